This is an optimization exercise on Yosys and OpenROAD, whose aim is a short achievable clock period and few clock cycles per item, not a production implementation. Function was checked by simulation only, so behaviour that the tests miss may differ from the original. Runs are listed by start time; runs that overlapped did not see each other's results, and the first one shown may already differ from the original design. Not every run is shown, and edits may drop behaviour that the tests do not exercise. Power figures rest on the tool's default switching activity, not on a simulated workload.

--- design/flow/config.mk ---
export PLATFORM = sky130hd
export DESIGN_NAME = ohlc_bar_aggregator_top
export DESIGN_NICKNAME = ohlc_bar_aggregator_top
export VERILOG_FILES = /design/flow/design.v
export SDC_FILE = /design/flow/constraint.sdc
export NUM_CORES = 4
export LEC_CHECK = 0
export CAP_MARGIN = 20
export CORE_MARGIN = 2
export CORE_UTILIZATION = 40
export PLACE_DENSITY = 0.6
export SLEW_MARGIN = 20
--- design/flow/constraint.sdc ---
create_clock -name core_clock -period 7.0 [get_ports {clk_i}]
set_input_delay 1.4000 -clock core_clock [delete_from_list [all_inputs] [get_ports {clk_i}]]
set_output_delay 1.4000 -clock core_clock [all_outputs]
set_load 0.01 [all_outputs]
--- design/flow/design.v ---
`default_nettype none
package ohlc_pkg;
  localparam int unsigned TIME_W  = 32;
  localparam int unsigned PRICE_W = 40;
  localparam int unsigned BW_W    = 17;
  localparam int unsigned END_W   = TIME_W + 1;
  localparam logic [BW_W-1:0] BIN_WIDTH_RESET = BW_W'(3600);
  localparam int unsigned     MAX_GAP_BARS_DEF = 16;
  localparam int unsigned APB_DATA_W = 32;
  localparam int unsigned APB_ADDR_W = 2;
  localparam logic [APB_ADDR_W-1:0] REG_BIN_WIDTH = APB_ADDR_W'(0);
  localparam int unsigned DIV_STEPS = TIME_W;
  localparam int unsigned DIV_CNT_W = $clog2(DIV_STEPS + 1);
  typedef enum logic [1:0] {
    KIND_FIRST  = 2'd0,
    KIND_NORMAL = 2'd1,
    KIND_GAP    = 2'd2
  } bar_kind_e;
  typedef struct packed {
    logic [TIME_W-1:0]  bar_time;
    logic [PRICE_W-1:0] bar_open;
    logic [PRICE_W-1:0] bar_high;
    logic [PRICE_W-1:0] bar_low;
    logic [PRICE_W-1:0] bar_close;
    bar_kind_e          bar_kind;
    logic               gaps_dropped;
    logic               last_result;
  } bar_t;
  typedef struct packed {
    logic latch;        
    logic first_bar;    
    logic update;       
    logic div_start;    
    logic div_short;    
    logic setup;        
    logic emit_cur;     
    logic emit_gap;     
    logic emit_eob;     
  } ctrl_cmd_t;
  typedef struct packed {
    logic started;
    logic beyond;
    logic small_step;
    logic has_trade;
    logic eob;
    logic shown_zero;
    logic gap_cnt_zero;
    logic gap_cnt_last;
    logic out_free;
    logic div_done;
  } ctrl_stat_t;
endpackage
`default_nettype wire
`default_nettype none
import ohlc_pkg::*;
module ohlc_div (
  input  wire logic              clk_i,
  input  wire logic              rst_ni,
  input  wire logic              start_i,
  input  wire logic              short_i,
  input  wire logic [TIME_W-1:0] dividend_i,
  input  wire logic [BW_W-1:0]   divisor_i,
  output logic                   done_o,
  output logic [TIME_W-1:0]      quo_o,
  output logic [BW_W-1:0]        rem_o
);
  logic [DIV_CNT_W-1:0] cnt_q;
  logic [TIME_W-1:0]    quo_q;
  logic [BW_W-1:0]      rem_q;
  logic [BW_W:0]        shifted;
  logic [BW_W:0]        diff;
  logic                 fits;
  logic [BW_W-1:0]      rem_step;
  always_comb begin
    shifted  = {rem_q, quo_q[TIME_W-1]};
    diff     = shifted - {1'b0, divisor_i};
    fits     = shifted >= {1'b0, divisor_i};
    rem_step = fits ? diff[BW_W-1:0] : shifted[BW_W-1:0];
  end
  always_ff @(posedge clk_i or negedge rst_ni) begin
    if (!rst_ni) begin
      cnt_q <= '0;
    end else if (start_i) begin
      cnt_q <= short_i ? '0 : DIV_CNT_W'(DIV_STEPS);
    end else if (cnt_q != '0) begin
      cnt_q <= cnt_q - DIV_CNT_W'(1);
    end
  end
  always_ff @(posedge clk_i) begin
    if (start_i) begin
      if (short_i) begin
        quo_q <= '0;
        rem_q <= dividend_i[BW_W-1:0];
      end else begin
        quo_q <= dividend_i;
        rem_q <= '0;
      end
    end else if (cnt_q != '0) begin
      quo_q <= {quo_q[TIME_W-2:0], fits};
      rem_q <= rem_step;
    end
  end
  assign done_o = (cnt_q == '0);
  assign quo_o  = quo_q;
  assign rem_o  = rem_q;
endmodule
`default_nettype wire
`default_nettype none
import ohlc_pkg::*;
module ohlc_ctrl (
  input  wire logic       clk_i,
  input  wire logic       rst_ni,
  input  wire logic       in_valid_i,
  output logic            in_ready_o,
  input  ohlc_pkg::ctrl_stat_t stat_i,
  output ohlc_pkg::ctrl_cmd_t cmd_o
);
  typedef enum logic [7:0] {
    ST_IDLE   = 8'b0000_0001,
    ST_DECIDE = 8'b0000_0010,
    ST_DIV    = 8'b0000_0100,
    ST_SETUP  = 8'b0000_1000,
    ST_CUR    = 8'b0001_0000,
    ST_GAP    = 8'b0010_0000,
    ST_UPD    = 8'b0100_0000,
    ST_EOB    = 8'b1000_0000
  } ctrl_state_e;
  ctrl_state_e state_q;
  ctrl_state_e state_d;
  always_comb begin
    state_d    = state_q;
    cmd_o      = '0;
    in_ready_o = 1'b0;
    case (state_q)
      ST_IDLE: begin
        in_ready_o = 1'b1;
        if (in_valid_i) begin
          cmd_o.latch = 1'b1;
          state_d     = ST_DECIDE;
        end
      end
      ST_DECIDE: begin
        if (!stat_i.started) begin
          if (stat_i.out_free) begin
            cmd_o.first_bar = 1'b1;
            state_d         = ST_IDLE;
          end
        end else if (stat_i.beyond) begin
          cmd_o.div_start = 1'b1;
          cmd_o.div_short = stat_i.small_step;
          state_d         = ST_DIV;
        end else begin
          cmd_o.update = 1'b1;
          state_d      = stat_i.eob ? ST_EOB : ST_IDLE;
        end
      end
      ST_DIV: begin
        if (stat_i.div_done) begin
          state_d = ST_SETUP;
        end
      end
      ST_SETUP: begin
        cmd_o.setup = 1'b1;
        if (stat_i.has_trade) begin
          state_d = ST_CUR;
        end else if (!stat_i.shown_zero) begin
          state_d = ST_GAP;
        end else begin
          state_d = ST_UPD;
        end
      end
      ST_CUR: begin
        if (stat_i.out_free) begin
          cmd_o.emit_cur = 1'b1;
          state_d        = stat_i.gap_cnt_zero ? ST_UPD : ST_GAP;
        end
      end
      ST_GAP: begin
        if (stat_i.out_free) begin
          cmd_o.emit_gap = 1'b1;
          if (stat_i.gap_cnt_last) begin
            state_d = ST_UPD;
          end
        end
      end
      ST_UPD: begin
        cmd_o.update = 1'b1;
        state_d      = stat_i.eob ? ST_EOB : ST_IDLE;
      end
      ST_EOB: begin
        if (stat_i.out_free) begin
          cmd_o.emit_eob = 1'b1;
          state_d        = ST_IDLE;
        end
      end
      default: begin
        state_d = ST_IDLE;
      end
    endcase
  end
  always_ff @(posedge clk_i or negedge rst_ni) begin
    if (!rst_ni) begin
      state_q <= ST_IDLE;
    end else begin
      state_q <= state_d;
    end
  end
endmodule
`default_nettype wire
`default_nettype none
import ohlc_pkg::*;
module ohlc_dp #(
  parameter int unsigned MAX_GAP_BARS = MAX_GAP_BARS_DEF
) (
  input  wire logic               clk_i,
  input  wire logic               rst_ni,
  input  ohlc_pkg::ctrl_cmd_t         cmd_i,
  output ohlc_pkg::ctrl_stat_t         stat_o,
  input  wire logic [BW_W-1:0]    bin_width_i,
  input  wire logic [TIME_W-1:0]  trade_time_i,
  input  wire logic [PRICE_W-1:0] trade_price_i,
  input  wire logic               end_of_batch_i,
  input  wire logic               out_ready_i,
  output logic                    out_valid_o,
  output ohlc_pkg::bar_t          bar_o
);
  localparam int unsigned GAP_W = $clog2(MAX_GAP_BARS + 2);
  logic [TIME_W-1:0]  t_q;
  logic [PRICE_W-1:0] p_q;
  logic               eob_q;
  logic               started_q;
  logic               has_trade_q;
  logic               drop_flag_q;
  logic               drop_pend_q;
  logic [END_W-1:0]   bin_end_q;
  logic [PRICE_W-1:0] cur_open_q;
  logic [PRICE_W-1:0] cur_high_q;
  logic [PRICE_W-1:0] cur_low_q;
  logic [PRICE_W-1:0] last_price_q;
  logic [TIME_W-1:0]  last_time_q;
  logic [TIME_W-1:0]  last_bar_key_q;
  logic [TIME_W-1:0]  gap_key_q;
  logic [GAP_W-1:0]   gap_cnt_q;
  logic               out_valid_q;
  ohlc_pkg::bar_t     bar_q;
  ohlc_pkg::bar_t     bar_n;
  logic               load;
  logic [BW_W-1:0]    w_eff;
  logic [END_W-1:0]   t_ext;
  logic [END_W-1:0]   dm1;
  logic               beyond;
  logic               small_step;
  logic [END_W-1:0]   gaps;
  logic               drop;
  logic [GAP_W-1:0]   shown;
  logic [END_W-1:0]   new_end;
  logic [TIME_W-1:0]  gap_key_next;
  logic               div_done;
  logic [TIME_W-1:0]  quo;
  logic [BW_W-1:0]    rem;
  always_comb begin
    w_eff        = (bin_width_i == '0) ? BW_W'(1) : bin_width_i;
    t_ext        = {1'b0, t_q};
    beyond       = t_ext > bin_end_q;
    dm1          = t_ext - bin_end_q - END_W'(1);
    small_step   = dm1 < END_W'(w_eff);
    gaps         = END_W'(quo) + END_W'(!has_trade_q);
    drop         = gaps > END_W'(MAX_GAP_BARS);
    shown        = drop ? GAP_W'(MAX_GAP_BARS) : gaps[GAP_W-1:0];
    new_end      = t_ext + END_W'(w_eff) - END_W'(1) - END_W'(rem);
    gap_key_next = gap_key_q + TIME_W'(w_eff);
  end
  ohlc_div u_div (
    .clk_i      (clk_i),
    .rst_ni     (rst_ni),
    .start_i    (cmd_i.div_start),
    .short_i    (cmd_i.div_short),
    .dividend_i (dm1[TIME_W-1:0]),
    .divisor_i  (w_eff),
    .done_o     (div_done),
    .quo_o      (quo),
    .rem_o      (rem)
  );
  always_comb begin
    bar_n.bar_time     = last_time_q;
    bar_n.bar_open     = cur_open_q;
    bar_n.bar_high     = cur_high_q;
    bar_n.bar_low      = cur_low_q;
    bar_n.bar_close    = last_price_q;
    bar_n.bar_kind     = KIND_NORMAL;
    bar_n.gaps_dropped = drop_flag_q;
    bar_n.last_result  = 1'b1;
    if (cmd_i.first_bar) begin
      bar_n.bar_time  = t_q;
      bar_n.bar_open  = p_q;
      bar_n.bar_high  = p_q;
      bar_n.bar_low   = p_q;
      bar_n.bar_close = p_q;
      bar_n.bar_kind  = KIND_FIRST;
    end else if (cmd_i.emit_cur) begin
      bar_n.last_result = (gap_cnt_q == '0) && !eob_q;
    end else if (cmd_i.emit_gap) begin
      bar_n.bar_time    = gap_key_next;
      bar_n.bar_open    = last_price_q;
      bar_n.bar_high    = last_price_q;
      bar_n.bar_low     = last_price_q;
      bar_n.bar_kind    = KIND_GAP;
      bar_n.last_result = (gap_cnt_q == GAP_W'(1)) && !eob_q;
    end
    load = cmd_i.first_bar | cmd_i.emit_cur | cmd_i.emit_gap | cmd_i.emit_eob;
  end
  always_ff @(posedge clk_i or negedge rst_ni) begin
    if (!rst_ni) begin
      started_q   <= 1'b0;
      has_trade_q <= 1'b0;
      drop_flag_q <= 1'b0;
      drop_pend_q <= 1'b0;
      gap_cnt_q   <= '0;
      out_valid_q <= 1'b0;
    end else begin
      if (cmd_i.first_bar) begin
        started_q   <= !eob_q;
        has_trade_q <= 1'b0;
        drop_flag_q <= 1'b0;
      end else if (cmd_i.setup) begin
        has_trade_q <= 1'b0;
        drop_pend_q <= drop;
        gap_cnt_q   <= shown;
      end else if (cmd_i.update) begin
        has_trade_q <= 1'b1;
        drop_flag_q <= drop_flag_q | drop_pend_q;
        drop_pend_q <= 1'b0;
      end else if (cmd_i.emit_cur) begin
        drop_flag_q <= 1'b0;
      end else if (cmd_i.emit_gap) begin
        drop_flag_q <= 1'b0;
        gap_cnt_q   <= gap_cnt_q - GAP_W'(1);
      end else if (cmd_i.emit_eob) begin
        started_q   <= 1'b0;
        has_trade_q <= 1'b0;
        drop_flag_q <= 1'b0;
      end
      if (load) begin
        out_valid_q <= 1'b1;
      end else if (out_ready_i) begin
        out_valid_q <= 1'b0;
      end
    end
  end
  always_ff @(posedge clk_i) begin
    if (cmd_i.latch) begin
      t_q   <= trade_time_i;
      p_q   <= trade_price_i;
      eob_q <= end_of_batch_i;
    end
    if (cmd_i.first_bar) begin
      bin_end_q      <= t_ext + END_W'(w_eff);
      last_price_q   <= p_q;
      last_time_q    <= t_q;
      last_bar_key_q <= t_q;
    end
    if (cmd_i.setup) begin
      bin_end_q <= new_end;
      gap_key_q <= has_trade_q ? last_time_q : last_bar_key_q;
    end
    if (cmd_i.update) begin
      if (!has_trade_q) begin
        cur_open_q <= last_price_q;
        cur_high_q <= p_q;
        cur_low_q  <= p_q;
      end else begin
        if (p_q > cur_high_q) begin
          cur_high_q <= p_q;
        end
        if (p_q < cur_low_q) begin
          cur_low_q <= p_q;
        end
      end
      last_price_q <= p_q;
      last_time_q  <= t_q;
    end
    if (cmd_i.emit_cur) begin
      last_bar_key_q <= last_time_q;
    end
    if (cmd_i.emit_gap) begin
      gap_key_q <= gap_key_next;
    end
    if (load) begin
      bar_q <= bar_n;
    end
  end
  always_comb begin
    stat_o.started      = started_q;
    stat_o.beyond       = beyond;
    stat_o.small_step   = small_step;
    stat_o.has_trade    = has_trade_q;
    stat_o.eob          = eob_q;
    stat_o.shown_zero   = (shown == '0);
    stat_o.gap_cnt_zero = (gap_cnt_q == '0);
    stat_o.gap_cnt_last = (gap_cnt_q == GAP_W'(1));
    stat_o.out_free     = !out_valid_q || out_ready_i;
    stat_o.div_done     = div_done;
  end
  assign out_valid_o = out_valid_q;
  assign bar_o       = bar_q;
endmodule
`default_nettype wire
`default_nettype none
import ohlc_pkg::*;
module ohlc_bar_aggregator_top #(
  parameter int unsigned MAX_GAP_BARS = MAX_GAP_BARS_DEF
) (
  input  wire logic                  clk_i,
  input  wire logic                  rst_ni,
  input  wire logic                  trade_valid_i,
  output logic                       trade_ready_o,
  input  wire logic [TIME_W-1:0]     trade_time_i,
  input  wire logic [PRICE_W-1:0]    trade_price_i,
  input  wire logic                  trade_end_of_batch_i,
  output logic                       bar_valid_o,
  input  wire logic                  bar_ready_i,
  output logic [TIME_W-1:0]          bar_time_o,
  output logic [PRICE_W-1:0]         bar_open_o,
  output logic [PRICE_W-1:0]         bar_high_o,
  output logic [PRICE_W-1:0]         bar_low_o,
  output logic [PRICE_W-1:0]         bar_close_o,
  output logic [1:0]                 bar_kind_o,
  output logic                       bar_gaps_dropped_o,
  output logic                       bar_last_result_o,
  input  wire logic                  psel,
  input  wire logic                  penable,
  input  wire logic                  pwrite,
  input  wire logic [APB_ADDR_W-1:0] paddr,
  input  wire logic [APB_DATA_W-1:0] pwdata,
  output logic [APB_DATA_W-1:0]      prdata,
  output logic                       pready
);
  logic [BW_W-1:0] bin_width_q;
  ohlc_pkg::ctrl_cmd_t cmd;
  ohlc_pkg::ctrl_stat_t stat;
  ohlc_pkg::bar_t  bar;
  logic            in_ready;
  logic            out_valid;
  always_ff @(posedge clk_i or negedge rst_ni) begin
    if (!rst_ni) begin
      bin_width_q <= BIN_WIDTH_RESET;
    end else if (psel && penable && pwrite && (paddr == REG_BIN_WIDTH)) begin
      bin_width_q <= pwdata[BW_W-1:0];
    end
  end
  assign pready = 1'b1;
  assign prdata = (paddr == REG_BIN_WIDTH) ? APB_DATA_W'(bin_width_q) : '0;
  ohlc_ctrl u_ctrl (
    .clk_i      (clk_i),
    .rst_ni     (rst_ni),
    .in_valid_i (trade_valid_i),
    .in_ready_o (in_ready),
    .stat_i     (stat),
    .cmd_o      (cmd)
  );
  ohlc_dp #(
    .MAX_GAP_BARS (MAX_GAP_BARS)
  ) u_dp (
    .clk_i          (clk_i),
    .rst_ni         (rst_ni),
    .cmd_i          (cmd),
    .stat_o         (stat),
    .bin_width_i    (bin_width_q),
    .trade_time_i   (trade_time_i),
    .trade_price_i  (trade_price_i),
    .end_of_batch_i (trade_end_of_batch_i),
    .out_ready_i    (bar_ready_i),
    .out_valid_o    (out_valid),
    .bar_o          (bar)
  );
  assign trade_ready_o      = in_ready;
  assign bar_valid_o        = out_valid;
  assign bar_time_o         = bar.bar_time;
  assign bar_open_o         = bar.bar_open;
  assign bar_high_o         = bar.bar_high;
  assign bar_low_o          = bar.bar_low;
  assign bar_close_o        = bar.bar_close;
  assign bar_kind_o         = bar.bar_kind;
  assign bar_gaps_dropped_o = bar.gaps_dropped;
  assign bar_last_result_o  = bar.last_result;
endmodule
`default_nettype wire
--- design/flow/run.sh ---
#!/bin/bash
# synth_recipe.tcl (not shown) runs the flow's synth.tcl, then flattens the netlist and writes it again
# the make line also repeats each setting of config.mk as NAME=value (left out here)
make -C /OpenROAD-flow-scripts/flow DESIGN_CONFIG=/design/flow/config.mk WORK_HOME=/design/flow/orfs CLKGATE_MAP_FILE= SYNTH_SCRIPT=/design/flow/synth_recipe.tcl finish
==> results.toml, run 1 <==
[clock_network]
cts.sinks = 648
cts_setup_buffers = 0
cts-resized-gates = 0
clk_pin_slew_ps = 60
insertion_delay_ps = 640
cts.path.max_buffers = 3
clock-root-buffer = "clkbuf_16"
ctsHoldBuffers = 0
cts_tree = "done"
cts_buffers = 75
htree_levels = 3

[synth]
yosysSeqAreaShare = 0.542
yosys_warnings = 4
ys_types = 100
ys_top_cells_by_area = "edfxtp_1 (49%), ha_1 (7.3%), nand2_1 (4.9%), a21oi_1 (4.6%), dfrtp_1 (2.6%)"
netlist_area_um2 = 34800
yosysTopAreaCell = "edfxtp_1"
synth-edff-count = 567
async_flop_share = 0.0633
syn_inst = 3220
syn_area_per_cell_um2 = 10.8
synth-seq-cells = 648
synthFlopType = "edfxtp_1"
synth_top_area_frac = 0.489

[worst_setup_path]
max_stage_delay_ps = 530
crit_family = "compound AO/OA/AOI/OAI gates"
r2r_start = "u_dp.t_q[0]"
arrival_ps = 6140
cp_num_buf_inv = 0
cpMostUsedCell = "o21ai_0"
critPathMaxFanout = 35
cp_slowest_cell = "o21ai_0"
cp-end-kind = "register"
setup.worst_path.start = "u_dp.t_q[0]"
required_ps = 7370
path_cells = "ha_1 > fa_1 > a21oi_1 > o21ai_0 > a41o_1 > o21ai_0 > xnor2_1 > ha_1 > a21o_1 > a21o_1 > a21oi_1 > o21ai_0 > a31oi_1 > nand3_1 > nor3b_1 > and4_1 > nand4b_4 > o211a_1"
startpoint_type = "register"
critPathKind = "register to register"

[global_routing]
grt_pass1_vias = 24760
grt_max_degree = 81
grt_use_total = 0.211
grt.overflow.total = 0
antenna_found_initial = 1
grt_pass1_wl_um = 147000

[finish]
syn_to_final_growth_pct = 19.8
nets = 3827
multi_input_area_um2 = 14600
drive_gt1_frac = 0.0821
regArea_um2 = 18900
antennaDiodeCount = 0
fillers = 8007

[sta]
rsz0062_at_grt = "no"
final-hold-violation-count = 0
relSlewSlack = 0.295
fin_crit_ps = 5770
clock.fmax_mhz = 173
finalSetupTns_ps = 0
timing.hold.ws_ps = 447
drv_slew = 0
worstMarginPinSlew_ps = 1030
skew_ps = 32.7
finalSetupViolCount = 0
fin_crit_sh = 0.824

[drt]
drt_drc_violations_left = 0
drtAntennaViolNets = 0
viasPerCell = 5.43
num_vias = 25657
wire_per_inst_um = 20.5
dr.pass1.iters = 6
finalWirelength_um = 96700
drtIter0Drc = 1796

[placed_design]
gp_congestion = 0.891
portBuffers = 313
hpwl_um = 69600

[flow_run]
maxCapViolations = 0

[floorplan]
coreArea_um2 = 86500
initial_core_util = 0.402
die_x_um = 299
rows = 108
die_y_um = 299
die-area_um2 = 89400
io_pins = 345

[min_path]
worstHoldStart = "u_dp.last_price_q[33]"
hold_path.class = "register to register"

[pwr]
vdd_ir_drop_max_mv = 0.189
p_leak_nw = 16.4
powerDensity_nw_per_um2 = 404

[status]
status = "no timing/DRC/antenna violations"
report_power, final:
part	switching (mW)	leakage, nW	total (mW)	internal [mW]
clock	1.65	1.25	4.04	2.39
combinational	3.85	9.10	6.54	2.69
sequential	0.724	6.06	6.28	5.55
per-stage QoR:
stage               area (um2)  utilization  setup WS, ps  std cells  power (mW)
finish                   41700        0.482          1230       4724        16.9
detailed placement       39100        0.452          1200       4584        12.9
CTS                      41700        0.482          1160       4724        16.9
global route             41700        0.482           882       4724        17.9
global placement         39100        0.452          1290       4584        12.7
floorplan                34900            -           449       3234        10.7
cells in the mapped netlist (all sizes together), types with 49 or more instances:
cell type  number
a21o           76
a21oi         317
clkbuf        117
edfxtp        567
ha            202
inv           211
mux2           77
nand2         454
nand3          63
nor2          144
nor3           49
o21ai         160
xnor2          85
path summary, 6_finish.rpt:
check | to | slack, ps | cells after the start
worst min-delay path | u_dp.cur_open_q[33] | 450 | 0
max in group asynchronous | u_dp.has_trade_q | 5610 | 2
worst max-delay path | u_dp.u_div.quo_q[2] | 1230 | 18
min in group asynchronous | bin_width_q[13] | 890 | 2
worst max register to register | u_dp.u_div.quo_q[2] | 1230 | 18
worst min register to register | u_dp.cur_open_q[33] | 450 | 0
area by class of cell:
class	instances	area share
Sequential cell	648	0.452
Multi-Input combinational cell	2219	0.349
Timing Repair Buffer	351	0.0828
Clock buffer	96	0.0491
Tap cell	1155	0.0347
Inverter	211	0.0191
Clock inverter	44	0.0126
logic make-up (layout without fill, tap and decap cells):
family,after synthesis,count (layout),synth area share
mux,101,101,0.0318
simple gates,944,944,0.128
fa+ha+maj,207,207,0.0755
flops,648,648,0.542
other cells,2,16,0.000216
compound gates,823,823,0.147
buf+inv,367,702,0.0433
xor+xnor,128,128,0.0324
metal layers:
metal / vias to the layer above / part of all wire / GRT usage
met1: 12383 / 0.44 / 0.281
met4: 0 / 0.024 / 0.0637
met2: 750 / 0.48 / 0.356
li1: 12377 / - / -
met3: 147 / 0.052 / 0.0313
met5: - / 0 / 0
layout by cell type, fill, tap and decap left out, types with 40 or more instances in the layout:
cell             instances
a21o_1                  75
a21oi_1                316
clkbuf_16               76
clkdlybuf4s50_1        312
dfxtp_1                 40
edfxtp_1               567
ha_1                   202
inv_1                  210
mux2_2                  77
nand2_1                449
nand3_1                 62
nand4_1                 45
nor2_1                 143
nor3_1                  45
o21ai_0                157
xnor2_1                 84
xor2_1                  43
flip-flops by register name, indices dropped and copies added, names as in the netlist, 8 cells and up:
signal and count:
u_dp.bin_end_q 33, u_dp.p_q 40, u_ctrl.state_q 8, u_dp.bar_q 196
u_dp.cur_high_q 40, u_dp.u_div.rem_q 17, u_dp.cur_low_q 40, u_dp.t_q 32
u_dp.last_price_q 40, u_dp.last_bar_key_q 32, u_dp.cur_open_q 40, u_dp.u_div.quo_q 32
bin_width_q 17, u_dp.last_time_q 32, u_dp.gap_key_q 32
worst register-to-register path, cell delays in order (launching register included):
cell	delay, ps
edfxtp_1	480
ha_1	290
fa_1	410
a21oi_1	200
o21ai_0	230
a41o_1	380
o21ai_0	530
xnor2_1	290
ha_1	320
a21o_1	170
a21o_1	170
a21oi_1	160
o21ai_0	120
a31oi_1	280
nand3_1	130
nor3b_1	250
and4_1	280
nand4b_4	480
o211a_1	340
Testbench counts, summed over its fixed seeds: cycles 37,398, trades 4,696.
==> inputs of run 2 (changes only) <==
==> design/flow/design.v (replaced) <==
`default_nettype none
package ohlc_pkg;
  localparam int unsigned TIME_W  = 32;
  localparam int unsigned PRICE_W = 40;
  localparam int unsigned BW_W    = 17;
  localparam int unsigned END_W   = TIME_W + 1;
  localparam int unsigned MUL_W   = 22;    
  localparam int unsigned NFINE   = 17;    
  localparam logic [BW_W-1:0] BIN_WIDTH_RESET = BW_W'(3600);
  localparam int unsigned     MAX_GAP_BARS_DEF = 16;
  localparam int unsigned APB_DATA_W = 32;
  localparam int unsigned APB_ADDR_W = 2;
  localparam logic [APB_ADDR_W-1:0] REG_BIN_WIDTH = APB_ADDR_W'(0);
  typedef struct packed {
    logic               a_v;
    logic               a_norm;      
    logic [TIME_W-1:0]  a_time;
    logic [PRICE_W-1:0] a_o;
    logic [PRICE_W-1:0] a_h;
    logic [PRICE_W-1:0] a_l;
    logic [PRICE_W-1:0] a_c;
    logic [4:0]         g_cnt;       
    logic               g_trunc;     
    logic [TIME_W-1:0]  g_time;      
    logic [PRICE_W-1:0] g_price;
    logic               b_v;
    logic [TIME_W-1:0]  b_time;
    logic [PRICE_W-1:0] b_o;
    logic [PRICE_W-1:0] b_h;
    logic [PRICE_W-1:0] b_l;
    logic [PRICE_W-1:0] b_c;
  } entry_t;
  localparam int unsigned ENTRY_W = 465;    
endpackage
`default_nettype wire
`default_nettype none
import ohlc_pkg::*;
module ohlc_div (
  input  wire logic              clk_i,
  input  wire logic              rst_ni,
  input  wire logic              start_i,
  input  wire logic [END_W-1:0]  dm1_i,
  input  wire logic [TIME_W-1:0] t_i,
  input  wire logic [BW_W-1:0]   w_i,
  output logic                   done_o,
  output logic [END_W-1:0]       end_o
);
  typedef enum logic [2:0] {
    S_IDLE = 3'd0,
    S_NORM = 3'd1,
    S_ITER = 3'd2,
    S_FIN1 = 3'd3,
    S_FIN2 = 3'd4
  } st_e;
  st_e               st_q;
  logic [END_W-1:0]  r_q;
  logic [END_W-1:0]  ws_q;
  logic [5:0]        cnt_q;
  logic [TIME_W-1:0] t_q;
  logic [BW_W-1:0]   x_q;
  function automatic logic [5:0] lzc(input logic [END_W-1:0] v);
    lzc = 6'(END_W);
    for (int i = 0; i < END_W; i++) begin
      if (v[i]) lzc = 6'(END_W - 1 - i);
    end
  endfunction
  logic [5:0] sh;
  always_comb begin
    sh = lzc({16'd0, w_i}) - lzc(r_q);
  end
  always_ff @(posedge clk_i or negedge rst_ni) begin
    if (!rst_ni) begin
      st_q <= S_IDLE;
    end else begin
      case (st_q)
        S_IDLE: if (start_i) st_q <= S_NORM;
        S_NORM: st_q <= S_ITER;
        S_ITER: if (cnt_q == '0) st_q <= S_FIN1;
        S_FIN1: st_q <= S_FIN2;
        default: st_q <= S_IDLE;
      endcase
    end
  end
  always_ff @(posedge clk_i) begin
    case (st_q)
      S_IDLE: begin
        r_q <= dm1_i;
        t_q <= t_i;
      end
      S_NORM: begin
        ws_q  <= END_W'({16'd0, w_i} << sh);
        cnt_q <= sh;
      end
      S_ITER: begin
        if (r_q >= ws_q) r_q <= r_q - ws_q;
        ws_q  <= ws_q >> 1;
        cnt_q <= cnt_q - 6'd1;
      end
      S_FIN1: begin
        x_q <= w_i - BW_W'(1) - r_q[BW_W-1:0];
      end
      default: ;
    endcase
  end
  assign done_o = (st_q == S_FIN2);
  assign end_o  = {1'b0, t_q} + END_W'(x_q);
endmodule
`default_nettype wire
`default_nettype none
import ohlc_pkg::*;
module ohlc_ctrl #(
  parameter int unsigned DEPTH = 8
) (
  input  wire logic              clk_i,
  input  wire logic              rst_ni,
  input  wire logic [BW_W-1:0]   w_i,
  input  wire logic              push_i,
  input  ohlc_pkg::entry_t       entry_i,
  output logic                   room_o,
  input  wire logic              out_ready_i,
  output logic                   out_valid_o,
  output logic [TIME_W-1:0]      bar_time_o,
  output logic [PRICE_W-1:0]     bar_open_o,
  output logic [PRICE_W-1:0]     bar_high_o,
  output logic [PRICE_W-1:0]     bar_low_o,
  output logic [PRICE_W-1:0]     bar_close_o,
  output logic [1:0]             bar_kind_o,
  output logic                   bar_dropped_o,
  output logic                   bar_last_o
);
  localparam int unsigned PW = $clog2(DEPTH);
  typedef enum logic [1:0] {
    PH_START = 2'd0,
    PH_GAP   = 2'd1,
    PH_B     = 2'd2
  } ph_e;
  logic [DEPTH-1:0][ENTRY_W-1:0] mem_q;
  logic [PW-1:0]      wp_q, rp_q;
  logic [PW:0]        cnt_q;
  ph_e                ph_q;
  logic [4:0]         gl_q;
  logic [TIME_W-1:0]  gt_q;
  logic               pend_q;
  logic               valid_q;
  ohlc_pkg::entry_t   hd;
  logic               fire;
  logic               pop;
  ph_e                ph;        
  logic [1:0]         part;      
  logic [4:0]         gl;
  logic [TIME_W-1:0]  gt;
  ph_e                ph_n;
  logic [4:0]         gl_n;
  logic [TIME_W-1:0]  gt_n;
  logic               done;
  assign room_o = (cnt_q != (PW+1)'(DEPTH));
  assign hd     = mem_q[rp_q];
  assign fire   = (cnt_q != '0) && (!valid_q || out_ready_i);
  always_comb begin
    if (ph_q == PH_START) begin
      part = hd.a_v ? 2'd0 : ((hd.g_cnt != '0) ? 2'd1 : 2'd2);
      gl   = hd.g_cnt;
      gt   = hd.g_time;
    end else begin
      part = (ph_q == PH_GAP) ? 2'd1 : 2'd2;
      gl   = gl_q;
      gt   = gt_q;
    end
    gt_n = gt + TIME_W'(w_i);
    ph_n = PH_START;
    gl_n = gl;
    done = 1'b0;
    case (part)
      2'd0: begin
        if (hd.g_cnt != '0) begin
          ph_n = PH_GAP;
          gt_n = hd.g_time;
        end else if (hd.b_v) begin
          ph_n = PH_B;
        end else begin
          done = 1'b1;
        end
      end
      2'd1: begin
        gl_n = gl - 5'd1;
        if (gl != 5'd1) begin
          ph_n = PH_GAP;
        end else if (hd.b_v) begin
          ph_n = PH_B;
        end else begin
          done = 1'b1;
        end
      end
      default: begin
        done = 1'b1;
      end
    endcase
    pop = fire && done;
  end
  always_ff @(posedge clk_i or negedge rst_ni) begin
    if (!rst_ni) begin
      wp_q    <= '0;
      rp_q    <= '0;
      cnt_q   <= '0;
      ph_q    <= PH_START;
      pend_q  <= 1'b0;
      valid_q <= 1'b0;
    end else begin
      if (push_i) wp_q <= wp_q + PW'(1);
      if (pop)    rp_q <= rp_q + PW'(1);
      cnt_q <= cnt_q + (PW+1)'(push_i) - (PW+1)'(pop);
      if (fire) begin
        ph_q   <= ph_n;
        pend_q <= (part == 2'd1) && (gl == 5'd1) && hd.g_trunc;
      end
      if (fire) valid_q <= 1'b1;
      else if (out_ready_i) valid_q <= 1'b0;
    end
  end
  always_ff @(posedge clk_i) begin
    for (int i = 0; i < DEPTH; i++) begin
      if (room_o && (wp_q == PW'(i))) mem_q[i] <= entry_i;
    end
    if (fire) begin
      gl_q          <= gl_n;
      gt_q          <= gt_n;
      bar_dropped_o <= pend_q;
      bar_last_o    <= done;
      case (part)
        2'd0: begin
          bar_time_o  <= hd.a_time;
          bar_open_o  <= hd.a_o;
          bar_high_o  <= hd.a_h;
          bar_low_o   <= hd.a_l;
          bar_close_o <= hd.a_c;
          bar_kind_o  <= hd.a_norm ? 2'd1 : 2'd0;
        end
        2'd1: begin
          bar_time_o  <= gt;
          bar_open_o  <= hd.g_price;
          bar_high_o  <= hd.g_price;
          bar_low_o   <= hd.g_price;
          bar_close_o <= hd.g_price;
          bar_kind_o  <= 2'd2;
        end
        default: begin
          bar_time_o  <= hd.b_time;
          bar_open_o  <= hd.b_o;
          bar_high_o  <= hd.b_h;
          bar_low_o   <= hd.b_l;
          bar_close_o <= hd.b_c;
          bar_kind_o  <= 2'd1;
        end
      endcase
    end
  end
  assign out_valid_o = valid_q;
endmodule
`default_nettype wire
`default_nettype none
import ohlc_pkg::*;
module ohlc_dp (
  input  wire logic                     clk_i,
  input  wire logic                     rst_ni,
  input  wire logic [BW_W-1:0]          w_i,
  input  wire logic [NFINE:1][MUL_W-1:0] mul_i,    
  input  wire logic                     in_valid_i,
  output logic                          in_take_o,
  input  wire logic [TIME_W-1:0]        in_time_i,
  input  wire logic [PRICE_W-1:0]       in_price_i,
  input  wire logic                     in_eob_i,
  input  wire logic                     q_room_i,
  output logic                          push_o,
  output ohlc_pkg::entry_t              entry_o
);
  localparam int unsigned CW = END_W + 1;    
  logic                        r1_v_q;
  logic [TIME_W-1:0]           r1_t_q;
  logic [PRICE_W-1:0]          r1_p_q;
  logic                        r1_eob_q;
  logic [NFINE:1][CW-1:0]      r1_tm_q;    
  logic [END_W-1:0]            r1_tw_q;    
  logic [16:1][CW-1:0]         r1_tc_q;    
  logic [TIME_W-1:0]           rd_t_q;     
  logic [NFINE:1][CW-1:0]      rd_tm_q;    
  logic                 open_q;
  logic                 filled_q;
  logic                 busy_q;
  logic                 redo_q;
  logic [END_W-1:0]     end_q;
  logic [PRICE_W-1:0]   o_q, h_q, l_q, px_q;
  logic [TIME_W-1:0]    t_q, key_q;
  logic                 go;
  logic [NFINE:0]       c;
  logic [NFINE:1][END_W-1:0] cand;
  logic [NFINE:1]       sel;
  logic [END_W-1:0]     end_fine;
  logic                 crs;
  logic                 far;
  logic                 huge;
  logic [16:1]          cc;
  logic [16:1][END_W-1:0] cadv;
  logic [END_W-1:0]     end_adv;
  logic [TIME_W-1:0]    op_t;
  logic [NFINE:1][CW-1:0] op_tm;
  logic                 a_cross;
  logic [4:0]           cnt16;
  logic [5:0]           g;
  logic [4:0]           shown;
  logic                 trunc;
  logic                 restart;
  logic [PRICE_W-1:0]   o_n, h_n, l_n;
  logic                 hi_up, lo_dn;
  logic [TIME_W-1:0]    key_n;
  logic                 div_done;
  logic [END_W-1:0]     div_end;
  assign go        = r1_v_q && !busy_q && !redo_q && q_room_i;
  assign in_take_o = !r1_v_q || go;
  always_ff @(posedge clk_i or negedge rst_ni) begin
    if (!rst_ni) begin
      r1_v_q <= 1'b0;
    end else if (in_take_o) begin
      r1_v_q <= in_valid_i;
    end
  end
  always_ff @(posedge clk_i) begin
    if (in_take_o) begin
      r1_t_q   <= in_time_i;
      r1_p_q   <= in_price_i;
      r1_eob_q <= in_eob_i;
      r1_tw_q  <= {1'b0, in_time_i} + END_W'(w_i);
      for (int k = 1; k <= NFINE; k++) begin
        r1_tm_q[k] <= {2'b00, in_time_i} - CW'(mul_i[k]);
      end
      for (int j = 1; j <= 16; j++) begin
        r1_tc_q[j] <= {2'b00, in_time_i} - CW'({mul_i[j], 4'b0000});
      end
    end
    if (go) begin
      rd_t_q  <= r1_t_q;
      rd_tm_q <= r1_tm_q;
    end
  end
  always_comb begin
    op_t  = redo_q ? rd_t_q  : r1_t_q;
    op_tm = redo_q ? rd_tm_q : r1_tm_q;
    c[0] = {1'b0, op_t} > end_q;
    for (int k = 1; k <= NFINE; k++) begin
      c[k]    = {!op_tm[k][CW-1], op_tm[k][CW-2:0]} > {1'b1, end_q};
      cand[k] = end_q + END_W'(mul_i[k]);
    end
    sel[1] = !c[1];
    for (int k = 2; k <= NFINE; k++) sel[k] = c[k-1] && !c[k];
    end_fine = '0;
    for (int k = 1; k <= NFINE; k++) end_fine = end_fine | (sel[k] ? cand[k] : '0);
    for (int j = 1; j <= 16; j++) begin
      cc[j]   = {!r1_tc_q[j][CW-1], r1_tc_q[j][CW-2:0]} > {1'b1, end_q};
      cadv[j] = end_q + END_W'({mul_i[j], 4'b0000});
    end
    end_adv = '0;
    for (int j = 1; j <= 15; j++) end_adv = end_adv | ((cc[j] && !cc[j+1]) ? cadv[j] : '0);
    huge = cc[16];
    cnt16 = '0;
    for (int k = 1; k <= 16; k++) cnt16 = cnt16 + 5'(c[k]);
  end
  always_comb begin
    crs   = open_q && c[0];
    far     = c[NFINE];
    a_cross = crs && filled_q;
    restart = !filled_q || crs;
    g       = 6'(cnt16) + 6'(!filled_q);
    trunc   = far || (g > 6'd16);
    shown   = crs ? (trunc ? 5'd16 : g[4:0]) : 5'd0;
    hi_up   = r1_p_q > h_q;
    lo_dn   = r1_p_q < l_q;
    o_n     = restart ? px_q : o_q;
    h_n     = (restart || hi_up) ? r1_p_q : h_q;
    l_n     = (restart || lo_dn) ? r1_p_q : l_q;
    key_n   = a_cross ? t_q : key_q;
  end
  always_comb begin
    entry_o.a_v     = !open_q || a_cross;
    entry_o.a_norm  = open_q;
    entry_o.a_time  = open_q ? t_q  : r1_t_q;
    entry_o.a_o     = open_q ? o_q  : r1_p_q;
    entry_o.a_h     = open_q ? h_q  : r1_p_q;
    entry_o.a_l     = open_q ? l_q  : r1_p_q;
    entry_o.a_c     = open_q ? px_q : r1_p_q;
    entry_o.g_cnt   = shown;
    entry_o.g_trunc = crs && trunc;
    entry_o.g_time  = key_n + TIME_W'(w_i);
    entry_o.g_price = px_q;
    entry_o.b_v     = open_q && r1_eob_q;
    entry_o.b_time  = r1_t_q;
    entry_o.b_o     = o_n;
    entry_o.b_h     = h_n;
    entry_o.b_l     = l_n;
    entry_o.b_c     = r1_p_q;
    push_o = go && (!open_q || a_cross || (shown != '0) || r1_eob_q);
  end
  always_ff @(posedge clk_i or negedge rst_ni) begin
    if (!rst_ni) begin
      open_q   <= 1'b0;
      filled_q <= 1'b0;
      busy_q   <= 1'b0;
      redo_q   <= 1'b0;
    end else begin
      redo_q   <= go && crs && far && !huge && !r1_eob_q;
      if (go) begin
        open_q   <= !r1_eob_q;
        filled_q <= open_q && !r1_eob_q;
        busy_q   <= crs && far && huge && !r1_eob_q;
      end else if (div_done) begin
        busy_q   <= 1'b0;
      end
    end
  end
  always_ff @(posedge clk_i) begin
    if (go) begin
      px_q <= r1_p_q;
      t_q  <= r1_t_q;
      if (!open_q) begin
        end_q <= r1_tw_q;
        key_q <= r1_t_q;
      end else begin
        if (crs && !far) end_q <= end_fine;
        if (crs && far && !huge) end_q <= end_adv;
        key_q <= key_n;
        o_q   <= o_n;
        h_q   <= h_n;
        l_q   <= l_n;
      end
    end else if (redo_q) begin
      end_q <= end_fine;
    end else if (div_done) begin
      end_q <= div_end;
    end
  end
  ohlc_div u_div (
    .clk_i   (clk_i),
    .rst_ni  (rst_ni),
    .start_i (go && crs && far && huge && !r1_eob_q),
    .dm1_i   ({1'b0, r1_t_q} - end_q - END_W'(1)),
    .t_i     (r1_t_q),
    .w_i     (w_i),
    .done_o  (div_done),
    .end_o   (div_end)
  );
endmodule
`default_nettype wire
`default_nettype none
import ohlc_pkg::*;
module ohlc_bar_aggregator_top #(
  parameter int unsigned MAX_GAP_BARS = MAX_GAP_BARS_DEF
) (
  input  wire logic                  clk_i,
  input  wire logic                  rst_ni,
  input  wire logic                  trade_valid_i,
  output logic                       trade_ready_o,
  input  wire logic [TIME_W-1:0]     trade_time_i,
  input  wire logic [PRICE_W-1:0]    trade_price_i,
  input  wire logic                  trade_end_of_batch_i,
  output logic                       bar_valid_o,
  input  wire logic                  bar_ready_i,
  output logic [TIME_W-1:0]          bar_time_o,
  output logic [PRICE_W-1:0]         bar_open_o,
  output logic [PRICE_W-1:0]         bar_high_o,
  output logic [PRICE_W-1:0]         bar_low_o,
  output logic [PRICE_W-1:0]         bar_close_o,
  output logic [1:0]                 bar_kind_o,
  output logic                       bar_gaps_dropped_o,
  output logic                       bar_last_result_o,
  input  wire logic                  psel,
  input  wire logic                  penable,
  input  wire logic                  pwrite,
  input  wire logic [APB_ADDR_W-1:0] paddr,
  input  wire logic [APB_DATA_W-1:0] pwdata,
  output logic [APB_DATA_W-1:0]      prdata,
  output logic                       pready
);
  localparam int unsigned IQ_D = 2;
  logic [BW_W-1:0]            bin_width_q;
  logic [BW_W-1:0]            w_q;
  logic [NFINE:1][MUL_W-1:0]  mul_q;
  logic [1:0]                 cfg_wait_q;
  logic [APB_DATA_W-1:0]      prdata_q;
  always_ff @(posedge clk_i or negedge rst_ni) begin
    if (!rst_ni) begin
      bin_width_q <= BIN_WIDTH_RESET;
      cfg_wait_q  <= 2'd3;
      prdata_q    <= '0;
    end else begin
      if (psel && penable && pwrite && (paddr == REG_BIN_WIDTH)) begin
        bin_width_q <= pwdata[BW_W-1:0];
        cfg_wait_q  <= 2'd3;
      end else if (cfg_wait_q != '0) begin
        cfg_wait_q  <= cfg_wait_q - 2'd1;
      end
      prdata_q <= (paddr == REG_BIN_WIDTH) ? APB_DATA_W'(bin_width_q) : '0;
    end
  end
  assign pready = 1'b1;
  assign prdata = prdata_q;
  always_ff @(posedge clk_i) begin
    w_q <= (bin_width_q == '0) ? BW_W'(1) : bin_width_q;
    for (int k = 1; k <= NFINE; k++) begin
      mul_q[k] <= MUL_W'(w_q) * MUL_W'(k);
    end
  end
  logic [TIME_W-1:0]  iq_t_q   [IQ_D];
  logic [PRICE_W-1:0] iq_p_q   [IQ_D];
  logic               iq_eob_q [IQ_D];
  logic               iq_wp_q, iq_rp_q;
  logic [1:0]         iq_cnt_q;
  logic               ready_q;
  logic               acc;
  logic               take;
  logic               deq;
  logic [1:0]         iq_cnt_n;
  assign acc = trade_valid_i && ready_q;
  assign deq = take && (iq_cnt_q != '0);
  assign iq_cnt_n = iq_cnt_q + 2'(acc) - 2'(deq);
  always_ff @(posedge clk_i or negedge rst_ni) begin
    if (!rst_ni) begin
      iq_wp_q  <= 1'b0;
      iq_rp_q  <= 1'b0;
      iq_cnt_q <= '0;
      ready_q  <= 1'b0;
    end else begin
      if (acc) iq_wp_q <= !iq_wp_q;
      if (deq) iq_rp_q <= !iq_rp_q;
      iq_cnt_q <= iq_cnt_n;
      ready_q  <= (iq_cnt_n < 2'(IQ_D)) && (cfg_wait_q == '0) &&
                  !(psel && penable && pwrite);
    end
  end
  always_ff @(posedge clk_i) begin
    if (ready_q) begin
      iq_t_q[iq_wp_q]   <= trade_time_i;
      iq_p_q[iq_wp_q]   <= trade_price_i;
      iq_eob_q[iq_wp_q] <= trade_end_of_batch_i;
    end
  end
  assign trade_ready_o = ready_q;
  logic             push;
  logic             room;
  ohlc_pkg::entry_t entry;
  ohlc_dp u_dp (
    .clk_i      (clk_i),
    .rst_ni     (rst_ni),
    .w_i        (w_q),
    .mul_i      (mul_q),
    .in_valid_i (iq_cnt_q != '0),
    .in_take_o  (take),
    .in_time_i  (iq_t_q[iq_rp_q]),
    .in_price_i (iq_p_q[iq_rp_q]),
    .in_eob_i   (iq_eob_q[iq_rp_q]),
    .q_room_i   (room),
    .push_o     (push),
    .entry_o    (entry)
  );
  ohlc_ctrl u_ctrl (
    .clk_i         (clk_i),
    .rst_ni        (rst_ni),
    .w_i           (w_q),
    .push_i        (push),
    .entry_i       (entry),
    .room_o        (room),
    .out_ready_i   (bar_ready_i),
    .out_valid_o   (bar_valid_o),
    .bar_time_o    (bar_time_o),
    .bar_open_o    (bar_open_o),
    .bar_high_o    (bar_high_o),
    .bar_low_o     (bar_low_o),
    .bar_close_o   (bar_close_o),
    .bar_kind_o    (bar_kind_o),
    .bar_dropped_o (bar_gaps_dropped_o),
    .bar_last_o    (bar_last_result_o)
  );
endmodule
`default_nettype wire
==> results.toml, run 2 <==
[sta]
timing.hold.ws_ps = 137
finalSetupViolCount = 74
layout_setup_ws_ps = -1420
rsz0062_at_grt = "yes"
relSlewSlack = 0.0985
final-hold-violation-count = 0
skew_ps = 151
drv_slew = 0
fin_crit_sh = 1.20
finalSetupTns_ps = -69660
fin_crit_ps = 8420
worstMarginPinSlew_ps = 1350
clock.fmax_mhz = 119

[placed_design]
hpwl_um = 964000
dp_cells = 37382
portBuffers = 313
gp_congestion = 1.09
dp_slack_ps = -1790

[clock_network]
clock-root-buffer = "clkbuf_16"
cts_buffers = 671
htree_levels = 6
clk_pin_slew_ps = 60
cts.path.max_buffers = 4
cts_tree = "done"
insertion_delay_ps = 1200
cts.sinks = 6259

[synth]
async_flop_share = 0.0101
ys_types = 109
yosys_warnings = 4
yosysSeqAreaShare = 0.557
yosysTopAreaCell = "edfxtp_1"
muxShareOfSynthArea = 0.107
syn_inst = 24832
synth-seq-cells = 6259
yosys.cell_count.top_type = "edfxtp_1"
ys_top_cells_by_area = "edfxtp_1 (54%), ha_1 (9.4%), mux4_2 (6.3%), xnor2_1 (3.1%), mux2_2 (2.8%)"
syn_area_per_cell_um2 = 13.4
synth_compound_area_frac = 0.101
synth_simple_gate_area_frac = 0.0755
synth_commonest_cells = "edfxtp_1 (6018), ha_1 (2501), nand2_1 (1684), a21oi_1 (1426), nor2_1 (1297)"
synthAdderAreaFrac = 0.101
netlist_area_um2 = 334000
synth-edff-count = 6018
synthFlopType = "edfxtp_1"
synth_top_area_frac = 0.541
synth_comb_area_leader = "multiplexers"
synthXorXnorAreaFrac = 0.0391

[global_routing]
grt_max_degree = 148
grt.overflow.total = 0
grt_use_total = 0.306
antenna_found_initial = 178
grt_pass1_vias = 225476
grt_pass1_wl_um = 1810000

[worst_setup_path]
r2r-end = "u_ctrl.cnt_q[2]"
critPathMaxFanout = 7
r2r_start = "u_dp.redo_q"
required_ps = 8010
cp-end-kind = "register"
startpoint_type = "register"
reg2reg_depth = 36
reg2reg_slack_ps = -1420
endpoint = "u_ctrl.cnt_q[2]"
cp_slowest_cell = "fa_2"
cpMostUsedCell = "inv_2"
setup.worst_path.start = "u_dp.redo_q"
critPathKind = "register to register"
max_stage_delay_ps = 640
arrival_ps = 9420

[floorplan]
die-area_um2 = 842000
rows = 335
io_pins = 345
initial_core_util = 0.401
coreArea_um2 = 832000
die_x_um = 918
die_y_um = 918

[finish]
nets = 29708
drive_gt1_frac = 0.183
reg.largest.list = "u_ctrl.mem_q: 3720 flops, u_dp.rd_tm_q: 519 flops, u_dp.r1_tm_q: 490 flops"
syn_to_final_growth_pct = 16.4
final_common_cell = "edfxtp_1"
top_register = "u_ctrl.mem_q"
final_cells = 38746
largest_reg_flops = 3720
most-common-layout-cells = "edfxtp_1 (6018), ha_1 (2489), nand2_1 (1676), buf_4 (1648), a21oi_1 (1411)"

[status]
so_faults = "negative setup slack"
status = "failed layout checks"

[flow_run]
maxCapViolations = 0

[drt]
drtAntennaViolNets = 0
viasPerCell = 6.16
wire_per_inst_um = 34.4
drt_drc_violations_left = 0
num_vias = 238704
drtIter0Drc = 31734
dr.pass1.iters = 10
finalWirelength_um = 1330000

[min_path]
hold_path.class = "primary input to async pin"
==> run 2: cell types whose count changed in the layout (fill, tap and decap cells not counted), sizes merged, moves of 936 or more <==
cell    delta
edfxtp  +5451
nor2    +1153
nand2   +1230
a21oi   +1110
buf     +1825
mux4     +936
xnor2   +1084
ha      +2299
==> run 2: stage by stage <==
stage | cell area (um2) | utilization
2_1_floorplan | 334000 | -
3_3_place_gp | 365000 | 0.439
3_5_place_dp | 365000 | 0.439
4_1_cts | 388000 | 0.466
5_1_grt | 388000 | 0.467
6_report | 389000 | 0.467
==> run 2: logic make-up (layout without fill, tap and decap cells) <==
group,after synthesis,in the layout
xor+xnor,1492,1492
mux,2295,2295
compound gates,5151,5151
other cells,2,125
flops,6259,6259
simple gates,5345,5345
buf+inv,1659,4329
fa+ha+maj,2629,2629
==> run 2: layout make-up <==
cell class,instances,area [um2]
diodes,109,273
clock buffers,834,17600
clock inverters,390,4430
fillers,72931,443000
inverters,926,3520
multi-input cells,16928,143000
flip-flops and latches,6259,186000
well taps,11121,13900
repair buffers,2179,19800
==> run 2: worst min path at each step <==
stage | startpoint | endpoint | slack [ps] | depth (start not counted)
after global routing | rst_ni | prdata_q[0] | 130 | 1
after floorplan | u_dp.r1_tm_q[169] | u_dp.rd_tm_q[169] | 420 | 0
final | rst_ni | prdata_q[0] | 140 | 1
after detailed placement | bin_width_q[5] | w_q[5] | 400 | 0
after global placement | bin_width_q[3] | w_q[3] | 390 | 0
after CTS | rst_ni | prdata_q[0] | 80 | 1
==> run 2: what timing repair did <==
action	in CTS	in global routing
setup endpoints to repair	194	204
pin swaps	20	13
hold buffers	0	0
gates resized for setup	100	63
setup buffers	25	4
cloned	3	1
==> run 2: critical path, delay by kind of cell (launching register included) <==
family,cells,cell delay [ps]
compound gates,3,580
buf+inv,12,1100
xor+xnor,1,150
mux,1,310
fa+ha+maj,12,4140
flops,1,560
simple gates,7,1420
==> run 2: layer usage <==
layer | GRT usage | routed length (um) | vias up
met5 | 0 | 369 | -
met4 | 0.190 | 100000 | 56
met3 | 0.0661 | 125000 | 3058
met2 | 0.454 | 573000 | 13193
met1 | 0.409 | 533000 | 121076
li1 | - | - | 101321
Testbench counts for the RTL of run 2, summed over its fixed seeds: cycles 5,822, trades 4,696.
Power of run 2 is not shown: default switching activity piles up to over one toggle a cycle in this logic, so the estimate is an artifact.
==> inputs of run 3 (changes only) <==
--- a/design/flow/design.v
+++ b/design/flow/design.v
@@ -7,4 +7,5 @@
   localparam int unsigned MUL_W   = 22;    
   localparam int unsigned NFINE   = 17;    
+  localparam int unsigned NCOARSE = 4;     
   localparam logic [BW_W-1:0] BIN_WIDTH_RESET = BW_W'(3600);
   localparam int unsigned     MAX_GAP_BARS_DEF = 16;
@@ -13,23 +14,18 @@
   localparam logic [APB_ADDR_W-1:0] REG_BIN_WIDTH = APB_ADDR_W'(0);
   typedef struct packed {
-    logic               a_v;
-    logic               a_norm;      
-    logic [TIME_W-1:0]  a_time;
-    logic [PRICE_W-1:0] a_o;
-    logic [PRICE_W-1:0] a_h;
-    logic [PRICE_W-1:0] a_l;
-    logic [PRICE_W-1:0] a_c;
+    logic               bar_v;
+    logic               bar_norm;    
+    logic [TIME_W-1:0]  bar_time;
+    logic [PRICE_W-1:0] bar_o;
+    logic [PRICE_W-1:0] bar_h;
+    logic [PRICE_W-1:0] bar_l;
+    logic [PRICE_W-1:0] bar_c;
+    logic               last;        
     logic [4:0]         g_cnt;       
     logic               g_trunc;     
     logic [TIME_W-1:0]  g_time;      
     logic [PRICE_W-1:0] g_price;
-    logic               b_v;
-    logic [TIME_W-1:0]  b_time;
-    logic [PRICE_W-1:0] b_o;
-    logic [PRICE_W-1:0] b_h;
-    logic [PRICE_W-1:0] b_l;
-    logic [PRICE_W-1:0] b_c;
   } entry_t;
-  localparam int unsigned ENTRY_W = 465;    
+  localparam int unsigned ENTRY_W = 273;    
 endpackage
 `default_nettype wire
@@ -115,6 +111,7 @@
   input  wire logic              rst_ni,
   input  wire logic [BW_W-1:0]   w_i,
-  input  wire logic              push_i,
-  input  ohlc_pkg::entry_t       entry_i,
+  input  wire logic [1:0]        push_i,
+  input  ohlc_pkg::entry_t       entry1_i,
+  input  ohlc_pkg::entry_t       entry2_i,
   output logic                   room_o,
   input  wire logic              out_ready_i,
@@ -130,15 +127,10 @@
 );
   localparam int unsigned PW = $clog2(DEPTH);
-  typedef enum logic [1:0] {
-    PH_START = 2'd0,
-    PH_GAP   = 2'd1,
-    PH_B     = 2'd2
-  } ph_e;
   logic [DEPTH-1:0][ENTRY_W-1:0] mem_q;
   logic [PW-1:0]      wp_q, rp_q;
   logic [PW:0]        cnt_q;
-  ph_e                ph_q;
-  logic [4:0]         gl_q;
-  logic [TIME_W-1:0]  gt_q;
+  logic               in_gap_q;    
+  logic [4:0]         gl_q;        
+  logic [TIME_W-1:0]  gt_q;        
   logic               pend_q;
   logic               valid_q;
@@ -146,71 +138,34 @@
   logic               fire;
   logic               pop;
-  ph_e                ph;        
-  logic [1:0]         part;      
+  logic               is_gap;
   logic [4:0]         gl;
   logic [TIME_W-1:0]  gt;
-  ph_e                ph_n;
-  logic [4:0]         gl_n;
-  logic [TIME_W-1:0]  gt_n;
   logic               done;
-  assign room_o = (cnt_q != (PW+1)'(DEPTH));
+  assign room_o = (cnt_q <= (PW+1)'(DEPTH - 2));
   assign hd     = mem_q[rp_q];
   assign fire   = (cnt_q != '0) && (!valid_q || out_ready_i);
   always_comb begin
-    if (ph_q == PH_START) begin
-      part = hd.a_v ? 2'd0 : ((hd.g_cnt != '0) ? 2'd1 : 2'd2);
-      gl   = hd.g_cnt;
-      gt   = hd.g_time;
-    end else begin
-      part = (ph_q == PH_GAP) ? 2'd1 : 2'd2;
-      gl   = gl_q;
-      gt   = gt_q;
-    end
-    gt_n = gt + TIME_W'(w_i);
-    ph_n = PH_START;
-    gl_n = gl;
-    done = 1'b0;
-    case (part)
-      2'd0: begin
-        if (hd.g_cnt != '0) begin
-          ph_n = PH_GAP;
-          gt_n = hd.g_time;
-        end else if (hd.b_v) begin
-          ph_n = PH_B;
-        end else begin
-          done = 1'b1;
-        end
-      end
-      2'd1: begin
-        gl_n = gl - 5'd1;
-        if (gl != 5'd1) begin
-          ph_n = PH_GAP;
-        end else if (hd.b_v) begin
-          ph_n = PH_B;
-        end else begin
-          done = 1'b1;
-        end
-      end
-      default: begin
-        done = 1'b1;
-      end
-    endcase
+    is_gap = in_gap_q || !hd.bar_v;
+    gl     = in_gap_q ? gl_q : hd.g_cnt;
+    gt     = in_gap_q ? gt_q : hd.g_time;
+    if (is_gap) done = (gl == 5'd1);
+    else        done = (hd.g_cnt == '0);
     pop = fire && done;
   end
   always_ff @(posedge clk_i or negedge rst_ni) begin
     if (!rst_ni) begin
-      wp_q    <= '0;
-      rp_q    <= '0;
-      cnt_q   <= '0;
-      ph_q    <= PH_START;
-      pend_q  <= 1'b0;
-      valid_q <= 1'b0;
+      wp_q     <= '0;
+      rp_q     <= '0;
+      cnt_q    <= '0;
+      in_gap_q <= 1'b0;
+      pend_q   <= 1'b0;
+      valid_q  <= 1'b0;
     end else begin
-      if (push_i) wp_q <= wp_q + PW'(1);
-      if (pop)    rp_q <= rp_q + PW'(1);
+      wp_q  <= wp_q + PW'(push_i);
+      if (pop) rp_q <= rp_q + PW'(1);
       cnt_q <= cnt_q + (PW+1)'(push_i) - (PW+1)'(pop);
       if (fire) begin
-        ph_q   <= ph_n;
-        pend_q <= (part == 2'd1) && (gl == 5'd1) && hd.g_trunc;
+        in_gap_q <= !done;
+        pend_q   <= is_gap && (gl == 5'd1) && hd.g_trunc;
       end
       if (fire) valid_q <= 1'b1;
@@ -220,37 +175,27 @@
   always_ff @(posedge clk_i) begin
     for (int i = 0; i < DEPTH; i++) begin
-      if (room_o && (wp_q == PW'(i))) mem_q[i] <= entry_i;
+      if (room_o && (wp_q == PW'(i)))          mem_q[i] <= entry1_i;
+      if (room_o && (wp_q + PW'(1) == PW'(i))) mem_q[i] <= entry2_i;
     end
     if (fire) begin
-      gl_q          <= gl_n;
-      gt_q          <= gt_n;
+      gl_q          <= is_gap ? (gl - 5'd1) : hd.g_cnt;
+      gt_q          <= is_gap ? (gt + TIME_W'(w_i)) : hd.g_time;
       bar_dropped_o <= pend_q;
-      bar_last_o    <= done;
-      case (part)
-        2'd0: begin
-          bar_time_o  <= hd.a_time;
-          bar_open_o  <= hd.a_o;
-          bar_high_o  <= hd.a_h;
-          bar_low_o   <= hd.a_l;
-          bar_close_o <= hd.a_c;
-          bar_kind_o  <= hd.a_norm ? 2'd1 : 2'd0;
-        end
-        2'd1: begin
-          bar_time_o  <= gt;
-          bar_open_o  <= hd.g_price;
-          bar_high_o  <= hd.g_price;
-          bar_low_o   <= hd.g_price;
-          bar_close_o <= hd.g_price;
-          bar_kind_o  <= 2'd2;
-        end
-        default: begin
-          bar_time_o  <= hd.b_time;
-          bar_open_o  <= hd.b_o;
-          bar_high_o  <= hd.b_h;
-          bar_low_o   <= hd.b_l;
-          bar_close_o <= hd.b_c;
-          bar_kind_o  <= 2'd1;
-        end
-      endcase
+      bar_last_o    <= done && hd.last;
+      if (is_gap) begin
+        bar_time_o  <= gt;
+        bar_open_o  <= hd.g_price;
+        bar_high_o  <= hd.g_price;
+        bar_low_o   <= hd.g_price;
+        bar_close_o <= hd.g_price;
+        bar_kind_o  <= 2'd2;
+      end else begin
+        bar_time_o  <= hd.bar_time;
+        bar_open_o  <= hd.bar_o;
+        bar_high_o  <= hd.bar_h;
+        bar_low_o   <= hd.bar_l;
+        bar_close_o <= hd.bar_c;
+        bar_kind_o  <= hd.bar_norm ? 2'd1 : 2'd0;
+      end
     end
   end
@@ -270,9 +215,11 @@
   input  wire logic [PRICE_W-1:0]       in_price_i,
   input  wire logic                     in_eob_i,
-  input  wire logic                     q_room_i,
-  output logic                          push_o,
-  output ohlc_pkg::entry_t              entry_o
+  input  wire logic                     q_room_i,    
+  output logic [1:0]                    push_o,      
+  output ohlc_pkg::entry_t              entry1_o,
+  output ohlc_pkg::entry_t              entry2_o
 );
   localparam int unsigned CW = END_W + 1;    
+  localparam int unsigned DW = MUL_W + 1;    
   logic                        r1_v_q;
   logic [TIME_W-1:0]           r1_t_q;
@@ -280,8 +227,6 @@
   logic                        r1_eob_q;
   logic [NFINE:1][CW-1:0]      r1_tm_q;    
+  logic [NCOARSE:1][CW-1:0]    r1_tc_q;    
   logic [END_W-1:0]            r1_tw_q;    
-  logic [16:1][CW-1:0]         r1_tc_q;    
-  logic [TIME_W-1:0]           rd_t_q;     
-  logic [NFINE:1][CW-1:0]      rd_tm_q;    
   logic                 open_q;
   logic                 filled_q;
@@ -289,6 +234,8 @@
   logic                 redo_q;
   logic [END_W-1:0]     end_q;
+  logic [DW-1:0]        dist_q;
   logic [PRICE_W-1:0]   o_q, h_q, l_q, px_q;
-  logic [TIME_W-1:0]    t_q, key_q;
+  logic [TIME_W-1:0]    t_q, tw_q;           
+  logic [TIME_W-1:0]    key_q, kw_q;         
   logic                 go;
   logic [NFINE:0]       c;
@@ -296,21 +243,23 @@
   logic [NFINE:1]       sel;
   logic [END_W-1:0]     end_fine;
+  logic [16:1]          cd;
+  logic [16:1]          seld;
+  logic [END_W-1:0]     end_redo;
+  logic [NCOARSE:1]     cc;
+  logic [NCOARSE:1][END_W-1:0] cadv;
+  logic [NCOARSE:1][CW-1:0]    cdist;
+  logic [END_W-1:0]     end_adv;
+  logic [DW-1:0]        dist_adv;
   logic                 crs;
   logic                 far;
   logic                 huge;
-  logic [16:1]          cc;
-  logic [16:1][END_W-1:0] cadv;
-  logic [END_W-1:0]     end_adv;
-  logic [TIME_W-1:0]    op_t;
-  logic [NFINE:1][CW-1:0] op_tm;
-  logic                 a_cross;
-  logic [4:0]           cnt16;
-  logic [5:0]           g;
+  logic                 two_pass;
+  logic                 a_crs;
+  logic [4:0]           hm1;
   logic [4:0]           shown;
   logic                 trunc;
   logic                 restart;
-  logic [PRICE_W-1:0]   o_n, h_n, l_n;
   logic                 hi_up, lo_dn;
-  logic [TIME_W-1:0]    key_n;
+  logic [PRICE_W-1:0]   o_n, h_n, l_n;
   logic                 div_done;
   logic [END_W-1:0]     div_end;
@@ -333,19 +282,13 @@
         r1_tm_q[k] <= {2'b00, in_time_i} - CW'(mul_i[k]);
       end
-      for (int j = 1; j <= 16; j++) begin
+      for (int j = 1; j <= NCOARSE; j++) begin
         r1_tc_q[j] <= {2'b00, in_time_i} - CW'({mul_i[j], 4'b0000});
       end
     end
-    if (go) begin
-      rd_t_q  <= r1_t_q;
-      rd_tm_q <= r1_tm_q;
-    end
   end
   always_comb begin
-    op_t  = redo_q ? rd_t_q  : r1_t_q;
-    op_tm = redo_q ? rd_tm_q : r1_tm_q;
-    c[0] = {1'b0, op_t} > end_q;
+    c[0] = {1'b0, r1_t_q} > end_q;
     for (int k = 1; k <= NFINE; k++) begin
-      c[k]    = {!op_tm[k][CW-1], op_tm[k][CW-2:0]} > {1'b1, end_q};
+      c[k]    = {!r1_tm_q[k][CW-1], r1_tm_q[k][CW-2:0]} > {1'b1, end_q};
       cand[k] = end_q + END_W'(mul_i[k]);
     end
@@ -354,48 +297,84 @@
     end_fine = '0;
     for (int k = 1; k <= NFINE; k++) end_fine = end_fine | (sel[k] ? cand[k] : '0);
-    for (int j = 1; j <= 16; j++) begin
-      cc[j]   = {!r1_tc_q[j][CW-1], r1_tc_q[j][CW-2:0]} > {1'b1, end_q};
-      cadv[j] = end_q + END_W'({mul_i[j], 4'b0000});
-    end
-    end_adv = '0;
-    for (int j = 1; j <= 15; j++) end_adv = end_adv | ((cc[j] && !cc[j+1]) ? cadv[j] : '0);
-    huge = cc[16];
-    cnt16 = '0;
-    for (int k = 1; k <= 16; k++) cnt16 = cnt16 + 5'(c[k]);
+    hm1 = '0;
+    for (int k = 1; k <= NFINE; k++) hm1 = hm1 | (sel[k] ? 5'(k - 1) : 5'd0);
+    for (int j = 1; j <= NCOARSE; j++) begin
+      cc[j]    = {!r1_tc_q[j][CW-1], r1_tc_q[j][CW-2:0]} > {1'b1, end_q};
+      cadv[j]  = end_q + END_W'({mul_i[j], 4'b0000});
+      cdist[j] = r1_tc_q[j] - {1'b0, end_q};
+    end
+    end_adv  = '0;
+    dist_adv = '0;
+    for (int j = 1; j < NCOARSE; j++) begin
+      end_adv  = end_adv  | ((cc[j] && !cc[j+1]) ? cadv[j] : '0);
+      dist_adv = dist_adv | ((cc[j] && !cc[j+1]) ? cdist[j][DW-1:0] : '0);
+    end
+    huge = cc[NCOARSE];
+    for (int k = 1; k <= 16; k++) cd[k] = dist_q > DW'(mul_i[k]);
+    seld[1] = !cd[1];
+    for (int k = 2; k <= 16; k++) seld[k] = cd[k-1] && !cd[k];
+    end_redo = '0;
+    for (int k = 1; k <= 16; k++) end_redo = end_redo | (seld[k] ? cand[k] : '0);
   end
   always_comb begin
-    crs   = open_q && c[0];
-    far     = c[NFINE];
-    a_cross = crs && filled_q;
-    restart = !filled_q || crs;
-    g       = 6'(cnt16) + 6'(!filled_q);
-    trunc   = far || (g > 6'd16);
-    shown   = crs ? (trunc ? 5'd16 : g[4:0]) : 5'd0;
-    hi_up   = r1_p_q > h_q;
-    lo_dn   = r1_p_q < l_q;
-    o_n     = restart ? px_q : o_q;
-    h_n     = (restart || hi_up) ? r1_p_q : h_q;
-    l_n     = (restart || lo_dn) ? r1_p_q : l_q;
-    key_n   = a_cross ? t_q : key_q;
+    crs      = open_q && c[0];
+    far      = c[NFINE];
+    two_pass = crs && far && !r1_eob_q;
+    a_crs    = crs && filled_q;
+    restart  = !filled_q || crs;
+    trunc    = far || (!filled_q && sel[NFINE]);
+    if (!crs)       shown = 5'd0;
+    else if (trunc) shown = 5'd16;
+    else            shown = filled_q ? hm1 : (hm1 + 5'd1);
+    hi_up    = r1_p_q > h_q;
+    lo_dn    = r1_p_q < l_q;
+    o_n      = restart ? px_q : o_q;
+    h_n      = (restart || hi_up) ? r1_p_q : h_q;
+    l_n      = (restart || lo_dn) ? r1_p_q : l_q;
   end
   always_comb begin
-    entry_o.a_v     = !open_q || a_cross;
-    entry_o.a_norm  = open_q;
-    entry_o.a_time  = open_q ? t_q  : r1_t_q;
-    entry_o.a_o     = open_q ? o_q  : r1_p_q;
-    entry_o.a_h     = open_q ? h_q  : r1_p_q;
-    entry_o.a_l     = open_q ? l_q  : r1_p_q;
-    entry_o.a_c     = open_q ? px_q : r1_p_q;
-    entry_o.g_cnt   = shown;
-    entry_o.g_trunc = crs && trunc;
-    entry_o.g_time  = key_n + TIME_W'(w_i);
-    entry_o.g_price = px_q;
-    entry_o.b_v     = open_q && r1_eob_q;
-    entry_o.b_time  = r1_t_q;
-    entry_o.b_o     = o_n;
-    entry_o.b_h     = h_n;
-    entry_o.b_l     = l_n;
-    entry_o.b_c     = r1_p_q;
-    push_o = go && (!open_q || a_cross || (shown != '0) || r1_eob_q);
+    entry1_o.bar_v    = !open_q || !crs || filled_q;
+    entry1_o.bar_norm = open_q;
+    if (!open_q) begin
+      entry1_o.bar_time = r1_t_q;
+      entry1_o.bar_o    = r1_p_q;
+      entry1_o.bar_h    = r1_p_q;
+      entry1_o.bar_l    = r1_p_q;
+      entry1_o.bar_c    = r1_p_q;
+    end else if (crs) begin
+      entry1_o.bar_time = t_q;
+      entry1_o.bar_o    = o_q;
+      entry1_o.bar_h    = h_q;
+      entry1_o.bar_l    = l_q;
+      entry1_o.bar_c    = px_q;
+    end else begin
+      entry1_o.bar_time = r1_t_q;
+      entry1_o.bar_o    = o_n;
+      entry1_o.bar_h    = h_n;
+      entry1_o.bar_l    = l_n;
+      entry1_o.bar_c    = r1_p_q;
+    end
+    entry1_o.last    = !(crs && r1_eob_q);
+    entry1_o.g_cnt   = shown;
+    entry1_o.g_trunc = crs && trunc;
+    entry1_o.g_time  = a_crs ? tw_q : kw_q;
+    entry1_o.g_price = px_q;
+    entry2_o.bar_v    = 1'b1;
+    entry2_o.bar_norm = 1'b1;
+    entry2_o.bar_time = r1_t_q;
+    entry2_o.bar_o    = px_q;
+    entry2_o.bar_h    = r1_p_q;
+    entry2_o.bar_l    = r1_p_q;
+    entry2_o.bar_c    = r1_p_q;
+    entry2_o.last     = 1'b1;
+    entry2_o.g_cnt    = '0;
+    entry2_o.g_trunc  = 1'b0;
+    entry2_o.g_time   = '0;
+    entry2_o.g_price  = '0;
+    if (!go)                      push_o = 2'd0;
+    else if (!open_q)             push_o = 2'd1;
+    else if (crs && r1_eob_q)     push_o = 2'd2;
+    else if (crs || r1_eob_q)     push_o = 2'd1;
+    else                          push_o = 2'd0;
   end
   always_ff @(posedge clk_i or negedge rst_ni) begin
@@ -406,9 +385,9 @@
       redo_q   <= 1'b0;
     end else begin
-      redo_q   <= go && crs && far && !huge && !r1_eob_q;
+      redo_q <= go && two_pass && !huge;
       if (go) begin
         open_q   <= !r1_eob_q;
         filled_q <= open_q && !r1_eob_q;
-        busy_q   <= crs && far && huge && !r1_eob_q;
+        busy_q   <= two_pass && huge;
       end else if (div_done) begin
         busy_q   <= 1'b0;
@@ -420,17 +399,23 @@
       px_q <= r1_p_q;
       t_q  <= r1_t_q;
+      tw_q <= r1_tw_q[TIME_W-1:0];
+      dist_q <= dist_adv;
       if (!open_q) begin
         end_q <= r1_tw_q;
         key_q <= r1_t_q;
+        kw_q  <= r1_tw_q[TIME_W-1:0];
       end else begin
         if (crs && !far) end_q <= end_fine;
-        if (crs && far && !huge) end_q <= end_adv;
-        key_q <= key_n;
-        o_q   <= o_n;
-        h_q   <= h_n;
-        l_q   <= l_n;
+        if (two_pass && !huge) end_q <= end_adv;
+        if (a_crs) begin
+          key_q <= t_q;
+          kw_q  <= tw_q;
+        end
+        o_q <= o_n;
+        h_q <= h_n;
+        l_q <= l_n;
       end
     end else if (redo_q) begin
-      end_q <= end_fine;
+      end_q <= end_redo;
     end else if (div_done) begin
       end_q <= div_end;
@@ -440,5 +425,5 @@
     .clk_i   (clk_i),
     .rst_ni  (rst_ni),
-    .start_i (go && crs && far && huge && !r1_eob_q),
+    .start_i (go && two_pass && huge),
     .dm1_i   ({1'b0, r1_t_q} - end_q - END_W'(1)),
     .t_i     (r1_t_q),
@@ -543,7 +528,8 @@
   end
   assign trade_ready_o = ready_q;
-  logic             push;
+  logic [1:0]       push;
   logic             room;
-  ohlc_pkg::entry_t entry;
+  ohlc_pkg::entry_t entry1;
+  ohlc_pkg::entry_t entry2;
   ohlc_dp u_dp (
     .clk_i      (clk_i),
@@ -558,5 +544,6 @@
     .q_room_i   (room),
     .push_o     (push),
-    .entry_o    (entry)
+    .entry1_o   (entry1),
+    .entry2_o   (entry2)
   );
   ohlc_ctrl u_ctrl (
@@ -565,5 +552,6 @@
     .w_i           (w_q),
     .push_i        (push),
-    .entry_i       (entry),
+    .entry1_i      (entry1),
+    .entry2_i      (entry2),
     .room_o        (room),
     .out_ready_i   (bar_ready_i),
--- a/design/flow/config.mk
+++ b/design/flow/config.mk
@@ -10,3 +10,4 @@
 export CORE_UTILIZATION = 40
 export PLACE_DENSITY = 0.6
+export SETUP_SLACK_MARGIN = 2.5
 export SLEW_MARGIN = 20
==> results.toml, run 3 <==
[status]
status = "no timing/DRC/antenna violations"

[floorplan]
rows = 286
die_x_um = 785
die-area_um2 = 617000
initial_core_util = 0.402
coreArea_um2 = 607000
io_pins = 345
die_y_um = 785

[global_routing]
grt_pass1_wl_um = 1590000
grt_pass1_vias = 196101
grt.overflow.total = 0
grt_max_degree = 117
grt_use_total = 0.367
antenna_found_initial = 96

[sta]
final-hold-violation-count = 0
fin_crit_sh = 0.720
relSlewSlack = 0.181
finalSetupViolCount = 0
skew_ps = 116
finalSetupTns_ps = 0
worstMarginPinSlew_ps = 1230
clock.fmax_mhz = 198
fin_crit_ps = 5040
rsz0062_at_grt = "yes"
drv_slew = 0

[min_path]
hold_path.class = "primary input to async pin"

[flow_run]
maxCapViolations = 0

[worst_setup_path]
critPathMaxFanout = 8
cp-end-kind = "register"
required_ps = 7990
critPathKind = "register to register"
path_cells = "clkinv_4 > buf_12 > buf_16 > ha_4 > nand4_1 > nor4_4 > a31oi_2 > and2_1 > a22oi_2 > buf_6 > nand2b_4 > buf_12 > nand4_1 > nor4_2 > buf_4 > inv_4 > ha_4 > nor2_4 > a2111oi_4 > buf_6 > a22o_1"
endpoint = "u_ctrl.mem_q[1439]"
arrival_ps = 6030
crit_family = "simple AND/OR/NAND/NOR gates"
setup.worst_path.start = "u_dp.end_q[11]"
cp_slowest_cell = "nor4_4"
r2r_start = "u_dp.end_q[11]"
startpoint_type = "register"
reg2reg_depth = 21
cp_num_buf_inv = 8
reg2reg_slack_ps = 1960
r2r-end = "u_ctrl.mem_q[1439]"
cp_num_cells = 21
max_stage_delay_ps = 530

[synth]
async_flop_share = 0.0157
syn_inst = 22483
synth-seq-cells = 3944
synth-edff-count = 3056
yosysSeqAreaShare = 0.450
synth_commonest_cells = "edfxtp_1 (3056), ha_1 (1968), nand2_1 (1910), o21ai_0 (1637), a22o_1 (1397)"
ys_types = 115
yosys_warnings = 4
ys_top_cells_by_area = "edfxtp_1 (38%), ha_1 (10%), dfxtp_1 (6.8%), mux4_2 (5.1%), a22o_1 (5.0%)"
synthFlopType = "edfxtp_1"
synth_top_area_frac = 0.376
yosys.cell_count.top_type = "edfxtp_1"
netlist_area_um2 = 244000
yosysTopAreaCell = "edfxtp_1"
syn_area_per_cell_um2 = 10.9

[finish]
fillers = 53959
final_common_cell = "edfxtp_1"
top_register = "u_ctrl.mem_q"
syn_to_final_growth_pct = 23.2
drive_gt1_frac = 0.224
reg.largest.list = "u_ctrl.mem_q: 2184 flops, u_dp.r1_tm_q: 523 flops, mul_q: 161 flops"
nets = 26114
largest_reg_flops = 2184
most-common-layout-cells = "edfxtp_1 (3056), nand2_1 (1852), ha_1 (1846), buf_4 (1480), a22o_1 (1394)"

[clock_network]
ctsHoldBuffers = 0
insertion_delay_ps = 1130
cts_buffers = 437
cts.path.max_buffers = 4
cts_tree = "done"
cts.sinks = 3944
clock-root-buffer = "clkbuf_16"
clk_pin_slew_ps = 70
htree_levels = 5

[placed_design]
hpwl_um = 797000
portBuffers = 313
gp_congestion = 1.10

[drt]
num_vias = 213783
viasPerCell = 6.59
dr.pass1.iters = 11
drtIter0Drc = 30456
drt_drc_violations_left = 0
drtAntennaViolNets = 0
finalWirelength_um = 1220000
wire_per_inst_um = 37.5
## run 3: cell types whose count changed in the layout (fill, tap and decap cells not counted), sizes merged, moves of 173 or more
| cell | previous run | this run |
|---|---|---|
| nand3 | 390 | 569 |
| edfxtp | 6018 | 3056 |
| mux2 | 833 | 298 |
| dfxtp | 178 | 826 |
| nand2 | 1684 | 1911 |
| buf | 1864 | 2071 |
| a21oi | 1427 | 1163 |
| a22o | 15 | 1397 |
| mux4 | 936 | 552 |
| o21ai | 1035 | 1669 |
| xnor2 | 1169 | 883 |
| ha | 2501 | 1968 |
| clkbuf | 835 | 662 |
| mux2i | 526 | 332 |
## run 3: kinds of logic after synthesis
| family | after synthesis | share of synthesized area |
|---|---|---|
| compound gates | 6604 | 0.185 |
| xor+xnor | 1155 | 0.0414 |
| fa+ha+maj | 2079 | 0.110 |
| buf+inv | 2329 | 0.0368 |
| flops | 3944 | 0.450 |
| mux | 1181 | 0.0782 |
| other cells | 2 | 0.0000308 |
| simple gates | 5189 | 0.0980 |
## run 3: final cells by class
type / count / area [um2] / area share
multi-input cells: 16227 / 136000 / 0.452
inverters: 854 / 3710 / 0.0123
well taps: 8064 / 10100 / 0.0336
clock inverters: 218 / 2390 / 0.00795
repair buffers: 2456 / 26300 / 0.0874
repair inverters: 1 / 8.76 / 0.0000291
clock buffers: 597 / 12300 / 0.0407
diodes: 68 / 170 / 0.000566
flip-flops and latches: 3944 / 110000 / 0.366
## run 3: per-layer routing
| layer | wire length [um] | share of wire | track usage |
|---|---|---|---|
| met2 | 510000 | 0.42 | 0.546 |
| met3 | 147000 | 0.12 | 0.0924 |
| met5 | 437 | 0.00036 | 0 |
| met4 | 114000 | 0.094 | 0.266 |
| met1 | 444000 | 0.37 | 0.465 |
## run 3: worst min path at each step
stage                                start        endpoint  slack (ps)  cells past startpoint
after floorplan           u_dp.r1_tw_q[22]   u_dp.tw_q[22]         420                      0
after global placement      bin_width_q[6]          w_q[6]         400                      0
after detailed placement    bin_width_q[6]          w_q[6]         400                      0
after CTS                           rst_ni   u_ctrl.pend_q         240                      1
after global routing                rst_ni   u_ctrl.pend_q         330                      1
final                               rst_ni  bin_width_q[8]         300                      1
## run 3: repair_timing
| item | CTS | global route |
|---|---|---|
| cloned | 31 | 92 |
| setup buffers | 579 | 412 |
| pin swaps | 330 | 934 |
| endpoints found under the setup margin | 3107 | 2044 |
| resized for setup | 1545 | 1458 |
## run 3: through the flow
stage	cells	instance area [um2]	hold WS, ps	util	setup WS (ps)
3_3_place_gp	30426	262000	403	0.432	640
3_5_place_dp	30429	262000	398	0.432	617
2_1_floorplan	22497	244000	418	-	198
6_report	32429	301000	295	0.495	1960
4_1_cts	31854	290000	244	0.477	2220
5_1_grt	32368	301000	326	0.495	2020
Testbench counts for the RTL of run 3, summed over its fixed seeds: cycles 5,919, trades 4,696.
Power of run 3 is left out for the same reason.
==> inputs of run 4 (changes only) <==
==> design/flow/design.v (replaced) <==
`default_nettype none
package ohlc_pkg;
  localparam int unsigned TIME_W  = 32;
  localparam int unsigned PRICE_W = 40;
  localparam int unsigned BW_W    = 17;
  localparam int unsigned END_W   = TIME_W + 1;
  localparam int unsigned MUL_W   = 23;    
  localparam int unsigned NFINE   = 17;    
  localparam int unsigned NWIN    = 2 * NFINE;    
  localparam logic [BW_W-1:0] BIN_WIDTH_RESET = BW_W'(3600);
  localparam int unsigned     MAX_GAP_BARS_DEF = 16;
  localparam int unsigned APB_DATA_W = 32;
  localparam int unsigned APB_ADDR_W = 2;
  localparam logic [APB_ADDR_W-1:0] REG_BIN_WIDTH = APB_ADDR_W'(0);
  typedef struct packed {
    logic               bar_v;
    logic               bar_norm;    
    logic [TIME_W-1:0]  bar_time;
    logic [PRICE_W-1:0] bar_o;
    logic [PRICE_W-1:0] bar_h;
    logic [PRICE_W-1:0] bar_l;
    logic [PRICE_W-1:0] bar_c;
    logic               last;        
    logic [4:0]         nbm1;        
    logic [4:0]         g_cnt;       
    logic               g_trunc;     
    logic [TIME_W-1:0]  g_time;      
    logic [TIME_W-1:0]  g_time2;     
    logic [PRICE_W-1:0] g_price;
  } entry_t;
  localparam int unsigned ENTRY_W = 310;    
endpackage
`default_nettype wire
`default_nettype none
import ohlc_pkg::*;
module ohlc_div (
  input  wire logic              clk_i,
  input  wire logic              rst_ni,
  input  wire logic              start_i,
  input  wire logic [END_W-1:0]  dm1_i,
  input  wire logic [END_W-1:0]  tw_i,      
  input  wire logic [BW_W-1:0]   w_i,
  input  wire logic [MUL_W-1:0]  w3_i,      
  output logic                   done_o,    
  output logic [END_W-1:0]       end_o
);
  localparam int unsigned RW = 36;
  typedef enum logic [2:0] {
    S_IDLE  = 3'd0,
    S_NORM1 = 3'd1,
    S_NORM2 = 3'd2,
    S_ITER  = 3'd3,
    S_FIN   = 3'd4
  } st_e;
  st_e               st_q;
  logic [RW-1:0]     r_q;
  logic [RW-1:0]     ws1_q;     
  logic [RW-1:0]     ws3_q;     
  logic [5:0]        sh_q;
  logic [4:0]        cnt_q;
  logic [END_W-1:0]  twm1_q;    
  function automatic logic [5:0] lzc(input logic [RW-1:0] v);
    lzc = 6'(RW);
    for (int i = 0; i < RW; i++) begin
      if (v[i]) lzc = 6'(RW - 1 - i);
    end
  endfunction
  logic [5:0]    sh;
  logic [RW-1:0] d1, d2, d3;
  always_comb begin
    sh  = lzc(RW'(w_i)) - lzc(r_q);
    d1  = r_q - ws1_q;
    d2  = r_q - {ws1_q[RW-2:0], 1'b0};
    d3  = r_q - ws3_q;
  end
  always_ff @(posedge clk_i or negedge rst_ni) begin
    if (!rst_ni) begin
      st_q <= S_IDLE;
    end else begin
      case (st_q)
        S_IDLE:  if (start_i) st_q <= S_NORM1;
        S_NORM1: st_q <= S_NORM2;
        S_NORM2: st_q <= S_ITER;
        S_ITER:  if (cnt_q == '0) st_q <= S_FIN;
        default: st_q <= S_IDLE;
      endcase
    end
  end
  always_ff @(posedge clk_i) begin
    case (st_q)
      S_IDLE: begin
        r_q    <= RW'(dm1_i);
        twm1_q <= tw_i - END_W'(1);
      end
      S_NORM1: begin
        sh_q <= sh + 6'(sh[0]);
      end
      S_NORM2: begin
        ws1_q <= RW'(w_i)  << sh_q;
        ws3_q <= RW'(w3_i) << sh_q;
        cnt_q <= 5'(sh_q >> 1);
      end
      S_ITER: begin
        if (!d3[RW-1])      r_q <= d3;
        else if (!d2[RW-1]) r_q <= d2;
        else if (!d1[RW-1]) r_q <= d1;
        ws1_q <= ws1_q >> 2;
        ws3_q <= ws3_q >> 2;
        cnt_q <= cnt_q - 5'd1;
      end
      default: ;
    endcase
  end
  assign done_o = (st_q == S_FIN);
  assign end_o  = twm1_q - END_W'(r_q);
endmodule
`default_nettype wire
`default_nettype none
import ohlc_pkg::*;
module ohlc_ctrl #(
  parameter int unsigned DEPTH = 8
) (
  input  wire logic              clk_i,
  input  wire logic              rst_ni,
  input  wire logic [BW_W-1:0]   w_i,
  input  wire logic [1:0]        push_i,
  input  ohlc_pkg::entry_t       entry1_i,
  input  ohlc_pkg::entry_t       entry2_i,
  output logic                   room_o,
  input  wire logic              out_ready_i,
  output logic                   out_valid_o,
  output logic [TIME_W-1:0]      bar_time_o,
  output logic [PRICE_W-1:0]     bar_open_o,
  output logic [PRICE_W-1:0]     bar_high_o,
  output logic [PRICE_W-1:0]     bar_low_o,
  output logic [PRICE_W-1:0]     bar_close_o,
  output logic [1:0]             bar_kind_o,
  output logic                   bar_dropped_o,
  output logic                   bar_last_o
);
  localparam int unsigned PW = $clog2(DEPTH);
  logic [DEPTH-1:0][ENTRY_W-1:0] mem_q;
  logic [PW-1:0]      wp_q, rp_q;
  logic [DEPTH-1:0]   wsel_q;      
  logic [PW:0]        cnt_q;
  logic [PW:0]        cnt_n;
  logic               room_q;
  logic [4:0]         pos_q;       
  logic [TIME_W-1:0]  gt_q;        
  logic               pend_q;
  logic               valid_q;
  ohlc_pkg::entry_t   hd;
  logic               fire;
  logic               pop;
  logic               first;
  logic               is_bar;
  logic               done;
  assign room_o = room_q;
  assign cnt_n  = cnt_q + (PW+1)'(push_i) - (PW+1)'(pop);
  assign hd     = mem_q[rp_q];
  assign fire   = (cnt_q != '0) && (!valid_q || out_ready_i);
  always_comb begin
    first  = (pos_q == '0);
    is_bar = first && hd.bar_v;
    done   = (pos_q == hd.nbm1);
    pop    = fire && done;
  end
  always_ff @(posedge clk_i or negedge rst_ni) begin
    if (!rst_ni) begin
      wp_q    <= '0;
      wsel_q  <= DEPTH'(1);
      rp_q    <= '0;
      cnt_q   <= '0;
      room_q  <= 1'b1;
      pos_q   <= '0;
      pend_q  <= 1'b0;
      valid_q <= 1'b0;
    end else begin
      wp_q   <= wp_q + PW'(push_i);
      if (push_i == 2'd1) wsel_q <= {wsel_q[DEPTH-2:0], wsel_q[DEPTH-1]};
      if (push_i == 2'd2) wsel_q <= {wsel_q[DEPTH-3:0], wsel_q[DEPTH-1:DEPTH-2]};
      if (pop) rp_q <= rp_q + PW'(1);
      cnt_q  <= cnt_n;
      room_q <= (cnt_n <= (PW+1)'(DEPTH - 2));
      if (fire) begin
        pos_q  <= done ? 5'd0 : (pos_q + 5'd1);
        pend_q <= !is_bar && done && hd.g_trunc;
      end
      if (fire) valid_q <= 1'b1;
      else if (out_ready_i) valid_q <= 1'b0;
    end
  end
  always_ff @(posedge clk_i) begin
    for (int i = 0; i < DEPTH; i++) begin
      if (room_q && wsel_q[i])                   mem_q[i] <= entry1_i;
      if (room_q && wsel_q[(i + DEPTH - 1) % DEPTH]) mem_q[i] <= entry2_i;
    end
    if (fire) begin
      if (is_bar)     gt_q <= hd.g_time;
      else if (first) gt_q <= hd.g_time2;
      else            gt_q <= gt_q + TIME_W'(w_i);
      bar_dropped_o <= pend_q;
      bar_last_o    <= done && hd.last;
      if (is_bar) begin
        bar_time_o  <= hd.bar_time;
        bar_open_o  <= hd.bar_o;
        bar_high_o  <= hd.bar_h;
        bar_low_o   <= hd.bar_l;
        bar_close_o <= hd.bar_c;
        bar_kind_o  <= hd.bar_norm ? 2'd1 : 2'd0;
      end else begin
        bar_time_o  <= first ? hd.g_time : gt_q;
        bar_open_o  <= hd.g_price;
        bar_high_o  <= hd.g_price;
        bar_low_o   <= hd.g_price;
        bar_close_o <= hd.g_price;
        bar_kind_o  <= 2'd2;
      end
    end
  end
  assign out_valid_o = valid_q;
endmodule
`default_nettype wire
`default_nettype none
import ohlc_pkg::*;
module ohlc_dp (
  input  wire logic                     clk_i,
  input  wire logic                     rst_ni,
  input  wire logic [BW_W-1:0]          w_i,
  input  wire logic [NWIN:1][MUL_W-1:0] mul_i,    
  input  wire logic                     in_valid_i,
  output logic                          in_take_o,
  input  wire logic [TIME_W-1:0]        in_time_i,
  input  wire logic [PRICE_W-1:0]       in_price_i,
  input  wire logic                     in_eob_i,
  input  wire logic                     q_room_i,    
  output logic [1:0]                    push_o,      
  output ohlc_pkg::entry_t              entry1_o,
  output ohlc_pkg::entry_t              entry2_o
);
  localparam int unsigned SW = END_W + 2;    
  logic                 r_v_q;
  logic [TIME_W-1:0]    r_t_q;
  logic [PRICE_W-1:0]   r_p_q;
  logic                 r_eob_q;
  logic [END_W-1:0]     r_tw_q;       
  logic [TIME_W-1:0]    r_t2w_q;      
  logic [NWIN:0]        r_c_q;        
  logic [NFINE:0]       r_s_q;        
  logic                 r_prev_q;     
  logic                 r_prst_q;     
  logic                 r_hx_q, r_hy_q;    
  logic                 r_lx_q, r_ly_q;    
  logic                 open_q;
  logic                 filled_q;
  logic                 busy_q;
  logic [END_W-1:0]     end_q;
  logic [PRICE_W-1:0]   o_q, h_q, l_q, px_q;
  logic [TIME_W-1:0]    t_q, tw_q;           
  logic [TIME_W-1:0]    t2w_q;               
  logic [TIME_W-1:0]    key_q, kw_q;         
  logic [TIME_W-1:0]    k2w_q;               
  logic                 go;
  logic                 load;
  logic [NWIN:0]        cmp;
  logic [NFINE:0]       c;
  logic [NFINE:1][END_W-1:0] cand;
  logic [NFINE:1]       sel;
  logic [END_W-1:0]     end_fine;
  logic                 crs;
  logic                 far;
  logic                 slow;
  logic                 a_crs;
  logic [4:0]           hm1;
  logic [4:0]           shown;
  logic                 trunc;
  logic                 restart;
  logic                 hi_up, lo_dn;
  logic [PRICE_W-1:0]   o_n, h_n, l_n;
  logic                 div_done;
  logic [END_W-1:0]     div_end;
  assign go        = r_v_q && !busy_q && q_room_i;
  assign load      = (!r_v_q || go) && !(go && slow) && !busy_q;
  assign in_take_o = load;
  logic [SW-1:0]           a, b;
  logic [NWIN:1][SW-1:0]   d, sm, cy, tot;
  logic [END_W-1:0] cref;    
  always_comb begin
    cref = open_q ? end_q : r_tw_q;
    cmp[0] = {1'b0, in_time_i} > cref;
    for (int i = 1; i <= NWIN; i++) begin
      a   = {3'b000, in_time_i};
      b   = ~{2'b00, cref};
      d[i]   = ~{{(SW-MUL_W){1'b0}}, mul_i[i]};
      sm[i]  = a ^ b ^ d[i];
      cy[i]  = (a & b) | (a & d[i]) | (b & d[i]);
      tot[i] = sm[i] + {cy[i][SW-2:0], 1'b1};
      cmp[i] = !tot[i][SW-1];
    end
  end
  always_ff @(posedge clk_i or negedge rst_ni) begin
    if (!rst_ni) begin
      r_v_q     <= 1'b0;
    end else if (load) begin
      r_v_q     <= in_valid_i;
    end else if (go) begin
      r_v_q     <= 1'b0;
    end
  end
  always_ff @(posedge clk_i) begin
    if (load) begin
      r_t_q    <= in_time_i;
      r_p_q    <= in_price_i;
      r_eob_q  <= in_eob_i;
      r_tw_q   <= {1'b0, in_time_i} + END_W'(w_i);
      r_t2w_q  <= in_time_i + TIME_W'({w_i, 1'b0});
      r_prev_q <= go;
      r_prst_q <= restart;
      r_s_q    <= (go && crs && !far) ? {sel, 1'b0} : (NFINE+1)'(1);
      r_c_q    <= cmp;
      r_hx_q   <= in_price_i > r_p_q;
      r_hy_q   <= in_price_i > h_q;
      r_lx_q   <= in_price_i < r_p_q;
      r_ly_q   <= in_price_i < l_q;
    end
  end
  always_comb begin
    for (int j = 0; j <= NFINE; j++) begin
      c[j] = 1'b0;
      for (int s = 0; s <= NFINE; s++) c[j] = c[j] | (r_s_q[s] && r_c_q[s + j]);
    end
    for (int k = 1; k <= NFINE; k++) cand[k] = end_q + END_W'(mul_i[k]);
    sel[1] = !c[1];
    for (int k = 2; k <= NFINE; k++) sel[k] = c[k-1] && !c[k];
    end_fine = '0;
    for (int k = 1; k <= NFINE; k++) end_fine = end_fine | (sel[k] ? cand[k] : '0);
    hm1 = '0;
    for (int k = 1; k <= NFINE; k++) hm1 = hm1 | (sel[k] ? 5'(k - 1) : 5'd0);
  end
  always_comb begin
    crs      = open_q && c[0];
    far      = c[NFINE];
    slow     = crs && far && !r_eob_q;
    a_crs    = crs && filled_q;
    restart  = !filled_q || crs;
    trunc    = far || (!filled_q && sel[NFINE]);
    if (!crs)       shown = 5'd0;
    else if (trunc) shown = 5'd16;
    else            shown = filled_q ? hm1 : (hm1 + 5'd1);
    if (!r_prev_q) begin
      hi_up = r_hy_q;
      lo_dn = r_ly_q;
    end else if (r_prst_q) begin
      hi_up = r_hx_q;
      lo_dn = r_lx_q;
    end else begin
      hi_up = r_hx_q && r_hy_q;
      lo_dn = r_lx_q && r_ly_q;
    end
    o_n      = restart ? px_q : o_q;
    h_n      = (restart || hi_up) ? r_p_q : h_q;
    l_n      = (restart || lo_dn) ? r_p_q : l_q;
  end
  always_comb begin
    entry1_o.bar_v    = !open_q || !crs || filled_q;
    entry1_o.bar_norm = open_q;
    if (!open_q) begin
      entry1_o.bar_time = r_t_q;
      entry1_o.bar_o    = r_p_q;
      entry1_o.bar_h    = r_p_q;
      entry1_o.bar_l    = r_p_q;
      entry1_o.bar_c    = r_p_q;
    end else if (crs) begin
      entry1_o.bar_time = t_q;
      entry1_o.bar_o    = o_q;
      entry1_o.bar_h    = h_q;
      entry1_o.bar_l    = l_q;
      entry1_o.bar_c    = px_q;
    end else begin
      entry1_o.bar_time = r_t_q;
      entry1_o.bar_o    = o_n;
      entry1_o.bar_h    = h_n;
      entry1_o.bar_l    = l_n;
      entry1_o.bar_c    = r_p_q;
    end
    entry1_o.last    = !(crs && r_eob_q);
    entry1_o.g_cnt   = shown;
    entry1_o.g_trunc = crs && trunc;
    entry1_o.g_time  = a_crs ? tw_q : kw_q;
    entry1_o.g_time2 = k2w_q;
    if (!crs)       entry1_o.nbm1 = 5'd0;
    else if (trunc) entry1_o.nbm1 = filled_q ? 5'd16 : 5'd15;
    else            entry1_o.nbm1 = hm1;
    entry1_o.g_price = px_q;
    entry2_o.bar_v    = 1'b1;
    entry2_o.bar_norm = 1'b1;
    entry2_o.bar_time = r_t_q;
    entry2_o.bar_o    = px_q;
    entry2_o.bar_h    = r_p_q;
    entry2_o.bar_l    = r_p_q;
    entry2_o.bar_c    = r_p_q;
    entry2_o.last     = 1'b1;
    entry2_o.g_cnt    = '0;
    entry2_o.g_trunc  = 1'b0;
    entry2_o.g_time   = '0;
    entry2_o.g_time2  = '0;
    entry2_o.nbm1     = '0;
    entry2_o.g_price  = '0;
    if (!go)                      push_o = 2'd0;
    else if (!open_q)             push_o = 2'd1;
    else if (crs && r_eob_q)      push_o = 2'd2;
    else if (crs || r_eob_q)      push_o = 2'd1;
    else                          push_o = 2'd0;
  end
  always_ff @(posedge clk_i or negedge rst_ni) begin
    if (!rst_ni) begin
      open_q   <= 1'b0;
      filled_q <= 1'b0;
      busy_q   <= 1'b0;
    end else begin
      if (go) begin
        open_q   <= !r_eob_q;
        filled_q <= open_q && !r_eob_q;
        busy_q   <= slow;
      end else if (div_done) begin
        busy_q   <= 1'b0;
      end
    end
  end
  always_ff @(posedge clk_i) begin
    if (go) begin
      px_q <= r_p_q;
      t_q  <= r_t_q;
      tw_q  <= r_tw_q[TIME_W-1:0];
      t2w_q <= r_t2w_q;
      if (!open_q) begin
        end_q <= r_tw_q;
        key_q <= r_t_q;
        kw_q  <= r_tw_q[TIME_W-1:0];
        k2w_q <= r_t2w_q;
      end else begin
        if (crs && !far) end_q <= end_fine;
        if (a_crs) begin
          key_q <= t_q;
          kw_q  <= tw_q;
          k2w_q <= t2w_q;
        end
        o_q <= o_n;
        h_q <= h_n;
        l_q <= l_n;
      end
    end else if (div_done) begin
      end_q <= div_end;
    end
  end
  ohlc_div u_div (
    .clk_i   (clk_i),
    .rst_ni  (rst_ni),
    .start_i (go && slow),
    .dm1_i   ({1'b0, r_t_q} - end_q - END_W'(1)),
    .tw_i    (r_tw_q),
    .w_i     (w_i),
    .w3_i    (mul_i[3]),
    .done_o  (div_done),
    .end_o   (div_end)
  );
endmodule
`default_nettype wire
`default_nettype none
import ohlc_pkg::*;
module ohlc_bar_aggregator_top #(
  parameter int unsigned MAX_GAP_BARS = MAX_GAP_BARS_DEF
) (
  input  wire logic                  clk_i,
  input  wire logic                  rst_ni,
  input  wire logic                  trade_valid_i,
  output logic                       trade_ready_o,
  input  wire logic [TIME_W-1:0]     trade_time_i,
  input  wire logic [PRICE_W-1:0]    trade_price_i,
  input  wire logic                  trade_end_of_batch_i,
  output logic                       bar_valid_o,
  input  wire logic                  bar_ready_i,
  output logic [TIME_W-1:0]          bar_time_o,
  output logic [PRICE_W-1:0]         bar_open_o,
  output logic [PRICE_W-1:0]         bar_high_o,
  output logic [PRICE_W-1:0]         bar_low_o,
  output logic [PRICE_W-1:0]         bar_close_o,
  output logic [1:0]                 bar_kind_o,
  output logic                       bar_gaps_dropped_o,
  output logic                       bar_last_result_o,
  input  wire logic                  psel,
  input  wire logic                  penable,
  input  wire logic                  pwrite,
  input  wire logic [APB_ADDR_W-1:0] paddr,
  input  wire logic [APB_DATA_W-1:0] pwdata,
  output logic [APB_DATA_W-1:0]      prdata,
  output logic                       pready
);
  logic [BW_W-1:0]            bin_width_q;
  logic [BW_W-1:0]            w_q;
  logic [NWIN:1][MUL_W-1:0]   mul_q;
  logic [1:0]                 cfg_wait_q;
  logic [APB_DATA_W-1:0]      prdata_q;
  always_ff @(posedge clk_i or negedge rst_ni) begin
    if (!rst_ni) begin
      bin_width_q <= BIN_WIDTH_RESET;
      cfg_wait_q  <= 2'd3;
      prdata_q    <= '0;
    end else begin
      if (psel && penable && pwrite && (paddr == REG_BIN_WIDTH)) begin
        bin_width_q <= pwdata[BW_W-1:0];
        cfg_wait_q  <= 2'd3;
      end else if (cfg_wait_q != '0) begin
        cfg_wait_q  <= cfg_wait_q - 2'd1;
      end
      prdata_q <= (paddr == REG_BIN_WIDTH) ? APB_DATA_W'(bin_width_q) : '0;
    end
  end
  assign pready = 1'b1;
  assign prdata = prdata_q;
  logic [7:0][MUL_W-1:0] mlo_q;
  logic [4:0][MUL_W-1:0] mhi_q;
  always_ff @(posedge clk_i) begin
    w_q <= (bin_width_q == '0) ? BW_W'(1) : bin_width_q;
    for (int j = 0; j < 8; j++) mlo_q[j] <= MUL_W'(w_q) * MUL_W'(j);
    for (int i = 0; i < 5; i++) mhi_q[i] <= MUL_W'(w_q) * MUL_W'(8 * i);
    for (int k = 1; k <= NWIN; k++) begin
      mul_q[k] <= mlo_q[k % 8] + mhi_q[k / 8];
    end
  end
  logic [TIME_W-1:0]  iq0_t_q, iq1_t_q;
  logic [PRICE_W-1:0] iq0_p_q, iq1_p_q;
  logic               iq0_eob_q, iq1_eob_q;
  logic [1:0]         iq_cnt_q;
  logic               ready_q;
  logic               acc;
  logic               take;
  logic               deq;
  logic [1:0]         iq_cnt_n;
  assign acc = trade_valid_i && ready_q;
  assign deq = take && (iq_cnt_q != '0);
  assign iq_cnt_n = iq_cnt_q + 2'(acc) - 2'(deq);
  always_ff @(posedge clk_i or negedge rst_ni) begin
    if (!rst_ni) begin
      iq_cnt_q <= '0;
      ready_q  <= 1'b0;
    end else begin
      iq_cnt_q <= iq_cnt_n;
      ready_q  <= (iq_cnt_n < 2'd2) && (cfg_wait_q == '0) &&
                  !(psel && penable && pwrite);
    end
  end
  always_ff @(posedge clk_i) begin
    if (iq_cnt_q == 2'd2) begin
      if (deq) begin
        iq0_t_q   <= iq1_t_q;
        iq0_p_q   <= iq1_p_q;
        iq0_eob_q <= iq1_eob_q;
      end
    end else if ((iq_cnt_q == '0) || deq) begin
      iq0_t_q   <= trade_time_i;
      iq0_p_q   <= trade_price_i;
      iq0_eob_q <= trade_end_of_batch_i;
    end
    if ((iq_cnt_q == 2'd1) && !deq) begin
      iq1_t_q   <= trade_time_i;
      iq1_p_q   <= trade_price_i;
      iq1_eob_q <= trade_end_of_batch_i;
    end
  end
  assign trade_ready_o = ready_q;
  logic [1:0]       push;
  logic             room;
  ohlc_pkg::entry_t entry1;
  ohlc_pkg::entry_t entry2;
  ohlc_dp u_dp (
    .clk_i      (clk_i),
    .rst_ni     (rst_ni),
    .w_i        (w_q),
    .mul_i      (mul_q),
    .in_valid_i (iq_cnt_q != '0),
    .in_take_o  (take),
    .in_time_i  (iq0_t_q),
    .in_price_i (iq0_p_q),
    .in_eob_i   (iq0_eob_q),
    .q_room_i   (room),
    .push_o     (push),
    .entry1_o   (entry1),
    .entry2_o   (entry2)
  );
  ohlc_ctrl u_ctrl (
    .clk_i         (clk_i),
    .rst_ni        (rst_ni),
    .w_i           (w_q),
    .push_i        (push),
    .entry1_i      (entry1),
    .entry2_i      (entry2),
    .room_o        (room),
    .out_ready_i   (bar_ready_i),
    .out_valid_o   (bar_valid_o),
    .bar_time_o    (bar_time_o),
    .bar_open_o    (bar_open_o),
    .bar_high_o    (bar_high_o),
    .bar_low_o     (bar_low_o),
    .bar_close_o   (bar_close_o),
    .bar_kind_o    (bar_kind_o),
    .bar_dropped_o (bar_gaps_dropped_o),
    .bar_last_o    (bar_last_result_o)
  );
endmodule
`default_nettype wire
--- a/design/flow/config.mk
+++ b/design/flow/config.mk
@@ -6,8 +6,9 @@
 export NUM_CORES = 4
 export LEC_CHECK = 0
+export ABC_CLOCK_PERIOD_IN_PS = 3000
 export CAP_MARGIN = 20
 export CORE_MARGIN = 2
 export CORE_UTILIZATION = 40
 export PLACE_DENSITY = 0.6
-export SETUP_SLACK_MARGIN = 2.5
+export SETUP_SLACK_MARGIN = 3
 export SLEW_MARGIN = 20
==> results.toml, run 4 <==
[worst_setup_path]
cp-end-kind = "register"
reg2reg_depth = 18
startpoint_type = "register"
setup.worst_path.start = "u_dp.open_q"
r2r-end = "u_dp.r_c_q[30]"
reg2reg_slack_ps = 2620
critPathMaxFanout = 7
endpoint = "u_dp.r_c_q[30]"
r2r_start = "u_dp.open_q"
arrival_ps = 5220
required_ps = 7840
critPathKind = "register to register"

[finish]
top_register = "u_ctrl.mem_q"
regArea_um2 = 108000
fillers = 54335
most-common-layout-cells = "edfxtp_1 (2608), o21ai_0 (2127), nand2_1 (1724), ha_1 (1662), dfxtp_1 (1393)"
postLayoutCellArea_um2 = 285000
fin_util = 0.473
nets = 24827
final_common_cell = "edfxtp_1"
multi_input_area_um2 = 132000
final_cells = 30776
drive_gt1_frac = 0.176
largest_reg_flops = 2440
syn_to_final_growth_pct = 17.6
reg.largest.list = "u_ctrl.mem_q: 2440 flops, mul_q: 420 flops"

[sta]
timing.hold.ws_ps = 260
rsz0062_at_grt = "yes"
final-hold-violation-count = 0
fin_crit_sh = 0.626
clock.fmax_mhz = 228
worstMarginPinSlew_ps = 1350
drv_slew = 0
relSlewSlack = 0.0995
skew_ps = 120
fin_crit_ps = 4380
finalSetupViolCount = 0

[synth]
synth-edff-count = 2608
synthXorXnorAreaFrac = 0.0297
synth_simple_gate_area_frac = 0.0763
yosys.cell_count.top_type = "edfxtp_1"
synth_top_area_frac = 0.323
muxShareOfSynthArea = 0.0872
synthFlopType = "edfxtp_1"
synth-seq-cells = 4089
synth_commonest_cells = "edfxtp_1 (2608), o21ai_0 (2339), nand2_1 (1750), ha_1 (1736), dfxtp_1 (1412)"
ys_types = 115
yosysTopAreaCell = "edfxtp_1"
syn_inst = 21747
syn_area_per_cell_um2 = 11.1
ys_top_cells_by_area = "edfxtp_1 (32%), dfxtp_1 (12%), ha_1 (9.0%), mux4_2 (5.7%), fa_1 (5.5%)"
async_flop_share = 0.0169
synth_compound_area_frac = 0.175
yosys_warnings = 4
netlist_area_um2 = 242000
synth_comb_area_leader = "compound AO/OA/AOI/OAI gates"
yosysSeqAreaShare = 0.447
synthAdderAreaFrac = 0.145

[clock_network]
insertion_delay_ps = 1160
htree_levels = 5
cts_buffers = 449
cts.path.max_buffers = 4
cts_tree = "done"
clock-root-buffer = "clkbuf_16"
clk_pin_slew_ps = 60
cts.sinks = 4089

[floorplan]
initial_core_util = 0.402
die-area_um2 = 612000
io_pins = 345
coreArea_um2 = 603000
die_y_um = 783
rows = 285
die_x_um = 783

[drt]
dr.pass1.iters = 8
finalWirelength_um = 1000000
wire_per_inst_um = 32.6
viasPerCell = 6.30
drt_drc_violations_left = 0
drtIter0Drc = 25566
num_vias = 194024
drtAntennaViolNets = 0

[flow_run]
maxCapViolations = 0

[global_routing]
grt_pass1_wl_um = 1390000
grt.overflow.total = 0
grt_max_degree = 129
antenna_found_initial = 79
grt_use_total = 0.313
grt_pass1_vias = 185328

[status]
status = "no timing/DRC/antenna violations"

[placed_design]
gp_congestion = 1.03
dp_cells = 29260
portBuffers = 313
dpl_cell_area_um2 = 256000
hpwl_um = 666000

[min_path]
hold_path.class = "primary input to async pin"
[run 4: cell count changes in the layout (fill, tap and decap cells not counted), sizes merged, moves of 321 or more]
cell | previous run | this run
fa | 111 | 669
nand3 | 569 | 219
xnor2 | 883 | 562
o21ai | 1669 | 2354
inv | 789 | 1163
edfxtp | 3056 | 2608
buf | 2071 | 1125
dfxtp | 826 | 1412
[run 4: per-layer routing]
layer	track usage	up-vias	share of wire
li1	-	82312	-
met1	0.412	96997	0.38
met2	0.479	12005	0.43
met3	0.0619	2688	0.11
met4	0.187	22	0.075
met5	0	-	0.00024
[run 4: how the worst min path moves through the flow]
stage                    start               to  slack (ps)  cells after the start
global route            rst_ni  bin_width_q[13]         270                      1
floorplan           mlo_q[117]       mul_q[646]         310                      0
global placement    mlo_q[163]       mul_q[692]         320                      0
finish                  rst_ni  bin_width_q[13]         260                      1
CTS                     rst_ni  bin_width_q[13]         240                      1
detailed placement  mlo_q[163]       mul_q[692]         320                      0
[run 4: final cells by class]
type	instances	area share
clock buffer	606	0.0442
tap	8036	0.0353
antenna	34	0.000298
timing repair buffer	1457	0.0525
multi-input combinational	15151	0.463
sequential	4089	0.380
clock inverter	243	0.00851
inverter	1160	0.0159
[run 4: kinds of logic after synthesis]
| family | Yosys count |
|---|---|
| other | 2 |
| flip-flops | 4089 |
| buffers and inverters | 2526 |
| AND/OR/NAND/NOR | 4058 |
| AO/OA/AOI/OAI | 6544 |
| adder cells (fa/ha/maj) | 2405 |
| multiplexers | 1300 |
| XOR/XNOR | 823 |
[run 4: critical path, stage by stage, from the launching register on]
cell and delay, ps:
dfrtp_4 490, buf_12 160, nand2_2 60, a21boi_4 210
inv_4 90, fa_1 490, inv_1 40, ha_1 270
a21o_1 210, a21o_1 190, a21o_1 230, a21oi_2 180
nor2b_1 70, o21ai_1 120, nand2b_1 120, a21oi_4 210
nor2b_1 70, o211ai_1 700, a21oi_1 170
[run 4: per-stage QoR]
stage	setup slack (ps)	TNS, ps
2_1_floorplan	-3460	-252540
3_3_place_gp	1420	0
3_5_place_dp	1470	0
4_1_cts	2680	0
5_1_grt	2580	0
6_report	2620	0
[run 4: what timing repair did]
action                      CTS  global route
pin swaps                   324           398
setup endpoints to repair  3104          1128
setup buffers               386           205
cloned                       24            13
hold buffers                  0             0
gates resized for setup     890           852
Testbench counts for the RTL of run 4, summed over its fixed seeds: cycles 6,060, trades 4,696.
Power of run 4 is not shown: the default activity estimate is doubtful for this run.
==> inputs of run 5 (changes only) <==
--- a/design/flow/design.v
+++ b/design/flow/design.v
@@ -23,11 +23,8 @@
     logic               last;        
     logic [4:0]         nbm1;        
-    logic [4:0]         g_cnt;       
     logic               g_trunc;     
     logic [TIME_W-1:0]  g_time;      
-    logic [TIME_W-1:0]  g_time2;     
-    logic [PRICE_W-1:0] g_price;
   } entry_t;
-  localparam int unsigned ENTRY_W = 310;    
+  localparam int unsigned ENTRY_W = 233;    
 endpackage
 `default_nettype wire
@@ -41,5 +38,4 @@
   input  wire logic [END_W-1:0]  tw_i,      
   input  wire logic [BW_W-1:0]   w_i,
-  input  wire logic [MUL_W-1:0]  w3_i,      
   output logic                   done_o,    
   output logic [END_W-1:0]       end_o
@@ -56,7 +52,6 @@
   logic [RW-1:0]     r_q;
   logic [RW-1:0]     ws1_q;     
-  logic [RW-1:0]     ws3_q;     
   logic [5:0]        sh_q;
-  logic [4:0]        cnt_q;
+  logic [5:0]        cnt_q;
   logic [END_W-1:0]  twm1_q;    
   function automatic logic [5:0] lzc(input logic [RW-1:0] v);
@@ -67,10 +62,8 @@
   endfunction
   logic [5:0]    sh;
-  logic [RW-1:0] d1, d2, d3;
+  logic [RW-1:0] d1;
   always_comb begin
     sh  = lzc(RW'(w_i)) - lzc(r_q);
     d1  = r_q - ws1_q;
-    d2  = r_q - {ws1_q[RW-2:0], 1'b0};
-    d3  = r_q - ws3_q;
   end
   always_ff @(posedge clk_i or negedge rst_ni) begin
@@ -94,18 +87,14 @@
       end
       S_NORM1: begin
-        sh_q <= sh + 6'(sh[0]);
+        sh_q <= sh;
       end
       S_NORM2: begin
-        ws1_q <= RW'(w_i)  << sh_q;
-        ws3_q <= RW'(w3_i) << sh_q;
-        cnt_q <= 5'(sh_q >> 1);
+        ws1_q <= RW'(w_i) << sh_q;
+        cnt_q <= sh_q;
       end
       S_ITER: begin
-        if (!d3[RW-1])      r_q <= d3;
-        else if (!d2[RW-1]) r_q <= d2;
-        else if (!d1[RW-1]) r_q <= d1;
-        ws1_q <= ws1_q >> 2;
-        ws3_q <= ws3_q >> 2;
-        cnt_q <= cnt_q - 5'd1;
+        if (!d1[RW-1]) r_q <= d1;
+        ws1_q <= ws1_q >> 1;
+        cnt_q <= cnt_q - 6'd1;
       end
       default: ;
@@ -119,5 +108,5 @@
 import ohlc_pkg::*;
 module ohlc_ctrl #(
-  parameter int unsigned DEPTH = 8
+  parameter int unsigned DEPTH = 16
 ) (
   input  wire logic              clk_i,
@@ -198,5 +187,5 @@
     if (fire) begin
       if (is_bar)     gt_q <= hd.g_time;
-      else if (first) gt_q <= hd.g_time2;
+      else if (first) gt_q <= hd.bar_time;
       else            gt_q <= gt_q + TIME_W'(w_i);
       bar_dropped_o <= pend_q;
@@ -211,8 +200,8 @@
       end else begin
         bar_time_o  <= first ? hd.g_time : gt_q;
-        bar_open_o  <= hd.g_price;
-        bar_high_o  <= hd.g_price;
-        bar_low_o   <= hd.g_price;
-        bar_close_o <= hd.g_price;
+        bar_open_o  <= hd.bar_c;
+        bar_high_o  <= hd.bar_c;
+        bar_low_o   <= hd.bar_c;
+        bar_close_o <= hd.bar_c;
         bar_kind_o  <= 2'd2;
       end
@@ -234,4 +223,9 @@
   input  wire logic [PRICE_W-1:0]       in_price_i,
   input  wire logic                     in_eob_i,
+  input  wire logic                     in_eonly_i,   
+  output logic                          back_o,       
+  output logic [TIME_W-1:0]             back_time_o,
+  output logic [PRICE_W-1:0]            back_price_o,
+  output logic                          back_eob_o,
   input  wire logic                     q_room_i,    
   output logic [1:0]                    push_o,      
@@ -255,4 +249,6 @@
   logic                 filled_q;
   logic                 busy_q;
+  logic                 eonly_q;      
+  logic [1:0]           rnd_q;        
   logic [END_W-1:0]     end_q;
   logic [PRICE_W-1:0]   o_q, h_q, l_q, px_q;
@@ -262,8 +258,12 @@
   logic [TIME_W-1:0]    k2w_q;               
   logic                 go;
+  logic                 goe;
+  logic                 adv;
+  logic                 divs;
+  logic                 consume;
   logic                 load;
+  logic [NFINE:1]       sele;
   logic [NWIN:0]        cmp;
   logic [NFINE:0]       c;
-  logic [NFINE:1][END_W-1:0] cand;
   logic [NFINE:1]       sel;
   logic [END_W-1:0]     end_fine;
@@ -273,5 +273,4 @@
   logic                 a_crs;
   logic [4:0]           hm1;
-  logic [4:0]           shown;
   logic                 trunc;
   logic                 restart;
@@ -280,21 +279,36 @@
   logic                 div_done;
   logic [END_W-1:0]     div_end;
-  assign go        = r_v_q && !busy_q && q_room_i;
-  assign load      = (!r_v_q || go) && !(go && slow) && !busy_q;
-  assign in_take_o = load;
-  logic [SW-1:0]           a, b;
-  logic [NWIN:1][SW-1:0]   d, sm, cy, tot;
-  logic [END_W-1:0] cref;    
+  localparam logic [1:0] MAXR = 2'd2;
+  assign go        = r_v_q && !busy_q && !eonly_q && q_room_i;
+  assign goe       = r_v_q && eonly_q && !busy_q;
+  assign adv       = (go && slow) || (goe && far && (rnd_q != MAXR));
+  assign divs      = goe && far && (rnd_q == MAXR);
+  assign consume   = (go && !slow) || (goe && !far) || divs;
+  assign load      = (!r_v_q || consume) && !busy_q && !divs;
+  assign in_take_o    = load;
+  assign back_o       = adv;
+  assign back_time_o  = r_t_q;
+  assign back_price_o = r_p_q;
+  assign back_eob_o   = r_eob_q;
+  localparam int unsigned LO = MUL_W;
+  localparam int unsigned LW = LO + 2;
+  logic [LW-1:0]           a, b;
+  logic [NWIN:0][LW-1:0]   d, sm, cy, ls;
+  logic [END_W-LO:0]       dhi;
+  logic                    hi_ge2, hi_eq1, hi_eq0;
   always_comb begin
-    cref = open_q ? end_q : r_tw_q;
-    cmp[0] = {1'b0, in_time_i} > cref;
-    for (int i = 1; i <= NWIN; i++) begin
-      a   = {3'b000, in_time_i};
-      b   = ~{2'b00, cref};
-      d[i]   = ~{{(SW-MUL_W){1'b0}}, mul_i[i]};
+    dhi    = {2'b00, in_time_i[TIME_W-1:LO]} - {1'b0, end_q[END_W-1:LO]};
+    hi_eq0 = (dhi == '0);
+    hi_eq1 = (dhi == (END_W-LO+1)'(1));
+    hi_ge2 = !dhi[END_W-LO] && !hi_eq0 && !hi_eq1;
+    a = {2'b00, in_time_i[LO-1:0]};
+    b = ~{2'b00, end_q[LO-1:0]};
+    for (int i = 0; i <= NWIN; i++) begin
+      d[i]   = (i == 0) ? '1 : ~{2'b00, mul_i[(i == 0) ? 1 : i]};
       sm[i]  = a ^ b ^ d[i];
       cy[i]  = (a & b) | (a & d[i]) | (b & d[i]);
-      tot[i] = sm[i] + {cy[i][SW-2:0], 1'b1};
-      cmp[i] = !tot[i][SW-1];
+      ls[i]  = sm[i] + {cy[i][LW-2:0], 1'b1};
+      cmp[i] = hi_ge2 || (hi_eq1 && !(ls[i][LW-1] && !ls[i][LW-2])) ||
+               (hi_eq0 && !ls[i][LW-1]);
     end
   end
@@ -304,5 +318,5 @@
     end else if (load) begin
       r_v_q     <= in_valid_i;
-    end else if (go) begin
+    end else if (consume || adv) begin
       r_v_q     <= 1'b0;
     end
@@ -317,5 +331,5 @@
       r_prev_q <= go;
       r_prst_q <= restart;
-      r_s_q    <= (go && crs && !far) ? {sel, 1'b0} : (NFINE+1)'(1);
+      r_s_q    <= ((go && crs) || goe) ? {sele, 1'b0} : (NFINE+1)'(1);
       r_c_q    <= cmp;
       r_hx_q   <= in_price_i > r_p_q;
@@ -325,4 +339,8 @@
     end
   end
+  localparam int unsigned CL = 22;
+  logic [NFINE:1][CL:0]    clo;
+  logic [END_W-1:CL]       ehi1;
+  logic                    csel;
   always_comb begin
     for (int j = 0; j <= NFINE; j++) begin
@@ -330,9 +348,19 @@
       for (int s = 0; s <= NFINE; s++) c[j] = c[j] | (r_s_q[s] && r_c_q[s + j]);
     end
-    for (int k = 1; k <= NFINE; k++) cand[k] = end_q + END_W'(mul_i[k]);
+    ehi1 = end_q[END_W-1:CL] + (END_W-CL)'(1);
+    for (int k = 1; k <= NFINE; k++) begin
+      clo[k]  = {1'b0, end_q[CL-1:0]} + (CL+1)'(mul_i[k]);
+    end
     sel[1] = !c[1];
     for (int k = 2; k <= NFINE; k++) sel[k] = c[k-1] && !c[k];
+    sele = sel;
+    sele[NFINE] = c[NFINE-1];
     end_fine = '0;
-    for (int k = 1; k <= NFINE; k++) end_fine = end_fine | (sel[k] ? cand[k] : '0);
+    csel     = 1'b0;
+    for (int k = 1; k <= NFINE; k++) begin
+      end_fine[CL-1:0] = end_fine[CL-1:0] | (sele[k] ? clo[k][CL-1:0] : '0);
+      csel             = csel | (sele[k] && clo[k][CL]);
+    end
+    end_fine[END_W-1:CL] = csel ? ehi1 : end_q[END_W-1:CL];
     hm1 = '0;
     for (int k = 1; k <= NFINE; k++) hm1 = hm1 | (sel[k] ? 5'(k - 1) : 5'd0);
@@ -345,7 +373,4 @@
     restart  = !filled_q || crs;
     trunc    = far || (!filled_q && sel[NFINE]);
-    if (!crs)       shown = 5'd0;
-    else if (trunc) shown = 5'd16;
-    else            shown = filled_q ? hm1 : (hm1 + 5'd1);
     if (!r_prev_q) begin
       hi_up = r_hy_q;
@@ -372,5 +397,5 @@
       entry1_o.bar_c    = r_p_q;
     end else if (crs) begin
-      entry1_o.bar_time = t_q;
+      entry1_o.bar_time = filled_q ? t_q : k2w_q;
       entry1_o.bar_o    = o_q;
       entry1_o.bar_h    = h_q;
@@ -385,12 +410,9 @@
     end
     entry1_o.last    = !(crs && r_eob_q);
-    entry1_o.g_cnt   = shown;
     entry1_o.g_trunc = crs && trunc;
     entry1_o.g_time  = a_crs ? tw_q : kw_q;
-    entry1_o.g_time2 = k2w_q;
     if (!crs)       entry1_o.nbm1 = 5'd0;
     else if (trunc) entry1_o.nbm1 = filled_q ? 5'd16 : 5'd15;
     else            entry1_o.nbm1 = hm1;
-    entry1_o.g_price = px_q;
     entry2_o.bar_v    = 1'b1;
     entry2_o.bar_norm = 1'b1;
@@ -401,10 +423,7 @@
     entry2_o.bar_c    = r_p_q;
     entry2_o.last     = 1'b1;
-    entry2_o.g_cnt    = '0;
     entry2_o.g_trunc  = 1'b0;
     entry2_o.g_time   = '0;
-    entry2_o.g_time2  = '0;
     entry2_o.nbm1     = '0;
-    entry2_o.g_price  = '0;
     if (!go)                      push_o = 2'd0;
     else if (!open_q)             push_o = 2'd1;
@@ -418,12 +437,16 @@
       filled_q <= 1'b0;
       busy_q   <= 1'b0;
+      eonly_q  <= 1'b0;
+      rnd_q    <= '0;
     end else begin
       if (go) begin
         open_q   <= !r_eob_q;
         filled_q <= open_q && !r_eob_q;
-        busy_q   <= slow;
-      end else if (div_done) begin
-        busy_q   <= 1'b0;
       end
+      if (divs) busy_q <= 1'b1;
+      else if (div_done) busy_q <= 1'b0;
+      if (load) eonly_q <= in_eonly_i;
+      if (go) rnd_q <= '0;
+      else if (goe && adv) rnd_q <= rnd_q + 2'd1;
     end
   end
@@ -435,10 +458,9 @@
       t2w_q <= r_t2w_q;
       if (!open_q) begin
-        end_q <= r_tw_q;
         key_q <= r_t_q;
         kw_q  <= r_tw_q[TIME_W-1:0];
         k2w_q <= r_t2w_q;
       end else begin
-        if (crs && !far) end_q <= end_fine;
+        if (crs) end_q <= end_fine;
         if (a_crs) begin
           key_q <= t_q;
@@ -450,16 +472,20 @@
         l_q <= l_n;
       end
+    end else if (goe) begin
+      end_q <= end_fine;
     end else if (div_done) begin
       end_q <= div_end;
     end
+    if ((go && r_eob_q) || (!r_v_q && !busy_q && !open_q)) begin
+      end_q <= {1'b0, in_time_i} + END_W'(w_i);
+    end
   end
   ohlc_div u_div (
     .clk_i   (clk_i),
     .rst_ni  (rst_ni),
-    .start_i (go && slow),
+    .start_i (divs),
     .dm1_i   ({1'b0, r_t_q} - end_q - END_W'(1)),
     .tw_i    (r_tw_q),
     .w_i     (w_i),
-    .w3_i    (mul_i[3]),
     .done_o  (div_done),
     .end_o   (div_end)
@@ -529,7 +555,7 @@
     end
   end
-  logic [TIME_W-1:0]  iq0_t_q, iq1_t_q;
-  logic [PRICE_W-1:0] iq0_p_q, iq1_p_q;
-  logic               iq0_eob_q, iq1_eob_q;
+  localparam int unsigned IQW = TIME_W + PRICE_W + 2;    
+  logic [2:0][IQW-1:0] iq_q;
+  logic [2:0][IQW-1:0] iq_n;
   logic [1:0]         iq_cnt_q;
   logic               ready_q;
@@ -537,8 +563,30 @@
   logic               take;
   logic               deq;
+  logic               back;
+  logic [TIME_W-1:0]  back_t;
+  logic [PRICE_W-1:0] back_p;
+  logic               back_eob;
+  logic [1:0]         iq_pos;
   logic [1:0]         iq_cnt_n;
   assign acc = trade_valid_i && ready_q;
   assign deq = take && (iq_cnt_q != '0);
-  assign iq_cnt_n = iq_cnt_q + 2'(acc) - 2'(deq);
+  assign iq_cnt_n = iq_cnt_q + 2'(acc) + 2'(back) - 2'(deq);
+  always_comb begin
+    if (back) begin
+      iq_n[0] = {back_t, back_p, back_eob, 1'b1};
+      iq_n[1] = iq_q[0];
+      iq_n[2] = iq_q[1];
+      iq_pos  = iq_cnt_q + 2'd1;
+    end else if (deq) begin
+      iq_n[0] = iq_q[1];
+      iq_n[1] = iq_q[2];
+      iq_n[2] = iq_q[2];
+      iq_pos  = iq_cnt_q - 2'd1;
+    end else begin
+      iq_n    = iq_q;
+      iq_pos  = iq_cnt_q;
+    end
+    if (acc) iq_n[iq_pos] = {trade_time_i, trade_price_i, trade_end_of_batch_i, 1'b0};
+  end
   always_ff @(posedge clk_i or negedge rst_ni) begin
     if (!rst_ni) begin
@@ -552,20 +600,5 @@
   end
   always_ff @(posedge clk_i) begin
-    if (iq_cnt_q == 2'd2) begin
-      if (deq) begin
-        iq0_t_q   <= iq1_t_q;
-        iq0_p_q   <= iq1_p_q;
-        iq0_eob_q <= iq1_eob_q;
-      end
-    end else if ((iq_cnt_q == '0) || deq) begin
-      iq0_t_q   <= trade_time_i;
-      iq0_p_q   <= trade_price_i;
-      iq0_eob_q <= trade_end_of_batch_i;
-    end
-    if ((iq_cnt_q == 2'd1) && !deq) begin
-      iq1_t_q   <= trade_time_i;
-      iq1_p_q   <= trade_price_i;
-      iq1_eob_q <= trade_end_of_batch_i;
-    end
+    iq_q <= iq_n;
   end
   assign trade_ready_o = ready_q;
@@ -581,7 +614,12 @@
     .in_valid_i (iq_cnt_q != '0),
     .in_take_o  (take),
-    .in_time_i  (iq0_t_q),
-    .in_price_i (iq0_p_q),
-    .in_eob_i   (iq0_eob_q),
+    .in_time_i    (iq_q[0][IQW-1 -: TIME_W]),
+    .in_price_i   (iq_q[0][PRICE_W+1:2]),
+    .in_eob_i     (iq_q[0][1]),
+    .in_eonly_i   (iq_q[0][0]),
+    .back_o       (back),
+    .back_time_o  (back_t),
+    .back_price_o (back_p),
+    .back_eob_o   (back_eob),
     .q_room_i   (room),
     .push_o     (push),
==> results.toml, run 5 <==
[synth]
ys_top_cells_by_area = "edfxtp_1 (39%), dfxtp_1 (9.1%), mux4_2 (8.5%), ha_1 (8.0%), o21ai_0 (7.2%)"
synth-edff-count = 3964
synth_top_area_frac = 0.389
async_flop_share = 0.0151
synth_commonest_cells = "o21ai_0 (4422), edfxtp_1 (3964), nand2_1 (3717), ha_1 (1945), clkbuf_1 (1605)"
ys_types = 115
netlist_area_um2 = 306000
yosys.cell_count.top_type = "o21ai_0"
syn_area_per_cell_um2 = 11.2
syn_inst = 27265
yosysTopAreaCell = "edfxtp_1"
synth-seq-cells = 5432
synthFlopType = "edfxtp_1"
yosys_warnings = 4
yosysSeqAreaShare = 0.487

[placed_design]
portBuffers = 313
dpl_cell_area_um2 = 322000
hpwl_um = 793000
gp_congestion = 0.999
dp_slack_ps = 1140

[finish]
postLayoutCellArea_um2 = 352000
largest_reg_flops = 3728
top_register = "u_ctrl.mem_q"
reg.largest.list = "u_ctrl.mem_q: 3728 flops, mul_q: 420 flops, iq_q: 222 flops"
most-common-layout-cells = "o21ai_0 (4288), edfxtp_1 (3964), nand2_1 (3699), ha_1 (1896), dfxtp_1 (1335)"
nets = 30265
syn_to_final_growth_pct = 15.2
final_common_cell = "o21ai_0"
drive_gt1_frac = 0.154

[sta]
fin_crit_ps = 4420
clock.fmax_mhz = 226
finalSetupViolCount = 0
worstMarginPinSlew_ps = 1340
final-hold-violation-count = 0
layout_setup_ws_ps = 2580
finalSetupTns_ps = 0
relSlewSlack = 0.103
skew_ps = 156
drv_slew = 0
fin_crit_sh = 0.632
rsz0062_at_grt = "yes"

[drt]
drtAntennaViolNets = 0
num_vias = 240923
dr.pass1.iters = 9
viasPerCell = 6.29
drtIter0Drc = 33742
wire_per_inst_um = 33.2
drt_drc_violations_left = 0
finalWirelength_um = 1270000

[floorplan]
coreArea_um2 = 763000
die_x_um = 878
die_y_um = 878
initial_core_util = 0.401
die-area_um2 = 771000
rows = 321
io_pins = 345

[worst_setup_path]
required_ps = 7830
path_cells = "bufinv_16 > buf_4 > ha_1 > and2_1 > a221o_1 > a2111o_1 > nand2_4 > xnor2_4 > a222oi_1 > nand4_1 > o22ai_1 > a21oi_1"
critPathMaxFanout = 11
setup.worst_path.start = "u_dp.end_q[4]"
cp_slowest_cell = "a222oi_1"
crit_family = "compound AO/OA/AOI/OAI gates"
cp-end-kind = "register"
startpoint_type = "register"
cp_num_buf_inv = 2
reg2reg_depth = 12
max_stage_delay_ps = 700
reg2reg_slack_ps = 2580
arrival_ps = 5250
critPathKind = "register to register"
cp_num_cells = 12
r2r_start = "u_dp.end_q[4]"

[clock_network]
cts_buffers = 609
htree_levels = 6
clk_pin_slew_ps = 70
ctsHoldBuffers = 0
clock-root-buffer = "clkbuf_16"
cts_tree = "done"
cts.path.max_buffers = 4
insertion_delay_ps = 1200
cts.sinks = 5432

[global_routing]
grt_max_degree = 137
grt_pass1_vias = 233713
antenna_found_initial = 113
grt.overflow.total = 0
grt_use_total = 0.316
grt_pass1_wl_um = 1750000

[min_path]
hold_path.class = "primary input to async pin"

[flow_run]
maxCapViolations = 0

[status]
status = "no timing/DRC/antenna violations"
run 5: cell types whose count changed in the layout (fill, tap and decap cells not counted), moves of 128 or more:
cell,change
a22o_1,-1185
o21ai_0,+2161
clkbuf_16,+161
a31oi_1,+139
edfxtp_1,+1356
nand3_1,+128
nor2_1,+337
ha_1,+234
mux2_2,-184
nand2_1,+1975
mux4_2,+550
mux2i_1,-137
run 5: per-stage QoR:
| stage | hold WS [ps] | utilization | cells |
|---|---|---|---|
| floorplan | 310 | - | 27279 |
| global placement | 316 | 0.422 | 36634 |
| detailed placement | 320 | 0.422 | 36642 |
| CTS | 253 | 0.457 | 38108 |
| global route | 321 | 0.462 | 38255 |
| finish | 292 | 0.462 | 38307 |
run 5: cell families after synthesis:
group	Yosys count	share of synthesized area
other	2	0.0000246
and+or+nand+nor	6340	0.0883
AOI/OAI and AO/OA	7612	0.144
DFF	5432	0.487
muxes	1525	0.0981
adders and majority gates	2623	0.124
buffers and inverters	3003	0.0383
xor gates and xnor gates	728	0.0209
run 5: routing by layer:
layer / up-vias / wire length (um) / track usage / part of all wire
li1: 100655 / - / - / -
met1: 120480 / 455000 / 0.392 / 0.36
met2: 15853 / 563000 / 0.491 / 0.44
met3: 3871 / 147000 / 0.0744 / 0.12
met4: 64 / 108000 / 0.215 / 0.085
met5: - / 418 / 0 / 0.00033
run 5: repair_timing:
action                                   CTS  global route
gates resized for setup                  824           433
endpoints found under the setup margin  5648           790
gates cloned                              35            13
pin swaps                                261           240
setup buffers                            314            91
run 5: worst paths after layout:
check | endpoint
worst max-delay path | u_dp.end_q[14]
worst min-delay path | ready_q
worst max register to register | u_dp.end_q[14]
worst min register to register | mul_q[646]
max in group asynchronous | u_ctrl.rp_q[0]
min in group core_clock | mul_q[646]
run 5: cell type report:
| class | count | area [um2] |
|---|---|---|
| repair buffers | 1516 | 15500 |
| inverters | 1110 | 4560 |
| fillers | 68885 | 411000 |
| flip-flops and latches | 5432 | 149000 |
| clock inverters | 275 | 2820 |
| well taps | 10174 | 12700 |
| clock buffers | 842 | 16800 |
| diodes | 90 | 225 |
| repair inverters | 7 | 58.8 |
| multi-input cells | 18861 | 150000 |
run 5: worst reg2reg max path, delay by kind of cell, from the launching register on:
kind | cells | cell delay (ps)
XOR/XNOR | 1 | 90
AO/OA/AOI/OAI | 5 | 2020
AND/OR/NAND/NOR | 3 | 710
flip-flops | 1 | 480
buffers and inverters | 2 | 550
adder cells (fa/ha/maj) | 1 | 310
Testbench counts for the RTL of run 5, summed over its fixed seeds: cycles 5,701, trades 4,696.
Power of run 5 is not shown: the default activity estimate is doubtful for this run.
==> inputs of run 6 (changes only) <==
--- a/design/flow/design.v
+++ b/design/flow/design.v
@@ -223,9 +223,4 @@
   input  wire logic [PRICE_W-1:0]       in_price_i,
   input  wire logic                     in_eob_i,
-  input  wire logic                     in_eonly_i,   
-  output logic                          back_o,       
-  output logic [TIME_W-1:0]             back_time_o,
-  output logic [PRICE_W-1:0]            back_price_o,
-  output logic                          back_eob_o,
   input  wire logic                     q_room_i,    
   output logic [1:0]                    push_o,      
@@ -249,4 +244,5 @@
   logic                 filled_q;
   logic                 busy_q;
+  logic                 redo_q;       
   logic                 eonly_q;      
   logic [1:0]           rnd_q;        
@@ -263,4 +259,5 @@
   logic                 consume;
   logic                 load;
+  logic [TIME_W-1:0]    ct;
   logic [NFINE:1]       sele;
   logic [NWIN:0]        cmp;
@@ -280,15 +277,11 @@
   logic [END_W-1:0]     div_end;
   localparam logic [1:0] MAXR = 2'd2;
-  assign go        = r_v_q && !busy_q && !eonly_q && q_room_i;
-  assign goe       = r_v_q && eonly_q && !busy_q;
+  assign go        = r_v_q && !busy_q && !redo_q && !eonly_q && q_room_i;
+  assign goe       = r_v_q && eonly_q && !redo_q && !busy_q;
   assign adv       = (go && slow) || (goe && far && (rnd_q != MAXR));
   assign divs      = goe && far && (rnd_q == MAXR);
   assign consume   = (go && !slow) || (goe && !far) || divs;
   assign load      = (!r_v_q || consume) && !busy_q && !divs;
-  assign in_take_o    = load;
-  assign back_o       = adv;
-  assign back_time_o  = r_t_q;
-  assign back_price_o = r_p_q;
-  assign back_eob_o   = r_eob_q;
+  assign in_take_o = load;
   localparam int unsigned LO = MUL_W;
   localparam int unsigned LW = LO + 2;
@@ -298,9 +291,10 @@
   logic                    hi_ge2, hi_eq1, hi_eq0;
   always_comb begin
-    dhi    = {2'b00, in_time_i[TIME_W-1:LO]} - {1'b0, end_q[END_W-1:LO]};
+    ct     = redo_q ? r_t_q : in_time_i;
+    dhi    = {2'b00, ct[TIME_W-1:LO]} - {1'b0, end_q[END_W-1:LO]};
     hi_eq0 = (dhi == '0);
     hi_eq1 = (dhi == (END_W-LO+1)'(1));
     hi_ge2 = !dhi[END_W-LO] && !hi_eq0 && !hi_eq1;
-    a = {2'b00, in_time_i[LO-1:0]};
+    a = {2'b00, ct[LO-1:0]};
     b = ~{2'b00, end_q[LO-1:0]};
     for (int i = 0; i <= NWIN; i++) begin
@@ -318,5 +312,5 @@
     end else if (load) begin
       r_v_q     <= in_valid_i;
-    end else if (consume || adv) begin
+    end else if (consume) begin
       r_v_q     <= 1'b0;
     end
@@ -337,4 +331,7 @@
       r_lx_q   <= in_price_i < r_p_q;
       r_ly_q   <= in_price_i < l_q;
+    end else if (redo_q) begin
+      r_s_q    <= (NFINE+1)'(1);
+      r_c_q    <= cmp;
     end
   end
@@ -437,4 +434,5 @@
       filled_q <= 1'b0;
       busy_q   <= 1'b0;
+      redo_q   <= 1'b0;
       eonly_q  <= 1'b0;
       rnd_q    <= '0;
@@ -446,5 +444,7 @@
       if (divs) busy_q <= 1'b1;
       else if (div_done) busy_q <= 1'b0;
-      if (load) eonly_q <= in_eonly_i;
+      redo_q <= adv;
+      if (redo_q) eonly_q <= 1'b1;
+      else if (consume) eonly_q <= 1'b0;
       if (go) rnd_q <= '0;
       else if (goe && adv) rnd_q <= rnd_q + 2'd1;
@@ -477,5 +477,5 @@
       end_q <= div_end;
     end
-    if ((go && r_eob_q) || (!r_v_q && !busy_q && !open_q)) begin
+    if (load && (go ? r_eob_q : !open_q)) begin
       end_q <= {1'b0, in_time_i} + END_W'(w_i);
     end
@@ -555,7 +555,7 @@
     end
   end
-  localparam int unsigned IQW = TIME_W + PRICE_W + 2;    
-  logic [2:0][IQW-1:0] iq_q;
-  logic [2:0][IQW-1:0] iq_n;
+  logic [TIME_W-1:0]  iq0_t_q, iq1_t_q;
+  logic [PRICE_W-1:0] iq0_p_q, iq1_p_q;
+  logic               iq0_eob_q, iq1_eob_q;
   logic [1:0]         iq_cnt_q;
   logic               ready_q;
@@ -563,30 +563,8 @@
   logic               take;
   logic               deq;
-  logic               back;
-  logic [TIME_W-1:0]  back_t;
-  logic [PRICE_W-1:0] back_p;
-  logic               back_eob;
-  logic [1:0]         iq_pos;
   logic [1:0]         iq_cnt_n;
   assign acc = trade_valid_i && ready_q;
   assign deq = take && (iq_cnt_q != '0);
-  assign iq_cnt_n = iq_cnt_q + 2'(acc) + 2'(back) - 2'(deq);
-  always_comb begin
-    if (back) begin
-      iq_n[0] = {back_t, back_p, back_eob, 1'b1};
-      iq_n[1] = iq_q[0];
-      iq_n[2] = iq_q[1];
-      iq_pos  = iq_cnt_q + 2'd1;
-    end else if (deq) begin
-      iq_n[0] = iq_q[1];
-      iq_n[1] = iq_q[2];
-      iq_n[2] = iq_q[2];
-      iq_pos  = iq_cnt_q - 2'd1;
-    end else begin
-      iq_n    = iq_q;
-      iq_pos  = iq_cnt_q;
-    end
-    if (acc) iq_n[iq_pos] = {trade_time_i, trade_price_i, trade_end_of_batch_i, 1'b0};
-  end
+  assign iq_cnt_n = iq_cnt_q + 2'(acc) - 2'(deq);
   always_ff @(posedge clk_i or negedge rst_ni) begin
     if (!rst_ni) begin
@@ -600,5 +578,20 @@
   end
   always_ff @(posedge clk_i) begin
-    iq_q <= iq_n;
+    if (iq_cnt_q == 2'd2) begin
+      if (deq) begin
+        iq0_t_q   <= iq1_t_q;
+        iq0_p_q   <= iq1_p_q;
+        iq0_eob_q <= iq1_eob_q;
+      end
+    end else if ((iq_cnt_q == '0) || deq) begin
+      iq0_t_q   <= trade_time_i;
+      iq0_p_q   <= trade_price_i;
+      iq0_eob_q <= trade_end_of_batch_i;
+    end
+    if ((iq_cnt_q == 2'd1) && !deq) begin
+      iq1_t_q   <= trade_time_i;
+      iq1_p_q   <= trade_price_i;
+      iq1_eob_q <= trade_end_of_batch_i;
+    end
   end
   assign trade_ready_o = ready_q;
@@ -614,12 +607,7 @@
     .in_valid_i (iq_cnt_q != '0),
     .in_take_o  (take),
-    .in_time_i    (iq_q[0][IQW-1 -: TIME_W]),
-    .in_price_i   (iq_q[0][PRICE_W+1:2]),
-    .in_eob_i     (iq_q[0][1]),
-    .in_eonly_i   (iq_q[0][0]),
-    .back_o       (back),
-    .back_time_o  (back_t),
-    .back_price_o (back_p),
-    .back_eob_o   (back_eob),
+    .in_time_i  (iq0_t_q),
+    .in_price_i (iq0_p_q),
+    .in_eob_i   (iq0_eob_q),
     .q_room_i   (room),
     .push_o     (push),
==> results.toml, run 6 <==
[finish]
final_common_cell = "o21ai_0"
drive_gt1_frac = 0.168
nets = 29138
largest_reg_flops = 3728
syn_to_final_growth_pct = 15.8
final_cells = 36833
reg.largest.list = "u_ctrl.mem_q: 3728 flops, mul_q: 420 flops"
most-common-layout-cells = "o21ai_0 (4242), edfxtp_1 (4110), nand2_1 (3177), ha_1 (1917), mux4_2 (1157)"
top_register = "u_ctrl.mem_q"

[clock_network]
cts.path.max_buffers = 4
clock-root-buffer = "clkbuf_16"
clk_pin_slew_ps = 60
cts_tree = "done"
cts_buffers = 598
ctsHoldBuffers = 0
cts.sinks = 5357
htree_levels = 6
insertion_delay_ps = 1230

[sta]
drv_slew = 0
finalSetupViolCount = 0
fin_crit_ps = 4650
worstMarginPinSlew_ps = 1280
finalSetupTns_ps = 0
fin_crit_sh = 0.665
rsz0062_at_grt = "yes"
layout_setup_ws_ps = 2350
relSlewSlack = 0.146
clock.fmax_mhz = 215
final-hold-violation-count = 0
skew_ps = 151

[global_routing]
grt_pass1_vias = 226016
grt_max_degree = 144
antenna_found_initial = 78
grt.overflow.total = 0
use_met3 = 0.0691
grt_pass1_wl_um = 1680000
busiest_layer = "met2"
use_met1 = 0.370
grt_use_met2 = 0.486
grt_use_total = 0.305

[synth]
synthFlopType = "edfxtp_1"
yosys.cell_count.top_type = "o21ai_0"
ys_types = 115
synth-edff-count = 4110
async_flop_share = 0.0155
syn_inst = 25982
syn_area_per_cell_um2 = 11.6
yosysSeqAreaShare = 0.495
synth-seq-cells = 5357
ys_top_cells_by_area = "edfxtp_1 (41%), mux4_2 (8.7%), ha_1 (8.2%), dfxtp_1 (7.8%), o21ai_0 (7.3%)"
synth_top_area_frac = 0.411
yosysTopAreaCell = "edfxtp_1"
netlist_area_um2 = 300000
yosys_warnings = 4
synth_commonest_cells = "o21ai_0 (4397), edfxtp_1 (4110), nand2_1 (3189), ha_1 (1968), clkbuf_1 (1465)"

[floorplan]
die_y_um = 871
coreArea_um2 = 749000
die-area_um2 = 758000
rows = 318
die_x_um = 871
io_pins = 345
initial_core_util = 0.401

[placed_design]
hpwl_um = 762000
portBuffers = 313
dp_slack_ps = 1330
gp_congestion = 0.998
dp_cells = 35143

[worst_setup_path]
critPathKind = "register to register"
arrival_ps = 5490
r2r_start = "u_dp.redo_q"
reg2reg_depth = 17
path_cells = "buf_12 > mux2i_4 > inv_1 > fa_2 > ha_1 > a21o_1 > a21o_1 > a21o_1 > a21o_1 > a21o_1 > a21oi_4 > o211ai_1 > a31oi_4 > o211ai_1 > a41oi_2 > a2111o_1 > o311ai_1"
reg2reg_slack_ps = 2350
critPathMaxFanout = 7
startpoint_type = "register"
r2r-end = "u_dp.r_c_q[25]"
required_ps = 7840
cp_slowest_cell = "dfrtp_4"
max_stage_delay_ps = 440
cp-end-kind = "register"
cpMostUsedCell = "a21o_1"

[pwr]
vdd_ir_drop_max_mv = 0.428
p_leak_nw = 116
design_power_total_mw = 168
powerDensity_nw_per_um2 = 483

[status]
status = "no timing/DRC/antenna violations"

[drt]
finalWirelength_um = 1210000
drtAntennaViolNets = 0
drt_drc_violations_left = 0
dr.pass1.iters = 8
viasPerCell = 6.28
drtIter0Drc = 30469
num_vias = 231378
wire_per_inst_um = 32.7

[min_path]
hold_path.class = "primary input to async pin"

[flow_run]
maxCapViolations = 0
[run 6: cells by family after synthesis]
group	after synthesis	share of synthesized area
other cells	2	0.0000250
xor+xnor	711	0.0207
simple gates	5496	0.0786
fa+ha+maj	2645	0.127
compound gates	7237	0.138
flops	5357	0.495
buf+inv	2927	0.0381
mux	1607	0.103
[run 6: final cells by class]
type / instances / area [um2]
tap: 9920 / 12400
sequential: 5357 / 149000
fill: 67615 / 401000
clock inverter: 292 / 2760
timing repair buffer: 1547 / 15400
timing repair inverter: 5 / 51.3
clock buffer: 780 / 16200
antenna: 53 / 133
inverter: 1151 / 4880
multi-input combinational: 17728 / 147000
[run 6: worst max path at each step]
stage / cells past startpoint / from / endpoint / slack (ps)
2_1_floorplan: 9 / u_dp.r_c_q[20] / iq1_eob_q / -1090
3_3_place_gp: 17 / u_dp.r_t_q[2] / u_dp.r_c_q[28] / 1330
3_5_place_dp: 17 / u_dp.r_t_q[2] / u_dp.r_c_q[28] / 1330
4_1_cts: 17 / u_dp.redo_q / u_dp.r_c_q[25] / 2380
5_1_grt: 17 / u_dp.redo_q / u_dp.r_c_q[25] / 2340
6_report: 17 / u_dp.redo_q / u_dp.r_c_q[25] / 2350
[run 6: through the flow]
step	hold slack, ps	util	instance area, um2
floorplan	310	-	301000
global placement	312	0.421	316000
detailed placement	314	0.422	316000
CTS	263	0.458	343000
global route	305	0.464	348000
finish	300	0.464	348000
[run 6: routing by layer]
| metal | part of all wire | up-vias |
|---|---|---|
| li1 | - | 96435 |
| met2 | 0.46 | 15221 |
| met1 | 0.35 | 116093 |
| met3 | 0.11 | 3609 |
| met5 | 0.00025 | - |
| met4 | 0.083 | 20 |
[run 6: where the power goes]
| part | switching, mW | total (mW) | leakage, nW | internal (mW) |
|---|---|---|---|---|
| Combinational | 59.0 | 95.2 | 65.4 | 36.2 |
| Sequential | 3.69 | 41.7 | 41.0 | 38.0 |
| Clock | 13.9 | 31.3 | 9.28 | 17.4 |
[run 6: worst max-delay path, delay by kind of cell, from the launching register on]
kind | cells | cell delay, ps
AOI/OAI and AO/OA | 12 | 2600
adders and majority gates | 2 | 660
buffers and inverters | 2 | 290
DFF | 1 | 440
muxes | 1 | 310
[run 6: what timing repair did]
| item | CTS | global route |
|---|---|---|
| hold endpoints to repair | 0 | 0 |
| endpoints found under the setup margin | 5225 | 2113 |
| cloned | 27 | 5 |
| gates resized for setup | 1171 | 547 |
| pin swaps | 311 | 336 |
| setup buffers | 315 | 216 |
Testbench counts for the RTL of run 6, summed over its fixed seeds: cycles 5,701, trades 4,696.

[separate check: timing with driven ports]
The flow's constraints put no driver on any port. The routed layouts listed below were extracted and timed again, unchanged, in two steps. Step 1 sets driving cells, clkbuf_16 on the clock port and buf_2 on the other inputs (assumed; they add their load-dependent delay and slew). Step 2 moves the port delays by t, midway between the first and last clock arrival at a register: inputs arrive t later, outputs are due t later. That takes back most of the time a late clock gives input paths. a / b / c = no drivers / after step 1 / after step 2; a / b = the first two.
| run | t, ns | setup slack, ns | hold slack, ns | worst setup path after step 2 | slew at the worst register clock pin (ns) |
|---|---|---|---|---|---|
| run 1 | 0.686 | 1.231 / 1.231 / 1.231 | 0.447 / 0.447 / 0.447 | register to register | 0.06 / 0.06 |
| run 2 | 1.268 | -1.415 / -1.415 / -1.415 | 0.137 / 0.016 / 0.408 | register to register | 0.08 / 0.08 |
| run 3 | 1.228 | 1.960 / 1.960 / 1.960 | 0.295 / 0.173 / 0.413 | register to register | 0.08 / 0.08 |
| run 4 | 1.206 | 2.619 / 2.619 / 2.368 | 0.260 / 0.178 / 0.323 | input to register | 0.07 / 0.07 |
| run 5 | 1.269 | 2.578 / 2.578 / 2.578 | 0.292 / 0.168 / 0.338 | register to register | 0.07 / 0.07 |
| run 6 | 1.297 | 2.345 / 2.345 / 2.345 | 0.300 / 0.179 / 0.324 | register to register | 0.07 / 0.07 |
The setup slack of run 4, which loses most, moves by 0.000 ns with the drivers and by -0.251 ns with both steps.
